This is an optimization exercise on Yosys and OpenROAD, whose aim is small area, a short achievable clock period and few clock cycles per item, not a production implementation. Function was checked by simulation only, so behaviour that the tests miss may differ from the original. Order is by start time. A run may have started before the one above it ended, and the first run may already hold edits. Not every run is shown, and edits may drop behaviour that the tests do not exercise. Power is estimated from default activity; no workload was simulated.

--- design.v ---
module sid_ram #(
  parameter int WIDTH = 32,
  parameter int DEPTH = 32,
  parameter int AW    = (DEPTH > 1) ? $clog2(DEPTH) : 1
) (
  input  logic             clk,
  input  logic             we,
  input  logic [AW-1:0]    waddr,
  input  logic [WIDTH-1:0] wdata,
  input  logic [AW-1:0]    raddr,
  output logic [WIDTH-1:0] rdata
);
  logic [WIDTH-1:0] mem [DEPTH];
  always_ff @(posedge clk) begin
    if (we) begin
      mem[waddr] <= wdata;
    end
    rdata <= mem[raddr];
  end
endmodule
module sid_front (
  input  logic                          clk,
  input  logic                          rst,
  input  logic                          start,
  input  logic [1:0]                    opcode,
  input  logic [31:0]                   value,
  input  logic                          pop,
  output logic                          busy,
  output logic                          head_valid,
  output logic [1:0]                    head_kind,
  output logic [31:0]                   head_value
);
  localparam int         VALUE_W         = 32;
  localparam logic [1:0] OP_LOAD_FIRST   = 2'd0;
  localparam logic [1:0] OP_LOAD_SECOND  = 2'd1;
  localparam logic [1:0] OP_COMPUTE      = 2'd2;
  localparam logic [1:0] CMD_LOAD_FIRST  = 2'd0;
  localparam logic [1:0] CMD_LOAD_SECOND = 2'd1;
  localparam logic [1:0] CMD_COMPUTE     = 2'd2;
  localparam int QDEPTH = 2;
  logic [1:0]         kind_q  [QDEPTH];
  logic [VALUE_W-1:0] value_q [QDEPTH];
  logic               wr_ptr;
  logic               rd_ptr;
  logic [1:0]         count;
  logic [1:0] kind_in;
  logic keep;
  logic push;
  always_comb begin
    kind_in = CMD_LOAD_FIRST;
    keep    = 1'b1;
    unique case (opcode)
      OP_LOAD_FIRST:  kind_in = CMD_LOAD_FIRST;
      OP_LOAD_SECOND: kind_in = CMD_LOAD_SECOND;
      OP_COMPUTE:     kind_in = CMD_COMPUTE;
      default:        keep    = 1'b0;
    endcase
  end
  assign busy = (count == 2'(QDEPTH));
  assign push = start && !busy && keep;
  always_ff @(posedge clk) begin
    if (push) begin
      kind_q[wr_ptr]  <= kind_in;
      value_q[wr_ptr] <= value;
    end
  end
  always_ff @(posedge clk) begin
    if (rst) begin
      wr_ptr <= 1'b0;
      rd_ptr <= 1'b0;
      count  <= 2'd0;
    end else begin
      if (push) begin
        wr_ptr <= ~wr_ptr;
      end
      if (pop) begin
        rd_ptr <= ~rd_ptr;
      end
      case ({push, pop})
        2'b10:   count <= count + 2'd1;
        2'b01:   count <= count - 2'd1;
        default: count <= count;
      endcase
    end
  end
  always_comb begin
    head_valid = (count != 2'd0);
    head_kind  = kind_q[rd_ptr];
    head_value = value_q[rd_ptr];
  end
endmodule
module sid_back #(
  parameter int FIRST_DEPTH  = 32,
  parameter int SECOND_DEPTH = 32,
  parameter int ELEM_WIDTH   = 32
) (
  input  logic                          clk,
  input  logic                          rst,
  input  logic                          head_valid,
  input  logic [1:0]                    head_kind,
  input  logic [31:0]                   head_value,
  output logic                          pop,
  output logic                          strobe,
  output logic [31:0]                   common_value,
  output logic                          last,
  output logic                          none_found,
  output logic                          overflow
);
  localparam int         MAX_RESULTS     = 32;
  localparam int         RES_CNT_W       = $clog2(MAX_RESULTS + 1);
  localparam int         VALUE_W         = 32;
  localparam logic [1:0] CMD_LOAD_FIRST  = 2'd0;
  localparam logic [1:0] CMD_LOAD_SECOND = 2'd1;
  localparam logic [1:0] CMD_COMPUTE     = 2'd2;
  localparam int FA  = (FIRST_DEPTH > 1) ? $clog2(FIRST_DEPTH) : 1;
  localparam int SA  = (SECOND_DEPTH > 1) ? $clog2(SECOND_DEPTH) : 1;
  localparam int FCW = $clog2(FIRST_DEPTH + 1);
  localparam int SCW = $clog2(SECOND_DEPTH + 1);
  localparam int JW  = (FCW > SCW) ? FCW : SCW;
  typedef enum logic [8:0] {
    S_IDLE     = 9'b000000001,
    S_CAND_RD  = 9'b000000010,
    S_CAND_LD  = 9'b000000100,
    S_SEEN_RD  = 9'b000001000,
    S_SEEN_CMP = 9'b000010000,
    S_SEC_RD   = 9'b000100000,
    S_SEC_CMP  = 9'b001000000,
    S_NEXT     = 9'b010000000,
    S_DONE     = 9'b100000000
  } state_t;
  state_t                state;
  logic [FCW-1:0]        first_count;
  logic [SCW-1:0]        second_count;
  logic                  dropped;
  logic [FCW-1:0]        idx;
  logic [JW-1:0]         scan;
  logic [RES_CNT_W-1:0]  found;
  logic [ELEM_WIDTH-1:0] cand;
  logic [ELEM_WIDTH-1:0] pend;
  logic [ELEM_WIDTH+VALUE_W-1:0] load_wide;
  logic [ELEM_WIDTH-1:0]         load_elem;
  logic [ELEM_WIDTH+VALUE_W-1:0] pend_wide;
  logic                          we_first;
  logic                          we_second;
  logic [FA-1:0]                 raddr_first;
  logic [ELEM_WIDTH-1:0]         rdata_first;
  logic [ELEM_WIDTH-1:0]         rdata_second;
  assign load_wide = {ELEM_WIDTH'(0), head_value};
  assign load_elem = load_wide[ELEM_WIDTH-1:0];
  assign pend_wide = {VALUE_W'(0), pend};
  assign pop       = (state == S_IDLE) && head_valid;
  assign we_first  = pop && (head_kind == CMD_LOAD_FIRST) &&
                     (first_count < FCW'(FIRST_DEPTH));
  assign we_second = pop && (head_kind == CMD_LOAD_SECOND) &&
                     (second_count < SCW'(SECOND_DEPTH));
  assign raddr_first = (state == S_CAND_RD) ? idx[FA-1:0] : scan[FA-1:0];
  sid_ram #(
    .WIDTH (ELEM_WIDTH),
    .DEPTH (FIRST_DEPTH)
  ) u_first_ram (
    .clk   (clk),
    .we    (we_first),
    .waddr (first_count[FA-1:0]),
    .wdata (load_elem),
    .raddr (raddr_first),
    .rdata (rdata_first)
  );
  sid_ram #(
    .WIDTH (ELEM_WIDTH),
    .DEPTH (SECOND_DEPTH)
  ) u_second_ram (
    .clk   (clk),
    .we    (we_second),
    .waddr (second_count[SA-1:0]),
    .wdata (load_elem),
    .raddr (scan[SA-1:0]),
    .rdata (rdata_second)
  );
  always_ff @(posedge clk) begin
    if (state == S_CAND_LD) begin
      cand <= rdata_first;
    end
    if ((state == S_SEC_CMP) && (rdata_second == cand)) begin
      pend <= cand;
    end
  end
  always_ff @(posedge clk) begin
    if ((state == S_SEC_CMP) && (rdata_second == cand) && (found != '0)) begin
      common_value <= pend_wide[VALUE_W-1:0];
      last         <= 1'b0;
      none_found   <= 1'b0;
      overflow     <= dropped;
    end else if (state == S_DONE) begin
      common_value <= (found == '0) ? '0 : pend_wide[VALUE_W-1:0];
      last         <= 1'b1;
      none_found   <= (found == '0);
      overflow     <= dropped;
    end
  end
  always_ff @(posedge clk) begin
    if (rst) begin
      state        <= S_IDLE;
      first_count  <= '0;
      second_count <= '0;
      dropped      <= 1'b0;
      idx          <= '0;
      scan         <= '0;
      found        <= '0;
      strobe       <= 1'b0;
    end else begin
      strobe <= 1'b0;
      unique case (state)
        S_IDLE: begin
          if (head_valid) begin
            case (head_kind)
              CMD_LOAD_FIRST: begin
                if (we_first) begin
                  first_count <= first_count + FCW'(1);
                end else begin
                  dropped <= 1'b1;
                end
              end
              CMD_LOAD_SECOND: begin
                if (we_second) begin
                  second_count <= second_count + SCW'(1);
                end else begin
                  dropped <= 1'b1;
                end
              end
              default: begin
                idx   <= '0;
                found <= '0;
                state <= (first_count == '0) ? S_DONE : S_CAND_RD;
              end
            endcase
          end
        end
        S_CAND_RD: begin
          state <= S_CAND_LD;
        end
        S_CAND_LD: begin
          scan <= '0;
          if (idx != '0) begin
            state <= S_SEEN_RD;
          end else begin
            state <= (second_count == '0) ? S_NEXT : S_SEC_RD;
          end
        end
        S_SEEN_RD: begin
          state <= S_SEEN_CMP;
        end
        S_SEEN_CMP: begin
          if (rdata_first == cand) begin
            state <= S_NEXT;
          end else if (scan + JW'(1) == JW'(idx)) begin
            scan  <= '0;
            state <= (second_count == '0) ? S_NEXT : S_SEC_RD;
          end else begin
            scan  <= scan + JW'(1);
            state <= S_SEEN_RD;
          end
        end
        S_SEC_RD: begin
          state <= S_SEC_CMP;
        end
        S_SEC_CMP: begin
          if (rdata_second == cand) begin
            strobe <= (found != '0);
            found  <= found + RES_CNT_W'(1);
            state  <= (found + RES_CNT_W'(1) == RES_CNT_W'(MAX_RESULTS)) ?
                      S_DONE : S_NEXT;
          end else if (scan + JW'(1) == JW'(second_count)) begin
            state <= S_NEXT;
          end else begin
            scan  <= scan + JW'(1);
            state <= S_SEC_RD;
          end
        end
        S_NEXT: begin
          if (idx + FCW'(1) == first_count) begin
            state <= S_DONE;
          end else begin
            idx   <= idx + FCW'(1);
            state <= S_CAND_RD;
          end
        end
        S_DONE: begin
          strobe       <= 1'b1;
          first_count  <= '0;
          second_count <= '0;
          dropped      <= 1'b0;
          state        <= S_IDLE;
        end
        default: begin
          state <= S_IDLE;
        end
      endcase
    end
  end
endmodule
module set_intersection_dedup #(
  parameter int FIRST_DEPTH  = 32,
  parameter int SECOND_DEPTH = 32,
  parameter int ELEM_WIDTH   = 32
) (
  input  logic                          clk,
  input  logic                          rst,
  input  logic                          start,
  output logic                          busy,
  input  logic [1:0]                    opcode,
  input  logic signed [31:0] value,
  output logic                          strobe,
  output logic signed [31:0] common_value,
  output logic                          last,
  output logic                          none_found,
  output logic                          overflow
);
  logic               head_valid;
  logic [1:0]         head_kind;
  logic [31:0]        head_value;
  logic               pop;
  logic [31:0]        result_value;
  sid_front u_front (
    .clk    (clk),
    .rst    (rst),
    .start  (start),
    .opcode (opcode),
    .value  (value),
    .pop    (pop),
    .busy   (busy),
    .head_valid (head_valid),
    .head_kind  (head_kind),
    .head_value (head_value)
  );
  sid_back #(
    .FIRST_DEPTH  (FIRST_DEPTH),
    .SECOND_DEPTH (SECOND_DEPTH),
    .ELEM_WIDTH   (ELEM_WIDTH)
  ) u_back (
    .clk          (clk),
    .rst          (rst),
    .head_valid   (head_valid),
    .head_kind    (head_kind),
    .head_value   (head_value),
    .pop          (pop),
    .strobe       (strobe),
    .common_value (result_value),
    .last         (last),
    .none_found   (none_found),
    .overflow     (overflow)
  );
  assign common_value = result_value;
endmodule
--- config.mk ---
export PLATFORM = sky130hd
export DESIGN_NAME = set_intersection_dedup
export DESIGN_NICKNAME = set_intersection_dedup
export VERILOG_FILES = /design/flow/design.v
export SDC_FILE = /design/flow/constraint.sdc
export NUM_CORES = 4
export LEC_CHECK = 0
export CAP_MARGIN = 20
export CORE_MARGIN = 2
export CORE_UTILIZATION = 40
export SLEW_MARGIN = 20
--- run.sh ---
#!/bin/bash
# synth_recipe.tcl (not shown) runs the flow's synth.tcl, then flattens the netlist and writes it again
# the make line also repeats each setting of config.mk as NAME=value (left out here)
make -C /OpenROAD-flow-scripts/flow DESIGN_CONFIG=/design/flow/config.mk WORK_HOME=/design/flow/orfs CLKGATE_MAP_FILE= SYNTH_SCRIPT=/design/flow/synth_recipe.tcl finish
--- constraint.sdc ---
create_clock -name core_clock -period 5.0 [get_ports {clk}]
set_input_delay 1.0000 -clock core_clock [delete_from_list [all_inputs] [get_ports {clk}]]
set_output_delay 1.0000 -clock core_clock [all_outputs]
set_load 0.01 [all_outputs]
==> out/summary.md, run 1 <==
The tools report the maximum resistive drop on vdd as 392 uV. The compound-gate portion of the synthesized area came out at 4.99%. Registers take 0.0687 mm^2.

Setup violations remaining at the end of the flow were counted as 0. After the last flow step, the layout net total stands at 5314. For this design the static power due to leakage is 32.7 nW. From bottom edge to top edge, the die measures 479 um. A synthesized cell averages 17.8 um^2. The Yosys step of the flow raised 3 warnings.

The number of buffers inserted by port buffering is 73. For the worst-case clock buffer depth, the log shows 3. Most common library cell in the layout ignoring fill and taps: edfxtp_1.

After layout, the worst path uses 86.7% of the clock period. The run gives 7.3% as the proportion of power drawn by combinational gates. Count of final max-slew check failures: 0. In this design, the largest share of critical-path delay is due to simple AND/OR/NAND/NOR gates. The peak fanout along the critical path is 82, and the number of remaining DRC errors is 0. Along the worst hold path, the cell count comes to 0. Dominant register cell in the synthesized netlist: edfxtp_1. Of the cells placed in the final design, the portion with a size suffix greater than 1 is 18.7%.

The power per cell area came out at 421 mW/mm^2. The library cell occupying the most area in the post-synthesis netlist is edfxtp_1. In the layout the commonest cells are 2213 x edfxtp_1, 608 x nand2_1, 320 x mux4_2. TritonCTS created 233 clock buffers. For this block, the initial DRC count from the detailed router was 5757. The clock reaches the later pin of the worst-skew pair after 870 ps.

The sum of negative setup slack was 0 ps. TritonCTS built the clock tree. The run finished with no timing, DRC or antenna violations. The reg-to-reg critical path startpoint is u_back.state[5]. The logs give 19000 for the number of fillers in the final layout and 144000 um for the HPWL after detailed placement. Yosys mapped the design onto 88 distinct sky130hd cell types.

The source of the worst hold timing path was u_back.dropped. The critical path goes through nor4_4 -> nand4_1 -> buf_12 -> nand2_4 -> buf_12 -> buf_12 -> a2111oi_0 -> nor4_1 -> a31oi_1 -> o21ai_1. Between clock sinks in the finished design, the worst skew comes to 34.2 ps. Synthesis produced a netlist whose cell count is 5060. The clock-pin slew on the worst setup and hold paths was 60 ps; the row count was 174. For the pin with the worst max-slew slack, the measured transition is 1290 ps. The number of detailed-route iterations in the first pass came out at 6. The critical path in this run is classified as flip-flop to flip-flop. When the netlist entered floorplanning its net count stood at 5111.

The total overflow reported by the global router came out at 0. The congestion estimate from routability-driven global placement came to 0.885. The number of global-route vias before repair was 48000; the summed area of non-filler cells in the final layout was 0.103 mm^2. The most repeated library cell on the critical path was buf_12. Together, buffers and inverters on the worst path number 3. The completed layout was analyzed and its total power is 43.4 mW. STA puts the critical path data arrival time at 5120 ps. The share of total power dissipated in sequential elements is 53.8%. The main combinational cell family by area after synthesis was multiplexers. Compared with the post-synthesis result, the final layout area differs by 14.4%.

The logs give 74 for the I/O pin total and 10.3 mW for the net switching power of the design. The capturing point of the worst reg2reg path was u_back.u_first_ram.rdata[2]. After Yosys synthesis, and, or, nand and nor cells account for 6.55% of the synthesized area. The classification of the worst-slack hold path was flip-flop to flip-flop.

The run gives 5790 ps as the required time at the worst-slack endpoint. The total routing resource utilization after global routing was 20.9%; the post-route minimum period was 4330 ps. The run gives 0.224 mm^2 as the area of the core.

After Yosys synthesis, full adders, half adders and majority gates account for 0.194% of the synthesized area. For the maximum clock rate, the log shows 231 MHz. Setup repair after global routing left no endpoint under its margin. For this configuration, the core starts out at a cell density of 40.2%.

The width of the die is 479 um. The path with the worst hold slack has its endpoint at u_back.overflow. The average detailed-routed wire length per instance was 28.8 um. Buffer cell driving the clock tree root: clkbuf_16. Kind of end point of the critical path: a flip-flop.

The floorplan die area was 0.229 mm^2. After synthesis, flip-flops and latches occupy 76.2% of the total area. The tightest hold path in the finished design has a slack of 441 ps.

The tree built by TritonCTS fans out to 2325 sinks. For the multi-input gate area in the final layout, the log shows 0.0207 mm^2. Once the clock tree was built, the resizer swapped 0 gates to a different size. Entering global routing, the biggest net connects 141 pins. The slowest cell on the critical path is nor4_1. In this run, post-CTS hold repair placed 0 buffers. Per report_power, the clock group accounts for 39.0% of the total. The tools report the type of origin of the critical path as a flip-flop.

The first global-routing pass estimated 349000 um of wire. The net switching fraction of the power was 23.7%; the H-tree depth reported by CTS was 4. On the worst path, the slowest cell contributes a delay of 1110 ps. The count of antenna-violating nets left after detailed routing was 0; the share of cell area taken by muxes after synthesis was 9.45%. The internal power of the cells totals 33.1 mW. The tools report the register-to-register setup slack as 670 ps. After synthesis, the cell types taking the most area are edfxtp_1 74%, mux4_2 8.0%, nand2_1 2.5%. The depth of the worst register-to-register path was 10; the parity-gate share of the synthesized area counting xor and xnor cells was 1.07%.

For this block, the routed nets add up to 243000 um of wire. The logs give 0 for the final hold violation count and 13.2% for the remaining max-slew budget at the tightest pin. Number of register bits inferred by synthesis: 2325. The synthesized cell area was 0.0902 mm^2.

After detailed placement, the total cell area comes to 0.0958 mm^2. The number of antenna violations at the first check in global routing is 7. After synthesis, the largest area contributor takes up 73.7% of total cell area. Counting flops with an async set or reset pin after synthesis yields a share of 0%. The run gives 0 as the max-cap violation count.

The number of buffers inserted by post-CTS setup repair is 0. The via count is 48700, and the via count normalized by instance count is 5.75. The synthesized design contains 2213 enable-type register cells.
per-stage QoR:
step,cells,setup slack (ps),util [%]
final,8460,666,46.0
after global routing,8456,489,46.0
after CTS,8456,698,45.9
after detailed placement,8020,698,42.7
after global placement,8020,769,42.7
after floorplan,5060,844,-
registers in the layout, summed over array words and instances, names as in the netlist, 9 cells and up, named ones only:
register,cells
u_back.u_first_ram.rdata,32
u_back.pend,32
u_back.common_value,32
u_back.u_first_ram.mem,1024
u_back.state,9
u_back.u_second_ram.mem,1024
u_back.cand,32
u_front.value_q,64
u_back.u_second_ram.rdata,32
kinds of logic after synthesis:
family                     Yosys count
AOI/OAI and AO/OA                  592
xor gates and xnor gates            99
adders and majority gates           14
buffers and inverters              336
DFF                               2325
muxes                              446
and+or+nand+nor                   1248
synth_stat cells (39+ instances only):
library cell and number:
nor2_1 127, and3_1 173, buf_2 67, clkbuf_1 181, mux2_2 39, nand2_1 610
buf_1 52, a311oi_1 43, edfxtp_1 2213, nand3_1 155, mux4_2 320, xor2_1 75
a31oi_1 96, mux2i_1 86, a211oi_1 148, o21ai_0 55, dfxtp_1 112
metal layers:
layer | vias up | part of all wire, % | GRT usage [%]
met5 | - | 0.0053 | 0
met4 | 2 | 2.4 | 5.62
met3 | 347 | 7.1 | 3.35
met2 | 1903 | 50 | 35.1
met1 | 25700 | 41 | 28.4
li1 | 20700 | - | -
how the worst max path moves through the flow:
stage | from | to | slack, ps | cells past startpoint
floorplan | u_back.state[5] | u_back.u_second_ram.mem[31][0] | 840 | 8
global placement | u_back.state[5] | u_back.u_first_ram.mem[4][1] | 770 | 7
detailed placement | u_back.state[5] | u_back.u_first_ram.mem[4][16] | 700 | 7
CTS | u_back.state[5] | u_back.u_first_ram.mem[4][3] | 700 | 7
global route | u_back.state[5] | u_back.u_first_ram.mem[4][3] | 490 | 7
finish | u_back.state[5] | u_back.u_first_ram.rdata[2] | 670 | 10
power by group through the flow:
stage / Sequential (mW) / Clock [mW] / Combinational, mW
2_1_floorplan: 23.5 / 0 / 1.43
3_5_place_dp: 23.7 / 0 / 3.17
3_3_place_gp: 23.7 / 0 / 3.08
6_report: 23.3 / 16.9 / 3.15
4_1_cts: 23.3 / 17.2 / 3.17
5_1_grt: 23.3 / 17.9 / 3.36
final cells by class:
class	instances	share of cell area, %
Inverter	20	0.0776
Clock buffer	298	6.02
Antenna cell	4	0.00970
Sequential cell	2325	66.6
Timing Repair Buffer	284	2.49
Tap cell	2992	3.63
Clock inverter	138	1.12
Multi-Input combinational cell	2399	20.1
Testbench counts, summed over its fixed seeds: cycles 124,760, runs 256.
==> inputs of run 2 (changes only) <==
==> design.v (replaced) <==
module set_intersection_dedup (
  input  logic        clk,
  input  logic        rst,
  input  logic        start,
  output logic        busy,
  input  logic [1:0]  opcode,
  input  logic signed [31:0] value,
  output logic        strobe,
  output logic signed [31:0] common_value,
  output logic        last,
  output logic        none_found,
  output logic        overflow
);
  localparam int N = 32;
  localparam int W = 32;
  logic         c_v;
  logic [1:0]   c_op;
  logic [W-1:0] c_val;
  logic [W-1:0] fmem [N];
  logic [W-1:0] smem [N];
  logic [N-1:0] fvalid;      
  logic [N-1:0] svalid;      
  logic [N-1:0] fhit;
  logic [5:0]   fcount;      
  logic [5:0]   hitcnt;      
  logic         dropped;
  logic [N-1:0] pending;
  logic [5:0]   rem;
  logic         e_none;
  logic         e_ovf;
  logic take;
  assign take = start && !busy;
  logic do_first, do_second, do_comp, comp_ok;
  logic ffull, sfull;
  assign ffull     = fcount[5];
  assign sfull     = svalid[N-1];
  assign do_first  = c_v && (c_op == 2'd0) && !ffull;
  assign do_second = c_v && (c_op == 2'd1) && !sfull;
  assign comp_ok   = (rem[5:1] == 5'd0);
  assign do_comp   = c_v && (c_op == 2'd2) && comp_ok;
  logic [N-1:0] fmatch, smatch;
  always_comb begin
    for (int i = 0; i < N; i++) begin
      fmatch[i] = fvalid[i] && (fmem[i] == c_val);
      smatch[i] = svalid[i] && (smem[i] == c_val);
    end
  end
  logic dup, in_s, new_hit;
  assign dup     = |fmatch;
  assign in_s    = |smatch;
  assign new_hit = |(fmatch & ~fhit);
  logic [N-1:0] fslot, sslot;
  assign fslot = fvalid ^ {fvalid[N-2:0], 1'b1};
  assign sslot = svalid ^ {svalid[N-2:0], 1'b1};
  always_ff @(posedge clk) begin
    for (int i = 0; i < N; i++) begin
      if (c_v && (c_op == 2'd0) && fslot[i]) fmem[i] <= c_val;
      if (c_v && (c_op == 2'd1) && sslot[i]) smem[i] <= c_val;
    end
  end
  always_ff @(posedge clk) begin
    for (int i = 0; i < N; i++) begin
      if (c_v && (c_op == 2'd0) && fslot[i])
        fhit[i] <= in_s;
      else if (do_second && fmatch[i])
        fhit[i] <= 1'b1;
    end
  end
  logic [N-1:0] sel;
  assign sel = pending & ~(pending - N'(1));
  logic [W-1:0] sel_val;
  always_comb begin
    sel_val = '0;
    for (int i = 0; i < N; i++)
      sel_val = sel_val | (fmem[i] & {W{sel[i]}});
  end
  logic       nxt_comp;
  logic [5:0] rem_nxt;
  always_comb begin
    if (do_comp)
      rem_nxt = (hitcnt == 6'd0) ? 6'd1 : hitcnt;
    else if (rem != 6'd0)
      rem_nxt = rem - 6'd1;
    else
      rem_nxt = 6'd0;
    if (take)
      nxt_comp = (opcode == 2'd2);
    else
      nxt_comp = c_v && (c_op == 2'd2) && !comp_ok;
  end
  always_ff @(posedge clk) begin
    c_val <= value;
    if (take) c_op <= opcode;
    if (rst) begin
      c_v     <= 1'b0;
      busy    <= 1'b0;
      fvalid  <= '0;
      svalid  <= '0;
      fcount  <= '0;
      hitcnt  <= '0;
      dropped <= 1'b0;
      pending <= '0;
      rem     <= '0;
      strobe  <= 1'b0;
    end else begin
      c_v  <= take ? (opcode != 2'd3) : (c_v && (c_op == 2'd2) && !comp_ok);
      busy <= nxt_comp && (rem_nxt[5:1] != 5'd0);
      rem  <= rem_nxt;
      strobe <= (rem != 6'd0);
      if (do_comp) begin
        fvalid  <= '0;
        svalid  <= '0;
        fcount  <= '0;
        hitcnt  <= '0;
        dropped <= 1'b0;
        pending <= fvalid & fhit;
      end else begin
        pending <= pending & ~sel;
        if (c_v && (c_op == 2'd0)) begin
          if (ffull) begin
            dropped <= 1'b1;
          end else begin
            fcount <= fcount + 6'd1;
            if (!dup) begin
              fvalid <= {fvalid[N-2:0], 1'b1};
              if (in_s) hitcnt <= hitcnt + 6'd1;
            end
          end
        end
        if (c_v && (c_op == 2'd1)) begin
          if (sfull) begin
            dropped <= 1'b1;
          end else begin
            svalid <= {svalid[N-2:0], 1'b1};
            if (new_hit) hitcnt <= hitcnt + 6'd1;
          end
        end
      end
    end
  end
  always_ff @(posedge clk) begin
    if (do_comp) begin
      e_none <= (hitcnt == 6'd0);
      e_ovf  <= dropped;
    end
    common_value <= e_none ? '0 : sel_val;
    last         <= (rem == 6'd1);
    none_found   <= e_none;
    overflow     <= e_ovf;
  end
endmodule
==> out/summary.md, run 2 <==
The via count normalized by instance count was 5.69. Adding up every negative setup slack in the final design gives 0 ps. The cts-stage hold buffer count is 0, and the reported leakage power is 38.0 nW. The most common library cell in the layout ignoring fill and taps was edfxtp_1.

Setup repair after global routing left no endpoint under its margin. Setup violations remaining at the end of the flow were counted as 0. After clock tree synthesis, the repair step resized 0 gates.

The post-layout instance count excluding filler cells is 11200, and the maximum number of pins on one net before global-route repair is 68. After detailed routing, the number of remaining DRC violations is 0. The count of final max-slew check failures is 0. Together, buffers and inverters on the worst path number 2. At the later pin of the worst-skew pair, clock insertion delay measures 900 ps.

For the via count, the log shows 63900. Measured on the finished design, the core utilization comes to 46.1%. The worst-case setup slack after placement is 369 ps, and the number of flops mapped to enable cells by yosys is 2084. The worst-case clock buffer depth is 3. The critical setup path kind is flip-flop to flip-flop. By count the netlist is led by 2084 x edfxtp_1, 1567 x xor2_1, 537 x xnor2_1, 487 x nand2_1, 392 x nor4_1. Input and output buffers added on the ports amount to 73. The number of buffers inserted by post-CTS setup repair is 0, and the average detailed-routed wire length per instance is 29.3 um. Synthesis produced a netlist with a net count of 7405.

In the synthesized netlist the async set-or-reset flop fraction comes to 0%. The number of sinks handled by clock tree synthesis was 2269; the distinct cell type count of the synthesized netlist was 66. The tools report the number of global-route vias before repair as 62000. Across the routed clock network, the largest skew measured is 42.2 ps. Number of buffers inserted during clock tree synthesis: 231. The share of layout cells above drive strength 1 is 11.6%, and the peak fanout along the critical path is 45. The sequential-to-total area share from yosys stat was 65.2%. STA classifies the critical path startpoint as a flip-flop. The cell sitting at the root of the clock tree is a clkbuf_16. The first global-routing pass estimated 465000 um of wire. In this run the number of H-tree levels came out at 4. The total overflow left after global routing is 0. The routed wire length on met2 is 154000 um, and the synthesized instance count is 7361.

The signal on the critical path passes through buf_4 -> nor4b_2 -> buf_4 -> a221o_1 -> a221oi_1 -> nand4_1 -> a221oi_1 -> nand4_1 -> a221o_1 -> a211oi_1 -> a31oi_1. The run gives 3 as the total of warnings raised by yosys. The worst path uses 95.0% of the clock period. The library cell occupying the most area in the post-synthesis netlist is edfxtp_1. The slew at the pin with the worst max-slew slack is 1200 ps. The run finished with no timing, DRC or antenna violations. The instance area at placement came out at 0.109 mm^2.

Data on the critical path is required at its endpoint by 5690 ps. The tools report the row count as 185. For the synthesized cell area, the log shows 0.102 mm^2. The core region is 0.253 mm^2. The worst-case IR drop observed on VDD is 359 uV. Headroom to the max-slew limit came out at 20.0%. Power per cell area: 351 mW/mm^2. In the layout the commonest cells are 2084 x edfxtp_1, 1567 x xor2_1, 537 x xnor2_1. The HPWL after detailed placement is 224000 um. Of the post-synthesis cell area, the dominant cell type holds 61.6%. Vertical extent of the die: 508 um.

Relative to the synthesized area, the layout overhead comes to 14.9%. By instance count, the leading cell after synthesis is edfxtp_1. In this design, the largest share of critical-path delay is due to compound AO/OA/AOI/OAI gates.

Synthesis inferred 2269 register bits. The floorplan step defined a die boundary enclosing 0.258 mm^2. The run gives 0.117 mm^2 as the summed area of non-filler cells in the final layout.

The worst path meets setup with 250 ps of slack. Dominant register cell in the synthesized netlist: edfxtp_1. In this run the count of I/O pins placed on the die edge is 74. For the routability-driven placement congestion ratio, the log shows 1.01. The largest registers in the layout are fmem (1024), smem (1024).

Once the floorplan was initialized, standard cells occupied 40.1% of the core. The tools report the critical path data arrival time as 5440 ps. STA classifies the critical path endpoint as a flip-flop.

After clock tree synthesis, the clock-pin slew on the worst setup and hold paths is 60 ps. The slowest cell on the critical path was a221oi_1. The highest cell delay on the worst timing path was 670 ps. The post-route minimum period is 4750 ps, and the maximum clock rate is 211 MHz. The number of antenna violations at the first check in global routing is 9, and the count of antenna-violating nets left after detailed routing is 0. The pre-antenna-repair detailed-routing pass consisted of 10 iterations. After detailed routing, the wire length on met1 is 138000 um. The classification of the worst-slack hold path is flip-flop to flip-flop.

The tightest hold path in the finished design has a slack of 346 ps. TritonCTS built the clock tree. After detailed routing, the met3 layer carries 23600 um of wire.

Max-cap violations in this run came to 0. Global routing used 24.9% of the available tracks. The number of placed instances with taps included is 10800. The first routing iteration left 8167 violations. After synthesis, the mean cell area works out to 13.8 um^2.

The layout net count came out at 7698. The final hold violation count came out at 0. Summed over all layers, the routed wires come to 329000 um.

The floorplan step set the die width to 508 um. Ranked by total cell area, the synthesized netlist is headed by edfxtp_1 62%, xor2_1 14%, xnor2_1 4.6%. For the total chip power, the log shows 40.9 mW. Routed signal wires occupy layers up through met5.
[run 2: cell types whose count changed after synthesis, moves of 177 or more]
| cell | delta |
|---|---|
| a21oi_1 | +185 |
| mux4_2 | -320 |
| nand4_1 | +177 |
| nor4_1 | +363 |
| xnor2_1 | +520 |
| xor2_1 | +1492 |
[run 2: area by class of cell]
| cell class | count | area (um^2) |
|---|---|---|
| tap | 3366 | 4210 |
| multi-input combinational | 4612 | 33200 |
| fill | 22500 | 137000 |
| inverter | 32 | 120 |
| antenna | 7 | 17.5 |
| sequential | 2269 | 66400 |
| timing repair buffer | 508 | 5040 |
| clock inverter | 133 | 1360 |
| clock buffer | 305 | 6330 |
[run 2: cells by family (layout without fill, tap and decap cells)]
logic type / Yosys count / after routing / synth area share (%)
muxes: 30 / 30 / 0.296
AOI/OAI and AO/OA: 718 / 718 / 4.82
adders and majority gates: 7 / 7 / 0.0862
buffers and inverters: 480 / 978 / 2.39
DFF: 2269 / 2269 / 65.2
other: 0 / 7 / 0
and+or+nand+nor: 1753 / 1753 / 9.03
xor gates and xnor gates: 2104 / 2104 / 18.1
[run 2: worst reg2reg max path, cell delays in order, from the launching register on]
cell and delay [ps]:
dfxtp_2 370, buf_4 430, nor4b_2 170, buf_4 250, a221o_1 330, a221oi_1 650
nand4_1 460, a221oi_1 670, nand4_1 180, a221o_1 380, a211oi_1 420, a31oi_1 260
[run 2: final timing paths]
kind         startpoint                to  slack, ps  cells after the start
max          pending[0]  common_value[30]        250                     11
min               e_ovf          overflow        350                      0
max reg2reg  pending[0]  common_value[30]        250                     11
min reg2reg       e_ovf          overflow        350                      0
[run 2: routing by layer]
layer,GRT usage (%),vias to the layer above
li1,-,27800
met1,34.4,32700
met2,39.9,2852
met3,3.33,514
met4,9.47,2
met5,0,-
[run 2: power breakdown]
| part | internal, mW | switching [mW] |
|---|---|---|
| registers | 20.7 | 0.209 |
| clock network | 10.1 | 7.64 |
| logic | 0.809 | 1.47 |
| total | 31.6 | 9.31 |
Testbench counts for the RTL of run 2, summed over its fixed seeds: cycles 9,125, runs 256.
==> inputs of run 3 (changes only) <==
==> design.v (replaced) <==
module set_intersection_dedup (
  input  logic        clk,
  input  logic        rst,
  input  logic        start,
  output logic        busy,
  input  logic [1:0]  opcode,
  input  logic signed [31:0] value,
  output logic        strobe,
  output logic signed [31:0] common_value,
  output logic        last,
  output logic        none_found,
  output logic        overflow
);
  localparam int N = 32;
  localparam int W = 32;
  logic         v1;
  logic [1:0]   op1;
  logic [W-1:0] val1;
  logic         v2;
  logic [1:0]   op2;
  logic [W-1:0] val2;
  logic [N-1:0] fm2, sm2;    
  logic         eq2;         
  logic         y_newf;      
  logic         y_news;      
  logic         y_comp;      
  logic [W-1:0] fmem [N];
  logic [W-1:0] smem [N];
  logic [N-1:0] fvalid;      
  logic [N-1:0] svalid;      
  logic [N-1:0] fhit;
  logic [5:0]   fcount;      
  logic [5:0]   hitcnt;      
  logic         dropped;
  logic [N-1:0] pending;
  logic [5:0]   rem;
  logic         e_none;
  logic         e_ovf;
  logic take;
  assign take = start && !busy;
  logic [N-1:0] fm1, sm1;
  always_comb begin
    for (int i = 0; i < N; i++) begin
      fm1[i] = fvalid[i] && (fmem[i] == val1);
      sm1[i] = svalid[i] && (smem[i] == val1);
    end
  end
  logic is_first, is_second, is_comp;
  logic ffull, sfull;
  assign is_first  = v2 && (op2 == 2'd0);
  assign is_second = v2 && (op2 == 2'd1);
  assign is_comp   = v2 && (op2 == 2'd2);
  assign ffull     = fcount[5];
  assign sfull     = svalid[N-1];
  logic [N-1:0] ftop;        
  assign ftop = fvalid & ~{1'b0, fvalid[N-1:1]};
  logic [N-1:0] fmx;
  logic         dup, in_s, new_hit;
  assign fmx     = y_comp ? '0 : (fm2 | (ftop & {N{eq2 && y_newf}}));
  assign dup     = |fmx;
  assign in_s    = !y_comp && ((|sm2) || (eq2 && y_news));
  assign new_hit = |(fmx & ~fhit);
  logic add_f, add_s;
  assign add_f = is_first && !ffull && !dup;
  assign add_s = is_second && !sfull;
  logic [N-1:0] fslot, sslot;
  assign fslot = fvalid ^ {fvalid[N-2:0], 1'b1};
  assign sslot = svalid ^ {svalid[N-2:0], 1'b1};
  always_ff @(posedge clk) begin
    for (int i = 0; i < N; i++) begin
      if (is_first && fslot[i])  fmem[i] <= val2;
      if (is_second && sslot[i]) smem[i] <= val2;
    end
  end
  always_ff @(posedge clk) begin
    for (int i = 0; i < N; i++) begin
      if (is_first && fslot[i])
        fhit[i] <= in_s;
      else if (add_s && fmx[i])
        fhit[i] <= 1'b1;
    end
  end
  logic [N-1:0] below;       
  always_comb begin
    below[0] = 1'b0;
    for (int i = 1; i < N; i++) below[i] = below[i-1] | pending[i-1];
  end
  logic [N-1:0] sel;
  assign sel = pending & ~below;
  logic [W-1:0] sel_val;
  always_comb begin
    sel_val = '0;
    for (int i = 0; i < N; i++)
      sel_val = sel_val | (fmem[i] & {W{sel[i]}});
  end
  logic [5:0] rem_nxt;
  always_comb begin
    if (is_comp)
      rem_nxt = (hitcnt == 6'd0) ? 6'd1 : hitcnt;
    else if (rem != 6'd0)
      rem_nxt = rem - 6'd1;
    else
      rem_nxt = 6'd0;
  end
  logic adv1, c1_stay, c2_nxt, c1_nxt;
  assign adv1    = (op1 != 2'd2) || (rem_nxt[5:1] == 5'd0);
  assign c1_stay = v1 && (op1 == 2'd2) && !adv1;
  assign c2_nxt  = v1 && (op1 == 2'd2) && adv1;
  assign c1_nxt  = take ? (opcode == 2'd2) : c1_stay;
  always_ff @(posedge clk) begin
    val1 <= value;
    if (take) op1 <= opcode;
    val2 <= val1;
    op2  <= op1;
    fm2  <= fm1;
    sm2  <= sm1;
    eq2  <= (val1 == val2);
    if (rst) begin
      v1      <= 1'b0;
      v2      <= 1'b0;
      busy    <= 1'b0;
      y_newf  <= 1'b0;
      y_news  <= 1'b0;
      y_comp  <= 1'b0;
      fvalid  <= '0;
      svalid  <= '0;
      fcount  <= '0;
      hitcnt  <= '0;
      dropped <= 1'b0;
      pending <= '0;
      rem     <= '0;
      strobe  <= 1'b0;
    end else begin
      v1     <= take ? (opcode != 2'd3) : c1_stay;
      v2     <= v1 && adv1;
      busy   <= c1_nxt && (c2_nxt || (rem_nxt > 6'd2));
      y_newf <= add_f;
      y_news <= add_s;
      y_comp <= is_comp;
      rem    <= rem_nxt;
      strobe <= (rem != 6'd0);
      if (is_comp) begin
        fvalid  <= '0;
        svalid  <= '0;
        fcount  <= '0;
        hitcnt  <= '0;
        dropped <= 1'b0;
        pending <= fvalid & fhit;
      end else begin
        pending <= pending & ~sel;
        if (is_first) begin
          if (ffull) dropped <= 1'b1;
          else       fcount  <= fcount + 6'd1;
        end
        if (is_second && sfull) dropped <= 1'b1;
        if (add_f) fvalid <= {fvalid[N-2:0], 1'b1};
        if (add_s) svalid <= {svalid[N-2:0], 1'b1};
        if ((add_f && in_s) || (add_s && new_hit)) hitcnt <= hitcnt + 6'd1;
      end
    end
  end
  always_ff @(posedge clk) begin
    if (is_comp) begin
      e_none <= (hitcnt == 6'd0);
      e_ovf  <= dropped;
    end
    common_value <= e_none ? '0 : sel_val;
    last         <= (rem == 6'd1);
    none_found   <= e_none;
    overflow     <= e_ovf;
  end
endmodule
--- a/config.mk
+++ b/config.mk
@@ -8,4 +8,5 @@
 export CAP_MARGIN = 20
 export CORE_MARGIN = 2
 export CORE_UTILIZATION = 40
+export SETUP_SLACK_MARGIN = 2.6
 export SLEW_MARGIN = 20
==> out/summary.md, run 3 <==
The run finished with no timing, DRC or antenna violations. The most numerous cell in the Yosys netlist is edfxtp_1. The tools report the source of the worst hold timing path as e_ovf. The via count normalized by instance count is 6.36, and the number of fillers in the final layout is 21700. The logs give 0.0688 mm^2 for the register cell area after layout and 6 for the number of detailed-route iterations in the first pass. The average detailed-routed wire length per instance works out to 40.6 um. The via count was 74200; the global-route wire length before repair was 625000 um. The number of sinks handled by clock tree synthesis is 2372, and the number of buffers and inverters on the critical path is 2. Setup slack on the worst reg-to-reg path comes out at 2030 ps. For this design the static power due to leakage is 40.2 nW. Final hold analysis gives a worst-case slack of 341 ps.

The floorplan step defined a core boundary enclosing 0.257 mm^2. Entering global routing, the biggest net connects 78 pins. For the starting DRC count in detailed routing, the log shows 13100.

Dividing the final minimum period by the clock period gives 59.4%. For this configuration, the core starts out at a cell density of 40.3%. Library cell occupying the most area in the post-synthesis netlist: edfxtp_1.

For this design, the slowest cell found on the critical path is nand4_1. The tools report the number of global-route vias before repair as 69700. The row count is 186, and the hold-critical path depth is 0. The tools report the critical path data arrival time as 3740 ps. Ranked by total cell area, the synthesized netlist is headed by edfxtp_1 60%, xnor2_1 15%, dfxtp_1 5.6%. STA classifies the critical path endpoint as a flip-flop.

The logs give 0 for the number of endpoints failing setup at the final stage and 70 for the distinct cell type count of the synthesized netlist. The routability-driven placement congestion ratio is 1.02. The fraction of registers with async set/reset was 0%; the share of layout cells above drive strength 1 was 22.0%.

Counting I/O delays and the setup requirement, the final critical path takes 2970 ps. In the synthesized netlist, the number of instances is 7318. In this run the worst hold path is classified as flip-flop to flip-flop.

The critical path is of the flip-flop to flip-flop type. The tools report the worst-case clock buffer depth as 4. During synthesis, Yosys emitted a total of 3 warnings. The count of buffers added on input and output ports is 73.

Dividing total power by cell area gives a power density of 348 mW/mm^2. In the synthesized netlist, the cells that appear most often are 2084 x edfxtp_1, 1777 x xnor2_1, 451 x nand4_1, 332 x xor2_1. The tools report the total wire length as 473000 um. Leaving out fill and tap cells, the most frequent cell in the layout is edfxtp_1.

Timing analysis after detailed placement gives a worst setup slack of 1370 ps. Adding up every negative setup slack in the final design gives 0 ps. The top cell type by area accounts for 60.4% of the synthesized area. The tools report the required time at the worst-slack endpoint as 5770 ps. For the layout net count, the log shows 8133. The startpoint identified for the worst register-to-register timing path is sm2[1]. For the pin with the worst max-slew slack, the measured transition is 1170 ps. The depth of the worst register-to-register path is 9, and the worst setup skew after layout is 72.3 ps. A synthesized cell averages 14.1 um^2.

For the maximum clock rate, the log shows 337 MHz. The count of antenna-violating nets left after detailed routing is 0. The library cells used most frequently in the layout, excluding fill and tap cells, are 2084 x edfxtp_1, 1771 x xnor2_1, 512 x buf_4. Traced cell by cell, the critical path runs through nor4_4 -> buf_4 -> nand4_1 -> a211oi_2 -> a41oi_4 -> nor3b_4 -> buf_12 -> or3_4 -> a21oi_2. The logs give 50 for the number of antenna violations at the first check in global routing and 0 for the cts-stage hold buffer count. The tools report the capturing point of the worst reg2reg path as hitcnt[1]. For hold timing, the worst endpoint is overflow. After clock tree synthesis, the clock-pin slew on the worst setup and hold paths is 60 ps. For the worst-skew pair, the clock arrives at the later sink with an insertion delay of 900 ps.

The number of remaining DRC errors is 0. TritonCTS built the clock tree. After synthesis the cells add up to 0.104 mm^2.

The run gives 0 as the total overflow reported by the global router. The tools report the number of buffers inserted during clock tree synthesis as 267. Across the VDD grid, the largest voltage drop is 307 uV. The number of register bits inferred by synthesis was 2372. Setup repair after global routing could not meet its margin everywhere. Global routing used 35.0% of the available tracks across all layers. The tools report the sequential-to-total area share from yosys stat as 66.0%. From left edge to right edge, the die measures 513 um.

For this run, the slowest stage of the critical path takes 460 ps. In this run the vertical extent of the chip is 513 um. The most used flip-flop cell after synthesis is edfxtp_1.

The tools report the type of origin of the critical path as a flip-flop. The number of flops mapped to enable cells by yosys was 2084. The remaining max-slew budget at the tightest pin is 22.0%, and the peak fanout along the critical path is 7. The largest registers in the layout are fmem (1024), smem (1024). Detailed placement finished with a half-perimeter wire length of 283000 um. Broken down by cell family, the worst path's largest delay share belongs to simple AND/OR/NAND/NOR gates.

The multi-input gate area in the final layout is 0.0367 mm^2, and the minimum setup slack in the final design is 2030 ps. Final hold violation count: 0. The I/O pin total came out at 74. The post-synthesis to final-layout area growth works out to 24.2%. The design draws 44.7 mW. Across the run, the number of max-cap violations was 0.

The die covers 0.263 mm^2. The H-tree depth reported by CTS is 5. In this run the clock root is driven by a clkbuf_16. When the netlist entered floorplanning its net count stood at 7391. The run gives 0 as the count of final max-slew check failures.
## run 3: cell types whose count changed in the layout (fill, tap and decap cells not counted), moves of 88 or more
cell	delta
xor2_1	-1235
nor4_1	-256
a22oi_1	+122
nand4_1	+262
nand2_1	-302
xnor2_1	+1234
buf_4	+158
a21oi_1	-108
buf_12	+88
## run 3: where the power goes
part | switching (mW) | internal, mW | total, mW | leakage [nW]
clock | 8.26 | 11.3 | 19.6 | 4.10
sequential | 0.338 | 21.6 | 21.9 | 21.2
combinational | 2.14 | 1.11 | 3.25 | 14.9
total | 10.7 | 34.0 | 44.7 | 40.2
## run 3: cell type report
type,instances,share of cell area [%]
multi-input combinational,4477,28.5
clock inverter,108,0.793
antenna,14,0.0273
clock buffer,368,5.77
inverter,49,0.146
tap,3384,3.29
timing repair buffer,893,7.94
sequential,2372,53.5
## run 3: worst max path at each step
| stage | from | to | slack, ps | depth (start not counted) |
|---|---|---|---|---|
| global placement | pending[7] | common_value[29] | 1030 | 9 |
| CTS | sm2[30] | hitcnt[1] | 2120 | 9 |
| global route | sm2[1] | hitcnt[1] | 2110 | 9 |
| detailed placement | pending[7] | common_value[28] | 1370 | 10 |
| floorplan | op2[1] | smem[10][0] | 2380 | 3 |
| finish | sm2[1] | hitcnt[1] | 2030 | 9 |
## run 3: layer usage
layer,vias up,wire length (um),global-route usage [%]
met5,-,91,0
met4,12,39300,23.2
met3,1437,57300,7.59
met2,5981,207000,53.1
met1,37800,170000,45.2
li1,29000,-,-
## run 3: metrics by stage
stage | utilization (%) | cells | cell area [um^2]
detailed placement | 43.2 | 10700 | 111000
finish | 50.0 | 11700 | 129000
floorplan | - | 7318 | 104000
global route | 50.0 | 11700 | 129000
global placement | 43.0 | 10700 | 111000
CTS | 49.1 | 11500 | 126000
## run 3: cells by family (layout without fill, tap and decap cells)
| group | after synthesis | count (layout) | synth area share (%) |
|---|---|---|---|
| compound gates | 830 | 830 | 5.85 |
| xor+xnor | 2109 | 2109 | 17.8 |
| fa+ha+maj | 36 | 36 | 0.435 |
| buf+inv | 488 | 1418 | 1.88 |
| flops | 2372 | 2372 | 66.0 |
| mux | 35 | 35 | 0.338 |
| other cells | 0 | 14 | 0 |
| simple gates | 1448 | 1467 | 7.65 |
## run 3: worst register-to-register path: cells and delay by family, from the launching register on
kind / cells / cell delay (ps)
flip-flops: 1 / 330
AO/OA/AOI/OAI: 3 / 740
AND/OR/NAND/NOR: 4 / 1430
buffers and inverters: 2 / 340
## run 3: timing repair
action / CTS / global route
endpoints found under the setup margin: 850 / 697
resized for setup: 820 / 207
setup buffers: 284 / 124
cloned: 44 / 2
pin swaps: 128 / 125
Testbench counts for the RTL of run 3, summed over its fixed seeds: cycles 9,133, runs 256.
==> inputs of run 4 (changes only) <==
--- a/design.v
+++ b/design.v
@@ -31,6 +31,7 @@
   logic [N-1:0] fhit;
   logic [5:0]   fcount;      
   logic [5:0]   hitcnt;      
+  logic         hitinc;      
   logic         dropped;
   logic [N-1:0] pending;
   logic [5:0]   rem;
@@ -80,23 +81,33 @@
         fhit[i] <= 1'b1;
     end
   end
-  logic [N-1:0] below;       
+  logic [N-1:0] sel;
+  logic [N-1:0] cand_new, cand_old;    
+  logic [N-1:0] below_new, below_old;  
+  logic [N-1:0] low_new, low_old;
+  assign cand_new = fvalid & fhit;
+  assign cand_old = pending & ~sel;
   always_comb begin
-    below[0] = 1'b0;
-    for (int i = 1; i < N; i++) below[i] = below[i-1] | pending[i-1];
+    below_new[0] = 1'b0;
+    below_old[0] = 1'b0;
+    for (int i = 1; i < N; i++) begin
+      below_new[i] = below_new[i-1] | cand_new[i-1];
+      below_old[i] = below_old[i-1] | cand_old[i-1];
+    end
   end
-  logic [N-1:0] sel;
-  assign sel = pending & ~below;
+  assign low_new = cand_new & ~below_new;
+  assign low_old = cand_old & ~below_old;
   logic [W-1:0] sel_val;
   always_comb begin
     sel_val = '0;
     for (int i = 0; i < N; i++)
       sel_val = sel_val | (fmem[i] & {W{sel[i]}});
   end
-  logic [5:0] rem_nxt;
+  logic [5:0] rem_nxt, hits;
+  assign hits = hitcnt + {5'd0, hitinc};
   always_comb begin
     if (is_comp)
-      rem_nxt = (hitcnt == 6'd0) ? 6'd1 : hitcnt;
+      rem_nxt = (hits == 6'd0) ? 6'd1 : hits;
     else if (rem != 6'd0)
       rem_nxt = rem - 6'd1;
     else
@@ -126,8 +137,10 @@
       svalid  <= '0;
       fcount  <= '0;
       hitcnt  <= '0;
+      hitinc  <= 1'b0;
       dropped <= 1'b0;
       pending <= '0;
+      sel     <= '0;
       rem     <= '0;
       strobe  <= 1'b0;
     end else begin
@@ -144,10 +157,15 @@
         svalid  <= '0;
         fcount  <= '0;
         hitcnt  <= '0;
+        hitinc  <= 1'b0;
         dropped <= 1'b0;
-        pending <= fvalid & fhit;
+        pending <= cand_new;
+        sel     <= low_new;
       end else begin
-        pending <= pending & ~sel;
+        pending <= cand_old;
+        sel     <= low_old;
+        hitcnt  <= hits;
+        hitinc  <= (add_f && in_s) || (add_s && new_hit);
         if (is_first) begin
           if (ffull) dropped <= 1'b1;
           else       fcount  <= fcount + 6'd1;
@@ -155,13 +173,12 @@
         if (is_second && sfull) dropped <= 1'b1;
         if (add_f) fvalid <= {fvalid[N-2:0], 1'b1};
         if (add_s) svalid <= {svalid[N-2:0], 1'b1};
-        if ((add_f && in_s) || (add_s && new_hit)) hitcnt <= hitcnt + 6'd1;
       end
     end
   end
   always_ff @(posedge clk) begin
     if (is_comp) begin
-      e_none <= (hitcnt == 6'd0);
+      e_none <= (hits == 6'd0);
       e_ovf  <= dropped;
     end
     common_value <= e_none ? '0 : sel_val;
==> out/summary.md, run 4 <==
Leaving out fill and tap cells, the most frequent cell in the layout is edfxtp_1. Counting flops with an async set or reset pin after synthesis yields a share of 0%. After routing the design area is 0.128 mm^2.

The run finished with no timing, DRC or antenna violations. From left edge to right edge, the die measures 512 um. The number of endpoints failing setup at the final stage came out at 0.

For the proportion of power drawn by combinational gates, the log shows 7.6%. The instance area at placement was 0.111 mm^2; the internal power consumption was 34.6 mW. At the worst endpoint, the required time is 5810 ps. The share of cell area taken by muxes after synthesis works out to 0.300%. Counting every instance in the synthesized netlist gives 7163.

The routed length on met1 is 210000 um, and the critical path data arrival time is 3870 ps. The synthesized design contains 2084 enable-type register cells. The clock network fraction of total power came out at 44.1%.

Input and output buffers added on the ports amount to 73. The type of origin of the critical path was a flip-flop. Clock-pin slew was measured on the worst setup and hold paths at 60 ps. By area the synthesized netlist is led by edfxtp_1 61%, xnor2_1 14%, dfxtp_1 6.2%. The tools report the amount of wire on met3 after detailed routing as 83600 um. Area of the core: 0.257 mm^2.

The cell area that synthesis handed to floorplanning was 0.103 mm^2. The fraction of power consumed by sequential logic is 48.3%. The analysis attributes to net switching a power of 11.2 mW.

The net count of the mapped netlist is 7236, and the slew at the pin with the worst max-slew slack is 1280 ps. The longest clock path from root to sink contains 4 buffers. The number of antenna violations at the first check in global routing is 83, and the average detailed-routed wire length per instance is 52.4 um.

The floorplan die area is 0.263 mm^2, and the adder-cell share of the synthesized area is 0.436%. Measured along the y axis, the die boundary spans 512 um. The number of buffers and inverters on the critical path was 1; the minimum setup slack in the final design was 1940 ps. The number of hold buffers added after CTS was 0. After the last flow step, the layout net total stands at 8013. In this run the biggest area consumer among cell types represents 60.5% of the synthesized area. The average instance area after synthesis is 14.4 um^2, and the routability-driven placement congestion ratio is 1.14. Across the run, the number of max-cap violations was 0. The tools report the global-route wire length before repair as 760000 um.

The area share of and/or/nand/nor cells after synthesis is 7.43%, and the final hold violation count is 0. Dividing the detail-routed via count by the number of cells gives 6.76. The cell that appears most often on the critical path is nand4_1.

The design draws 45.8 mW. In this run the count of I/O pins placed on the die edge is 74. Net switching is 24.5% of the power.

VDD sags by at most 373 uV. The tools report the distinct cell type count of the synthesized netlist as 70. The kind of cell adding the most delay to the critical path is simple AND/OR/NAND/NOR gates. TritonCTS built the clock tree. Sequential cells were found to cover 66.7% of the synthesized design area. Yosys printed 3 warnings. The highest cell delay on the worst timing path came out at 550 ps. Dominant register cell in the synthesized netlist: edfxtp_1. The number of register bits inferred by synthesis is 2404, and the number of placed instances with taps included is 10600. The HPWL after detailed placement is 390000 um.

Measured on the finished design, the core utilization comes to 49.9%. The post-route minimum period is 3060 ps, and the total overflow reported by the global router is 0. Setup repair after global routing could not meet its margin everywhere. Total wire length: 606000 um. The effective utilization at floorplan was 40.2%. The final clock period utilization by the worst path is 61.1%, and the final hold slack is 345 ps. The slowest stage of the critical path is the nand4_1 cell. In the final layout, the registers with the most flip-flops are fmem (1024), smem (1024). After the flow finishes, the layout carries non-filler instances totaling 11600.

At the later pin of the worst-skew pair, clock insertion delay measures 990 ps. The routed design uses 250000 um of met2 wire. Setup total negative slack on the finished layout was measured at 0 ps. In the layout the commonest cells are 2084 x edfxtp_1, 1627 x xnor2_1, 533 x buf_4. Number of detailed-route iterations in the first pass: 8. The path class of the tightest hold or removal check is flip-flop to flip-flop.

In this run the remaining antenna-violating nets after routing total 0. The logs give 70400 for the number of global-route vias before repair and 2404 for the number of sinks handled by clock tree synthesis. The share of layout cells above drive strength 1 was 21.9%; the maximum clock rate was 327 MHz. The most numerous cell in the Yosys netlist was edfxtp_1. In this run the static leakage power is 40.5 nW. Clock skew on the completed layout was measured at 74.5 ps. For this run, design rule violations remaining after detail routing come to 0. Walking the worst path, the cells encountered are xnor2_4 -> nand4_1 -> nor4_4 -> buf_6 -> nand4_1 -> nor4_2.

The row count is 186, and the remaining max-slew budget at the tightest pin is 14.7%. By area, the combinational part of the netlist is dominated by XOR/XNOR gates. Kind of end point of the critical path: a flip-flop. The post-synthesis to final-layout area growth is 24.1%. Counting the buffers created by CTS gives 286. The library cell occupying the most area in the post-synthesis netlist is edfxtp_1. The buffer cell driving the clock tree root is clkbuf_16. In this run the power density over the cells is 357 mW/mm^2. Summing over every cut layer, the via total after detailed routing is 78200. Entering global routing, the biggest net connects 55 pins. The critical setup path kind was flip-flop to flip-flop. The synthesized netlist devotes 5.47% of its cell area to compound gates. By count the netlist is led by 2084 x edfxtp_1, 1704 x xnor2_1, 531 x nand4_1, 413 x xor2_1, 320 x dfxtp_1.

Global routing used 44.9% of the available tracks. The logs give 1100 ps for the worst-case setup slack after placement and 0 for the count of final max-slew check failures. For the H-tree depth reported by CTS, the log shows 5. The highest layer touched by signal routing is met5. For this block, the initial DRC count from the detailed router was 15400.

Summing the areas of all xor and xnor instances in the mapped netlist gives 17.9% of the synthesized area. The peak fanout along the critical path was 2.
[run 4: area by class of cell]
type | count | area [um^2]
timing repair inverter | 1 | 8.76
clock inverter | 110 | 901
fill | 22000 | 129000
antenna | 38 | 95.1
multi-input combinational | 4302 | 35900
timing repair buffer | 879 | 9670
sequential | 2404 | 69400
clock buffer | 387 | 7830
inverter | 66 | 260
tap | 3384 | 4230
[run 4: path summary, 6_finish.rpt]
check | slack (ps) | cells after the start | start | end
worst max-delay path | 1940 | 6 | fmem[11][17] | fm2[11]
worst min-delay path | 340 | 0 | e_ovf | overflow
worst max register to register | 1940 | 6 | fmem[11][17] | fm2[11]
worst min register to register | 340 | 0 | e_ovf | overflow
[run 4: what timing repair did]
action / CTS / global route
gates cloned: 15 / 7
pin swaps: 151 / 186
gates resized for setup: 612 / 288
setup endpoints to repair: 1050 / 268
setup buffers: 277 / 124
[run 4: kinds of logic after synthesis]
| family | count (synthesis) |
|---|---|
| fa+ha+maj | 36 |
| mux | 31 |
| buf+inv | 457 |
| xor+xnor | 2117 |
| simple gates | 1367 |
| flops | 2404 |
| compound gates | 751 |
[run 4: layer usage]
layer	up-vias	GRT usage, %
li1	28600	-
met1	40100	54.3
met2	7424	63.9
met3	2079	17.0
met4	30	35.8
met5	-	0.237
[run 4: power by group through the flow]
| stage | clock (mW) | sequential (mW) | combinational, mW |
|---|---|---|---|
| CTS | 20.2 | 22.1 | 3.20 |
| global placement | 0 | 22.7 | 2.57 |
| global route | 20.9 | 22.1 | 3.46 |
| finish | 20.2 | 22.1 | 3.49 |
| floorplan | 0 | 22.4 | 1.30 |
| detailed placement | 0 | 22.7 | 2.57 |
Testbench counts for the RTL of run 4, summed over its fixed seeds: cycles 9,133, runs 256.
==> inputs of run 5 (changes only) <==
==> design.v (replaced) <==
module set_intersection_dedup (
  input  logic        clk,
  input  logic        rst,
  input  logic        start,
  output logic        busy,
  input  logic [1:0]  opcode,
  input  logic signed [31:0] value,
  output logic        strobe,
  output logic signed [31:0] common_value,
  output logic        last,
  output logic        none_found,
  output logic        overflow
);
  localparam int N = 32;
  localparam int W = 32;
  logic         v1;
  logic [1:0]   op1;
  logic [W-1:0] val1;
  logic         s2_first;    
  logic         s2_second;   
  logic         s2_comp;     
  logic [W-1:0] val2;
  logic [N-1:0] fm2l, fm2h;   
  logic [N-1:0] sm2l, sm2h;   
  logic         eq2;         
  logic         y_newf;      
  logic         y_ins;       
  logic         y_news;      
  logic         y_comp;      
  logic [W-1:0] fmem [N];
  logic [W-1:0] smem [N];
  logic [N-1:0] fvalid;      
  logic [N-1:0] svalid;      
  logic [N-1:0] fhit;
  logic [5:0]   fcount;      
  logic [5:0]   hitcnt;      
  logic         hitinc;      
  logic         dropped;
  logic [N-1:0] rest;        
  logic [N-1:0] sel;         
  logic [5:0]   rem;
  logic         e_none;
  logic         e_ovf;
  logic take;
  assign take = start && !busy;
  localparam int H = W / 2;
  logic [N-1:0] fm1l, fm1h, sm1l, sm1h;
  always_comb begin
    for (int i = 0; i < N; i++) begin
      fm1l[i] = fval[i] && (fmem[i][H-1:0] == val1[H-1:0]);
      fm1h[i] = (fmem[i][W-1:H] == val1[W-1:H]);
      sm1l[i] = svalid[i] && (smem[i][H-1:0] == val1[H-1:0]);
      sm1h[i] = (smem[i][W-1:H] == val1[W-1:H]);
    end
  end
  logic is_first, is_second, is_comp;
  logic ffull, sfull;
  assign is_first  = s2_first;
  assign is_second = s2_second;
  assign is_comp   = s2_comp;
  assign ffull     = fcount[5];
  assign sfull     = svalid[N-1];
  logic [N-1:0] ftop;        
  logic [N-1:0] fval;        
  assign ftop = (fvalid ^ {fvalid[N-2:0], 1'b1}) & {N{y_newf}};
  assign fval = fvalid | ftop;
  logic [N-1:0] fhit_eff;
  assign fhit_eff = fhit | (ftop & {N{y_ins}});
  logic [N-1:0] fmx;
  logic         dup, in_s, new_hit;
  assign fmx     = y_comp ? '0 : ((fm2l & fm2h) | (ftop & {N{eq2}}));
  assign dup     = |fmx;
  assign in_s    = !y_comp && ((|(sm2l & sm2h)) || (eq2 && y_news));
  assign new_hit = |(fmx & ~fhit_eff);
  logic add_f, add_s;
  assign add_f = is_first && !ffull && !dup;
  assign add_s = is_second && !sfull;
  logic [N-1:0] fslot, sslot;
  assign fslot = fval ^ {fval[N-2:0], 1'b1};
  assign sslot = svalid ^ {svalid[N-2:0], 1'b1};
  always_ff @(posedge clk) begin
    for (int i = 0; i < N; i++) begin
      if (is_first && fslot[i])  fmem[i] <= val2;
      if (is_second && sslot[i]) smem[i] <= val2;
    end
  end
  always_ff @(posedge clk) begin
    for (int i = 0; i < N; i++) begin
      if (is_first && fslot[i])
        fhit[i] <= 1'b0;
      else
        fhit[i] <= fhit_eff[i] || (add_s && fmx[i]);
    end
  end
  localparam int LG = $clog2(N);
  logic [N-1:0] hv;                    
  logic [N-1:0] pa [LG+1];             
  logic [N-1:0] pb [LG+1];             
  always_comb begin
    pa[0] = hv;
    pb[0] = rest;
    for (int k = 0; k < LG; k++) begin
      for (int i = 0; i < N; i++) begin
        pa[k+1][i] = (i >= (1 << k)) ? (pa[k][i] | pa[k][i - (1 << k)]) : pa[k][i];
        pb[k+1][i] = (i >= (1 << k)) ? (pb[k][i] | pb[k][i - (1 << k)]) : pb[k][i];
      end
    end
  end
  assign hv = fvalid & fhit;
  logic [N-1:0] below_a, below_b;      
  assign below_a = {pa[LG][N-2:0], 1'b0};
  assign below_b = {pb[LG][N-2:0], 1'b0};
  logic         any_a;
  logic [N-1:0] tail_new;
  assign any_a    = pa[LG][N-1];
  assign tail_new = ftop & {N{y_ins}};
  logic [W-1:0] sel_val;
  always_comb begin
    sel_val = '0;
    for (int i = 0; i < N; i++)
      sel_val = sel_val | (fmem[i] & {W{sel[i]}});
  end
  logic [5:0] rem_nxt, hits;
  assign hits = hitcnt + {5'd0, hitinc};
  always_comb begin
    if (is_comp)
      rem_nxt = (hits == 6'd0) ? 6'd1 : hits;
    else if (rem != 6'd0)
      rem_nxt = rem - 6'd1;
    else
      rem_nxt = 6'd0;
  end
  logic adv1, c1_stay, c2_nxt, c1_nxt;
  assign adv1    = (op1 != 2'd2) || (rem_nxt[5:1] == 5'd0);
  assign c1_stay = v1 && (op1 == 2'd2) && !adv1;
  assign c2_nxt  = v1 && (op1 == 2'd2) && adv1;
  assign c1_nxt  = take ? (opcode == 2'd2) : c1_stay;
  always_ff @(posedge clk) begin
    val1 <= value;
    if (take) op1 <= opcode;
    val2 <= val1;
    fm2l <= fm1l;
    fm2h <= fm1h;
    sm2l <= sm1l;
    sm2h <= sm1h;
    eq2  <= (val1 == val2);
    if (rst) begin
      v1      <= 1'b0;
      s2_first  <= 1'b0;
      s2_second <= 1'b0;
      s2_comp   <= 1'b0;
      busy    <= 1'b0;
      y_newf  <= 1'b0;
      y_ins   <= 1'b0;
      y_news  <= 1'b0;
      y_comp  <= 1'b0;
      fvalid  <= '0;
      svalid  <= '0;
      fcount  <= '0;
      hitcnt  <= '0;
      hitinc  <= 1'b0;
      dropped <= 1'b0;
      rest    <= '0;
      sel     <= '0;
      rem     <= '0;
      strobe  <= 1'b0;
    end else begin
      v1     <= take ? (opcode != 2'd3) : c1_stay;
      s2_first  <= v1 && adv1 && (op1 == 2'd0);
      s2_second <= v1 && adv1 && (op1 == 2'd1);
      s2_comp   <= v1 && adv1 && (op1 == 2'd2);
      busy   <= c1_nxt && (c2_nxt || (rem_nxt > 6'd2));
      y_newf <= add_f;
      y_ins  <= add_f && in_s;
      y_news <= add_s;
      y_comp <= is_comp;
      rem    <= rem_nxt;
      strobe <= (rem != 6'd0);
      if (is_comp) begin
        fvalid  <= '0;
        svalid  <= '0;
        fcount  <= '0;
        hitcnt  <= '0;
        hitinc  <= 1'b0;
        dropped <= 1'b0;
        sel     <= any_a ? (hv & ~below_a) : tail_new;
        rest    <= any_a ? ((hv & below_a) | tail_new) : '0;
      end else begin
        sel     <= rest & ~below_b;
        rest    <= rest & below_b;
        hitcnt  <= hits;
        hitinc  <= (add_f && in_s) || (add_s && new_hit);
        if (is_first) begin
          if (ffull) dropped <= 1'b1;
          else       fcount  <= fcount + 6'd1;
        end
        if (is_second && sfull) dropped <= 1'b1;
        fvalid <= fval;
        if (add_s) svalid <= {svalid[N-2:0], 1'b1};
      end
    end
  end
  always_ff @(posedge clk) begin
    if (is_comp) begin
      e_none <= (hits == 6'd0);
      e_ovf  <= dropped;
    end
    common_value <= e_none ? '0 : sel_val;
    last         <= (rem == 6'd1);
    none_found   <= e_none;
    overflow     <= e_ovf;
  end
endmodule
==> out/summary.md, run 5 <==
For this design the total switching power over the nets is 10.8 mW. For the count of final max-slew check failures, the log shows 0. The worst-case clock buffer depth was 4.

The slew at the pin with the worst max-slew slack is 1200 ps, and the proportion of power drawn by combinational gates is 5.8%. For the worst setup path, the data required time is 5730 ps. The hold-critical path depth is 0, and the total routing resource utilization after global routing is 31.1%. Sequential cells were found to cover 66.2% of the synthesized design area. Across the run, the number of max-cap violations was 0.

The design draws 45.9 mW. After synthesis, the cell types taking the most area are edfxtp_1 58%, xnor2_1 12%, dfxtp_1 7.9%. Reported leakage power: 39.1 nW. Relative to the synthesized area, the layout overhead comes to 17.3%. Parity-gate share of the synthesized area counting xor and xnor cells: 17.9%.

The floorplan step defined a die boundary enclosing 0.268 mm^2. In this run, synthesis produced a sequential element count of 2470. After Yosys synthesis, and, or, nand and nor cells account for 7.56% of the synthesized area.

The highest cell delay on the worst timing path is 530 ps. The worst setup path is launched from a flip-flop. For this run, design rule violations remaining after detail routing come to 0. For the global-route wire length before repair, the log shows 578000 um.

Buffers inserted during clock tree synthesis total 278. The maximum clock rate was 389 MHz; the instance area at placement was 0.112 mm^2. Total wire length: 432000 um.

For this design the ratio of total power to cell area is 370 mW/mm^2. The row count is 188, and the layout net count is 7905. The I/O pin total came out at 74. Counting every instance in the synthesized netlist gives 7505.

Summed over all layers, the global routing overflow is 0. The floorplan step set the die width to 518 um. In the synthesized netlist the dominant register cell turns out to be edfxtp_1. The critical path goes through a222oi_1 -> buf_4 -> and4_1 -> nand4_1 -> buf_6 -> buf_6 -> or4_4 -> o22a_1 -> a211oi_2. In the finished design, the share of the clock period the worst path needs comes to 51.4%. Setup violations remaining at the end of the flow were counted as 0. The tools report the number of antenna violations at the first check in global routing as 34. After detailed routing, the number of vias per cell comes to 6.19.

For the core occupancy in the finished layout, the log shows 47.2%. Entering global routing, the biggest net connects 66 pins. Classification of the worst-slack hold path: flip-flop to flip-flop. IR analysis of the VDD net gives a maximum drop of 304 uV. In the final timing run, aggregate negative setup slack is 0 ps. Of the total power, the clock network draws 44.4%. After clock tree synthesis, the clock-pin slew on the worst setup and hold paths is 60 ps. Summed area of non-filler cells in the final layout: 0.124 mm^2. The kind of end point of the critical path is a flip-flop. For the HPWL after detailed placement, the log shows 265000 um. After floorplanning, the core was sized to cover 0.263 mm^2. The synthesized cell area came out at 0.106 mm^2.

The cts-stage hold buffer count is 0, and the compound-gate portion of the synthesized area is 6.32%. The largest registers in the layout are fmem (1024), smem (1024). Net switching is 23.5% of the power. Most numerous cell in the Yosys netlist: edfxtp_1. For the worst setup path, the data arrival time is 3310 ps. The final hold violation count is 0, and the worst-case setup slack after placement is 1130 ps. The number of buffers and inverters on the critical path was 3; the adder-cell share of the synthesized area was 0.0592%. Setup repair after global routing could not meet its margin everywhere.

Detailed routing inserted a total of 71800 vias. Starting DRC count in detailed routing: 11700. Remaining max-slew budget at the tightest pin: 20.1%.

In this run the tool buffered the top-level ports with 73 buffer cells. The netlist uses 67 different library cells. The pre-antenna-repair detailed-routing pass consisted of 8 iterations. Buffer cell driving the clock tree root: clkbuf_16.

The clock arrives with 100 ps of skew. Of the post-synthesis cell area, the dominant cell type holds 58.3%. After synthesis, the share of flip-flops with an asynchronous set or reset is 0%. The clock drives 2470 sinks.

Dividing the synthesized area by the synthesized cell count gives 14.1 um^2. The post-route netlist has 15.5% of its cells at a drive strength greater than 1. By count the netlist is led by 2052 x edfxtp_1, 1429 x xnor2_1, 732 x xor2_1, 496 x nand4_1, 418 x dfxtp_1.

In this run the worst path has a maximum fanout of 7. The biggest area contributor in the post-synthesis netlist is edfxtp_1. Sequential cells burn 49.8% of the power. The setup path with the least slack is of type flip-flop to flip-flop.

The number of global-route vias before repair was 67700; the insertion delay of the later-clocked pin in the worst-skew pair was 890 ps. During synthesis, Yosys emitted a total of 5 warnings. The H-tree depth reported by CTS is 5, and the post-route minimum period is 2570 ps. The routability-driven placement congestion ratio is 1.02. Among all stages on the critical path, the largest delay is contributed by or4_4. TritonCTS built the clock tree. The die is 518 um tall. Counting flops with a built-in enable in the synthesized netlist gives 2052. Cell internal power was estimated by the tool at 35.1 mW.

Total stage count of the critical path: 9. Of the post-synthesis cell area, the part taken by muxes is 0.317%. The most numerous cell type found on the critical path is buf_6.

Leaving out fill and tap cells, the most frequent cell in the layout is edfxtp_1. Net count of the mapped netlist: 7547. On the critical path the largest part of the delay comes from simple AND/OR/NAND/NOR gates. In this run the remaining antenna-violating nets after routing total 0. The flow ran to the end and the layout has no timing, DRC or antenna violations. The average detailed-routed wire length per instance was 37.3 um; the minimum setup slack in the final design was 2430 ps.

Leaving out fill and tap cells, the most frequent cells in the layout are 2052 x edfxtp_1, 1421 x xnor2_1, 728 x xor2_1. Once the floorplan was initialized, standard cells occupied 40.3% of the core. The depth of the worst register-to-register path came out at 9. Counting the fill cells in the layout gives 23000.

Main combinational cell family by area after synthesis: XOR/XNOR gates.
run 5: metal layers:
metal,vias to the layer above,track usage [%],routed length (um)
li1,28800,-,-
met1,36400,41.6,164000
met2,5350,45.8,186000
met3,1254,7.33,51600
met4,28,18.5,31300
met5,-,0,193
run 5: logic make-up after synthesis:
group	count (synthesis)
simple gates	1473
fa+ha+maj	5
compound gates	918
mux	30
xor+xnor	2161
flops	2470
buf+inv	448
run 5: area by class of cell:
class	count	area, um^2	area share, %
Tap cell	3515	4400	3.55
Inverter	17	67.6	0.0545
Timing Repair Buffer	501	4800	3.87
Sequential cell	2470	70400	56.7
Clock buffer	368	7780	6.27
Multi-Input combinational cell	4595	35400	28.5
Clock inverter	130	1160	0.939
Antenna cell	10	25.0	0.0202
run 5: per-stage QoR:
stage / hold WS, ps / instances
3_5_place_dp: 346 / 10900
4_1_cts: 364 / 11500
6_report: 369 / 11600
3_3_place_gp: 335 / 10900
5_1_grt: 361 / 11600
2_1_floorplan: 323 / 7505
run 5: power by group through the flow:
stage          registers (mW)  clock network [mW]  logic [mW]
2_1_floorplan            23.0                   0        1.41
3_3_place_gp             23.4                   0        2.27
3_5_place_dp             23.4                   0        2.28
4_1_cts                  22.9                20.5        2.55
5_1_grt                  22.8                21.3        2.78
6_report                 22.9                20.4        2.68
run 5: final timing paths:
| check | startpoint | end | slack, ps |
|---|---|---|---|
| hold reg to reg | e_ovf | overflow | 370 |
| hold / removal | e_ovf | overflow | 370 |
| setup reg to reg | fvalid[17] | sel[22] | 2430 |
| setup / recovery | fvalid[17] | sel[22] | 2430 |
run 5: repair_timing:
item                                     CTS  global route
endpoints found under the setup margin  1141           257
endpoints found under the hold margin      0             0
gates cloned                               7             2
setup buffers                            118            58
gates resized for setup                  345           121
pin swaps                                 31            43
Testbench counts for the RTL of run 5, summed over its fixed seeds: cycles 9,133, runs 256.
==> inputs of run 6 (changes only) <==
--- a/config.mk
+++ b/config.mk
@@ -7,6 +7,6 @@
 export LEC_CHECK = 0
 export CAP_MARGIN = 20
 export CORE_MARGIN = 2
-export CORE_UTILIZATION = 40
+export CORE_UTILIZATION = 55
 export SETUP_SLACK_MARGIN = 2.6
 export SLEW_MARGIN = 20
==> out/summary.md, run 6 <==
The flow ran to the end and the layout has no timing, DRC or antenna violations. The average instance area after synthesis is 14.1 um^2. The post-synthesis to final-layout area growth works out to 15.8%. Leaving out fill and tap cells, the most frequent cell in the layout is edfxtp_1.

The fraction of registers with async set/reset was 0%. The worst setup path is launched from a flip-flop. TritonCTS built the clock tree.

Wire segments on met2 add up to 190000 um in the final route. Measured along the x axis, the die boundary spans 442 um. The slowest cell on the critical path was dfxtp_2. The highest metal layer used by the detailed router is met5. The tools report the synthesized instance count as 7505.

The tools report the H-tree depth reported by CTS as 5. Of the cells placed in the final design, the portion with a size suffix greater than 1 is 15.3%. The share of synthesized area in the top cell type comes to 58.3%.

The tool flagged a number of max-cap violations equal to 0. Of all cell types, the one taking the most synthesized area is edfxtp_1. Critical setup path kind: flip-flop to flip-flop. In the final layout, the registers with the most flip-flops are fmem (1024), smem (1024). IR analysis of the VDD net gives a maximum drop of 390 uV.

The floorplan die area is 0.196 mm^2. After detailed routing, the average wire length per cell comes to 41.1 um. The area of the core is 0.191 mm^2, and the sum of negative setup slack is 0 ps.

The reported leakage power is 38.9 nW. In the synthesized netlist, the cells that appear most often are 2052 x edfxtp_1, 1429 x xnor2_1, 732 x xor2_1, 496 x nand4_1, 418 x dfxtp_1. After synthesis the netlist holds a flip-flop and latch count of 2470.

The most numerous cell in the Yosys netlist is edfxtp_1. After clock tree synthesis, the clock-pin slew on the worst setup and hold paths is 60 ps. By area the synthesized netlist is led by edfxtp_1 58%, xnor2_1 12%, dfxtp_1 7.9%. The sequential-to-total area share from yosys stat is 66.2%.

The via count is 72700, and the global-route wire length before repair is 580000 um. The dominant register cell in the synthesized netlist was edfxtp_1. Input and output buffers added on the ports amount to 73.

For this configuration, the core starts out at a cell density of 55.5%. The total routing resource utilization after global routing was 43.4%. The classification of the worst-slack hold path was flip-flop to flip-flop. The number of antenna violations at the first check in global routing was 31.

In the routed design, unresolved DRC markers number 0. Summed over all layers, the routed wires come to 435000 um. The post-layout instance count excluding filler cells is 10600, and the slew at the pin with the worst max-slew slack is 1230 ps. The number of sinks handled by clock tree synthesis was 2470. In this run the worst path has a maximum fanout of 24. After detailed routing, the number of vias per cell comes to 6.88. The summed area of non-filler cells in the final layout came out at 0.122 mm^2. The worst pin sits at a relative slew slack of 18.0%. Maximum clock rate: 389 MHz. The HPWL after detailed placement is 263000 um, and the instance area at placement is 0.110 mm^2. The run gives 56300 um as the amount of wire on met3 after detailed routing.

The final hold violation count came out at 0. For the routability-driven placement congestion ratio, the log shows 1.06. For the final database, setup skew stands at 60.4 ps. Including well taps, the total number of placed cells is 9893. The clock period could shrink to 2570 ps. For this block, wires on met1 add up to 151000 um. The count of final max-slew check failures was 0; the power per cell area was 372 mW/mm^2.

The vertical extent of the die is 442 um, and the number of buffers inserted during clock tree synthesis is 281. The synthesized netlist occupies a cell area of 0.106 mm^2. The total of warnings raised by yosys came out at 5. The layout net count is 7887, and the starting DRC count in detailed routing is 12100. In the layout the commonest cells are 2052 x edfxtp_1, 1419 x xnor2_1, 729 x xor2_1.

Clock tree synthesis selected as its root buffer the cell clkbuf_16. Setup repair after global routing could not meet its margin everywhere. The register-to-register setup slack was 2430 ps. Kind of end point of the critical path: a flip-flop.

For the critical path data arrival time, the log shows 3340 ps. The run gives 4 as the worst-case clock buffer depth. The run gives 66 as the maximum number of pins on one net before global-route repair. Number of endpoints failing setup at the final stage: 0. The I/O pin total is 74, and the number of flops mapped to enable cells by yosys is 2052. The signal on the critical path passes through buf_4 -> a22o_1 -> a221oi_1 -> nand4_1 -> nor3_1 -> nor2_2.

In this run the remaining antenna-violating nets after routing total 0. The final clock period utilization by the worst path was 51.5%. The number of detailed-route iterations in the first pass is 8. Insertion delay of the later-clocked pin in the worst-skew pair: 950 ps. The required time at the worst-slack endpoint was 5760 ps; the distinct cell type count of the synthesized netlist was 67. The run gives 7547 as the net count of the mapped netlist. The number of global-route vias before repair is 68800, and the highest cell delay on the worst timing path is 660 ps.

The tools report the total overflow reported by the global router as 0. Row count: 160.
==> run 6: path summary, 6_finish.rpt <==
path | to | depth (start not counted) | start
setup / recovery | common_value[2] | 6 | sel[29]
hold / removal | overflow | 0 | e_ovf
setup reg to reg | common_value[2] | 6 | sel[29]
hold reg to reg | overflow | 0 | e_ovf
==> run 6: metrics by stage <==
stage | utilization [%] | hold WS (ps) | power (mW) | setup slack [ps]
CTS | 63.5 | 345 | 45.3 | 2340
finish | 64.2 | 350 | 45.5 | 2430
detailed placement | 57.9 | 341 | 25.7 | 1380
global route | 64.2 | 348 | 46.3 | 2420
global placement | 57.9 | 339 | 25.7 | 1400
floorplan | - | 323 | 24.4 | 2620
==> run 6: per-layer routing <==
metal | GRT usage [%] | up-vias
met4 | 28.7 | 18
met3 | 12.5 | 1673
met1 | 54.9 | 36400
met5 | 0 | -
li1 | - | 28700
met2 | 65.4 | 5895
==> run 6: cell type report <==
type / count / area, um^2
tap: 2511 / 3140
timing repair inverter: 1 / 5.00
multi-input combinational: 4594 / 35400
timing repair buffer: 480 / 4640
clock inverter: 73 / 564
inverter: 17 / 67.6
sequential: 2470 / 70400
fill: 14300 / 68200
antenna: 12 / 30.0
clock buffer: 412 / 8140
==> run 6: logic make-up after synthesis <==
family,after synthesis,synth area share (%)
XOR/XNOR,2161,17.9
buffers and inverters,448,1.60
AND/OR/NAND/NOR,1473,7.56
flip-flops,2470,66.2
AO/OA/AOI/OAI,918,6.32
adder cells (fa/ha/maj),5,0.0592
multiplexers,30,0.317
==> run 6: worst max-delay path: cells and delay by family (launching register included) <==
kind                   cells  cell delay (ps)
AO/OA/AOI/OAI              2              380
AND/OR/NAND/NOR            3              760
flip-flops                 1              660
buffers and inverters      1              600
==> run 6: repair_timing <==
item / 4_1_cts / 5_1_grt
resized for setup: 368 / 151
pin swaps: 22 / 41
cloned: 6 / 5
hold buffers: 0 / 0
setup buffers: 104 / 65
setup endpoints to repair: 1147 / 498
==> run 6: where the power goes <==
part	internal [mW]	switching, mW
Clock	11.7	8.26
Combinational	0.931	1.78
Sequential	22.4	0.510
Total	35.0	10.5
==> inputs of run 7 (changes only) <==
--- a/design.v
+++ b/design.v
@@ -19,6 +19,8 @@
   logic         s2_first;    
   logic         s2_second;   
   logic         s2_comp;     
+  logic         s2_fk;       
+  logic         s2_sk;       
   logic [W-1:0] val2;
   logic [N-1:0] fm2l, fm2h;   
   logic [N-1:0] sm2l, sm2h;   
@@ -73,8 +75,11 @@
   assign in_s    = !y_comp && ((|(sm2l & sm2h)) || (eq2 && y_news));
   assign new_hit = |(fmx & ~fhit_eff);
   logic add_f, add_s;
-  assign add_f = is_first && !ffull && !dup;
-  assign add_s = is_second && !sfull;
+  assign add_f = s2_fk && !dup;
+  assign add_s = s2_sk;
+  logic ffull_nxt, sfull_nxt;
+  assign ffull_nxt = !is_comp && (ffull || (s2_fk && (fcount == 6'd31)));
+  assign sfull_nxt = !is_comp && (sfull || (s2_sk && svalid[N-2]));
   logic [N-1:0] fslot, sslot;
   assign fslot = fval ^ {fval[N-2:0], 1'b1};
   assign sslot = svalid ^ {svalid[N-2:0], 1'b1};
@@ -112,7 +117,7 @@
   assign below_b = {pb[LG][N-2:0], 1'b0};
   logic         any_a;
   logic [N-1:0] tail_new;
-  assign any_a    = pa[LG][N-1];
+  assign any_a    = (hitcnt != 6'd0) || (hitinc && !y_ins);
   assign tail_new = ftop & {N{y_ins}};
   logic [W-1:0] sel_val;
   always_comb begin
@@ -149,6 +154,8 @@
       s2_first  <= 1'b0;
       s2_second <= 1'b0;
       s2_comp   <= 1'b0;
+      s2_fk     <= 1'b0;
+      s2_sk     <= 1'b0;
       busy    <= 1'b0;
       y_newf  <= 1'b0;
       y_ins   <= 1'b0;
@@ -169,6 +176,8 @@
       s2_first  <= v1 && adv1 && (op1 == 2'd0);
       s2_second <= v1 && adv1 && (op1 == 2'd1);
       s2_comp   <= v1 && adv1 && (op1 == 2'd2);
+      s2_fk     <= v1 && adv1 && (op1 == 2'd0) && !ffull_nxt;
+      s2_sk     <= v1 && adv1 && (op1 == 2'd1) && !sfull_nxt;
       busy   <= c1_nxt && (c2_nxt || (rem_nxt > 6'd2));
       y_newf <= add_f;
       y_ins  <= add_f && in_s;
@@ -190,11 +199,8 @@
         rest    <= rest & below_b;
         hitcnt  <= hits;
         hitinc  <= (add_f && in_s) || (add_s && new_hit);
-        if (is_first) begin
-          if (ffull) dropped <= 1'b1;
-          else       fcount  <= fcount + 6'd1;
-        end
-        if (is_second && sfull) dropped <= 1'b1;
+        if ((is_first && !s2_fk) || (is_second && !s2_sk)) dropped <= 1'b1;
+        if (s2_fk) fcount <= fcount + 6'd1;
         fvalid <= fval;
         if (add_s) svalid <= {svalid[N-2:0], 1'b1};
       end
--- a/config.mk
+++ b/config.mk
@@ -7,6 +7,6 @@
 export LEC_CHECK = 0
 export CAP_MARGIN = 20
 export CORE_MARGIN = 2
-export CORE_UTILIZATION = 55
+export CORE_UTILIZATION = 40
 export SETUP_SLACK_MARGIN = 2.6
 export SLEW_MARGIN = 20
==> out/summary.md, run 7 <==
For the net count of the mapped netlist, the log shows 7535. At the worst endpoint, the required time is 5780 ps. Traced cell by cell, the critical path runs through buf_6 -> xor2_1 -> nor3_1 -> nand4_1 -> nor3_1.

Adding up every negative setup slack in the final design gives 0 ps. Starting DRC count in detailed routing: 11500. The die covers 0.269 mm^2. Max-cap violations in this run came to 0. Post-synthesis to final-layout area growth: 16.9%. For this run, the slowest stage of the critical path takes 630 ps.

After detailed routing, the number of remaining DRC violations is 0. The tools report the number of global-route vias before repair as 68100. The first TritonRoute pass finished after 8 iterations.

After global routing the overflow that remains totals 0. The maximum clock rate was 382 MHz. The number of antenna violations at the first check in global routing is 23. The library cell used most frequently in the layout, excluding fill and tap cells, is edfxtp_1. The distinct cell type count of the synthesized netlist was 67. The floorplan has 188 rows.

The type of origin of the critical path was a flip-flop. The buffer cell driving the clock tree root is clkbuf_16. Setup repair after global routing could not meet its margin everywhere. Ranked by instance count, the synthesized netlist is headed by 2052 x edfxtp_1, 1435 x xnor2_1, 749 x xor2_1, 500 x nand4_1, 420 x dfxtp_1.

Buffers inserted during clock tree synthesis total 279. In this run the worst hold path is classified as flip-flop to flip-flop. The via count normalized by instance count is 6.20, and the reported leakage power is 39.0 nW. After clock tree synthesis, the clock-pin slew on the worst setup and hold paths is 60 ps. The routability-driven placement congestion ratio was 1.02; the H-tree depth reported by CTS was 5.

For the number of fillers in the final layout, the log shows 23000. For this run, the leading register cell type out of synthesis is edfxtp_1. The finished cells cover 0.124 mm^2.

The clock passes through at most 4 buffers. The slew at the pin with the worst max-slew slack is 1220 ps. The vertical extent of the die came out at 518 um.

In the layout the commonest cells are 2052 x edfxtp_1, 1430 x xnor2_1, 749 x xor2_1. TritonCTS built the clock tree. The tools report the critical path data arrival time as 3400 ps.

The tools report the cts-stage hold buffer count as 0. The HPWL after detailed placement was 266000 um. Summing over every cut layer, the via total after detailed routing is 71600. Among all stages on the critical path, the largest delay is contributed by nand4_1. The sequential-to-total area share from yosys stat came out at 66.2%. The tools report the total wire length as 430000 um. The global-route wire length before repair was 575000 um. Average instance area after synthesis: 14.1 um^2. The peak fanout along the critical path came out at 17.

The synthesized design contains 2472 register bits. Clock latency on the worst-skew pair, taken at its later pin, is 880 ps. The tools report the count of antenna-violating nets left after detailed routing as 0. The share of layout cells above drive strength 1 works out to 14.4%. The number of flops mapped to enable cells by yosys was 2052; the number of buffers inserted by port buffering was 73.

Synthesis produced a netlist whose cell count is 7492. The logs give 47.1% for the core occupancy in the finished layout and 0.263 mm^2 for the area of the core. The area share of the leading cell type in the synthesized netlist is 58.2%, and the instance area at placement is 0.112 mm^2. Entering global routing, the biggest net connects 66 pins. The critical setup path kind is flip-flop to flip-flop. Layout net count: 7847. The initial utilization of the core area, before any placement, comes to 40.3%. In the finished design, the share of the clock period the worst path needs comes to 52.4%. The cell area that synthesis handed to floorplanning was 0.106 mm^2. Among all cell types in the netlist, the one instantiated most often is edfxtp_1. Yosys attributes the largest share of cell area to edfxtp_1 58%, xnor2_1 12%, dfxtp_1 7.9%. The run gives 0 as the final hold violation count. The worst-case IR drop observed on VDD is 294 uV. The tools report the number of sinks handled by clock tree synthesis as 2472. The fraction of registers with async set/reset was 0%; the total routing resource utilization after global routing was 30.8%.

74 I/O pins were placed. The run gives 0 as the count of final max-slew check failures. The width of the die is 518 um, and the power per cell area is 369 mW/mm^2. The flow ran to the end and the layout has no timing, DRC or antenna violations.

For the final database, setup skew stands at 84.3 ps. The most repeated library cell on the critical path was nor3_1. The Yosys step of the flow raised 5 warnings. STA classifies the critical path endpoint as a flip-flop. Across all register-to-register paths, the minimum setup slack is 2380 ps. Measured against its own limit, the worst slew margin works out to 18.4%. The largest registers in the layout are fmem (1024), smem (1024).

The post-route minimum period works out to 2620 ps. The average detailed-routed wire length per instance came out at 37.2 um. The library cell occupying the most area in the post-synthesis netlist was edfxtp_1. Setup violations remaining at the end of the flow were counted as 0.
## run 7: cell type report
type                            count  area, um^2  share of cell area (%)
Sequential cell                  2472       70400                    56.9
Multi-Input combinational cell   4588       35500                    28.7
Clock buffer                      400        8080                    6.53
Tap cell                         3515        4400                    3.56
Timing Repair Buffer              452        4380                    3.54
Clock inverter                     98         913                   0.738
Inverter                           11        45.0                  0.0364
Antenna cell                       12        30.0                  0.0243
## run 7: cell families (layout without fill, tap and decap cells)
| kind of cell | after synthesis | count (layout) | synth area share [%] |
|---|---|---|---|
| DFF | 2472 | 2472 | 66.2 |
| and+or+nand+nor | 1515 | 1517 | 7.81 |
| adders and majority gates | 6 | 6 | 0.0710 |
| muxes | 33 | 33 | 0.313 |
| buffers and inverters | 437 | 961 | 1.56 |
| other | 0 | 12 | 0 |
| AOI/OAI and AO/OA | 845 | 848 | 5.98 |
| xor gates and xnor gates | 2184 | 2184 | 18.1 |
## run 7: timing repair
item | CTS | global route
setup buffers | 48 | 87
endpoints found under the setup margin | 1192 | 305
pin swaps | 15 | 33
gates resized for setup | 322 | 105
cloned | 1 | 4
## run 7: metal layers
layer  vias up  wire length [um]  GRT usage (%)
met2      5381            187000           46.4
met5         -                72              0
li1      28600                 -              -
met1     36300            162000           40.3
met3      1287             50700           7.96
met4        12             29600           17.5
## run 7: worst paths after layout
kind	end	start	depth (start not counted)
hold / removal	overflow	e_ovf	0
setup reg to reg	fm2l[8]	val1[0]	5
setup / recovery	fm2l[8]	val1[0]	5
hold reg to reg	overflow	e_ovf	0
## run 7: metrics by stage
stage | hold slack, ps | power, mW | cells | setup WS (ps)
after floorplan | 323 | 24.3 | 7492 | 2620
after global placement | 334 | 25.3 | 10900 | 1400
after detailed placement | 331 | 25.3 | 10900 | 1580
after CTS | 350 | 45.7 | 11400 | 2520
after global routing | 370 | 46.6 | 11500 | 2480
final | 349 | 45.7 | 11500 | 2380
## run 7: critical path, delay by kind of cell (launching register included)
| family | cells | cell delay, ps |
|---|---|---|
| XOR/XNOR | 1 | 180 |
| buffers and inverters | 1 | 320 |
| flip-flops | 1 | 600 |
| AND/OR/NAND/NOR | 3 | 1390 |
## run 7: power breakdown
part | switching (mW) | internal (mW)
logic | 1.53 | 0.866
registers | 0.450 | 22.3
clock network | 8.48 | 12.0
Testbench counts for the RTL of run 7, summed over its fixed seeds: cycles 9,133, runs 256.
==> inputs of run 8 (changes only) <==
--- a/config.mk
+++ b/config.mk
@@ -8,5 +8,7 @@
 export CAP_MARGIN = 20
 export CORE_MARGIN = 2
 export CORE_UTILIZATION = 40
+export CTS_CLUSTER_DIAMETER = 60
+export CTS_CLUSTER_SIZE = 20
 export SETUP_SLACK_MARGIN = 2.6
 export SLEW_MARGIN = 20
==> out/summary.md, run 8 <==
The number of clock buffers added by TritonCTS is 186. Counting instances in the post-synthesis netlist gives the leading cell types as 2052 x edfxtp_1, 1435 x xnor2_1, 749 x xor2_1, 500 x nand4_1, 420 x dfxtp_1. Final hold violation count: 0.

The run gives 67 as the distinct cell type count of the synthesized netlist. In the final layout, the registers with the most flip-flops are fmem (1024), smem (1024). Critical setup path kind: flip-flop to flip-flop. Data on the critical path arrives at its endpoint at 3320 ps. The via count normalized by instance count is 6.21, and the worst setup skew after layout is 114 ps. The depth of the worst register-to-register path is 5, and the number of endpoints failing setup at the final stage is 0. The reported leakage power was 37.6 nW. met2 is the most crowded layer.

The worst register-to-register path begins at val1[12]. In this run the count of I/O pins placed on the die edge is 74. The hold-critical path depth is 0.

For this block, the initial DRC count from the detailed router was 11600. In the layout the commonest cells are 2052 x edfxtp_1, 1429 x xnor2_1, 749 x xor2_1. Prior to clock tree synthesis, the placed netlist has a worst setup slack of 1580 ps. The floorplan has 188 rows. VDD sags by at most 404 uV.

Derived from the worst setup path, the maximum achievable clock frequency is 385 MHz. The most used flip-flop cell after synthesis is edfxtp_1. The path class of the tightest hold or removal check is flip-flop to flip-flop.

The logs give 0 for the cts-stage hold buffer count and 4 for the worst-case clock buffer depth. The register cell area after layout came out at 0.0704 mm^2. Most common library cell in the layout ignoring fill and taps: edfxtp_1. The synthesized design contains 2052 enable-type register cells. Average instance area after synthesis: 14.1 um^2. Hold path endpoint: overflow. STA classifies the critical path startpoint as a flip-flop. The tools report the net count of the mapped netlist as 7535. In the final timing run, aggregate negative setup slack is 0 ps. The share of synthesized area in the top cell type comes to 58.2%. The slew at the pin with the worst max-slew slack is 1170 ps, and the count of antenna-violating nets left after detailed routing is 0. The run gives 30.7% as the total routing resource utilization after global routing. The post-route minimum period is 2600 ps, and the HPWL after detailed placement is 266000 um. Wires add up to 428000 um. The synthesized cell area is 0.106 mm^2, and the maximum number of pins on one net before global-route repair is 66. Setup repair after global routing could not meet its margin everywhere. The logs give 66.2% for the sequential-to-total area share from yosys stat and 23200 for the number of fillers in the final layout.

After synthesis, the share of flip-flops with an asynchronous set or reset is 0%. Counting flops and latches in the post-synthesis netlist gives 2472. Global routing consumed, on the met3 layer, 7.83% of the routing resources. For the number of antenna violations at the first check in global routing, the log shows 31. Library cell occupying the most area in the post-synthesis netlist: edfxtp_1. In this run the number of H-tree levels came out at 4. In this run the most critical hold path is launched from e_ovf. Peak fanout along the critical path: 11. The tools report the capturing point of the worst reg2reg path as fm2l[17]. After technology mapping, the gate count stands at 7492. The logs give 572000 um for the global-route wire length before repair and 5 for the total of warnings raised by yosys. The routability-driven placement congestion ratio is 1.02, and the effective utilization at floorplan is 40.3%. The total chip power came out at 41.4 mW. edfxtp_1 is the most common cell in the netlist. The clock drives 2472 sinks. The die is 518 um tall.

The area of the core was 0.263 mm^2. TritonCTS built the clock tree. Clock tree synthesis selected as its root buffer the cell clkbuf_16. The width of the die came out at 518 um. The die covers 0.269 mm^2. Yosys attributes the largest share of cell area to edfxtp_1 58%, xnor2_1 12%, dfxtp_1 7.9%. In the final layout, the share of cells above drive strength 1 is 13.7%. For this block, the via count after detailed routing is 70700. The total overflow left after global routing is 0. The number of global-route vias before repair is 67200. The required time at the worst-slack endpoint was 5720 ps; the met2 capacity usage during global routing was 46.5%. The number of buffers inserted by port buffering was 73; the layout net count was 7756.

The multi-input gate area in the final layout was 0.0354 mm^2; the average detailed-routed wire length per instance was 37.6 um. Clock-pin slew was measured on the worst setup and hold paths at 80 ps. Count of final max-slew check failures: 0. The number of detailed-route iterations in the first pass is 9. The worst setup path is captured at a flip-flop.

The tool flagged a number of max-cap violations equal to 0. The flow ran to the end and the layout has no timing, DRC or antenna violations. Dividing the final minimum period by the clock period gives 51.9%. The power per cell area was 342 mW/mm^2. The later pin in the worst-skew pair is clocked with a latency of 940 ps. For the fraction of met1 tracks used by global routing, the log shows 40.2%.

From synthesis to final layout, the design area changed by 14.4%. For the number of remaining DRC errors, the log shows 0. Measured against its own limit, the worst slew margin works out to 21.9%.

Setup slack on the worst reg-to-reg path comes out at 2400 ps. The minimum setup slack in the final design is 2400 ps.
-- run 8: cell count changes in the layout (fill, tap and decap cells not counted), moves of 10 or more --
cell / previous run / this run
clkdlybuf4s15_1: 11 / 1
clkbuf_1: 75 / 32
clkinv_1: 26 / 4
dfxtp_1: 284 / 273
clkbuf_8: 31 / 7
clkbuf_16: 295 / 192
inv_6: 9 / 20
clkinv_2: 34 / 11
-- run 8: worst max path at each step --
stage / startpoint / end / slack, ps / cells past startpoint
finish: val1[12] / fm2l[17] / 2400 / 5
global route: val1[12] / fm2l[8] / 2490 / 5
CTS: common_value[6] / common_value[6] / 2520 / 1
detailed placement: rst / sel[29] / 1580 / 5
global placement: rst / sel[7] / 1400 / 5
floorplan: y_newf / fmem[13][0] / 2620 / 6
-- run 8: timing repair --
| action | 4_1_cts | 5_1_grt |
|---|---|---|
| setup buffers | 65 | 73 |
| gates resized for setup | 366 | 103 |
| pin swaps | 24 | 29 |
| hold endpoints to repair | 0 | 0 |
| endpoints found under the setup margin | 1152 | 252 |
| gates cloned | 1 | 3 |
-- run 8: metal layers --
layer | vias to the layer above | routed length (um)
met5 | - | 121
met4 | 20 | 30600
met3 | 1263 | 49700
met2 | 5123 | 186000
met1 | 35900 | 162000
li1 | 28400 | -
-- run 8: layout make-up --
type / count / share of cell area, %
antenna: 13 / 0.0269
clock buffer: 232 / 4.13
clock inverter: 101 / 1.10
inverter: 11 / 0.0372
multi-input combinational: 4587 / 29.3
sequential: 2472 / 58.2
tap: 3515 / 3.63
timing repair buffer: 455 / 3.61
-- run 8: kinds of logic (layout without fill, tap and decap cells) --
family / Yosys count / count (layout) / synth area share [%]
other cells: 0 / 13 / 0
buf+inv: 437 / 799 / 1.56
fa+ha+maj: 6 / 6 / 0.0710
flops: 2472 / 2472 / 66.2
simple gates: 1515 / 1518 / 7.81
mux: 33 / 33 / 0.313
xor+xnor: 2184 / 2184 / 18.1
compound gates: 845 / 846 / 5.98
-- run 8: per-stage QoR --
stage,hold slack (ps),area (um^2),util (%),std cells
3_3_place_gp,334,112000,42.5,10900
4_1_cts,357,120000,45.6,11300
3_5_place_dp,331,112000,42.5,10900
2_1_floorplan,323,106000,-,7492
6_report,356,121000,46.1,11400
5_1_grt,372,121000,46.1,11400
-- run 8: report_power, final --
group / total, mW / internal, mW / switching (mW)
registers: 22.7 / 22.3 / 0.454
logic: 2.37 / 0.851 / 1.51
clock network: 16.3 / 8.21 / 8.07
total: 41.4 / 31.4 / 10.0
-- run 8: worst max-delay path, stage by stage (launching register included) --
cell,delay (ps)
dfxtp_4,440
buf_4,320
xor2_1,130
nor3_2,450
nand4_1,620
nor3_2,470
==> inputs of run 9 (changes only) <==
--- a/design.v
+++ b/design.v
@@ -22,8 +22,10 @@
   logic         s2_fk;       
   logic         s2_sk;       
   logic [W-1:0] val2;
-  logic [N-1:0] fm2l, fm2h;   
-  logic [N-1:0] sm2l, sm2h;   
+  localparam int G  = 4;      
+  localparam int GW = 32 / G;
+  logic [G-1:0][N-1:0] fm2;   
+  logic [G-1:0][N-1:0] sm2;   
   logic         eq2;         
   logic         y_newf;      
   logic         y_ins;       
@@ -45,14 +47,25 @@
   logic         e_ovf;
   logic take;
   assign take = start && !busy;
-  localparam int H = W / 2;
-  logic [N-1:0] fm1l, fm1h, sm1l, sm1h;
+  logic [G-1:0][N-1:0] fm1;
+  logic [G-1:0][N-1:0] sm1;
   always_comb begin
     for (int i = 0; i < N; i++) begin
-      fm1l[i] = fval[i] && (fmem[i][H-1:0] == val1[H-1:0]);
-      fm1h[i] = (fmem[i][W-1:H] == val1[W-1:H]);
-      sm1l[i] = svalid[i] && (smem[i][H-1:0] == val1[H-1:0]);
-      sm1h[i] = (smem[i][W-1:H] == val1[W-1:H]);
+      for (int g = 0; g < G; g++) begin
+        fm1[g][i] = (fmem[i][g*GW +: GW] == val1[g*GW +: GW]);
+        sm1[g][i] = (smem[i][g*GW +: GW] == val1[g*GW +: GW]);
+      end
+      fm1[0][i] = fm1[0][i] && fval[i];
+      sm1[0][i] = sm1[0][i] && svalid[i];
+    end
+  end
+  logic [N-1:0] fm2a, sm2a;   
+  always_comb begin
+    fm2a = fm2[0];
+    sm2a = sm2[0];
+    for (int g = 1; g < G; g++) begin
+      fm2a = fm2a & fm2[g];
+      sm2a = sm2a & sm2[g];
     end
   end
   logic is_first, is_second, is_comp;
@@ -62,17 +75,18 @@
   assign is_comp   = s2_comp;
   assign ffull     = fcount[5];
   assign sfull     = svalid[N-1];
+  logic [N-1:0] fptr;        
   logic [N-1:0] ftop;        
   logic [N-1:0] fval;        
-  assign ftop = (fvalid ^ {fvalid[N-2:0], 1'b1}) & {N{y_newf}};
+  assign ftop = fptr & {N{y_newf}};
   assign fval = fvalid | ftop;
   logic [N-1:0] fhit_eff;
   assign fhit_eff = fhit | (ftop & {N{y_ins}});
   logic [N-1:0] fmx;
   logic         dup, in_s, new_hit;
-  assign fmx     = y_comp ? '0 : ((fm2l & fm2h) | (ftop & {N{eq2}}));
+  assign fmx     = y_comp ? '0 : (fm2a | (ftop & {N{eq2}}));
   assign dup     = |fmx;
-  assign in_s    = !y_comp && ((|(sm2l & sm2h)) || (eq2 && y_news));
+  assign in_s    = !y_comp && ((|sm2a) || (eq2 && y_news));
   assign new_hit = |(fmx & ~fhit_eff);
   logic add_f, add_s;
   assign add_f = s2_fk && !dup;
@@ -81,7 +95,7 @@
   assign ffull_nxt = !is_comp && (ffull || (s2_fk && (fcount == 6'd31)));
   assign sfull_nxt = !is_comp && (sfull || (s2_sk && svalid[N-2]));
   logic [N-1:0] fslot, sslot;
-  assign fslot = fval ^ {fval[N-2:0], 1'b1};
+  assign fslot = y_newf ? {fptr[N-2:0], 1'b0} : fptr;
   assign sslot = svalid ^ {svalid[N-2:0], 1'b1};
   always_ff @(posedge clk) begin
     for (int i = 0; i < N; i++) begin
@@ -144,10 +158,8 @@
     val1 <= value;
     if (take) op1 <= opcode;
     val2 <= val1;
-    fm2l <= fm1l;
-    fm2h <= fm1h;
-    sm2l <= sm1l;
-    sm2h <= sm1h;
+    fm2  <= fm1;
+    sm2  <= sm1;
     eq2  <= (val1 == val2);
     if (rst) begin
       v1      <= 1'b0;
@@ -162,6 +174,7 @@
       y_news  <= 1'b0;
       y_comp  <= 1'b0;
       fvalid  <= '0;
+      fptr    <= N'(1);
       svalid  <= '0;
       fcount  <= '0;
       hitcnt  <= '0;
@@ -187,6 +200,7 @@
       strobe <= (rem != 6'd0);
       if (is_comp) begin
         fvalid  <= '0;
+        fptr    <= N'(1);
         svalid  <= '0;
         fcount  <= '0;
         hitcnt  <= '0;
@@ -202,6 +216,7 @@
         if ((is_first && !s2_fk) || (is_second && !s2_sk)) dropped <= 1'b1;
         if (s2_fk) fcount <= fcount + 6'd1;
         fvalid <= fval;
+        if (y_newf) fptr <= {fptr[N-2:0], 1'b0};
         if (add_s) svalid <= {svalid[N-2:0], 1'b1};
       end
     end
--- a/config.mk
+++ b/config.mk
@@ -8,7 +8,5 @@
 export CAP_MARGIN = 20
 export CORE_MARGIN = 2
 export CORE_UTILIZATION = 40
-export CTS_CLUSTER_DIAMETER = 60
-export CTS_CLUSTER_SIZE = 20
 export SETUP_SLACK_MARGIN = 2.6
 export SLEW_MARGIN = 20
==> out/summary.md, run 9 <==
The run finished with no timing, DRC or antenna violations. In this run the critical register-to-register path is captured at fm2[87]. Summed over its instances, the top area cell type makes up 56.7% of the synthesized netlist area. The largest registers in the layout are fmem (1024), smem (1024). The maximum clock rate is 404 MHz, and the vertical extent of the die is 525 um.

Slowest cell on the critical path: nor2_1. In this run the count of I/O pins placed on the die edge is 74. At the pin with the least slew margin, the transition time is 1170 ps. Along the worst path, the maximum fanout reaches 26. The total routing resource utilization after global routing is 28.4%, and the number of fillers in the final layout is 23600. After synthesis, the most frequently instantiated cells are 2052 x edfxtp_1, 1726 x xnor2_1, 609 x nand4_1, 580 x dfxtp_1, 410 x nor2_1. The worst setup path is launched from a flip-flop. The clock period could shrink to 2480 ps. For this design the ratio of total power to cell area is 382 mW/mm^2. The reg-to-reg critical path startpoint is val1[20]. Leaving out fill and tap cells, the most frequent cells in the layout are 2052 x edfxtp_1, 1726 x xnor2_1, 609 x nand4_1. Library cell occupying the most area in the post-synthesis netlist: edfxtp_1. Number of flops mapped to enable cells by yosys: 2052. After the last flow step, the layout net total stands at 7972. For the starting DRC count in detailed routing, the log shows 10800. The total chip power was 48.1 mW. The logs give 0 for the final hold violation count and 0 ps for the sum of negative setup slack. Net count of the mapped netlist: 7672. The source of the worst hold timing path is e_ovf.

For the worst-skew pair, the clock arrives at the later sink with an insertion delay of 940 ps. Setup violations remaining at the end of the flow were counted as 0. Number of antenna violations at the first check in global routing: 29. The most numerous cell in the Yosys netlist is edfxtp_1.

TritonCTS built the clock tree. The worst-case IR drop observed on VDD is 277 uV. Buffers inserted to repair hold after CTS numbered 0.

The run gives 95 as the maximum number of pins on one net before global-route repair. Counting flops with an async set or reset pin after synthesis yields a share of 0%. The hold-critical path depth is 0, and the number of detailed-route iterations in the first pass is 6. Clock skew on the completed layout was measured at 63.7 ps. The number of global-route vias before repair came out at 68300. Summed over all nets, the half-perimeter wirelength after detailed placement is 259000 um.

Each instance of the synthesized netlist takes up on average 14.2 um^2. The number of buffers inserted during clock tree synthesis was 286. The final hold slack was 371 ps; the total overflow reported by the global router was 0.

Number of buffers inserted by port buffering: 73. The most common library cell in the layout ignoring fill and taps was edfxtp_1. The run gives 0.276 mm^2 as the floorplan die area. After synthesis, the cell types taking the most area are edfxtp_1 57%, xnor2_1 14%, dfxtp_1 11%.

After detailed routing, the average wire length per cell comes to 34.6 um. Summing the sequential cell areas from Yosys gives 67.4% of the chip area. The netlist uses 66 different library cells. STA classifies the critical path endpoint as a flip-flop. For this run, design rule violations remaining after detail routing come to 0.

The tools report the hold path endpoint as overflow. The H-tree generated during clock tree synthesis spans 5 levels. Setup repair after global routing could not meet its margin everywhere. The Yosys step of the flow raised 5 warnings. The tree is rooted in a clkbuf_16. The most used flip-flop cell after synthesis is edfxtp_1.

From synthesis to final layout, the design area changed by 15.9%. The width of the die is 525 um. The register cell area after layout is 0.0735 mm^2. The max-cap violation count was 0; the depth of the worst register-to-register path was 4. The total wire length is 406000 um, and the worst-case clock buffer depth is 4. The first global-routing pass estimated 551000 um of wire. The setup check on the worst reg-to-reg path leaves a slack of 2520 ps. Count of final max-slew check failures: 0. The area of the core was 0.271 mm^2. The effective utilization at floorplan came out at 40.2%. The run gives 70500 as the via count. The synthesized instance count is 7630, and the highest cell delay on the worst timing path is 690 ps. In this run the remaining antenna-violating nets after routing total 0. The share of layout cells above drive strength 1 was 12.3%. The worst hold path belongs to the class flip-flop to flip-flop. The initialized floorplan defines 191 standard-cell rows. The critical path is of the flip-flop to flip-flop type. Reported leakage power: 39.4 nW. The clock-pin slew on the worst setup and hold paths was 70 ps; the required time at the worst-slack endpoint was 5730 ps.

Data on the critical path arrives at its endpoint at 3210 ps. The remaining max-slew budget at the tightest pin was 21.7%. The multi-input gate area in the final layout came out at 0.0345 mm^2. The number of sinks handled by clock tree synthesis was 2632. Dividing the final minimum period by the clock period gives 49.6%.

The mapped netlist covers 0.109 mm^2. In the routed layout, each cell is associated on average with a via count of 6.00. The synthesized design contains 2632 register bits. The signal on the critical path passes through buf_4 -> xnor2_1 -> nand4_1 -> nor2_1. The routability-driven placement congestion ratio is 0.991.
==> run 9: kinds of logic (layout without fill, tap and decap cells) <==
| logic type | after synthesis | in the layout | synth area share [%] |
|---|---|---|---|
| AOI/OAI and AO/OA | 781 | 781 | 5.43 |
| xor gates and xnor gates | 2120 | 2120 | 17.1 |
| adders and majority gates | 5 | 5 | 0.0576 |
| buffers and inverters | 414 | 952 | 1.43 |
| DFF | 2632 | 2632 | 67.4 |
| muxes | 70 | 70 | 0.647 |
| other | 0 | 9 | 0 |
| and+or+nand+nor | 1608 | 1609 | 7.94 |
==> run 9: worst max-delay path: cells and delay by family (launching register included) <==
kind / cells / cell delay [ps]
xor gates and xnor gates: 1 / 180
buffers and inverters: 1 / 520
DFF: 1 / 550
and+or+nand+nor: 2 / 1030
==> run 9: worst max-delay path by stage <==
stage                           startpoint               end  cells past startpoint
after floorplan                    fhit[2]           sel[28]                      6
after CTS                 common_value[29]  common_value[29]                      1
after global placement           fvalid[2]           sel[28]                      6
after global routing      common_value[27]  common_value[27]                      1
after detailed placement           fhit[2]           sel[28]                      6
final                             val1[20]           fm2[87]                      4
==> run 9: metal layers <==
metal / GRT usage [%] / vias to the layer above / routed length, um
li1: - / 29000 / -
met1: 36.9 / 36000 / 156000
met2: 44.7 / 4427 / 185000
met3: 5.51 / 1054 / 39300
met4: 15.6 / 12 / 26400
met5: 0 / - / 78
==> run 9: final cells by class <==
type                            instances  share of cell area, %
Timing Repair Buffer                  409                   3.01
Inverter                               16                 0.0477
Clock inverter                        127                   1.21
Tap cell                             3570                   3.55
Multi-Input combinational cell       4585                   27.4
Antenna cell                            9                 0.0179
Sequential cell                      2632                   58.4
Clock buffer                          400                   6.37
==> run 9: where the power goes <==
part	total [mW]	leakage (nW)	internal, mW	switching (mW)
sequential	24.1	23.2	23.6	0.455
combinational	2.41	11.6	0.906	1.50
clock	21.6	4.64	12.5	9.12
==> run 9: repair_timing <==
item                       in CTS  in global routing
pin swaps                      17                 13
setup endpoints to repair    1154                105
setup buffers                  67                 33
resized for setup             213                 52
gates cloned                    1                  1
==> run 9: metrics by stage <==
stage / instances / setup WS [ps] / util [%] / instance area, um^2
6_report: 11700 / 2520 / 46.5 / 126000
5_1_grt: 11700 / 2550 / 46.5 / 126000
4_1_cts: 11700 / 2510 / 46.3 / 125000
3_5_place_dp: 11100 / 1550 / 42.4 / 115000
3_3_place_gp: 11100 / 1570 / 42.4 / 115000
2_1_floorplan: 7630 / 2530 / - / 109000
Testbench counts for the RTL of run 9, summed over its fixed seeds: cycles 9,133, runs 256.
==> inputs of run 10 (changes only) <==
==> flow/run.sh (new file) <==
#!/bin/bash
# Standard layout, with clock tree synthesis told not to add dummy loads.
set -o pipefail
export CTS_ARGS="-sink_clustering_enable -repair_clock_nets -dont_use_dummy_load"
bash standard.sh > standard.log 2>&1
==> standard.sh (new file) <==
#!/bin/bash
# synth_recipe.tcl (not shown) runs the flow's synth.tcl, then flattens the netlist and writes it again
# the make line also repeats each setting of config.mk as NAME=value (left out here)
make -C /OpenROAD-flow-scripts/flow DESIGN_CONFIG=/design/flow/config.mk WORK_HOME=/design/flow/orfs CLKGATE_MAP_FILE= SYNTH_SCRIPT=/design/flow/synth_recipe.tcl "${@:-finish}"
removed: run.sh
==> out/summary.md, run 10 <==
The run finished with no timing, DRC or antenna violations. The first global-routing pass estimated 549000 um of wire. The number of detailed-route iterations in the first pass was 6. For hold timing, the worst endpoint is overflow. The critical path starts at sel[10].

In this run the most critical hold path is launched from e_ovf. Count of final max-slew check failures: 0. Setup violations remaining at the end of the flow were counted as 0.

The die covers 0.276 mm^2. For the layout net count, the log shows 7972. The tool flagged a number of max-cap violations equal to 0. For this block, the initial DRC count from the detailed router was 10100. Setup repair after global routing could not meet its margin everywhere. The number of sinks handled by clock tree synthesis is 2632.

The width of the die is 525 um, and the met2 capacity usage during global routing is 44.7%. The tools report the number of remaining DRC errors as 0. STA puts the critical path data required time at 5680 ps. The run gives 31 as the number of antenna violations at the first check in global routing. For the insertion delay of the later-clocked pin in the worst-skew pair, the log shows 930 ps.

The post-synthesis to final-layout area growth was 13.7%. Among all flip-flop cells after synthesis, the most frequent one is edfxtp_1. Depth of the worst register-to-register path: 6.

The tools report the final hold violation count as 0. The worst setup path is captured at a flip-flop. The worst setup path is of the flip-flop to flip-flop kind. The effective utilization at floorplan is 40.2%, and the fraction of met1 tracks used by global routing is 36.7%.

Routability-driven placement finished with a final weighted congestion of 0.991. Of all cell types, the one taking the most synthesized area is edfxtp_1. Traced cell by cell, the critical path runs through buf_4 -> a22o_1 -> a221oi_1 -> nand4_1 -> nor3_1 -> nor2_1. The total wire length was 405000 um. The post-route minimum period is 2560 ps. The most numerous cell in the Yosys netlist is edfxtp_1. Across all layers, the routed design uses 70000 vias.

Total of warnings raised by yosys: 5. For this design the ratio of total power to cell area is 361 mW/mm^2. 74 I/O pins were placed.

The cts-stage hold buffer count was 0; the worst-case clock buffer depth was 4. In the post-synthesis netlist, the biggest area contributors are edfxtp_1 57%, xnor2_1 14%, dfxtp_1 11%. The fraction of registers with async set/reset is 0%. Summed over all layers, the global routing overflow is 0. The buffer cell driving the clock tree root is clkbuf_16. The analysis attributes to cell leakage a power of 38.3 nW. The number of buffers inserted by port buffering is 73, and the net count of the mapped netlist is 7672. The row count is 191.

The run gives 3250 ps as the critical path data arrival time. The highest cell delay on the worst timing path was 910 ps. Timing analysis after detailed placement gives a worst setup slack of 1550 ps. The number of global-route vias before repair was 67700; the hold-critical path depth was 0. Summed over all nets, the half-perimeter wirelength after detailed placement is 259000 um. In the finished design, the share of the clock period the worst path needs comes to 51.2%.

On the final layout, the worst clock skew is 97.5 ps. Classification of the worst-slack hold path: flip-flop to flip-flop. The peak fanout along the critical path was 15; the via count normalized by instance count was 6.08. Capturing point of the worst reg2reg path: common_value[1]. The maximum number of pins on one net before global-route repair was 95. The number of clock buffers added by TritonCTS is 286.

The tools report the reg-to-reg critical path startpoint as sel[10]. At the pin with the least slew margin, the transition time is 1190 ps. Minimum setup slack in the final design: 2440 ps.

Across all register-to-register paths, the minimum setup slack is 2440 ps. For this run, the top clock speed supported by timing is 391 MHz. The share of layout cells above drive strength 1 is 10.9%, and the total routing resource utilization after global routing is 28.3%.

After clock tree synthesis, the clock-pin slew on the worst setup and hold paths is 60 ps. The number of register bits inferred by synthesis is 2632, and the area share of the leading cell type in the synthesized netlist is 56.7%. The floorplan step defined a core boundary enclosing 0.271 mm^2. After global routing, the most crowded layer is met2.

Summing every instance area after synthesis gives 0.109 mm^2. The slowest stage of the critical path belongs to the cell dfxtp_2. Sequential elements use 67.4% of the synthesized area. H-tree depth reported by CTS: 5. In the layout the commonest cells are 2052 x edfxtp_1, 1726 x xnor2_1, 609 x nand4_1. IR analysis of the VDD net gives a maximum drop of 268 uV. Yosys mapped a number of flops with a built-in enable equal to 2052. The tools report the synthesized instance count as 7630. After synthesis, the most frequently instantiated cells are 2052 x edfxtp_1, 1726 x xnor2_1, 609 x nand4_1, 580 x dfxtp_1, 410 x nor2_1. The type of origin of the critical path was a flip-flop. The sum of negative setup slack is 0 ps, and the remaining max-slew budget at the tightest pin is 20.6%.

Yosys mapped the design onto 66 distinct sky130hd cell types. The average instance in the mapped netlist occupies 14.2 um^2. The vertical extent of the die works out to 525 um.

The largest registers in the layout are fmem (1024), smem (1024). The library cell used most frequently in the layout, excluding fill and tap cells, is edfxtp_1. TritonCTS built the clock tree.

The count of antenna-violating nets left after detailed routing is 0, and the average detailed-routed wire length per instance is 35.2 um. For met3 alone, demand over resource in global routing was 5.71%.
[run 10: cell types whose count changed in the layout (fill, tap and decap cells not counted), sizes merged, moves of 3 or more]
cell      previous run  this run
clkinv              86         1
diode                9         6
inv                 27        15
clkbuf             403       290
bufinv              22         0
clkinvlp             8         0
[run 10: worst max path at each step]
stage                                  end  slack, ps  cells after the start
after global placement             sel[28]       1570                      6
after floorplan                    sel[28]       2530                      6
after detailed placement           sel[28]       1550                      6
final                      common_value[1]       2440                      6
after global routing      common_value[27]       2550                      1
after CTS                 common_value[27]       2520                      1
[run 10: metal layers]
metal / wire, um / up-vias
met5: 92 / -
met4: 26200 / 14
met3: 40300 / 1048
met2: 184000 / 4316
met1: 155000 / 35900
li1: - / 28800
[run 10: layout make-up]
class / instances / area (um^2)
multi-input combinational: 4585 / 34500
sequential: 2632 / 73500
timing repair buffer: 409 / 3780
tap: 3570 / 4470
fill: 23800 / 147000
inverter: 16 / 60.1
antenna: 6 / 15.0
clock buffer: 286 / 7160
[run 10: timing repair]
item	4_1_cts	5_1_grt
endpoints found under the hold margin	0	0
setup endpoints to repair	1150	77
gates cloned	1	2
gates resized for setup	216	44
setup buffers	68	31
pin swaps	17	13
[run 10: where the power goes]
group,total (mW),switching (mW),internal (mW)
clock,18.0,8.01,10.0
combinational,2.39,1.49,0.900
sequential,24.1,0.464,23.7
total,44.5,9.96,34.6
[run 10: worst max-delay path, delay by kind of cell (launching register included)]
| kind | cells | cell delay (ps) |
|---|---|---|
| and+or+nand+nor | 3 | 800 |
| buffers and inverters | 1 | 390 |
| AOI/OAI and AO/OA | 2 | 250 |
| DFF | 1 | 910 |
[run 10: logic make-up after synthesis]
family	synth area share, %
flip-flops	67.4
XOR/XNOR	17.1
AND/OR/NAND/NOR	7.94
AO/OA/AOI/OAI	5.43
buffers and inverters	1.43
multiplexers	0.647
adder cells (fa/ha/maj)	0.0576
[run 10: metrics by stage]
step | cells | hold WS (ps) | cell area (um^2) | utilization (%) | total power [mW]
after CTS | 11500 | 393 | 123000 | 45.4 | 44.6
after global routing | 11500 | 391 | 123000 | 45.6 | 45.6
after detailed placement | 11100 | 381 | 115000 | 42.4 | 26.8
after floorplan | 7630 | 323 | 109000 | - | 25.8
final | 11500 | 377 | 123000 | 45.6 | 44.5
after global placement | 11100 | 378 | 115000 | 42.4 | 26.8
==> inputs of run 11 (changes only) <==
==> run.sh (new file) <==
#!/bin/bash
# synth_recipe.tcl (not shown) runs the flow's synth.tcl, then flattens the netlist and writes it again
# the make line also repeats each setting of config.mk as NAME=value (left out here)
make -C /OpenROAD-flow-scripts/flow DESIGN_CONFIG=/design/flow/config.mk WORK_HOME=/design/flow/orfs CLKGATE_MAP_FILE= SYNTH_SCRIPT=/design/flow/synth_recipe.tcl finish
--- a/config.mk
+++ b/config.mk
@@ -8,5 +8,7 @@
 export CAP_MARGIN = 20
 export CORE_MARGIN = 2
 export CORE_UTILIZATION = 40
+export CTS_CLUSTER_DIAMETER = 60
+export CTS_CLUSTER_SIZE = 20
 export SETUP_SLACK_MARGIN = 2.6
 export SLEW_MARGIN = 20
removed: flow/run.sh
removed: standard.sh
==> out/summary.md, run 11 <==
The flow ran to the end and the layout has no timing, DRC or antenna violations. The synthesized design devotes to its leading area cell type 56.7% of total area. A synthesized cell averages 14.2 um^2.

The later pin in the worst-skew pair is clocked with a latency of 920 ps. The tools report the maximum resistive drop on vdd as 369 uV. The starting DRC count in detailed routing is 10400.

The library cells used most frequently in the layout, excluding fill and tap cells, are 2052 x edfxtp_1, 1726 x xnor2_1, 609 x nand4_1. For the required time at the worst-slack endpoint, the log shows 5740 ps. The HPWL after detailed placement was 259000 um. Setup repair after global routing could not meet its margin everywhere. The sum of negative setup slack was 0 ps; the area of the core was 0.271 mm^2. TritonCTS built the clock tree. Timing would allow up to 386 MHz. The number of global-route vias before repair is 67400, and the vertical extent of the die is 525 um. The tools report the cts-stage hold buffer count as 0. The proportion of power drawn by combinational gates was 5.5%; the final clock period utilization by the worst path was 51.8%.

The distinct cell type count of the synthesized netlist was 66. Buffers placed on the I/O ports in this run total 73. The first TritonRoute pass finished after 6 iterations.

The average detailed-routed wire length per instance is 34.9 um, and the peak fanout along the critical path is 17. The die is 525 um wide. The layout has 23800 filler cells.

The synthesized netlist occupies a cell area of 0.109 mm^2. The logs give 70100 for the via count and 0 for the number of endpoints failing setup at the final stage. The number of buffers inserted during clock tree synthesis was 206; the net switching power of the design was 10.7 mW.

The via count normalized by instance count works out to 6.04. Of the total power, the clock network draws 39.9%. The tools report the number of antenna violations at the first check in global routing as 28. Cells with a size suffix above 1 make up 11.5% of the layout. The worst setup skew after layout was 75.2 ps. The library cell used most frequently in the layout, excluding fill and tap cells, is edfxtp_1. In this run the count of I/O pins placed on the die edge is 74. At the pin with the least slew margin, the transition time is 1210 ps. Yosys instantiated no cell more often than edfxtp_1. The count of final max-slew check failures was 0.

The largest registers in the layout are fmem (1024), smem (1024). The maximum number of pins on one net before global-route repair was 95; the clock-pin slew on the worst setup and hold paths was 90 ps. The synthesized design contains 2052 enable-type register cells. The library cell occupying the most area in the post-synthesis netlist is edfxtp_1. Of the total power, the share spent switching nets is 24.3%.

The tools report the floorplan die area as 0.276 mm^2. Hold timing on the final database bottoms out at a slack of 372 ps. The cell count after synthesis came out at 7630.

Data on the critical path arrives at its endpoint at 3330 ps. After synthesis, the cell types taking the most area are edfxtp_1 57%, xnor2_1 14%, dfxtp_1 11%. The worst setup path is launched from a flip-flop.

The remaining max-slew budget at the tightest pin was 19.5%; the H-tree depth reported by CTS was 4. The area growth from synthesis to layout is 13.7%. The worst path in the final design needs a cycle of 2590 ps, including I/O delays and setup.

For the number of remaining DRC errors, the log shows 0. Number of register bits inferred by synthesis: 2632. The tool flagged a number of max-cap violations equal to 0. The clock drives 2632 sinks. Routability-driven placement finished with a final weighted congestion of 0.991. The tools report the fraction of power consumed by sequential logic as 54.6%. Cell internal power was estimated by the tool at 33.4 mW. The run gives 0 as the final hold violation count.

In this run the worst hold path is classified as flip-flop to flip-flop. The worst-case clock buffer depth was 4. The worst setup path is captured at a flip-flop.

The count of antenna-violating nets left after detailed routing was 0; the power per cell area was 357 mW/mm^2. The logs give 7893 for the layout net count and 405000 um for the total wire length. Dominant register cell in the synthesized netlist: edfxtp_1.

The tools report the total overflow reported by the global router as 0. Buffer cell driving the clock tree root: clkbuf_16. The total of warnings raised by yosys came out at 5.

The logs give 40.2% for the effective utilization at floorplan and 67.4% for the sequential-to-total area share from yosys stat. The critical path is of the flip-flop to flip-flop type. The analysis attributes to cell leakage a power of 38.2 nW. For the global-route wire length before repair, the log shows 549000 um.

The commonest cells after synthesis are 2052 x edfxtp_1, 1726 x xnor2_1, 609 x nand4_1, 580 x dfxtp_1, 410 x nor2_1. The logs give 191 for the row count and 7672 for the net count of the mapped netlist. Counting flops with an async set or reset pin after synthesis yields a share of 0%.

Total routing resource utilization after global routing: 28.4%. Total chip power: 44.1 mW.
## run 11: cell counts after synthesis
Identical to the previous run, type by type.
## run 11: layout make-up
type                            instances  area [um^2]  area share [%]
Clock buffer                          260         5610            4.54
Timing Repair Buffer                  409         3840            3.11
Clock inverter                        118         1470            1.19
Tap cell                             3570         4470            3.62
Antenna cell                           11         27.5          0.0223
Sequential cell                      2632        73500            59.5
Inverter                               16         60.1          0.0486
Multi-Input combinational cell       4586        34500            27.9
## run 11: worst max-delay path: stages, from the launching register on
cell and delay, ps:
dfxtp_2 980, buf_4 510, a22o_1 240, a221oi_1 80, nand4_1 170, nor3_1 70
nor2_1 330
## run 11: final timing paths
check / from / endpoint / slack (ps) / cells past startpoint
min reg2reg: e_ovf / overflow / 370 / 0
max: sel[27] / common_value[23] / 2410 / 6
min: e_ovf / overflow / 370 / 0
max reg2reg: sel[27] / common_value[23] / 2410 / 6
## run 11: cell families after synthesis
group                    synth area share (%)
AND/OR/NAND/NOR                          7.94
XOR/XNOR                                 17.1
AO/OA/AOI/OAI                            5.43
multiplexers                            0.647
buffers and inverters                    1.43
adder cells (fa/ha/maj)                0.0576
flip-flops                               67.4
## run 11: through the flow
stage | instance area (um^2) | instances | utilization [%] | worst slack (ps)
after floorplan | 109000 | 7630 | - | 2530
after global placement | 115000 | 11100 | 42.4 | 1570
after detailed placement | 115000 | 11100 | 42.4 | 1550
after CTS | 123000 | 11600 | 45.5 | 2510
after global routing | 123000 | 11600 | 45.6 | 2490
final | 123000 | 11600 | 45.6 | 2410
## run 11: routing by layer
metal	up-vias	routed length (um)	GRT usage, %
met5	-	79	0
met4	10	25700	15.4
met3	998	40400	5.78
met2	4418	184000	44.6
met1	35900	155000	36.7
li1	28800	-	-
## run 11: power groups by stage
stage,registers (mW),logic [mW],clock network (mW)
final,24.1,2.42,17.6
after global routing,24.1,2.55,18.5
after CTS,24.1,2.35,17.8
after detailed placement,24.6,2.19,0
after global placement,24.6,2.17,0
after floorplan,24.3,1.48,0
## run 11: repair_timing
action,CTS,global route
resized for setup,221,47
endpoints found under the setup margin,1170,104
pin swaps,15,14
cloned,1,3
setup buffers,75,24
==> inputs of run 12 (changes only) <==
--- a/design.v
+++ b/design.v
@@ -16,6 +16,7 @@
   logic         v1;
   logic [1:0]   op1;
   logic [W-1:0] val1;
+  logic [W-1:0] val1s;       
   logic         s2_first;    
   logic         s2_second;   
   logic         s2_comp;     
@@ -45,6 +46,11 @@
   logic [5:0]   rem;
   logic         e_none;
   logic         e_ovf;
+  logic         r_strobe;
+  logic [W-1:0] r_value;
+  logic         r_last;
+  logic         r_none;
+  logic         r_ovf;
   logic take;
   assign take = start && !busy;
   logic [G-1:0][N-1:0] fm1;
@@ -53,7 +59,7 @@
     for (int i = 0; i < N; i++) begin
       for (int g = 0; g < G; g++) begin
         fm1[g][i] = (fmem[i][g*GW +: GW] == val1[g*GW +: GW]);
-        sm1[g][i] = (smem[i][g*GW +: GW] == val1[g*GW +: GW]);
+        sm1[g][i] = (smem[i][g*GW +: GW] == val1s[g*GW +: GW]);
       end
       fm1[0][i] = fm1[0][i] && fval[i];
       sm1[0][i] = sm1[0][i] && svalid[i];
@@ -156,6 +162,7 @@
   assign c1_nxt  = take ? (opcode == 2'd2) : c1_stay;
   always_ff @(posedge clk) begin
     val1 <= value;
+    if (take) val1s <= value;
     if (take) op1 <= opcode;
     val2 <= val1;
     fm2  <= fm1;
@@ -183,7 +190,8 @@
       rest    <= '0;
       sel     <= '0;
       rem     <= '0;
-      strobe  <= 1'b0;
+      r_strobe <= 1'b0;
+      strobe   <= 1'b0;
     end else begin
       v1     <= take ? (opcode != 2'd3) : c1_stay;
       s2_first  <= v1 && adv1 && (op1 == 2'd0);
@@ -197,7 +205,8 @@
       y_news <= add_s;
       y_comp <= is_comp;
       rem    <= rem_nxt;
-      strobe <= (rem != 6'd0);
+      r_strobe <= (rem != 6'd0);
+      strobe   <= r_strobe;
       if (is_comp) begin
         fvalid  <= '0;
         fptr    <= N'(1);
@@ -226,9 +235,13 @@
       e_none <= (hits == 6'd0);
       e_ovf  <= dropped;
     end
-    common_value <= e_none ? '0 : sel_val;
-    last         <= (rem == 6'd1);
-    none_found   <= e_none;
-    overflow     <= e_ovf;
+    r_value      <= e_none ? '0 : sel_val;
+    r_last       <= (rem == 6'd1);
+    r_none       <= e_none;
+    r_ovf        <= e_ovf;
+    common_value <= r_value;
+    last         <= r_last;
+    none_found   <= r_none;
+    overflow     <= r_ovf;
   end
 endmodule
==> out/summary.md, run 12 <==
The post-route minimum period works out to 2690 ps. The worst-case clock buffer depth was 4; the adder-cell share of the synthesized area was 0.0566%. The synthesized design contains 2700 register bits.

Number of flops mapped to enable cells by yosys: 2084. The logs give 69 for the distinct cell type count of the synthesized netlist and 11800 for the starting DRC count in detailed routing. Fill cells in the final layout number 24200. The endpoint identified for the worst register-to-register timing path is r_value[22]. During synthesis, Yosys emitted a total of 5 warnings. After routing, the total negative slack on setup checks comes to 0 ps. The run gives 265000 um as the HPWL after detailed placement. The routability-driven placement congestion ratio was 1.01; the depth of the worst register-to-register path was 6.

The largest registers in the layout are fmem (1024), smem (1024). The average instance area after synthesis is 14.3 um^2. Of the total power, combinational logic draws 6.4%. After detailed routing, the wire length on met1 is 164000 um. The run gives 0 as the final hold violation count. The peak fanout along the critical path was 17. Buffer cell driving the clock tree root: clkbuf_16. For this run, asynchronously set or reset flops after synthesis account for 0%. The tools report the maximum resistive drop on vdd as 289 uV. The library cell used most frequently in the layout, excluding fill and tap cells, is edfxtp_1.

The total area inside the core boundary comes to 0.274 mm^2. The register-to-register setup slack is 2310 ps. The run gives 2700 as the number of sinks handled by clock tree synthesis.

For this configuration, the core starts out at a cell density of 40.3%. The routed wire length on met2 was 174000 um; the slew at the pin with the worst max-slew slack was 1150 ps. Number of placed instances with taps included: 11300.

At the worst endpoint, the required time is 5740 ps. For this design the total switching power over the nets is 10.9 mW. Setup repair after global routing could not meet its margin everywhere. After detailed routing, the number of remaining DRC violations is 0.

The via count normalized by instance count is 6.07, and the final clock period utilization by the worst path is 53.8%. The area share of the leading cell type in the synthesized netlist is 56.7%. The die is 530 um wide.

For the number of global-route vias before repair, the log shows 66500. The max-cap violation count was 0. The I/O pin total was 74.

The post-synthesis to final-layout area growth is 12.6%, and the reported leakage power is 38.4 nW. For this design the ratio of total power to cell area is 360 mW/mm^2. Leaving out fill and tap cells, the most frequent cells in the layout are 2084 x edfxtp_1, 1729 x xnor2_1, 607 x nand4_1. Before antenna repair, the detailed router went through 8 iterations.

Power comes to 44.8 mW. By area, the combinational part of the netlist is dominated by XOR/XNOR gates. Data on the critical path arrives at its endpoint at 3430 ps. In this run the vertical extent of the chip is 530 um. The worst setup path endpoint is r_value[22]. The net count of the mapped netlist came out at 7787. Summed over all layers, the global routing overflow is 0. In the final layout, flip-flops and latches occupy 0.0751 mm^2.

The core occupancy in the finished layout is 45.4%, and the parity-gate share of the synthesized area counting xor and xnor cells is 16.8%. The count of final max-slew check failures was 0; the layout net count was 7925. Remaining max-slew budget at the tightest pin: 23.0%. Summing all multi-input logic gate instances after layout gives 0.0346 mm^2.

Synthesized instance count: 7745. Entering global routing, the biggest net connects 68 pins. The row count came out at 192. The clock-pin slew on the worst setup and hold paths is 80 ps.

For the total routing resource utilization after global routing, the log shows 28.6%. Static timing analysis puts the maximum clock frequency at 372 MHz. Sorting the synthesized cells by how often they occur yields 2084 x edfxtp_1, 1729 x xnor2_1, 616 x dfxtp_1, 607 x nand4_1, 419 x nor2_1. Internal power comes to 33.9 mW. The classification of the worst-slack hold path is flip-flop to flip-flop. Library cell occupying the most area in the post-synthesis netlist: edfxtp_1. Among all flip-flop cells after synthesis, the most frequent one is edfxtp_1. Insertion delay of the later-clocked pin in the worst-skew pair: 930 ps.

The setup path with the least slack is of type flip-flop to flip-flop. In this run the cell area of the synthesized design comes to 0.110 mm^2. The share of the Yosys chip area taken by registers is 67.8%.

The run gives 52700 um as the amount of wire on met3 after detailed routing. The tools report the launching instance or port of the critical path as sel[0]. Setup violations remaining at the end of the flow were counted as 0. Of the total power, registers draw 54.7%. The worst setup skew after layout is 65.2 ps, and the area share of and/or/nand/nor cells after synthesis is 7.77%.

The tools report the number of buffers inserted during clock tree synthesis as 200. STA classifies the critical path startpoint as a flip-flop. The worst setup path is captured at a flip-flop.

The net switching fraction of the power came out at 24.4%. Once detail routing completed, the nets flagged for antenna violations numbered 0. The flow ran to the end and the layout has no timing, DRC or antenna violations.

The clock tree synthesis step divided the H-tree into 4 levels. The number of buffers inserted by port buffering was 73; the via count was 71400. The tools report the post-layout instance count excluding filler cells as 11800. The cts-stage hold buffer count came out at 0. TritonCTS built the clock tree. By area the synthesized netlist is led by edfxtp_1 57%, xnor2_1 14%, dfxtp_1 11%. The floorplan step defined a die boundary enclosing 0.280 mm^2. For this block, the routed nets add up to 411000 um of wire. The first global-routing pass estimated 557000 um of wire. The worst register-to-register path begins at sel[0]. For the number of antenna violations at the first check in global routing, the log shows 37.

The clock network fraction of total power is 38.9%. By instance count, the leading cell after synthesis is edfxtp_1. Of the cells placed in the final design, the portion with a size suffix greater than 1 is 11.4%. The average detailed-routed wire length per instance is 35.0 um. The highest layer touched by signal routing is met5. The share of cell area taken by muxes after synthesis works out to 0.617%. The synthesized netlist devotes 5.41% of its cell area to compound gates.
-- run 12: logic make-up (layout without fill, tap and decap cells) --
| group | count (synthesis) | count (layout) |
|---|---|---|
| flops | 2700 | 2700 |
| xor+xnor | 2120 | 2120 |
| simple gates | 1619 | 1624 |
| compound gates | 787 | 787 |
| buf+inv | 446 | 751 |
| mux | 68 | 68 |
| fa+ha+maj | 5 | 5 |
| other cells | 0 | 15 |
-- run 12: cell type report --
class                   count  share of cell area [%]
repair buffers            364                    2.50
flip-flops and latches   2700                    60.4
clock buffers             253                    4.39
diodes                     15                  0.0302
multi-input cells        4604                    27.8
well taps                3686                    3.71
inverters                  13                  0.0392
clock inverters           121                    1.15
-- run 12: power by group through the flow --
stage | logic, mW | registers (mW) | clock network (mW)
2_1_floorplan | 1.78 | 24.9 | 0
3_3_place_gp | 2.77 | 25.0 | 0
3_5_place_dp | 2.81 | 25.0 | 0
4_1_cts | 2.86 | 24.5 | 17.5
5_1_grt | 3.03 | 24.5 | 18.4
6_report | 2.86 | 24.5 | 17.4
-- run 12: stage by stage --
stage / hold WS (ps) / worst slack [ps] / instance area (um^2)
after floorplan: 310 / 2610 / 111000
after global placement: 310 / 1610 / 116000
after detailed placement: 312 / 1600 / 116000
after CTS: 328 / 2290 / 124000
after global routing: 332 / 2440 / 124000
final: 326 / 2310 / 124000
-- run 12: critical path, stage by stage, from the launching register on --
cell and delay, ps:
dfxtp_2 1000, buf_4 490, a22o_1 210, a221oi_1 70, nand4_1 240, nor3_1 90, nor2_1 380
-- run 12: how the worst min path moves through the flow --
stage,startpoint,end,slack [ps],cells after the start
2_1_floorplan,r_value[0],common_value[0],310,0
3_3_place_gp,r_value[28],common_value[28],310,0
3_5_place_dp,r_value[30],common_value[30],310,0
4_1_cts,r_value[17],common_value[17],330,0
5_1_grt,r_none,none_found,330,0
6_report,r_value[17],common_value[17],330,0
-- run 12: repair_timing --
item,CTS,global route
gates cloned,5,0
resized for setup,230,43
setup buffers,70,7
pin swaps,7,5
setup endpoints to repair,1077,137
-- run 12: per-layer routing --
metal / track usage (%) / vias to the layer above
met2: 41.5 / 5093
met3: 7.88 / 944
met5: 0.427 / -
met4: 11.3 / 20
li1: - / 29000
met1: 40.3 / 36300
Testbench counts for the RTL of run 12, summed over its fixed seeds: cycles 9,141, runs 256.
==> inputs of run 13 (changes only) <==
==> flow/run.sh (new file) <==
#!/bin/bash
# Standard layout, with clock tree synthesis told not to add dummy loads.
set -o pipefail
export CTS_ARGS="-sink_clustering_enable -repair_clock_nets -sink_clustering_size 20 -sink_clustering_max_diameter 60 -dont_use_dummy_load"
bash standard.sh > standard.log 2>&1
==> standard.sh (new file) <==
#!/bin/bash
# synth_recipe.tcl (not shown) runs the flow's synth.tcl, then flattens the netlist and writes it again
# the make line also repeats each setting of config.mk as NAME=value (left out here)
make -C /OpenROAD-flow-scripts/flow DESIGN_CONFIG=/design/flow/config.mk WORK_HOME=/design/flow/orfs CLKGATE_MAP_FILE= SYNTH_SCRIPT=/design/flow/synth_recipe.tcl "${@:-finish}"
removed: run.sh
==> out/summary.md, run 13 <==
The routed design could run at a clock period as short as 2630 ps. After detailed routing, the average wire length per cell comes to 35.4 um. The finished cells cover 0.122 mm^2.

The dominant register cell in the synthesized netlist is edfxtp_1. Final clock period utilization by the worst path: 52.6%. The number of global-route vias before repair came out at 66100.

The global-route wire length before repair was 555000 um; the count of final max-slew check failures was 0. The number of buffers and inverters on the critical path is 1. The clock reaches the later pin of the worst-skew pair after 930 ps.

The synthesized netlist occupies a cell area of 0.110 mm^2. The run gives 6 as the number of detailed-route iterations in the first pass. The tools report the sum of negative setup slack as 0 ps. In this run the count of I/O pins placed on the die edge is 74. The worst setup path is launched from a flip-flop. The worst-case clock buffer depth was 4; the peak fanout along the critical path was 20. The floorplan die area is 0.280 mm^2, and the number of buffers inserted by port buffering is 73.

Once layout is complete, the utilization of the core stands at 44.7%. For this run, the total global-route usage over all layers was measured as 28.5%. In the post-synthesis netlist, the biggest area contributors are edfxtp_1 57%, xnor2_1 14%, dfxtp_1 11%.

Once placement finished, the instance area stood at 0.116 mm^2. Counting flops and latches in the post-synthesis netlist gives 2700. After detailed routing, the number of vias per cell comes to 6.10.

The final hold violation count is 0. During synthesis, Yosys emitted a total of 5 warnings. After synthesis, the most frequently instantiated cells are 2084 x edfxtp_1, 1729 x xnor2_1, 616 x dfxtp_1, 607 x nand4_1, 419 x nor2_1. The number of different library cells used by synthesis comes to 69. For the worst setup path, the data required time is 5750 ps. The total overflow reported by the global router is 0, and the HPWL after detailed placement is 265000 um.

The power per cell area works out to 343 mW/mm^2. TritonCTS built the clock tree. For the number of buffers inserted during clock tree synthesis, the log shows 200. At the pin with the least slew margin, the transition time is 1150 ps. The top cell type by area accounts for 56.7% of the synthesized area. The path class of the tightest hold or removal check is flip-flop to flip-flop. In this run the static leakage power is 37.5 nW. Setup repair after global routing could not meet its margin everywhere. The run gives 0 as the number of endpoints failing setup at the final stage. Max-cap violation count: 0. For this configuration, the core starts out at a cell density of 40.3%. The cell count after synthesis came out at 7745. In this design, the largest share of critical-path delay is due to simple AND/OR/NAND/NOR gates. Vertical extent of the die: 530 um. The remaining max-slew budget at the tightest pin was 23.6%; the clock-pin slew on the worst setup and hold paths was 80 ps.

After floorplanning, the core was divided into 192 placement rows. Number of flops mapped to enable cells by yosys: 2084. The run finished with no timing, DRC or antenna violations. The run gives 0.274 mm^2 as the area of the core. Total wire length: 410000 um. Static timing analysis puts the maximum clock frequency at 380 MHz. For this run, the post-layout net count is 7919.

The post-synthesis to final-layout area growth was 10.9%; the average instance area after synthesis was 14.3 um^2. The tools report the kind of end point of the critical path as a flip-flop. In the final layout, the registers with the most flip-flops are fmem (1024), smem (1024).

The post-route netlist has 9.88% of its cells at a drive strength greater than 1. The slowest cell on the critical path was dfxtp_4. CTS saw 2700 sinks.

The logs give 11500 for the starting DRC count in detailed routing and 2370 ps for the register-to-register setup slack. For this run, the slowest stage of the critical path takes 570 ps. VDD sags by at most 277 uV. Data on the critical path arrives at its endpoint at 3390 ps. At the end of routability-driven placement, the weighted congestion stood at 1.01.

The fraction of registers with async set/reset is 0%. In the routed design, unresolved DRC markers number 0. The worst setup skew after layout was 119 ps. The critical path goes through buf_4 -> and3_1 -> nor2_1 -> a2111oi_2 -> nand4_1 -> nor3_2 -> o22ai_1. The H-tree generated during clock tree synthesis spans 4 levels. Entering global routing, the biggest net connects 68 pins. The synthesized design spends more area on one cell type than any other, namely edfxtp_1. Net count of the mapped netlist: 7787. Most numerous cell in the Yosys netlist: edfxtp_1. Leaving out fill and tap cells, the most frequent cell in the layout is edfxtp_1.

The worst setup path is of the flip-flop to flip-flop kind. For the number of antenna violations at the first check in global routing, the log shows 33. The count of antenna-violating nets left after detailed routing is 0, and the sequential-to-total area share from yosys stat is 67.8%. The library cells used most frequently in the layout, excluding fill and tap cells, are 2084 x edfxtp_1, 1729 x xnor2_1, 607 x nand4_1. Buffer cell driving the clock tree root: clkbuf_16. Measured along the x axis, the die boundary spans 530 um.

The via count was 70600.
[run 13: cell type report]
class | instances | area, um^2
fillers | 24300 | 152000
inverters | 13 | 48.8
diodes | 10 | 25.0
multi-input cells | 4605 | 34600
clock buffers | 200 | 5000
well taps | 3686 | 4610
flip-flops and latches | 2700 | 75100
repair buffers | 357 | 3020
[run 13: final timing paths]
check,to,cells past startpoint,startpoint
setup / recovery,hitinc,7,y_newf
hold / removal,common_value[17],0,r_value[17]
setup reg to reg,hitinc,7,y_newf
hold reg to reg,common_value[17],0,r_value[17]
[run 13: per-stage QoR]
step / worst slack (ps) / power, mW / hold slack [ps] / instances
after CTS: 2360 / 42.1 / 323 / 11500
after global routing: 2390 / 43.0 / 330 / 11600
after floorplan: 2610 / 26.7 / 310 / 7745
final: 2370 / 41.9 / 320 / 11600
after global placement: 1610 / 27.8 / 310 / 11300
after detailed placement: 1600 / 27.9 / 312 / 11300
[run 13: cell families after synthesis]
logic type | after synthesis | share of synthesized area, %
xor+xnor | 2120 | 16.8
fa+ha+maj | 5 | 0.0566
buf+inv | 446 | 1.52
flops | 2700 | 67.8
compound gates | 787 | 5.41
mux | 68 | 0.617
simple gates | 1619 | 7.77
[run 13: what timing repair did]
item                                    4_1_cts  5_1_grt
gates cloned                                  4        2
pin swaps                                     7       11
setup buffers                                59       12
resized for setup                           226       49
hold buffers                                  0        0
endpoints found under the setup margin     1078      122
[run 13: worst reg2reg max path, stage by stage, from the launching register on]
cell,delay (ps)
dfxtp_4,570
buf_4,340
and3_1,360
nor2_1,90
a2111oi_2,450
nand4_1,180
nor3_2,360
o22ai_1,150
[run 13: routing by layer]
metal	up-vias	track usage (%)	wire length (um)
met5	-	0.427	347
met4	20	11.5	19900
met3	924	8.12	51300
met2	4796	41.4	174000
met1	36100	39.8	165000
li1	28700	-	-
[run 13: power by group]
group	leakage [nW]	switching, mW	internal, mW	total (mW)
combinational	11.3	1.83	1.03	2.85
clock	2.46	7.54	7.03	14.6
sequential	23.8	0.285	24.2	24.5
==> inputs of run 14 (changes only) <==
==> run.sh (new file) <==
#!/bin/bash
# synth_recipe.tcl (not shown) runs the flow's synth.tcl, then flattens the netlist and writes it again
# the make line also repeats each setting of config.mk as NAME=value (left out here)
make -C /OpenROAD-flow-scripts/flow DESIGN_CONFIG=/design/flow/config.mk WORK_HOME=/design/flow/orfs CLKGATE_MAP_FILE= SYNTH_SCRIPT=/design/flow/synth_recipe.tcl finish
--- a/config.mk
+++ b/config.mk
@@ -10,5 +10,5 @@
 export CORE_UTILIZATION = 40
 export CTS_CLUSTER_DIAMETER = 60
 export CTS_CLUSTER_SIZE = 20
-export SETUP_SLACK_MARGIN = 2.6
+export SETUP_SLACK_MARGIN = 2.45
 export SLEW_MARGIN = 20
removed: flow/run.sh
removed: standard.sh
==> out/summary.md, run 14 <==
For this run, the detailed router's first-pass iteration total came to 6. Using the TritonRoute via totals, the vias-per-cell ratio works out to 6.08. The number of endpoints failing setup at the final stage came out at 0. The analysis attributes to net switching a power of 10.6 mW. Instance area at placement: 0.116 mm^2. The synthesized design contains 2700 register bits. For the routability-driven placement congestion ratio, the log shows 1.02.

The average detailed-routed wire length per instance is 35.0 um. The run gives 3360 ps as the critical path data arrival time. Number of buffers inserted during clock tree synthesis: 197. The global-route wire length before repair is 559000 um, and the peak fanout along the critical path is 19.

The tools report the type of origin of the critical path as a flip-flop. Total wire length: 410000 um. Vertical extent of the die: 530 um. The net count of the mapped netlist is 7787. The synthesized cell area was 0.110 mm^2; the max-cap violation count was 0. The logs give 0 for the cts-stage hold buffer count and 0.124 mm^2 for the summed area of non-filler cells in the final layout. The number of flops mapped to enable cells by yosys is 2084, and the number of remaining DRC errors is 0. The netlist uses 69 different library cells. The starting DRC count in detailed routing was 11300. The routed layout has 71200 vias.

The largest registers in the layout are fmem (1024), smem (1024). Setup repair after global routing could not meet its margin everywhere. Sequential-to-total area share from yosys stat: 67.8%. The dominant register cell in the synthesized netlist is edfxtp_1.

IR analysis of the VDD net gives a maximum drop of 293 uV. The number of sinks handled by clock tree synthesis is 2700, and the I/O pin total is 74. Remaining max-slew budget at the tightest pin: 11.7%. Prior to clock tree synthesis, the placed netlist has a worst setup slack of 1870 ps. The design draws 44.2 mW. The root buffer cell chosen for the clock tree is clkbuf_16. The area share of the leading cell type in the synthesized netlist is 56.7%. The flow ran to the end and the layout has no timing, DRC or antenna violations. Number of antenna violations at the first check in global routing: 47. The library cells used most frequently in the layout, excluding fill and tap cells, are 2084 x edfxtp_1, 1729 x xnor2_1, 607 x nand4_1.

The library cell occupying the most area in the post-synthesis netlist is edfxtp_1. In the finished design, the share of the clock period the worst path needs comes to 52.8%. CTS built an H-tree with a depth of 4. Internal power comes to 33.6 mW. After synthesis, the cell types taking the most area are edfxtp_1 57%, xnor2_1 14%, dfxtp_1 11%. The area growth from synthesis to layout is 12.0%.

The slowest cell on the critical path was dfxtp_2. No sink is reached through more buffers than the 4 on the longest clock path. The run gives 7745 as the synthesized instance count.

The sum of negative setup slack is 0 ps. After synthesis, the share of flip-flops with an asynchronous set or reset is 0%. The run gives 66800 as the number of global-route vias before repair. TritonCTS built the clock tree.

Clock latency on the worst-skew pair, taken at its later pin, is 920 ps. Across every metal layer, demand over resource in global routing totals 28.7%. The proportion of power drawn by combinational gates is 6.2%.

By count the netlist is led by 2084 x edfxtp_1, 1729 x xnor2_1, 616 x dfxtp_1, 607 x nand4_1, 419 x nor2_1. The die covers 0.280 mm^2. The count of final max-slew check failures is 0. The power per cell area is 357 mW/mm^2.

Leaving out fill and tap cells, the most frequent cell in the layout is edfxtp_1. Between clock sinks in the finished design, the worst skew comes to 77.0 ps. The minimum setup slack in the final design was 2360 ps; the total of warnings raised by yosys was 5. The clock-pin slew on the worst setup and hold paths was 80 ps. After global routing the overflow that remains totals 0. Entering global routing, the biggest net connects 66 pins. Summed over all cells, the static leakage comes to 38.1 nW. The slew at the pin with the worst max-slew slack came out at 1320 ps. The signal on the critical path passes through buf_4 -> a22o_1 -> a221oi_1 -> nand4_1 -> nor3_2 -> nor2_1.

The area of the core is 0.274 mm^2. The average instance area after synthesis came out at 14.3 um^2. The classification of the worst-slack hold path is flip-flop to flip-flop. The count of nets left with antenna violations once routing finished came out at 0.

Yosys instantiated no cell more often than edfxtp_1. After the last flow step, the layout net total stands at 7905. In the final layout, the share of cells above drive strength 1 is 9.98%. The final hold violation count was 0.

The net switching fraction of the power was 24.0%. The highest cell delay on the worst timing path was 670 ps. At the worst endpoint, the required time is 5720 ps. For the clock network fraction of total power, the log shows 38.1%.

The post-route minimum period came out at 2640 ps. The width of the die was 530 um; the number of fillers in the final layout was 24000. The tools report the kind of end point of the critical path as a flip-flop.

Based on the critical path, the design can be clocked at up to 379 MHz. Per report_power, the sequential group accounts for 55.6% of the total. The critical setup path kind was flip-flop to flip-flop. The number of buffers inserted by port buffering works out to 73. The effective utilization at floorplan was 40.3%. For the row count, the log shows 192.

Once detailed placement completed, the half-perimeter wirelength came to 271000 um.
-- run 14: cell count changes in the layout (fill, tap and decap cells not counted), sizes merged --
| cell | change |
|---|---|
| clkdlybuf4s15 | +10 |
| clkinv | +31 |
| inv | +43 |
| buf | -43 |
| nor2b | -3 |
| dlygate4sd2 | +25 |
| clkbuf | +70 |
| bufinv | +7 |
| clkinvlp | +5 |
| diode | +2 |
-- run 14: cells by family (layout without fill, tap and decap cells) --
| family | Yosys count | after routing | synth area share (%) |
|---|---|---|---|
| and+or+nand+nor | 1619 | 1622 | 7.77 |
| DFF | 2700 | 2700 | 67.8 |
| AOI/OAI and AO/OA | 787 | 787 | 5.41 |
| adders and majority gates | 5 | 5 | 0.0566 |
| muxes | 68 | 68 | 0.617 |
| buffers and inverters | 446 | 718 | 1.52 |
| xor gates and xnor gates | 2120 | 2120 | 16.8 |
| other | 0 | 12 | 0 |
-- run 14: worst paths after layout --
path	slack, ps	end	startpoint	cells after the start
worst max register to register	2360	r_value[10]	sel[11]	6
worst min register to register	320	common_value[28]	r_value[28]	0
worst min-delay path	320	common_value[28]	r_value[28]	0
worst max-delay path	2360	r_value[10]	sel[11]	6
-- run 14: critical path: cells and delay by family, from the launching register on --
| kind | cells | cell delay, ps |
|---|---|---|
| and+or+nand+nor | 3 | 580 |
| buffers and inverters | 1 | 430 |
| AOI/OAI and AO/OA | 2 | 770 |
| DFF | 1 | 670 |
-- run 14: area by class of cell --
class                      instances  area [um^2]  share of cell area (%)
inverter                          13         51.3                  0.0415
multi-input combinational       4602        34400                    27.8
antenna                           12         30.0                  0.0243
clock buffer                     270         5520                    4.46
timing repair buffer             349         3040                    2.45
clock inverter                    86         1030                   0.832
tap                             3686         4610                    3.73
sequential                      2700        75100                    60.7
-- run 14: timing repair --
item                                    4_1_cts  5_1_grt
setup buffers                                31       14
gates cloned                                  3        0
resized for setup                            88       25
endpoints found under the setup margin      685       95
pin swaps                                     5        4
hold endpoints to repair                      0        0
-- run 14: per-stage QoR --
stage / utilization [%] / std cells / hold WS [ps]
after global placement: 42.5 / 11300 / 309
after floorplan: - / 7745 / 310
after global routing: 45.1 / 11700 / 334
final: 45.1 / 11700 / 324
after detailed placement: 42.5 / 11300 / 312
after CTS: 45.0 / 11700 / 326
-- run 14: per-layer routing --
metal  up-vias  track usage, %  share of wire [%]
met4        28            11.6                4.7
met2      4932            41.3                 42
met5         -               0              0.046
li1      28900               -                  -
met3       903            7.74                 13
met1     36400            40.8                 41
-- run 14: power by group through the flow --
stage	combinational (mW)	clock (mW)	sequential [mW]
6_report	2.75	16.9	24.6
3_3_place_gp	2.72	0	25.1
2_1_floorplan	1.78	0	24.9
4_1_cts	2.76	17.0	24.6
3_5_place_dp	2.76	0	25.1
5_1_grt	2.93	17.8	24.6
==> inputs of run 15 (changes only) <==
--- a/design.v
+++ b/design.v
@@ -16,7 +16,6 @@
   logic         v1;
   logic [1:0]   op1;
   logic [W-1:0] val1;
-  logic [W-1:0] val1s;       
   logic         s2_first;    
   logic         s2_second;   
   logic         s2_comp;     
@@ -46,11 +45,6 @@
   logic [5:0]   rem;
   logic         e_none;
   logic         e_ovf;
-  logic         r_strobe;
-  logic [W-1:0] r_value;
-  logic         r_last;
-  logic         r_none;
-  logic         r_ovf;
   logic take;
   assign take = start && !busy;
   logic [G-1:0][N-1:0] fm1;
@@ -59,7 +53,7 @@
     for (int i = 0; i < N; i++) begin
       for (int g = 0; g < G; g++) begin
         fm1[g][i] = (fmem[i][g*GW +: GW] == val1[g*GW +: GW]);
-        sm1[g][i] = (smem[i][g*GW +: GW] == val1s[g*GW +: GW]);
+        sm1[g][i] = (smem[i][g*GW +: GW] == val1[g*GW +: GW]);
       end
       fm1[0][i] = fm1[0][i] && fval[i];
       sm1[0][i] = sm1[0][i] && svalid[i];
@@ -162,7 +156,6 @@
   assign c1_nxt  = take ? (opcode == 2'd2) : c1_stay;
   always_ff @(posedge clk) begin
     val1 <= value;
-    if (take) val1s <= value;
     if (take) op1 <= opcode;
     val2 <= val1;
     fm2  <= fm1;
@@ -190,8 +183,7 @@
       rest    <= '0;
       sel     <= '0;
       rem     <= '0;
-      r_strobe <= 1'b0;
-      strobe   <= 1'b0;
+      strobe  <= 1'b0;
     end else begin
       v1     <= take ? (opcode != 2'd3) : c1_stay;
       s2_first  <= v1 && adv1 && (op1 == 2'd0);
@@ -205,8 +197,7 @@
       y_news <= add_s;
       y_comp <= is_comp;
       rem    <= rem_nxt;
-      r_strobe <= (rem != 6'd0);
-      strobe   <= r_strobe;
+      strobe <= (rem != 6'd0);
       if (is_comp) begin
         fvalid  <= '0;
         fptr    <= N'(1);
@@ -235,13 +226,9 @@
       e_none <= (hits == 6'd0);
       e_ovf  <= dropped;
     end
-    r_value      <= e_none ? '0 : sel_val;
-    r_last       <= (rem == 6'd1);
-    r_none       <= e_none;
-    r_ovf        <= e_ovf;
-    common_value <= r_value;
-    last         <= r_last;
-    none_found   <= r_none;
-    overflow     <= r_ovf;
+    common_value <= e_none ? '0 : sel_val;
+    last         <= (rem == 6'd1);
+    none_found   <= e_none;
+    overflow     <= e_ovf;
   end
 endmodule
==> flow/run.sh (new file) <==
#!/bin/bash
# Standard layout; clock tree synthesis gets the sink clustering of config.mk
# (20 sinks, 60 um) and is told not to add dummy loads.
set -o pipefail
export CTS_ARGS="-sink_clustering_enable -repair_clock_nets -sink_clustering_size 20 -sink_clustering_max_diameter 60 -dont_use_dummy_load"
bash standard.sh > standard.log 2>&1
==> standard.sh (new file) <==
#!/bin/bash
# synth_recipe.tcl (not shown) runs the flow's synth.tcl, then flattens the netlist and writes it again
# the make line also repeats each setting of config.mk as NAME=value (left out here)
make -C /OpenROAD-flow-scripts/flow DESIGN_CONFIG=/design/flow/config.mk WORK_HOME=/design/flow/orfs CLKGATE_MAP_FILE= SYNTH_SCRIPT=/design/flow/synth_recipe.tcl "${@:-finish}"
--- a/config.mk
+++ b/config.mk
@@ -10,5 +10,5 @@
 export CORE_UTILIZATION = 40
 export CTS_CLUSTER_DIAMETER = 60
 export CTS_CLUSTER_SIZE = 20
-export SETUP_SLACK_MARGIN = 2.45
-export SLEW_MARGIN = 20
+export SETUP_SLACK_MARGIN = 2.6
+export SLEW_MARGIN = 40
removed: run.sh
==> out/summary.md, run 15 <==
STA classifies the critical path endpoint as a flip-flop. The critical setup path kind was flip-flop to flip-flop. The clock-pin slew on the worst setup and hold paths is 70 ps, and the routability-driven placement congestion ratio is 0.991. Synthesis produced a netlist whose cell count is 7630.

The post-route minimum period works out to 2510 ps. Registers take 0.0735 mm^2. The tightest hold path in the finished design has a slack of 378 ps. Average detailed-routed wire length per instance: 34.9 um. The maximum clock rate is 399 MHz, and the HPWL after detailed placement is 264000 um.

Once the floorplan was initialized, standard cells occupied 40.2% of the core. The worst register-to-register path ends at common_value[28]. Clock skew on the completed layout was measured at 102 ps. The count of antenna-violating nets left after detailed routing was 0; the number of sinks handled by clock tree synthesis was 2632. The average instance area after synthesis works out to 14.2 um^2. The number of antenna violations at the first check in global routing came out at 22. The sequential-to-total area share from yosys stat was 67.4%; the total routing resource utilization after global routing was 28.0%. In this run the most critical hold path is launched from e_ovf. The number of clock buffers added by TritonCTS is 202.

The first routing iteration left 10400 violations. The run finished with no timing, DRC or antenna violations. For the H-tree depth reported by CTS, the log shows 4.

In this run the static leakage power is 37.3 nW. The via count is 69500, and the post-synthesis to final-layout area growth is 12.0%. The floorplan step defined a die boundary enclosing 0.276 mm^2.

In the synthesized netlist the dominant register cell turns out to be edfxtp_1. Counting cells, the worst reg-to-reg path comes to 5. Buffers placed on the I/O ports in this run total 73.

By count the netlist is led by 2052 x edfxtp_1, 1726 x xnor2_1, 609 x nand4_1, 580 x dfxtp_1, 410 x nor2_1. Max-cap violations in this run came to 0. STA puts the critical path data arrival time at 3210 ps. Proportion of power drawn by combinational gates: 6.0%.

For the global-route wire length before repair, the log shows 544000 um. The largest registers in the layout are fmem (1024), smem (1024). After layout, the design draws a total of 40.9 mW. The top cell type by area accounts for 56.7% of the synthesized area.

Number of register bits inferred by synthesis: 2632. The first detailed-routing pass ran for 8 iterations. Total overflow reported by the global router: 0. The most common library cell in the layout ignoring fill and taps was edfxtp_1. With fillers left out, the area of the finished cells amounts to 0.122 mm^2. For the post-layout instance count excluding filler cells, the log shows 11400. The number of global-route vias before repair was 67100; the cts-stage hold buffer count was 0. The startpoint identified for the worst register-to-register timing path is sel[6]. Final hold violation count: 0.

Cells with a size suffix above 1 make up 9.99% of the layout. For flop-to-flop paths, the worst setup slack is 2490 ps. Vertical extent of the die: 525 um. The via count normalized by instance count is 6.08. For hold timing, the worst endpoint is overflow. The die is 525 um wide. Setup violations remaining at the end of the flow were counted as 0.

Along the worst hold path, the cell count comes to 0. In this run the cell area measured after placement is 0.116 mm^2. The tightest min-delay check is of the flip-flop to flip-flop type. The tools report the worst-case setup slack after placement as 1760 ps.

The tools report the maximum resistive drop on vdd as 378 uV. Of all nets on the critical path, the largest fanout is 20. The logs give 0.271 mm^2 for the area of the core and 66 for the distinct cell type count of the synthesized netlist. Entering global routing, the biggest net connects 95 pins.

The share of total power dissipated in sequential elements is 58.6%. The tree is rooted in a clkbuf_16. The number of flops mapped to enable cells by yosys is 2052. In the post-synthesis netlist, the biggest area contributors are edfxtp_1 57%, xnor2_1 14%, dfxtp_1 11%. The number of remaining DRC errors is 0, and the net count of the mapped netlist is 7672. For the total of warnings raised by yosys, the log shows 5. STA classifies the critical path startpoint as a flip-flop. Setup repair after global routing could not meet its margin everywhere. The cell area that synthesis handed to floorplanning was 0.109 mm^2. The fraction of registers with async set/reset is 0%.

The internal portion of the total power is 31.6 mW. The insertion delay of the later-clocked pin in the worst-skew pair came out at 920 ps. For the net switching power of the design, the log shows 9.30 mW. The power per cell area works out to 336 mW/mm^2. The net switching fraction of the power came out at 22.7%. The total wire length was 399000 um. The logs give 0 ps for the sum of negative setup slack and 0 for the count of final max-slew check failures. The final critical path takes up 50.2% of the cycle.

The logs give 0.0345 mm^2 for the multi-input gate area in the final layout and 22.2% for the remaining max-slew budget at the tightest pin. At the worst endpoint, the required time is 5700 ps. Counting the fill cells in the layout gives 24000. The clock network is responsible for 35.3% of the overall power. The worst-case clock buffer depth is 4.

Cells fill 45.0% of the core in the end. The library cell occupying the most area in the post-synthesis netlist was edfxtp_1. Setup slack closes at 2490 ps. The slew at the pin with the worst max-slew slack was 1160 ps.

The library cells used most frequently in the layout, excluding fill and tap cells, are 2052 x edfxtp_1, 1726 x xnor2_1, 609 x nand4_1. The tools report the I/O pin total as 74. The layout net count was 7890. The floorplan has 191 rows.

The run gives 11100 as the number of placed instances with taps included. TritonCTS built the clock tree. edfxtp_1 is the most common cell in the netlist.
[run 15: cell count changes in the layout (fill, tap and decap cells not counted), moves of 19 or more]
cell	change
dfxtp_2	-48
dlygate4sd2_1	-25
dfxtp_4	+50
dfxtp_1	-38
and2_2	-30
and2_1	+32
buf_2	+32
edfxtp_1	-32
clkbuf_1	-52
buf_12	+24
a211oi_1	-19
[run 15: layout make-up]
cell class | instances | area share [%]
diodes | 6 | 0.0123
flip-flops and latches | 2632 | 60.4
clock buffers | 202 | 4.15
multi-input cells | 4584 | 28.4
repair buffers | 412 | 3.33
well taps | 3570 | 3.67
inverters | 16 | 0.0494
[run 15: repair_timing]
item / CTS / global route
resized for setup: 214 / 46
endpoints found under the setup margin: 454 / 99
pin swaps: 19 / 15
gates cloned: 1 / 0
hold endpoints to repair: 0 / 0
setup buffers: 42 / 24
[run 15: critical path: stages (launching register included)]
cell and delay, ps:
dfxtp_2 820, buf_4 550, a221oi_1 210, nand4_1 200, nor3_1 80, nor2_2 390
[run 15: worst max path at each step]
stage | start | to | slack, ps | cells past startpoint
floorplan | fhit[2] | sel[28] | 2530 | 6
global placement | fvalid[2] | sel[28] | 1570 | 6
detailed placement | fhit[2] | sel[28] | 1760 | 7
CTS | common_value[29] | common_value[29] | 2560 | 1
global route | fhit[2] | sel[28] | 2480 | 9
finish | sel[6] | common_value[28] | 2490 | 5
[run 15: metal layers]
layer | share of wire [%] | global-route usage [%] | up-vias | wire (um)
met3 | 9.5 | 5.26 | 990 | 38000
met5 | 0.0028 | 0 | - | 11
met1 | 39 | 36.5 | 35700 | 154000
li1 | - | - | 28600 | -
met2 | 46 | 44.3 | 4150 | 182000
met4 | 6.3 | 15.0 | 2 | 25100
[run 15: power by group through the flow]
stage	Sequential, mW	Combinational, mW	Clock, mW
after floorplan	24.3	1.48	0
after global routing	24.0	2.60	15.4
after detailed placement	24.5	2.36	0
final	24.0	2.46	14.5
after CTS	24.0	2.42	14.6
after global placement	24.6	2.17	0
[run 15: cells by family (layout without fill, tap and decap cells)]
logic type,after synthesis,after routing,synth area share [%]
AO/OA/AOI/OAI,781,781,5.43
buffers and inverters,414,630,1.43
AND/OR/NAND/NOR,1608,1608,7.94
flip-flops,2632,2632,67.4
other,0,6,0
XOR/XNOR,2120,2120,17.1
multiplexers,70,70,0.647
adder cells (fa/ha/maj),5,5,0.0576
Testbench counts for the RTL of run 15, summed over its fixed seeds: cycles 9,133, runs 256.

==> separate check: timing with driven ports <==
The results above use ideal ports. As a check the final layouts listed here were re-extracted and re-timed, cells and wires unchanged.
Step 1, drivers: a clkbuf_16 drives clk and a buf_2 each remaining input, both assumed.
Step 2 times the ports against the registers' clock, not the clock port: input delays grow and output delays shrink by t, the midpoint of the rising clock arrivals with the driver on.
a / b / c = ideal ports / drivers / drivers and shift; a / b = the first two.
run	t (ns)	setup WS [ns]	latest minus earliest clock arrival (ns)	worst data-port slew with drivers (ns)
run 1	0.935	0.666 / 0.666 / 0.666	0.039 / 0.039	0.09
run 2	0.962	0.250 / 0.250 / 0.250	0.052 / 0.052	0.19
run 3	0.966	2.032 / 2.032 / 2.032	0.073 / 0.073	0.04
run 4	1.044	1.943 / 1.943 / 1.943	0.097 / 0.097	0.09
run 5	0.938	2.428 / 2.428 / 2.304	0.102 / 0.102	0.05
run 6	1.014	2.426 / 2.426 / 2.124	0.060 / 0.061	0.04
run 7	0.929	2.382 / 2.382 / 1.830	0.085 / 0.085	0.07
run 8	0.965	2.403 / 2.403 / 1.842	0.123 / 0.123	0.07
run 9	0.996	2.522 / 2.468 / 1.902	0.066 / 0.066	0.12
run 10	0.972	2.439 / 2.439 / 1.875	0.101 / 0.102	0.13
run 11	0.982	2.409 / 2.409 / 1.931	0.078 / 0.078	0.13
run 12	0.999	2.312 / 2.312 / 1.791	0.066 / 0.066	0.20
run 13	0.966	2.368 / 2.368 / 1.914	0.122 / 0.121	0.19
run 14	0.979	2.359 / 2.359 / 1.864	0.084 / 0.084	0.14
run 15	0.957	2.492 / 2.492 / 1.937	0.111 / 0.111	0.11
After both steps every run listed still meets setup and hold. For run 9, which loses most, drivers alone change the setup slack by -0.054 ns; drivers and shift together by -0.620 ns.
